This design comes from an exercise in tuning for small area and a short achievable clock period on the open sky130 flow, not from production work.
RTL that was checked went through simulation tests only; none was proved equivalent to the original.
Runs are listed by start time; runs that overlapped did not see each other's results, and the first one shown may already differ from the original design.
Not every run is shown, and edits may drop behaviour that the tests do not exercise.
Function not checked in runs 3, 4, 7 and 11: the RTL went through the layout flow alone.
No activity file was given, so power comes from the tool's default toggle rates.

`flow/run.sh`:
```
#!/bin/bash
# synth_recipe.tcl (not shown) runs the flow's synth.tcl, then flattens the netlist and writes it again
# the make line also repeats each setting of config.mk as NAME=value (left out here)
make -C /OpenROAD-flow-scripts/flow DESIGN_CONFIG=/design/flow/config.mk WORK_HOME=/design/flow/orfs CLKGATE_MAP_FILE= SYNTH_SCRIPT=/design/flow/synth_recipe.tcl finish
```
`flow/config.mk`:
```
export PLATFORM = sky130hd
export DESIGN_NAME = fused_mult_top
export DESIGN_NICKNAME = fused_mult_top
export VERILOG_FILES = /design/flow/design.v
export SDC_FILE = /design/flow/constraint.sdc
export NUM_CORES = 4
export LEC_CHECK = 0
export CAP_MARGIN = 20
export CORE_MARGIN = 2
export CORE_UTILIZATION = 40
export PLACE_DENSITY = 0.6
export SLEW_MARGIN = 20
```
`flow/constraint.sdc`:
```
create_clock -name core_clock -period 11.0 [get_ports {clk}]
set_input_delay 2.2000 -clock core_clock [delete_from_list [all_inputs] [get_ports {clk}]]
set_output_delay 2.2000 -clock core_clock [all_outputs]
set_load 0.01 [all_outputs]
```
`flow/design.v`:
```
`default_nettype none
package fused_mult_pkg;
	typedef logic [54-1:0] operand_t;
	typedef logic [9-1:0] slice_t;
	typedef logic [18-1:0] slice_prod_t;
	typedef logic [45-1:0] result_t;
	typedef logic [1:0] mode_t;
endpackage
`default_nettype wire
`default_nettype none
module operand_distributor (
	input  fused_mult_pkg::operand_t a,
	input  fused_mult_pkg::operand_t b,
	input  logic                     a_sign,
	input  logic                     b_sign,
	input  fused_mult_pkg::mode_t    mode,
	output fused_mult_pkg::slice_t   [6-1:0] a_slice,
	output fused_mult_pkg::slice_t   [6-1:0] b_slice,
	output logic   [6-1:0] a_slice_sign,
	output logic   [6-1:0] b_slice_sign
);
	localparam int A_PARTS = 3;
	localparam int B_PARTS = 2;
	logic wide_mode;
	assign wide_mode = (mode == 2'd0);
	always_comb begin
		for (int k = 0; k < 6; k++) begin
			if (wide_mode) begin
				a_slice[k] = a[9*(k % A_PARTS) +: 9];
				b_slice[k] = b[9*(k / A_PARTS) +: 9];
				a_slice_sign[k] = a_sign && ((k % A_PARTS) == (A_PARTS - 1));
				b_slice_sign[k] = b_sign && ((k / A_PARTS) == (B_PARTS - 1));
			end else begin
				a_slice[k] = a[9*k +: 9];
				b_slice[k] = b[9*k +: 9];
				a_slice_sign[k] = a_sign;
				b_slice_sign[k] = b_sign;
			end
		end
	end
endmodule
`default_nettype wire
`default_nettype none
module slice_mult (
	input  logic                        clk,
	input  logic                        reset,
	input  fused_mult_pkg::slice_t      a_slice,
	input  fused_mult_pkg::slice_t      b_slice,
	input  logic                        a_sign,
	input  logic                        b_sign,
	input  fused_mult_pkg::mode_t       mode,
	output fused_mult_pkg::slice_prod_t product
);
	localparam int LANE4_W = 4;
	localparam int LANES4  = 2;
	localparam int LANE2_W = 2;
	localparam int LANES2  = 4;
	logic signed [9:0]     a_full;
	logic signed [9:0]     b_full;
	logic signed [2*9+1:0] prod_full;
	logic signed [LANE4_W:0]     a_lane4    [LANES4];
	logic signed [LANE4_W:0]     b_lane4    [LANES4];
	logic signed [2*LANE4_W+1:0] prod_lane4 [LANES4];
	logic signed [LANE2_W:0]     a_lane2    [LANES2];
	logic signed [LANE2_W:0]     b_lane2    [LANES2];
	logic signed [2*LANE2_W+1:0] prod_lane2 [LANES2];
	logic signed [18-1:0] sum4;
	logic signed [18-1:0] sum2;
	fused_mult_pkg::slice_prod_t        product_next;
	assign a_full    = {a_sign & a_slice[9-1], a_slice};
	assign b_full    = {b_sign & b_slice[9-1], b_slice};
	assign prod_full = a_full * b_full;
	always_comb begin
		sum4 = '0;
		for (int l = 0; l < LANES4; l++) begin
			a_lane4[l] = {a_sign & a_slice[LANE4_W*l+LANE4_W-1], a_slice[LANE4_W*l +: LANE4_W]};
			b_lane4[l] = {b_sign & b_slice[LANE4_W*l+LANE4_W-1], b_slice[LANE4_W*l +: LANE4_W]};
			prod_lane4[l] = a_lane4[l] * b_lane4[l];
			sum4 = sum4 + prod_lane4[l];
		end
	end
	always_comb begin
		sum2 = '0;
		for (int l = 0; l < LANES2; l++) begin
			a_lane2[l] = {a_sign & a_slice[LANE2_W*l+LANE2_W-1], a_slice[LANE2_W*l +: LANE2_W]};
			b_lane2[l] = {b_sign & b_slice[LANE2_W*l+LANE2_W-1], b_slice[LANE2_W*l +: LANE2_W]};
			prod_lane2[l] = a_lane2[l] * b_lane2[l];
			sum2 = sum2 + prod_lane2[l];
		end
	end
	always_comb begin
		case (mode)
			2'd2: product_next = sum4;
			2'd3: product_next = sum2;
			default:       product_next = prod_full[18-1:0];
		endcase
	end
	always_ff @(posedge clk) begin
		if (reset) begin
			product <= '0;
		end else begin
			product <= product_next;
		end
	end
endmodule
`default_nettype wire
`default_nettype none
module product_reducer (
	input  logic                        clk,
	input  logic                        reset,
	input  fused_mult_pkg::slice_prod_t [6-1:0] product,
	input  fused_mult_pkg::mode_t       mode,
	input  logic                        a_sign,
	input  logic                        b_sign,
	output fused_mult_pkg::result_t     result
);
	localparam int A_PARTS = 3;
	localparam int B_PARTS = 2;
	localparam int EXT_W   = 45 - 18;
	fused_mult_pkg::mode_t   mode_q;
	logic                    a_sign_q;
	logic                    b_sign_q;
	logic                    wide_mode_q;
	logic                    slice_signed [6];
	fused_mult_pkg::result_t term_ext     [6];
	fused_mult_pkg::result_t term         [6];
	fused_mult_pkg::result_t sum;
	always_ff @(posedge clk) begin
		if (reset) begin
			mode_q   <= 2'd0;
			a_sign_q <= 1'b0;
			b_sign_q <= 1'b0;
		end else begin
			mode_q   <= mode;
			a_sign_q <= a_sign;
			b_sign_q <= b_sign;
		end
	end
	assign wide_mode_q = (mode_q == 2'd0);
	always_comb begin
		for (int k = 0; k < 6; k++) begin
			if (wide_mode_q) begin
				slice_signed[k] = (a_sign_q && ((k % A_PARTS) == (A_PARTS - 1)))
					|| (b_sign_q && ((k / A_PARTS) == (B_PARTS - 1)));
			end else begin
				slice_signed[k] = a_sign_q || b_sign_q;
			end
		end
	end
	always_comb begin
		for (int k = 0; k < 6; k++) begin
			term_ext[k] = {{EXT_W{slice_signed[k] & product[k][18-1]}},
				product[k]};
			if (wide_mode_q) begin
				term[k] = term_ext[k] << (9 * ((k % A_PARTS) + (k / A_PARTS)));
			end else begin
				term[k] = term_ext[k];
			end
		end
	end
	always_comb begin
		sum = '0;
		for (int k = 0; k < 6; k++) begin
			sum = sum + term[k];
		end
	end
	always_ff @(posedge clk) begin
		if (reset) begin
			result <= '0;
		end else begin
			result <= sum;
		end
	end
endmodule
`default_nettype wire
`default_nettype none
module fused_mult_top (
	input  logic                     clk,
	input  logic                     reset,
	input  fused_mult_pkg::operand_t a,
	input  fused_mult_pkg::operand_t b,
	input  logic                     a_sign,
	input  logic                     b_sign,
	input  fused_mult_pkg::mode_t    mode,
	output fused_mult_pkg::result_t  result
);
	fused_mult_pkg::slice_t      [6-1:0] a_slice;
	fused_mult_pkg::slice_t      [6-1:0] b_slice;
	logic        [6-1:0] a_slice_sign;
	logic        [6-1:0] b_slice_sign;
	fused_mult_pkg::slice_prod_t [6-1:0] product;
	operand_distributor u_operand_distributor (
		.a            (a),
		.b            (b),
		.a_sign       (a_sign),
		.b_sign       (b_sign),
		.mode         (mode),
		.a_slice      (a_slice),
		.b_slice      (b_slice),
		.a_slice_sign (a_slice_sign),
		.b_slice_sign (b_slice_sign)
	);
	for (genvar k = 0; k < 6; k++) begin : g_slice
		slice_mult u_slice_mult (
			.clk     (clk),
			.reset   (reset),
			.a_slice (a_slice[k]),
			.b_slice (b_slice[k]),
			.a_sign  (a_slice_sign[k]),
			.b_sign  (b_slice_sign[k]),
			.mode    (mode),
			.product (product[k])
		);
	end
	product_reducer u_product_reducer (
		.clk     (clk),
		.reset   (reset),
		.product (product),
		.mode    (mode),
		.a_sign  (a_sign),
		.b_sign  (b_sign),
		.result  (result)
	);
endmodule
`default_nettype wire
```
==> results.json, run 1 <==
{
  "syn_nets": 8503,
  "stdcell_count": 8576,
  "initial_core_util_pct": 40.23,
  "use_met3_pct": 3.497,
  "async_reset_ff_share_pct": 0,
  "pin_count": 159,
  "arrival_ns": 10.93,
  "root_buffer": "clkbuf_16",
  "drive_above_1_share_pct": 4.242,
  "crit_start": "b[12]",
  "syn_avg_cell_area_um2": 8.840,
  "synth_top_area_share_pct": 39.90,
  "cts_resized": 0,
  "vias": 43780,
  "cts_tree": "done",
  "placed_area_um2": 62090,
  "grt-busiest-layer": "met2",
  "synthTopCellsByCount": "inv_1 (1,498), fa_1 (1,149), ha_1 (719)",
  "rsz0062_at_grt": "no",
  "fin_nets": 8642,
  "postCtsHoldBufs": 0,
  "fin_area_um2": 62670,
  "maxSlewHeadroom_pct": 30.61,
  "h-tree-depth": 4,
  "run_status": "no timing/DRC/antenna violations",
  "critical_path_required_ns": 11.34,
  "crit_path_end": "g_slice[3].u_slice_mult.product[16]$_SDFF_PP0_",
  "die_width_um": 383.6,
  "cts.path.max_buffers": 2,
  "use_met2_pct": 40.60,
  "rows": 139,
  "seq_area_um2": 3143,
  "antenna_found_initial": 7,
  "dieArea_um2": 147200,
  "r2r-start": "u_product_reducer.mode_q[0]$_SDFF_PP0_",
  "r2r_end": "u_product_reducer.result[44]$_SDFF_PP0_",
  "syn_area_um2": 57650,
  "overflow": 0,
  "hpwlAfterDp_mm": 159.8,
  "portBuffers": 158,
  "crit_type": "input port to register",
  "r2r_cells": 32,
  "place_congestion": 0.9631,
  "antenna_left": 0,
  "period_minus_slack_ns": 10.60,
  "detail_route.iter0.violations": 3300,
  "areaGrowthSynthToFinish_pct": 8.703,
  "dp_cells": 8544,
  "clock_sinks": 157,
  "yosys.area.top_type": "fa_1",
  "fillers": 14360,
  "cpMostUsedCell": "fa_1",
  "first_global_vias": 46880,
  "clock_latency_ns": 0.49,
  "max_stage_delay_ns": 0.65,
  "slowest_stage": "clkdlybuf4s50_1",
  "cts_setup_buffers": 0,
  "remaining_drc_errors": 0,
  "synth_cell_types": 84,
  "critPathLaunchType": "input port",
  "synth_top_flop_cell": "dfxtp_1",
  "fp.coreArea_um2": 143300,
  "grt_max_degree": 87,
  "numCtsBuffers": 17,
  "fmax_mhz": 94.36,
  "cp-end-kind": "register",
  "multi_input_area_um2": 48150,
  "ys_seq_elements": 157,
  "hold_violations": 0,
  "hp-class": "register to register",
  "r2r_setup_slack_ns": 2.51,
  "timing.final.crit_share_pct": 96.35,
  "use_met1_pct": 34.31,
  "grt_pass1_wl_mm": 279.4,
  "setup_violations": 0,
  "synth_most_common_cell": "inv_1",
  "drt_wl_total_mm": 180.3,
  "avgViaCountPerCell": 5.105,
  "fin_worst_skew_ns": 0.02300,
  "die_h_um": 383.6,
  "ys_warn_count": 12,
  "grt_use_total_pct": 25.11,
  "max_slew.worst_pin.slew_ns": 1.041,
  "synth_area_leaders": "fa_1 (40%), ha_1 (16%), inv_1 (9.8%)",
  "avgRoutedWirePerCell_um": 21.02,
  "firstDrtPassIters": 6,
  "clk_pin_slew_ns": 0.08,
  "drv_slew": 0,
  "synthCells": 6521,
  "synth_edf_count": 0,
  "max_cap_violations": 0,
  "yosysSeqAreaShare_pct": 5.452,
  "path_max_fanout": 4
}
sequential cells by signal, summed over array words and instances (netlist names):
name,cells
g_slice.u_slice_mult.product,108
u_product_reducer.a_sign_q,1
u_product_reducer.b_sign_q,1
u_product_reducer.mode_q,2
u_product_reducer.result,45
metrics by stage:
| step | TNS [ns] | setup WS, ns | hold slack (ns) | utilization (%) |
|---|---|---|---|---|
| 2_1_floorplan | 0 | 0.1277 | 0.6580 | - |
| 3_3_place_gp | 0 | 0.1933 | 0.8488 | 43.32 |
| 4_1_cts | 0 | 0.4891 | 0.8632 | 43.73 |
| 3_5_place_dp | -0.03246 | -0.03246 | 0.8352 | 43.32 |
| 5_1_grt | 0 | 0.1109 | 0.9093 | 43.73 |
| 6_report | 0 | 0.4018 | 0.8540 | 43.73 |
cell families (layout without fill, tap and decap cells):
| group | count (synthesis) | count (layout) | share of synthesized area, % |
|---|---|---|---|
| AOI/OAI and AO/OA | 795 | 795 | 8.862 |
| xor gates and xnor gates | 373 | 373 | 5.680 |
| adders and majority gates | 1868 | 1868 | 55.51 |
| buffers and inverters | 1691 | 1842 | 11.06 |
| DFF | 157 | 157 | 5.452 |
| muxes | 67 | 67 | 1.163 |
| other | 0 | 1 | 0 |
| and+or+nand+nor | 1570 | 1570 | 12.28 |
placed cells by master, fill, tap and decap left out, types with 8 or more instances in the layout:
cell type / synthesis / routed
mux2i_1: 67 / 67
nand2_1: 682 / 682
o21a_1: 31 / 31
nand2b_1: 71 / 71
o221a_2: 8 / 8
a21o_1: 144 / 144
or3_1: 15 / 15
inv_1: 1498 / 1498
nand3_1: 59 / 59
dfxtp_1: 157 / 157
clkdlybuf4s50_1: 0 / 153
nor2b_1: 72 / 71
a21boi_0: 10 / 10
o21ai_0: 103 / 103
a211oi_1: 38 / 38
a21oi_1: 293 / 293
xor2_1: 97 / 97
buf_4: 1 / 150
or2_2: 51 / 51
nor3_1: 28 / 28
nor2_1: 383 / 382
xnor2_1: 275 / 275
o21ai_1: 8 / 8
a31oi_1: 20 / 20
clkbuf_16: 0 / 17
nand4_1: 13 / 13
o211ai_1: 11 / 11
fa_1: 1149 / 1149
and2_1: 141 / 140
ha_1: 719 / 719
and3_1: 31 / 31
a21oi_2: 8 / 8
o21bai_1: 62 / 62
metal layers:
| metal | vias to the layer above | wire length, um |
|---|---|---|
| li1 | 20250 | - |
| met1 | 21880 | 79460 |
| met2 | 1385 | 82170 |
| met3 | 265 | 11160 |
| met4 | 4 | 7452 |
| met5 | - | 25 |
worst max-delay path, delay by kind of cell:
family	cells	cell delay (ns)
AO/OA/AOI/OAI	8	1.64
buffers and inverters	8	1.10
adder cells (fa/ha/maj)	11	5.12
AND/OR/NAND/NOR	5	0.86
how the worst min path moves through the flow:
stage / start / to / cells after the start
final: g_slice[3].u_slice_mult.product[0]$_SDFF_PP0_ / u_product_reducer.result[0]$_SDFF_PP0_ / 3
after detailed placement: g_slice[3].u_slice_mult.product[0]$_SDFF_PP0_ / u_product_reducer.result[0]$_SDFF_PP0_ / 3
after CTS: g_slice[3].u_slice_mult.product[0]$_SDFF_PP0_ / u_product_reducer.result[0]$_SDFF_PP0_ / 3
after floorplan: g_slice[3].u_slice_mult.product[0]$_SDFF_PP0_ / u_product_reducer.result[0]$_SDFF_PP0_ / 3
after global placement: g_slice[3].u_slice_mult.product[0]$_SDFF_PP0_ / u_product_reducer.result[0]$_SDFF_PP0_ / 3
after global routing: g_slice[3].u_slice_mult.product[0]$_SDFF_PP0_ / u_product_reducer.result[0]$_SDFF_PP0_ / 3
layout make-up:
type	count	area share, %
Antenna cell	1	0.003993
Clock inverter	13	0.2256
Sequential cell	157	5.016
Timing Repair Buffer	311	4.435
Clock buffer	18	0.7008
Multi-Input combinational cell	4673	76.83
Tap cell	1903	3.800
Inverter	1500	8.985
Power of run 1 is not shown: the default activity estimate is doubtful for this run.
==> run 2: too many edits to list; what changed since run 1 <==
flow/design.v: 225 -> 2086 lines; modules unchanged: 0
  fused_mult_top: edited, 48 -> 2075 lines, shown in part
  removed: operand_distributor, slice_mult, product_reducer
  code outside the modules changed too, not shown
==> module fused_mult_top, changes in run 2, first 53 of 2104 lines <==
@@ -9,40 +9,2067 @@
 	output fused_mult_pkg::result_t  result
 );
-	fused_mult_pkg::slice_t      [6-1:0] a_slice;
-	fused_mult_pkg::slice_t      [6-1:0] b_slice;
-	logic        [6-1:0] a_slice_sign;
-	logic        [6-1:0] b_slice_sign;
-	fused_mult_pkg::slice_prod_t [6-1:0] product;
-	operand_distributor u_operand_distributor (
-		.a            (a),
-		.b            (b),
-		.a_sign       (a_sign),
-		.b_sign       (b_sign),
-		.mode         (mode),
-		.a_slice      (a_slice),
-		.b_slice      (b_slice),
-		.a_slice_sign (a_slice_sign),
-		.b_slice_sign (b_slice_sign)
-	);
-	for (genvar k = 0; k < 6; k++) begin : g_slice
-		slice_mult u_slice_mult (
-			.clk     (clk),
-			.reset   (reset),
-			.a_slice (a_slice[k]),
-			.b_slice (b_slice[k]),
-			.a_sign  (a_slice_sign[k]),
-			.b_sign  (b_slice_sign[k]),
-			.mode    (mode),
-			.product (product[k])
-		);
+	logic [53:0] as_w, bs_w, a_d, b_d;
+	wire wide = (mode == 2'd0);
+	assign as_w[8:0] = wide ? a[8:0] : a[8:0];
+	assign bs_w[8:0] = wide ? b[8:0] : b[8:0];
+	assign as_w[17:9] = wide ? a[17:9] : a[17:9];
+	assign bs_w[17:9] = wide ? b[17:9] : b[17:9];
+	assign as_w[26:18] = wide ? a[26:18] : a[26:18];
+	assign bs_w[26:18] = wide ? b[8:0] : b[26:18];
+	assign as_w[35:27] = wide ? a[17:9] : a[35:27];
+	assign bs_w[35:27] = wide ? b[8:0] : b[35:27];
+	assign as_w[44:36] = wide ? a[8:0] : a[44:36];
+	assign bs_w[44:36] = wide ? b[17:9] : b[44:36];
+	assign as_w[53:45] = wide ? a[26:18] : a[53:45];
+	assign bs_w[53:45] = wide ? b[17:9] : b[53:45];
+	always_comb begin
+		for (int k = 0; k < 6; k++) begin
+			case (mode)
+				2'd2: begin
+					a_d[9*k +: 9] = {1'b0, as_w[9*k +: 8]};
+					b_d[9*k +: 9] = {1'b0, bs_w[9*k +: 4], bs_w[9*k+4 +: 4]};
+				end
+				2'd3: begin
+					a_d[9*k +: 9] = {1'b0, as_w[9*k +: 8]};
==> results.json, run 2 <==
{
  "run_status": "no timing/DRC/antenna violations",
  "fin_setup_tns_ns": 0,
  "setup_violations": 0,
  "synth_most_common_cell": "fa_1",
  "async_reset_ff_share_pct": 0,
  "portBuffers": 158,
  "synth_top_area_share_pct": 35.10,
  "syn_avg_cell_area_um2": 9.186,
  "syn_nets": 4008,
  "grt_use_total_pct": 26.41,
  "ys_seq_elements": 216,
  "arrival_ns": 9.22,
  "synthCells": 3266,
  "fmax_mhz": 114.4,
  "period_minus_slack_ns": 8.739,
  "use_met2_pct": 42.47,
  "overflow": 0,
  "drv_slew": 0,
  "top_regs": "aq x54, bq x54",
  "remaining_drc_errors": 0,
  "synth_cell_types": 74,
  "yosysSeqAreaShare_pct": 14.41,
  "clock_latency_ns": 0.59,
  "synthTopCellsByCount": "fa_1 (526), inv_1 (457), nand2_1 (388)",
  "avgViaCountPerCell": 5.376,
  "min_path_cells": 1,
  "hpwlAfterDp_mm": 82.87,
  "clock_sinks": 216,
  "use_met1_pct": 36.06,
  "first_global_vias": 23700,
  "use_met3_pct": 4.565,
  "fin_nets": 4020,
  "hp-class": "register to register",
  "cts_tree": "done",
  "drt_wl_total_mm": 102.1,
  "yosys.area.top_type": "fa_1",
  "maxSlewHeadroom_pct": 18.68,
  "postCtsHoldBufs": 0,
  "initial_core_util_pct": 40.37,
  "r2r_cells": 19,
  "fin_worst_skew_ns": 0.03281,
  "hold_slack_ns": 0.4810,
  "grt_max_degree": 89,
  "pin_count": 159,
  "max_stage_delay_ns": 1.02,
  "areaGrowthSynthToFinish_pct": 10.29,
  "numCtsBuffers": 26,
  "cp-end-kind": "register",
  "avgRoutedWirePerCell_um": 23.93,
  "cts_resized": 0,
  "max_slew.worst_pin.slew_ns": 1.217,
  "synth_top_flop_cell": "dfxtp_1",
  "critical_path_required_ns": 11.48,
  "h-tree-depth": 1,
  "cp_cell_sequence": "inv_1, nor2_1, buf_4, nand2_1, xor2_1, fa_1, inv_1, fa_1, fa_1, fa_1, fa_1, fa_1, mux4_2, fa_1, fa_1, fa_1, inv_1, fa_1, and2_1",
  "clk_pin_slew_ns": 0.07,
  "cts_setup_buffers": 0,
  "vias": 22940,
  "layout_commonest_cell": "fa_1",
  "rows": 100,
  "crit_type": "register to register",
  "detail_route.iter0.violations": 1876,
  "antenna_found_initial": 1,
  "root_buffer": "clkbuf_16",
  "path_max_fanout": 81,
  "die_width_um": 277.9,
  "slowest_stage": "dfxtp_4",
  "syn_area_um2": 30000,
  "critPathLaunchType": "register",
  "dieArea_um2": 77210,
  "fin_util_pct": 44.52,
  "antenna_left": 0,
  "grt-busiest-layer": "met2",
  "place_congestion": 0.9716,
  "grt_pass1_wl_mm": 152.6,
  "hold_violations": 0,
  "max_cap_violations": 0,
  "synth_edf_count": 0,
  "ys_warn_count": 1,
  "antenna_cells": 0,
  "firstDrtPassIters": 6,
  "die_h_um": 277.9,
  "cts.path.max_buffers": 3,
  "drive_above_1_share_pct": 5.458,
  "fp.coreArea_um2": 74320,
  "final_cell_mix": "fa_1 (526), inv_1 (457), nand2_1 (386), dfxtp_1 (213), and2_1 (208)",
  "rsz0062_at_grt": "no",
  "timing.final.crit_share_pct": 79.45,
  "cpMostUsedCell": "fa_1",
  "synth_area_leaders": "fa_1 (35%), dfxtp_1 (14%), inv_1 (5.7%)"
}
==> run 2: changes by cell type after synthesis, sizes merged, moves of 202 or more <==
cell / previous run / this run
nor2: 384 / 130
a21oi: 302 / 100
ha: 719 / 102
nand2: 682 / 388
inv: 1498 / 457
fa: 1149 / 526
==> run 2: per-stage QoR <==
stage               cells  setup slack, ns  area (um^2)
floorplan            3266            3.772        30000
global placement     4218            2.350        32140
detailed placement   4219            2.278        32160
CTS                  4267            2.282        33090
global route         4267            1.916        33090
finish               4267            2.261        33090
==> run 2: layer usage <==
metal | vias up | share of wire, % | wire (um)
met1 | 11430 | 42 | 42740
li1 | 10180 | - | -
met4 | 0 | 4.0 | 4074
met2 | 1133 | 46 | 46620
met5 | - | 0 | 0
met3 | 188 | 8.5 | 8678
==> run 2: critical path: cells and delay by family (launching register included) <==
kind | cells | cell delay, ns
XOR/XNOR | 1 | 0.40
buffers and inverters | 4 | 0.56
flip-flops | 1 | 1.02
multiplexers | 1 | 0.52
adder cells (fa/ha/maj) | 10 | 5.14
AND/OR/NAND/NOR | 3 | 0.97
==> run 2: cell families (layout without fill, tap and decap cells) <==
family,Yosys count,count (layout),share of synthesized area (%)
AND/OR/NAND/NOR,1059,1059,17.52
adder cells (fa/ha/maj),628,628,39.35
buffers and inverters,655,687,8.553
XOR/XNOR,254,254,7.415
multiplexers,134,134,6.080
flip-flops,216,216,14.41
AO/OA/AOI/OAI,320,320,6.673
==> run 2: final timing paths <==
kind	end	slack [ns]	start
setup / recovery	sum_q[10]$_SDFF_PP0_	2.26	ctl[2]$_DFF_P_
hold / removal	sum_q[44]$_SDFF_PP0_	0.48	rst_q$_DFF_P_
setup reg to reg	sum_q[10]$_SDFF_PP0_	2.26	ctl[2]$_DFF_P_
hold reg to reg	sum_q[44]$_SDFF_PP0_	0.48	rst_q$_DFF_P_
==> run 2: layout make-up <==
cell class	instances	area, um^2
Clock buffer	33	726.9
Clock inverter	15	200.2
Fill cell	7308	41230
Inverter	457	1715
Multi-Input combinational cell	2395	23130
Sequential cell	216	4333
Tap cell	969	1212
Timing Repair Buffer	182	1769
Power of run 2 is not shown: the default activity estimate is doubtful for this run.
--- run 3: outline of the changes from run 2 ---
flow/design.v: 2086 -> 2043 lines; modules unchanged: 0
  fused_mult_top: edited, 2075 -> 2013 lines, shown in part
  fm_fa: new, 10 lines
  fm_ha: new, 9 lines
==> module fused_mult_top, changes in run 3, first 24 of 3993 lines <==
@@ -41,2035 +41,1973 @@
 		end
 	end
+	wire [3:0] ctl_d = {mode, a_sign, b_sign};
+	logic [35:0] cd, cq;
+	assign cd[0] = (ctl_d == 4'd0) | (ctl_d == 4'd1) | (ctl_d == 4'd2) | (ctl_d == 4'd3) | (ctl_d == 4'd4) | (ctl_d == 4'd5) | (ctl_d == 4'd6) | (ctl_d == 4'd7);
+	assign cd[1] = (ctl_d == 4'd0) | (ctl_d == 4'd1) | (ctl_d == 4'd2) | (ctl_d == 4'd3) | (ctl_d == 4'd4) | (ctl_d == 4'd5) | (ctl_d == 4'd6) | (ctl_d == 4'd7) | (ctl_d == 4'd8) | (ctl_d == 4'd9) | (ctl_d == 4'd10) | (ctl_d == 4'd11);
+	assign cd[2] = (ctl_d == 4'd9) | (ctl_d == 4'd11) | (ctl_d == 4'd13) | (ctl_d == 4'd15);
+	assign cd[3] = (ctl_d == 4'd5) | (ctl_d == 4'd7);
+	assign cd[4] = (ctl_d == 4'd14) | (ctl_d == 4'd15);
+	assign cd[5] = (ctl_d == 4'd9) | (ctl_d == 4'd11) | (ctl_d == 4'd13) | (ctl_d == 4'd14);
+	assign cd[6] = (ctl_d == 4'd13) | (ctl_d == 4'd15);
+	assign cd[7] = (ctl_d == 4'd9) | (ctl_d == 4'd11);
+	assign cd[8] = (ctl_d == 4'd10) | (ctl_d == 4'd11) | (ctl_d == 4'd14) | (ctl_d == 4'd15);
+	assign cd[9] = (ctl_d == 4'd10) | (ctl_d == 4'd11) | (ctl_d == 4'd13) | (ctl_d == 4'd14);
+	assign cd[10] = (ctl_d == 4'd10) | (ctl_d == 4'd11);
+	assign cd[11] = (ctl_d == 4'd9) | (ctl_d == 4'd10);
+	assign cd[12] = (ctl_d == 4'd6) | (ctl_d == 4'd7);
+	assign cd[13] = (ctl_d == 4'd5) | (ctl_d == 4'd6);
+	assign cd[14] = (ctl_d == 4'd1) | (ctl_d == 4'd3) | (ctl_d == 4'd5) | (ctl_d == 4'd7);
+	assign cd[15] = (ctl_d == 4'd1) | (ctl_d == 4'd3) | (ctl_d == 4'd5) | (ctl_d == 4'd6);
+	assign cd[16] = (ctl_d == 4'd2) | (ctl_d == 4'd3) | (ctl_d == 4'd6) | (ctl_d == 4'd7);
+	assign cd[17] = (ctl_d == 4'd2) | (ctl_d == 4'd3) | (ctl_d == 4'd5) | (ctl_d == 4'd6);
+	assign cd[18] = (ctl_d == 4'd1) | (ctl_d == 4'd2) | (ctl_d == 4'd5) | (ctl_d == 4'd6);
==> module fm_fa as of run 3 <==
module fm_fa (
	input  logic a,
	input  logic b,
	input  logic c,
	output logic s,
	output logic co
);
	assign s  = a ^ b ^ c;
	assign co = (a & b) | (a & c) | (b & c);
endmodule
==> module fm_ha as of run 3 <==
module fm_ha (
	input  logic a,
	input  logic b,
	output logic s,
	output logic co
);
	assign s  = a ^ b;
	assign co = a & b;
endmodule
--- a/flow/config.mk
+++ b/flow/config.mk
@@ -11,2 +11,4 @@
 export PLACE_DENSITY = 0.6
 export SLEW_MARGIN = 20
+export SYNTH_HIERARCHICAL = 1
+export SYNTH_MINIMUM_KEEP_SIZE = 0
==> results.json, run 3 <==
{
  "postCtsHoldBufs": 0,
  "switchingPower_mw": 4.583,
  "drive_above_1_share_pct": 5.466,
  "r2r_cells": 16,
  "cp-end-kind": "register",
  "r2r_end": "row_q[2][5]$_SDFF_PP0_",
  "stdcell_count": 3694,
  "hpwlAfterDp_mm": 79.08,
  "drv_slew": 0,
  "regMostFlops": "row_q",
  "cts_setup_buffers": 0,
  "r2r-start": "cq[0]$_DFF_P_",
  "clock_sinks": 279,
  "avgRoutedWirePerCell_um": 27.22,
  "dp_cells": 3640,
  "critPathLaunchType": "register",
  "r2r_setup_slack_ns": 3.33,
  "drt_wl_total_mm": 100.6,
  "holdPathEnd": "row_q[0][44]$_SDFF_PP0_",
  "grt_pass1_wl_mm": 148.8,
  "die_h_um": 273.3,
  "period_minus_slack_ns": 7.673,
  "synth_top_flop_cell": "dfxtp_1",
  "synth_top_area_share_pct": 36.36,
  "layout_commonest_cell": "fa_1",
  "portBuffers": 158,
  "rows": 98,
  "min_path_cells": 1,
  "p_seq_share_pct": 15.1,
  "syn_avg_cell_area_um2": 10.69,
  "overflow": 0,
  "clock_latency_ns": 0.60,
  "fp.coreArea_um2": 71610,
  "pin_count": 159,
  "fin_worst_skew_ns": 0.01901,
  "synth_cell_types": 60,
  "fin_util_pct": 44.99,
  "fin_setup_tns_ns": 0,
  "vias": 21620,
  "yosysSeqAreaShare_pct": 19.25,
  "first_global_vias": 22850,
  "cts.path.max_buffers": 3,
  "synth_most_common_cell": "fa_1",
  "areaGrowthSynthToFinish_pct": 11.02,
  "max_slew.worst_pin.slew_ns": 1.193,
  "run_status": "no timing/DRC/antenna violations",
  "numCtsBuffers": 30,
  "avgViaCountPerCell": 5.852,
  "die_width_um": 273.3,
  "dieArea_um2": 74720,
  "root_buffer": "clkbuf_16",
  "firstDrtPassIters": 12,
  "ir_drop_uv": 356.2,
  "fin_ws_ns": 3.327,
  "hp-class": "register to register",
  "arrival_ns": 8.16,
  "async_reset_ff_share_pct": 0,
  "largest_reg_flops": 134,
  "path_max_fanout": 117,
  "synthCells": 2714,
  "critical_path_required_ns": 11.49,
  "place_congestion": 1.018,
  "clk_pin_slew_ns": 0.06,
  "grt_max_degree": 118,
  "ys_warn_count": 9,
  "syn_area_um2": 29020,
  "fin_nets": 3459,
  "final_cell_mix": "fa_1 (527), dfxtp_1 (271), and3_1 (264), and2_1 (249), xnor2_1 (237)",
  "timing.final.crit_share_pct": 69.75,
  "max_cap_violations": 0,
  "maxSlewHeadroom_pct": 20.37,
  "fillers": 6691,
  "hold_violations": 0,
  "power_switching_share_pct": 50.60,
  "h-tree-depth": 1,
  "rsz0062_at_grt": "no",
  "intPower_mw": 4.475,
  "ys_seq_elements": 279,
  "top_regs": "row_q x134, aq x54, bq x54",
  "yosys.area.top_type": "fa_1",
  "synthTopCellsByCount": "fa_1 (527), dfxtp_1 (279), and3_1 (264)",
  "comb_power_share_pct": 73.1,
  "dp_slack_ns": 3.440,
  "initial_core_util_pct": 40.52,
  "p_clk_share_pct": 11.8,
  "cts_resized": 0,
  "antenna_cells": 0,
  "remaining_drc_errors": 0,
  "syn_nets": 3450,
  "crit_type": "register to register",
  "antenna_left": 0,
  "fmax_mhz": 130.3,
  "power.density_nw_per_um2": 281.2,
  "grt_use_total_pct": 26.65,
  "holdCritStartpoint": "cq[35]$_DFF_P_",
  "antenna_found_initial": 1,
  "detail_route.iter0.violations": 2519,
  "synth_area_leaders": "fa_1 (36%), dfxtp_1 (19%), xnor2_1 (7.2%)",
  "power_leakage_nw": 14.77,
  "cts_tree": "done",
  "synth_edf_count": 0,
  "setup_violations": 0
}
[run 3: cell type report]
| type | count | area, um^2 | share of cell area [%] |
|---|---|---|---|
| timing repair buffer | 172 | 1694 | 5.258 |
| inverter | 99 | 371.6 | 1.153 |
| tap | 950 | 1189 | 3.689 |
| sequential | 279 | 5600 | 17.38 |
| clock buffer | 43 | 870.8 | 2.703 |
| multi-input combinational | 2141 | 22330 | 69.32 |
| clock inverter | 10 | 158.9 | 0.4932 |
[run 3: power groups by stage]
| stage | logic (mW) | clock network (mW) | registers, mW |
|---|---|---|---|
| after detailed placement | 6.47 | 0 | 1.39 |
| final | 6.63 | 1.07 | 1.37 |
| after CTS | 6.48 | 1.09 | 1.36 |
| after global placement | 6.37 | 0 | 1.38 |
| after global routing | 7.07 | 1.13 | 1.38 |
| after floorplan | 3.78 | 0 | 1.26 |
[run 3: logic make-up after synthesis]
family	count (synthesis)	synth area share (%)
mux	75	4.070
compound gates	292	7.770
flops	279	19.25
xor+xnor	252	7.606
buf+inv	294	3.846
fa+ha+maj	622	40.45
simple gates	900	17.01
[run 3: Yosys stat by module, one instance, submodules excluded]
module | cell area, um^2 | copies in the design
fused_mult_top | 18720 | 1
fm_fa | 20.02 | 482
fm_ha | 12.51 | 52
[run 3: how the worst max path moves through the flow]
stage                             start                       to  slack [ns]  cells past startpoint
after detailed placement  cq[0]$_DFF_P_   row_q[2][5]$_SDFF_PP0_        3.44                     16
after global routing      cq[0]$_DFF_P_   row_q[2][5]$_SDFF_PP0_        3.05                     16
after CTS                 cq[0]$_DFF_P_   row_q[2][5]$_SDFF_PP0_        3.42                     16
final                     cq[0]$_DFF_P_   row_q[2][5]$_SDFF_PP0_        3.33                     16
after floorplan           cq[0]$_DFF_P_  row_q[2][11]$_SDFF_PP0_        5.01                     16
after global placement    cq[0]$_DFF_P_   row_q[2][5]$_SDFF_PP0_        3.65                     16
[run 3: critical path: stages (launching register included)]
cell and delay (ns):
dfxtp_4 0.57, buf_4 0.77, buf_4 0.82, and3_1 0.31, fa_1 0.45, fa_1 0.45, fa_1 0.40, fa_1 0.49
fa_1 0.45, ha_1 0.38, a222oi_1 0.36, inv_1 0.12, fa_1 0.45, fa_1 0.40, fa_1 0.41, fa_1 0.45
and2_1 0.16
[run 3: per-layer routing]
| metal | vias to the layer above | global-route usage [%] | wire [um] |
|---|---|---|---|
| met5 | - | 0 | 0 |
| met4 | 0 | 11.07 | 4830 |
| met3 | 241 | 4.272 | 8988 |
| met2 | 1245 | 42.20 | 45460 |
| met1 | 10960 | 36.38 | 41280 |
| li1 | 9177 | - | - |
[run 3: metrics by stage]
step / hold slack (ns) / area, um^2 / power (mW)
6_report: 0.5149 / 32220 / 9.058
5_1_grt: 0.5206 / 32220 / 9.583
4_1_cts: 0.5223 / 32200 / 8.939
3_5_place_dp: 0.5107 / 31170 / 7.858
3_3_place_gp: 0.5151 / 31170 / 7.756
2_1_floorplan: 0.3988 / 29020 / 5.040
## Run 4: large edit since run 3, in outline
flow/design.v: 2043 -> 2072 lines; modules unchanged: 2
  fused_mult_top: edited, 2013 -> 2033 lines, shown in part
  fm_reg: new, 9 lines
==> module fused_mult_top as of run 4, first 44 of 2033 lines <==
module fused_mult_top (
	input  logic                     clk,
	input  logic                     reset,
	input  fused_mult_pkg::operand_t a,
	input  fused_mult_pkg::operand_t b,
	input  logic                     a_sign,
	input  logic                     b_sign,
	input  fused_mult_pkg::mode_t    mode,
	output fused_mult_pkg::result_t  result
);
	logic [53:0] as_w, bs_w, a_d, b_d;
	wire wide = (mode == 2'd0);
	assign as_w[8:0] = wide ? a[8:0] : a[8:0];
	assign bs_w[8:0] = wide ? b[8:0] : b[8:0];
	assign as_w[17:9] = wide ? a[17:9] : a[17:9];
	assign bs_w[17:9] = wide ? b[17:9] : b[17:9];
	assign as_w[26:18] = wide ? a[26:18] : a[26:18];
	assign bs_w[26:18] = wide ? b[8:0] : b[26:18];
	assign as_w[35:27] = wide ? a[17:9] : a[35:27];
	assign bs_w[35:27] = wide ? b[8:0] : b[35:27];
	assign as_w[44:36] = wide ? a[8:0] : a[44:36];
	assign bs_w[44:36] = wide ? b[17:9] : b[44:36];
	assign as_w[53:45] = wide ? a[26:18] : a[53:45];
	assign bs_w[53:45] = wide ? b[17:9] : b[53:45];
	always_comb begin
		for (int k = 0; k < 6; k++) begin
			case (mode)
				2'd2: begin
					a_d[9*k +: 9] = {1'b0, as_w[9*k +: 8]};
					b_d[9*k +: 9] = {1'b0, bs_w[9*k +: 4], bs_w[9*k+4 +: 4]};
				end
				2'd3: begin
					a_d[9*k +: 9] = {1'b0, as_w[9*k +: 8]};
					b_d[9*k +: 9] = {1'b0, bs_w[9*k +: 2], bs_w[9*k+2 +: 2], bs_w[9*k+4 +: 2], bs_w[9*k+6 +: 2]};
				end
				default: begin
					a_d[9*k +: 9] = as_w[9*k +: 9];
					b_d[9*k +: 9] = bs_w[9*k +: 9];
				end
			endcase
		end
	end
	wire [3:0] ctl_d = {mode, a_sign, b_sign};
	wire cd0 = (ctl_d == 4'd0) | (ctl_d == 4'd1) | (ctl_d == 4'd2) | (ctl_d == 4'd3) | (ctl_d == 4'd4) | (ctl_d == 4'd5) | (ctl_d == 4'd6) | (ctl_d == 4'd7);
==> module fm_reg as of run 4 <==
module fm_reg #(
	parameter int W = 1
) (
	input  logic         clk,
	input  logic [W-1:0] d,
	output logic [W-1:0] q
);
	always_ff @(posedge clk) q <= d;
endmodule
==> results.json, run 4 <==
{
  "fin_setup_tns_ns": 0,
  "power_leakage_nw": 15.60,
  "max_slew.worst_pin.slew_ns": 1.160,
  "max_cap_violations": 0,
  "overflow": 0,
  "crit_type": "register to output pin",
  "switchingPower_mw": 4.724,
  "drive_above_1_share_pct": 6.051,
  "run_status": "no timing/DRC/antenna violations",
  "synth_area_leaders": "fa_1 (35%), dfxtp_1 (23%), xnor2_1 (6.9%)",
  "grt_use_total_pct": 27.85,
  "rows": 101,
  "path_buf_inv": 1,
  "async_reset_ff_share_pct": 0,
  "wl_met3_mm": 7.906,
  "portBuffers": 158,
  "totalPowerFinal_mw": 9.745,
  "wl_met2_mm": 49.76,
  "initial_core_util_pct": 40.19,
  "min_path_cells": 1,
  "remaining_drc_errors": 0,
  "synth_most_common_cell": "fa_1",
  "first_global_vias": 23250,
  "placed_area_um2": 32640,
  "ir_drop_uv": 390.2,
  "maxSlewHeadroom_pct": 22.59,
  "critical_path_required_ns": 8.80,
  "wl_met1_mm": 46.71,
  "setup_violations": 0,
  "path_depth": 12,
  "place_congestion": 0.9931,
  "fillers": 7071,
  "synthTopCellsByCount": "fa_1 (527), dfxtp_1 (355), and3_1 (258)",
  "antenna_found_initial": 9,
  "hpwlAfterDp_mm": 86.54,
  "intPower_mw": 5.022,
  "fmax_mhz": 150.0,
  "drt_wl_total_mm": 109.0,
  "clock_sinks": 355,
  "cts.path.max_buffers": 3,
  "hp-class": "register to register",
  "cts_tree": "done",
  "critPathLaunchType": "register",
  "power.density_nw_per_um2": 285.4,
  "hold_violations": 0,
  "cp-end-kind": "output pin",
  "root_buffer": "clkbuf_16",
  "yosys.area.top_type": "fa_1",
  "stdcell_count": 3807,
  "detail_route.iter0.violations": 2431,
  "cts_setup_buffers": 0,
  "antenna_left": 0,
  "layout_commonest_cell": "fa_1",
  "power_switching_share_pct": 48.47,
  "cts_resized": 0,
  "path_max_fanout": 5,
  "final_cell_mix": "fa_1 (527), dfxtp_1 (355), and3_1 (258), and2_1 (245), xnor2_1 (239)",
  "pin_count": 159,
  "avgRoutedWirePerCell_um": 28.64,
  "timing.final.crit_share_pct": 60.59,
  "vias": 21880,
  "synth_top_flop_cell": "dfxtp_1",
  "die_width_um": 279.5,
  "clk_pin_slew_ns": 0.06,
  "ys_warn_count": 13,
  "fin_util_pct": 45.19,
  "clock_latency_ns": 0.62,
  "largest_reg_flops": 134,
  "regMostFlops": "row_q",
  "top_regs": "row_q x134, aq x54, bq x54",
  "yosysSeqAreaShare_pct": 23.40,
  "hold_slack_ns": 0.5074,
  "fp.coreArea_um2": 75570,
  "grt_max_degree": 134,
  "areaGrowthSynthToFinish_pct": 12.45,
  "rsz0062_at_grt": "no",
  "fin_nets": 3529,
  "syn_avg_cell_area_um2": 11.06,
  "postCtsHoldBufs": 0,
  "period_minus_slack_ns": 6.665,
  "dp_cells": 3726,
  "avgViaCountPerCell": 5.746,
  "fin_ws_ns": 4.335,
  "fin_area_um2": 34150,
  "syn_area_um2": 30370,
  "r2r_setup_slack_ns": 4.54,
  "ys_seq_elements": 355,
  "r2r_cells": 16,
  "slowest_stage": "clkdlybuf4s50_1",
  "drv_slew": 0,
  "h-tree-depth": 2,
  "p_seq_share_pct": 17.2,
  "dieArea_um2": 78140,
  "syn_nets": 3482,
  "numCtsBuffers": 42,
  "die_h_um": 279.5,
  "fin_worst_skew_ns": 0.05216,
  "synthCells": 2746,
  "p_clk_share_pct": 15.4,
  "synth_edf_count": 0,
  "grt_pass1_wl_mm": 159.0,
  "cp_cell_sequence": "fa_1, ha_1, fa_1, a211oi_1, o21ai_1, o21ai_1, a21oi_1, o211ai_1, a21oi_2, a41oi_2, xnor2_1, clkdlybuf4s50_1",
  "synth_top_area_share_pct": 34.74,
  "crit_family": "compound AO/OA/AOI/OAI gates",
  "max_stage_delay_ns": 0.58,
  "firstDrtPassIters": 11,
  "dp_slack_ns": 4.644,
  "arrival_ns": 4.47,
  "comb_power_share_pct": 67.4,
  "dr.max_layer_used": "met5",
  "synth_cell_types": 60
}
## run 4: cell count changes in the layout (fill, tap and decap cells not counted), sizes merged, moves of 6 or more
cell and change:
dfxtp +76, clkinv +8, a21o +6, o21ai -6, nand3 +13, nand2 -26
## run 4: logic make-up after synthesis
logic type                 Yosys count  share of synthesized area (%)
DFF                                355                          23.40
buffers and inverters              270                          3.420
muxes                               75                          3.889
adders and majority gates          622                          38.65
AOI/OAI and AO/OA                  293                          7.424
and+or+nand+nor                    877                          15.89
xor gates and xnor gates           254                          7.325
## run 4: area by class of cell
type	count	area, um^2	area share [%]
Tap cell	978	1224	3.583
Timing Repair Buffer	177	1737	5.085
Clock inverter	29	370.4	1.084
Multi-Input combinational cell	2121	22240	65.13
Clock buffer	48	1104	3.231
Sequential cell	355	7107	20.81
Antenna cell	3	7.507	0.02198
Inverter	96	360.3	1.055
## run 4: worst paths after layout
path                               start                 endpoint
hold / removal             rst_q$_DFF_P_   row_q[0][0]$_SDFF_PP0_
hold reg to reg            rst_q$_DFF_P_   row_q[0][0]$_SDFF_PP0_
setup reg to reg     u_ctl1.q[0]$_DFF_P_  row_q[2][10]$_SDFF_PP0_
setup / recovery  row_q[0][1]$_SDFF_PP0_               result[43]
## run 4: metal layers
layer  vias up  track usage (%)
met5         -                0
met4         2            10.83
met3       194            3.553
met2      1128            44.74
met1     11130            38.40
li1       9422                -
## run 4: worst reg2reg max path, delay by kind of cell (launching register included)
family / cells / cell delay, ns
buf+inv: 2 / 0.52
simple gates: 3 / 0.70
flops: 1 / 0.31
xor+xnor: 1 / 0.19
fa+ha+maj: 9 / 4.22
compound gates: 1 / 0.36
## run 4: power by group through the flow
stage                     Clock (mW)  Combinational [mW]  Sequential, mW
after global placement             0                6.37            1.70
after global routing            1.58                7.02            1.69
after CTS                       1.53                6.42            1.67
after floorplan                    0                3.77            1.56
after detailed placement           0                6.40            1.70
final                           1.50                6.57            1.67
## run 4: per-module statistics from Yosys (local to each module, per instance), a selection
module / copies in the design / cell area (um^2) / flops+latches / cells
fused_mult_top: 1 / 17830 / 243 / 2100
fm_fa: 482 / 20.02 / 0 / 1
fm_ha: 52 / 12.51 / 0 / 1
==> run 5: too many edits to list; what changed since run 4 <==
flow/design.v: 2072 -> 2088 lines; modules unchanged: 3
  fused_mult_top: edited, 2033 -> 2040 lines, shown in part
  fm_hai: new, 9 lines
==> module fused_mult_top as of run 5, first 44 of 2040 lines <==
module fused_mult_top (
	input  logic                     clk,
	input  logic                     reset,
	input  fused_mult_pkg::operand_t a,
	input  fused_mult_pkg::operand_t b,
	input  logic                     a_sign,
	input  logic                     b_sign,
	input  fused_mult_pkg::mode_t    mode,
	output fused_mult_pkg::result_t  result
);
	logic [53:0] as_w, bs_w, a_d, b_d;
	wire wide = (mode == 2'd0);
	assign as_w[8:0] = wide ? a[8:0] : a[8:0];
	assign bs_w[8:0] = wide ? b[8:0] : b[8:0];
	assign as_w[17:9] = wide ? a[17:9] : a[17:9];
	assign bs_w[17:9] = wide ? b[17:9] : b[17:9];
	assign as_w[26:18] = wide ? a[26:18] : a[26:18];
	assign bs_w[26:18] = wide ? b[8:0] : b[26:18];
	assign as_w[35:27] = wide ? a[17:9] : a[35:27];
	assign bs_w[35:27] = wide ? b[8:0] : b[35:27];
	assign as_w[44:36] = wide ? a[8:0] : a[44:36];
	assign bs_w[44:36] = wide ? b[17:9] : b[44:36];
	assign as_w[53:45] = wide ? a[26:18] : a[53:45];
	assign bs_w[53:45] = wide ? b[17:9] : b[53:45];
	always_comb begin
		for (int k = 0; k < 6; k++) begin
			case (mode)
				2'd2: begin
					a_d[9*k +: 9] = {1'b0, as_w[9*k +: 8]};
					b_d[9*k +: 9] = {1'b0, bs_w[9*k +: 4], bs_w[9*k+4 +: 4]};
				end
				2'd3: begin
					a_d[9*k +: 9] = {1'b0, as_w[9*k +: 8]};
					b_d[9*k +: 9] = {1'b0, bs_w[9*k +: 2], bs_w[9*k+2 +: 2], bs_w[9*k+4 +: 2], bs_w[9*k+6 +: 2]};
				end
				default: begin
					a_d[9*k +: 9] = as_w[9*k +: 9];
					b_d[9*k +: 9] = bs_w[9*k +: 9];
				end
			endcase
		end
	end
	wire [3:0] ctl_d = {mode, a_sign, b_sign};
	wire cd0 = (ctl_d == 4'd0) | (ctl_d == 4'd1) | (ctl_d == 4'd2) | (ctl_d == 4'd3) | (ctl_d == 4'd4) | (ctl_d == 4'd5) | (ctl_d == 4'd6) | (ctl_d == 4'd7);
==> module fm_hai as of run 5 <==
module fm_hai (
	input  logic a,
	input  logic b,
	output logic s,
	output logic co
);
	assign s  = ~(a ^ b);
	assign co = a | b;
endmodule
removed: flow/run.sh
==> flow/flow/run.sh (new file) <==
#!/bin/bash
# The standard layout (standard.sh, unchanged synthesis and steps),
# with plain buf_2 cells as the port buffers instead of the resizer's
# default pick (a clock delay buffer).
export BUFFER_PORTS_ARGS="-buffer_cell sky130_fd_sc_hd__buf_2"
bash standard.sh > standard.log 2>&1
==> flow/standard.sh (new file) <==
#!/bin/bash
# synth_recipe.tcl (not shown) runs the flow's synth.tcl, then flattens the netlist and writes it again
# the make line also repeats each setting of config.mk as NAME=value (left out here)
make -C /OpenROAD-flow-scripts/flow DESIGN_CONFIG=/design/flow/config.mk WORK_HOME=/design/flow/orfs CLKGATE_MAP_FILE= SYNTH_SCRIPT=/design/flow/synth_recipe.tcl "${@:-finish}"
--- a/flow/config.mk
+++ b/flow/config.mk
@@ -9,5 +9,7 @@
 export CORE_MARGIN = 2
 export CORE_UTILIZATION = 40
+export CTS_BUF_LIST = sky130_fd_sc_hd__clkbuf_4 sky130_fd_sc_hd__clkbuf_8
 export PLACE_DENSITY = 0.6
+export SETUP_SLACK_MARGIN = 5
 export SLEW_MARGIN = 20
 export SYNTH_HIERARCHICAL = 1
==> results.json, run 5 <==
{
  "antenna_found_initial": 5,
  "regMostFlops": "row_q",
  "fin_nets": 3462,
  "synth_edf_count": 0,
  "die_h_um": 273.8,
  "fin_ws_ns": 4.696,
  "clock_latency_ns": 0.71,
  "hpwlAfterDp_mm": 82.01,
  "remaining_drc_errors": 0,
  "avgViaCountPerCell": 5.911,
  "grt_max_degree": 67,
  "numCtsBuffers": 52,
  "synthTopCellsByCount": "fa_1 (527), dfxtp_1 (312), and3_1 (243)",
  "final_cell_mix": "fa_1 (520), and3_1 (243), xnor2_1 (231), dfxtp_1 (200), buf_2 (153)",
  "detail_route.iter0.violations": 2505,
  "areaGrowthSynthToFinish_pct": 12.40,
  "max_cap_violations": 0,
  "stdcell_count": 3721,
  "synth_cell_types": 71,
  "vias": 22000,
  "fp.coreArea_um2": 71730,
  "drv_slew": 0,
  "crit_type": "register to output pin",
  "critical_path_required_ns": 8.80,
  "largest_reg_flops": 134,
  "hold_violations": 0,
  "grt_use_total_pct": 27.74,
  "setup_violations": 0,
  "pin_count": 159,
  "fin_area_um2": 32730,
  "initial_core_util_pct": 40.59,
  "max_stage_delay_ns": 0.54,
  "rows": 98,
  "drt_wl_total_mm": 105.5,
  "path_buf_inv": 4,
  "path_max_fanout": 4,
  "die_width_um": 273.8,
  "ys_warn_count": 14,
  "cp-end-kind": "output pin",
  "placed_area_um2": 30510,
  "root_buffer": "clkbuf_8",
  "layout_commonest_cell": "fa_1",
  "clk_pin_slew_ns": 0.06,
  "synth_top_area_share_pct": 36.24,
  "top_regs": "row_q x134, aq x54, bq x54",
  "critPathLaunchType": "register",
  "max_slew.worst_pin.slew_ns": 1.223,
  "syn_avg_cell_area_um2": 11.01,
  "dieArea_um2": 74960,
  "arrival_ns": 4.10,
  "hp-class": "register to register",
  "h-tree-depth": 2,
  "place_congestion": 1.032,
  "clock_sinks": 312,
  "timing.final.crit_share_pct": 57.31,
  "portBuffers": 158,
  "rsz0062_at_grt": "yes",
  "first_global_vias": 22970,
  "firstDrtPassIters": 14,
  "cts.path.max_buffers": 3,
  "async_reset_ff_share_pct": 0,
  "overflow": 0,
  "maxSlewHeadroom_pct": 18.14,
  "grt_pass1_wl_mm": 152.1,
  "ys_seq_elements": 312,
  "run_status": "no timing/DRC/antenna violations",
  "dp_slack_ns": 4.564,
  "cp_cell_sequence": "inv_2, fa_1, inv_2, ha_4, fa_2, a21oi_4, o211ai_1, a211oi_4, buf_6, o21ai_4, a221oi_4, o21bai_4, a21oi_4, o21ai_2, mux2_4, buf_6",
  "syn_area_um2": 29110,
  "synth_area_leaders": "fa_1 (36%), dfxtp_1 (21%), xnor2_1 (7.0%)",
  "slowest_stage": "fa_1",
  "avgRoutedWirePerCell_um": 28.35,
  "fin_worst_skew_ns": 0.06751,
  "period_minus_slack_ns": 6.304,
  "cts_tree": "done",
  "crit_family": "compound AO/OA/AOI/OAI gates",
  "fmax_mhz": 158.6,
  "synth_most_common_cell": "fa_1",
  "syn_nets": 3380,
  "synthCells": 2644,
  "fin_setup_tns_ns": 0,
  "dp_cells": 3595,
  "yosys.area.top_type": "fa_1",
  "antenna_left": 0,
  "yosysSeqAreaShare_pct": 21.45,
  "synth_top_flop_cell": "dfxtp_1",
  "drive_above_1_share_pct": 20.14
}
-- run 5: cell count changes after synthesis, moves of 15 or more --
| cell | before | now |
|---|---|---|
| nand2_1 | 172 | 148 |
| dfxtp_1 | 355 | 312 |
| nand3_1 | 100 | 134 |
| and2_1 | 245 | 134 |
| clkbuf_1 | 155 | 140 |
| and3_1 | 258 | 243 |
| nor2_1 | 48 | 93 |
-- run 5: modules after synthesis (local to each module, per instance), excerpt --
module	cells inside	flops+latches
fm_fa	1	0
fm_ha	1	0
fused_mult_top	2042	244
-- run 5: per-layer routing --
metal	track usage, %	vias to the layer above	wire, um
met4	10.77	4	4595
met2	44.40	1289	48570
met3	5.009	252	9061
li1	-	9204	-
met1	37.40	11250	43250
met5	0	-	27
-- run 5: timing repair --
item | 4_1_cts | 5_1_grt
setup endpoints to repair | 50 | 47
setup buffers | 13 | 14
pin swaps | 28 | 34
hold buffers | 0 | 0
hold endpoints to repair | 0 | 0
gates resized for setup | 105 | 145
-- run 5: logic make-up (layout without fill, tap and decap cells) --
group,count (synthesis),after routing,synth area share (%)
multiplexers,78,78,4.199
buffers and inverters,273,399,3.739
XOR/XNOR,249,249,7.491
adder cells (fa/ha/maj),622,622,40.32
AO/OA/AOI/OAI,286,286,7.706
AND/OR/NAND/NOR,824,824,15.09
other,0,1,0
flip-flops,312,312,21.45
-- run 5: final cells by class --
class / count / area, um^2
fillers: 6648 / 39010
multi-input cells: 2059 / 22250
flip-flops and latches: 312 / 6454
well taps: 950 / 1189
repair buffers: 199 / 1179
clock buffers: 77 / 972.2
inverters: 102 / 382.9
clock inverters: 21 / 299.0
diodes: 1 / 2.502
-- run 5: stage by stage --
step                utilization (%)  hold WS [ns]
floorplan                         -        0.3096
global placement              42.53        0.3614
detailed placement            42.53        0.3726
CTS                           44.86        0.3490
global route                  45.62        0.3529
finish                        45.62        0.3711
-- run 5: worst paths after layout --
check                             from                   end  slack, ns  cells after the start
hold reg to reg   u_ctl0.q[35]$_DFF_P_  row_q[0][44]$_DFF_P_       0.37                      0
hold / removal    u_ctl0.q[35]$_DFF_P_  row_q[0][44]$_DFF_P_       0.37                      0
setup / recovery   row_q[2][1]$_DFF_P_            result[43]       4.70                     16
setup reg to reg   u_ctl2.q[1]$_DFF_P_   row_q[2][5]$_DFF_P_       5.06                     14
Power of run 5 is not shown: the default activity estimate is doubtful for this run.
==> run 6: changes to the inputs <==
==> flow/run.sh (new file) <==
#!/bin/bash
# synth_recipe.tcl (not shown) runs the flow's synth.tcl, then flattens the netlist and writes it again
# the make line also repeats each setting of config.mk as NAME=value (left out here)
make -C /OpenROAD-flow-scripts/flow DESIGN_CONFIG=/design/flow/config.mk WORK_HOME=/design/flow/orfs CLKGATE_MAP_FILE= SYNTH_SCRIPT=/design/flow/synth_recipe.tcl finish
--- a/flow/config.mk
+++ b/flow/config.mk
@@ -9,5 +9,4 @@
 export CORE_MARGIN = 2
 export CORE_UTILIZATION = 40
-export CTS_BUF_LIST = sky130_fd_sc_hd__clkbuf_4 sky130_fd_sc_hd__clkbuf_8
 export PLACE_DENSITY = 0.6
 export SETUP_SLACK_MARGIN = 5
removed: flow/flow/run.sh
removed: flow/standard.sh
==> results.json, run 6 <==
{
  "vias": 22150,
  "arrival_ns": 4.05,
  "portBuffers": 158,
  "synth_top_flop_cell": "dfxtp_1",
  "die_h_um": 273.8,
  "firstDrtPassIters": 13,
  "cp-end-kind": "output pin",
  "ys_seq_elements": 312,
  "rsz0062_at_grt": "yes",
  "path_max_fanout": 5,
  "antenna_left": 0,
  "multi_input_area_um2": 22350,
  "grt_pass1_wl_mm": 150.8,
  "fillers": 6553,
  "critical_path_required_ns": 8.80,
  "hp-class": "register to register",
  "r2r_end": "row_q[2][7]$_DFF_P_",
  "drt_wl_total_mm": 103.2,
  "h-tree-depth": 2,
  "slowest_stage": "fa_2",
  "avgViaCountPerCell": 5.976,
  "detail_route.iter0.violations": 2736,
  "largest_reg_flops": 134,
  "yosys.area.top_type": "fa_1",
  "synth_edf_count": 0,
  "clock_sinks": 312,
  "path_buf_inv": 2,
  "run_status": "no timing/DRC/antenna violations",
  "fin_nets": 3462,
  "avgRoutedWirePerCell_um": 27.86,
  "crit_type": "register to output pin",
  "syn_area_um2": 29110,
  "cp_cell_sequence": "fa_2, ha_4, a211oi_4, nor2_2, o31a_1, a21o_1, a221o_2, a31oi_4, buf_6, or4_4, a22oi_2, mux2_4, buf_6",
  "synth_top_area_share_pct": 36.24,
  "seq_area_um2": 6445,
  "remaining_drc_errors": 0,
  "yosysSeqAreaShare_pct": 21.45,
  "async_reset_ff_share_pct": 0,
  "overflow": 0,
  "dieArea_um2": 74960,
  "min_path_cells": 0,
  "regMostFlops": "row_q",
  "fin_setup_tns_ns": 0,
  "synth_cell_types": 71,
  "r2r_cells": 13,
  "fp.coreArea_um2": 71730,
  "initial_core_util_pct": 40.59,
  "max_slew.worst_pin.slew_ns": 0.9667,
  "synthCells": 2644,
  "final_cell_mix": "fa_1 (519), and3_1 (243), xnor2_1 (226), dfxtp_1 (211), nand2_1 (147)",
  "fin_worst_skew_ns": 0.02955,
  "top_regs": "row_q x134, aq x54, bq x54",
  "holdCritStartpoint": "u_ctl0.q[35]$_DFF_P_",
  "antenna_found_initial": 3,
  "r2r_setup_slack_ns": 5.01,
  "hold_violations": 0,
  "syn_avg_cell_area_um2": 11.01,
  "first_global_vias": 23210,
  "synth_most_common_cell": "fa_1",
  "antenna_cells": 0,
  "grt_use_total_pct": 27.30,
  "r2r-start": "aq[21]$_DFF_P_",
  "grt_max_degree": 76,
  "clk_pin_slew_ns": 0.07,
  "cts.path.max_buffers": 3,
  "place_congestion": 1.004,
  "hpwlAfterDp_mm": 80.19,
  "areaGrowthSynthToFinish_pct": 15.78,
  "drive_above_1_share_pct": 14.55,
  "synth_area_leaders": "fa_1 (36%), dfxtp_1 (21%), xnor2_1 (7.0%)",
  "max_cap_violations": 0,
  "maxSlewHeadroom_pct": 35.55,
  "holdPathEnd": "row_q[0][44]$_DFF_P_",
  "ys_warn_count": 14,
  "crit_family": "compound AO/OA/AOI/OAI gates",
  "hold_slack_ns": 0.4230,
  "synthTopCellsByCount": "fa_1 (527), dfxtp_1 (312), and3_1 (243)",
  "fmax_mhz": 160.0,
  "drv_slew": 0,
  "syn_nets": 3380,
  "die_width_um": 273.8,
  "layout_commonest_cell": "fa_1",
  "critPathLaunchType": "register",
  "timing.final.crit_share_pct": 56.81,
  "pin_count": 159,
  "setup_violations": 0,
  "clock_latency_ns": 0.59,
  "cpMostUsedCell": "buf_6",
  "root_buffer": "clkbuf_16",
  "cts_tree": "done",
  "period_minus_slack_ns": 6.250,
  "max_stage_delay_ns": 0.61,
  "postCtsHoldBufs": 0,
  "numCtsBuffers": 38,
  "rows": 98
}
## run 6: worst reg2reg max path, stage by stage, from the launching register on
cell      delay (ns)
dfxtp_2         0.52
nand2_1         0.12
xnor2_1         0.20
fa_1            0.46
fa_1            0.42
fa_1            0.44
fa_1            0.42
fa_1            0.46
fa_1            0.45
fa_2            0.45
a222oi_1        0.79
inv_1           0.18
fa_1            0.49
fa_1            0.46
## run 6: per-layer routing
metal	vias to the layer above	part of all wire [%]	global-route usage (%)	routed length (um)
met5	-	0	0	0
met4	0	5.5	13.57	5628
met3	295	9.4	4.728	9684
met2	1362	45	43.16	46660
met1	11290	40	36.21	41260
li1	9202	-	-	-
## run 6: area by class of cell
class	instances	share of cell area [%]
Multi-Input combinational cell	2059	66.30
Sequential cell	312	19.12
Timing Repair Buffer	213	5.969
Tap cell	950	3.526
Clock buffer	45	3.081
Inverter	102	1.136
Clock inverter	25	0.8723
## run 6: what timing repair did
item	in CTS	in global routing
resized for setup	223	123
setup buffers	19	18
cloned	0	0
setup endpoints to repair	54	49
pin swaps	52	29
## run 6: worst max path at each step
stage / startpoint / end / slack (ns) / cells past startpoint
after detailed placement: row_q[0][1]$_DFF_P_ / result[37] / 4.34 / 15
after global placement: row_q[0][1]$_DFF_P_ / result[43] / 4.36 / 15
after CTS: row_q[2][2]$_DFF_P_ / result[42] / 4.66 / 13
final: row_q[2][2]$_DFF_P_ / result[42] / 4.75 / 13
after floorplan: u_ctl0.q[12]$_DFF_P_ / row_q[1][14]$_DFF_P_ / 5.28 / 14
after global routing: row_q[2][1]$_DFF_P_ / result[43] / 4.66 / 16
## run 6: metrics by stage
step           util, %  cell area (um^2)  setup WS (ns)  std cells
4_1_cts          46.24             33170          4.665       3686
3_3_place_gp     43.64             31300          4.363       3597
3_5_place_dp     43.64             31300          4.342       3597
5_1_grt          46.99             33710          4.657       3706
2_1_floorplan        -             29110          5.284       2644
6_report         46.99             33710          4.750       3706
## run 6: Yosys stat by module, one instance, submodules excluded, a selection
module / cell area, um^2 / times used
fused_mult_top: 17450 / 1
fm_fa: 20.02 / 482
fm_ha: 12.51 / 52
## run 6: cells by family (layout without fill, tap and decap cells)
| family | after synthesis | count (layout) | share of synthesized area [%] |
|---|---|---|---|
| buffers and inverters | 273 | 385 | 3.739 |
| adder cells (fa/ha/maj) | 622 | 622 | 40.32 |
| XOR/XNOR | 249 | 249 | 7.491 |
| AND/OR/NAND/NOR | 824 | 824 | 15.09 |
| flip-flops | 312 | 312 | 21.45 |
| AO/OA/AOI/OAI | 286 | 286 | 7.706 |
| multiplexers | 78 | 78 | 4.199 |
Power of run 6 is not shown: the default activity estimate is doubtful for this run.
--- run 7: outline of the changes from run 6 ---
flow/design.v: 2088 -> 2086 lines; modules unchanged: 4
  fused_mult_top: edited, 2040 -> 2038 lines, shown in part
==> module fused_mult_top, changes in run 7, first 27 of 2114 lines <==
@@ -27,6 +27,6 @@
 			case (mode)
 				2'd2: begin
-					a_d[9*k +: 9] = {1'b0, as_w[9*k +: 8]};
-					b_d[9*k +: 9] = {1'b0, bs_w[9*k +: 4], bs_w[9*k+4 +: 4]};
+					a_d[9*k +: 9] = {as_w[9*k +: 8], 1'b0};
+					b_d[9*k +: 9] = {bs_w[9*k +: 4], bs_w[9*k+4 +: 4], 1'b0};
 				end
 				2'd3: begin
@@ -43,51 +43,54 @@
 	wire [3:0] ctl_d = {mode, a_sign, b_sign};
 	wire cd0 = (ctl_d == 4'd0) | (ctl_d == 4'd1) | (ctl_d == 4'd2) | (ctl_d == 4'd3) | (ctl_d == 4'd4) | (ctl_d == 4'd5) | (ctl_d == 4'd6) | (ctl_d == 4'd7);
-	wire cd1 = (ctl_d == 4'd0) | (ctl_d == 4'd1) | (ctl_d == 4'd2) | (ctl_d == 4'd3) | (ctl_d == 4'd4) | (ctl_d == 4'd5) | (ctl_d == 4'd6) | (ctl_d == 4'd7) | (ctl_d == 4'd8) | (ctl_d == 4'd9) | (ctl_d == 4'd10) | (ctl_d == 4'd11);
-	wire cd2 = (ctl_d == 4'd9) | (ctl_d == 4'd11) | (ctl_d == 4'd13) | (ctl_d == 4'd15);
+	wire cd1 = (ctl_d == 4'd0) | (ctl_d == 4'd1) | (ctl_d == 4'd2) | (ctl_d == 4'd3) | (ctl_d == 4'd4) | (ctl_d == 4'd5) | (ctl_d == 4'd6) | (ctl_d == 4'd7) | (ctl_d == 4'd12) | (ctl_d == 4'd13) | (ctl_d == 4'd14) | (ctl_d == 4'd15);
+	wire cd2 = (ctl_d == 4'd13) | (ctl_d == 4'd15);
 	wire cd3 = (ctl_d == 4'd5) | (ctl_d == 4'd7);
-	wire cd4 = (ctl_d == 4'd14) | (ctl_d == 4'd15);
-	wire cd5 = (ctl_d == 4'd9) | (ctl_d == 4'd11) | (ctl_d == 4'd13) | (ctl_d == 4'd14);
-	wire cd6 = (ctl_d == 4'd13) | (ctl_d == 4'd15);
-	wire cd7 = (ctl_d == 4'd9) | (ctl_d == 4'd11);
-	wire cd8 = (ctl_d == 4'd10) | (ctl_d == 4'd11) | (ctl_d == 4'd14) | (ctl_d == 4'd15);
-	wire cd9 = (ctl_d == 4'd10) | (ctl_d == 4'd11) | (ctl_d == 4'd13) | (ctl_d == 4'd14);
-	wire cd10 = (ctl_d == 4'd10) | (ctl_d == 4'd11);
-	wire cd11 = (ctl_d == 4'd9) | (ctl_d == 4'd10);
-	wire cd12 = (ctl_d == 4'd6) | (ctl_d == 4'd7);
-	wire cd13 = (ctl_d == 4'd5) | (ctl_d == 4'd6);
removed: flow/run.sh
==> flow/flow/run.sh (new file) <==
#!/bin/bash
# The standard layout (standard.sh, unchanged synthesis and steps),
# with plain buf_2 cells as the port buffers instead of the resizer's
# default pick (a clock delay buffer).
export BUFFER_PORTS_ARGS="-buffer_cell sky130_fd_sc_hd__buf_2"
bash standard.sh > standard.log 2>&1
==> flow/standard.sh (new file) <==
#!/bin/bash
# synth_recipe.tcl (not shown) runs the flow's synth.tcl, then flattens the netlist and writes it again
# the make line also repeats each setting of config.mk as NAME=value (left out here)
make -C /OpenROAD-flow-scripts/flow DESIGN_CONFIG=/design/flow/config.mk WORK_HOME=/design/flow/orfs CLKGATE_MAP_FILE= SYNTH_SCRIPT=/design/flow/synth_recipe.tcl "${@:-finish}"
==> results.json, run 7 <==
{
  "run_status": "no timing/DRC/antenna violations",
  "arrival_ns": 3.83,
  "fin_ws_ns": 4.971,
  "synth_top_area_share_pct": 35.53,
  "synth_area_leaders": "fa_1 (36%), dfxtp_1 (21%), xnor2_1 (7.0%)",
  "fin_util_pct": 44.77,
  "areaGrowthSynthToFinish_pct": 10.38,
  "power.density_nw_per_um2": 284.4,
  "crit_family": "adder cells",
  "first_global_vias": 22960,
  "regMostFlops": "row_q",
  "syn_avg_cell_area_um2": 10.84,
  "fp.coreArea_um2": 73210,
  "yosys.area.top_type": "fa_1",
  "timing.final.crit_share_pct": 54.80,
  "pin_count": 159,
  "hpwlAfterDp_mm": 83.15,
  "drt_wl_total_mm": 104.0,
  "max_stage_delay_ns": 0.51,
  "path_max_fanout": 3,
  "holdPathEnd": "row_q[0][44]$_SDFF_PP0_",
  "cts.path.max_buffers": 3,
  "syn_area_um2": 29690,
  "grt_use_total_pct": 26.97,
  "cp-end-kind": "output pin",
  "r2r-start": "aq[35]$_DFF_P_",
  "maxSlewHeadroom_pct": 24.35,
  "dieArea_um2": 76420,
  "crit_type": "register to output pin",
  "period_minus_slack_ns": 6.029,
  "r2r_setup_slack_ns": 5.09,
  "synth_most_common_cell": "fa_1",
  "cp_cell_sequence": "fa_1, ha_4, fa_2, a21oi_4, o21ai_2, and4_4, o311ai_4, buf_6, o31ai_4, a21oi_4, o21ai_4, buf_4, buf_6, xor2_2, buf_2",
  "cts_tree": "done",
  "synth_cell_types": 72,
  "fin_nets": 3525,
  "synth_top_flop_cell": "dfxtp_1",
  "grt_max_degree": 116,
  "top_regs": "row_q x134, aq x54, bq x54",
  "remaining_drc_errors": 0,
  "yosysSeqAreaShare_pct": 20.97,
  "async_reset_ff_share_pct": 0,
  "seq_area_um2": 6287,
  "portBuffers": 158,
  "grt_pass1_wl_mm": 153.2,
  "root_buffer": "clkbuf_16",
  "power_leakage_nw": 15.11,
  "detail_route.iter0.violations": 2110,
  "firstDrtPassIters": 8,
  "vias": 21940,
  "setup_violations": 0,
  "layout_commonest_cell": "fa_1",
  "fin_setup_tns_ns": 0,
  "hp-class": "register to register",
  "overflow": 0,
  "largest_reg_flops": 134,
  "fillers": 6827,
  "syn_nets": 3476,
  "max_cap_violations": 0,
  "drv_slew": 0,
  "final_cell_mix": "fa_1 (526), and3_1 (282), dfxtp_1 (266), xnor2_1 (237), and2_1 (220)",
  "clock_latency_ns": 0.59,
  "critPathLaunchType": "register",
  "crit_start": "row_q[2][1]$_SDFF_PP0_",
  "avgViaCountPerCell": 5.813,
  "rows": 99,
  "die_width_um": 276.5,
  "critical_path_required_ns": 8.80,
  "holdCritStartpoint": "u_ctl0.q[38]$_DFF_P_",
  "path_buf_inv": 4,
  "initial_core_util_pct": 40.56,
  "min_path_cells": 1,
  "drive_above_1_share_pct": 14.32,
  "synth_edf_count": 0,
  "antenna_cells": 0,
  "max_slew.worst_pin.slew_ns": 1.134,
  "ir_drop_uv": 267.9,
  "hold_violations": 0,
  "clk_pin_slew_ns": 0.07,
  "antenna_left": 0,
  "r2r_cells": 13,
  "synthCells": 2740,
  "h-tree-depth": 2,
  "rsz0062_at_grt": "yes",
  "antenna_found_initial": 3,
  "synthTopCellsByCount": "fa_1 (527), dfxtp_1 (311), and3_1 (282)",
  "fin_worst_skew_ns": 0.03755,
  "place_congestion": 0.9679,
  "multi_input_area_um2": 22900,
  "ys_seq_elements": 311,
  "dp_slack_ns": 4.835,
  "clock_sinks": 311,
  "ys_warn_count": 15,
  "r2r_end": "row_q[1][8]$_SDFF_PP0_",
  "slowest_stage": "fa_1",
  "die_h_um": 276.5,
  "numCtsBuffers": 35,
  "avgRoutedWirePerCell_um": 27.56,
  "fmax_mhz": 165.9
}
-- run 7: cell count changes after synthesis, sizes merged, moves of 14 or more --
cell / change
a21oi: +22
a222oi: -77
a22o: +69
a22oi: -15
and2: +86
and3: +38
clkbuf: +14
inv: -66
mux2i: +17
nand3: +34
nor2: -35
o21ai: +42
-- run 7: cell families (layout without fill, tap and decap cells) --
family / Yosys count / after routing / share of synthesized area, %
mux: 85 / 85 / 4.134
buf+inv: 222 / 297 / 3.076
simple gates: 932 / 932 / 17.39
flops: 311 / 311 / 20.97
xor+xnor: 253 / 253 / 7.463
compound gates: 315 / 315 / 7.429
fa+ha+maj: 622 / 622 / 39.53
-- run 7: layout make-up --
type                            count  share of cell area [%]
Clock buffer                       44                   2.898
Clock inverter                     19                  0.6261
Inverter                           39                  0.4467
Multi-Input combinational cell   2207                   69.86
Sequential cell                   311                   19.18
Tap cell                          959                   3.661
Timing Repair Buffer              195                   3.321
-- run 7: what timing repair did --
action | 4_1_cts | 5_1_grt
setup buffers | 8 | 12
pin swaps | 23 | 14
gates resized for setup | 51 | 62
hold buffers | 0 | 0
endpoints found under the setup margin | 37 | 30
cloned | 0 | 0
-- run 7: Yosys stat by module, one instance, submodules excluded, excerpt --
module / times used / flip-flops and latches / cells
fused_mult_top: 1 / 243 / 2138
fm_fa: 482 / 0 / 1
fm_ha: 52 / 0 / 1
-- run 7: worst max-delay path by stage --
stage                             end  slack (ns)  cells past startpoint
6_report                   result[33]        4.97                     15
3_5_place_dp   row_q[1][8]$_SDFF_PP0_        4.83                     13
3_3_place_gp   row_q[1][8]$_SDFF_PP0_        4.89                     13
2_1_floorplan  row_q[1][8]$_SDFF_PP0_        5.25                     14
5_1_grt                    result[37]        4.85                     14
4_1_cts                    result[37]        4.88                     14
-- run 7: per-stage QoR --
stage / power [mW] / hold WS, ns / cells / area [um^2]
2_1_floorplan: 5.138 / 0.4057 / 2740 / 29690
3_5_place_dp: 7.927 / 0.4184 / 3691 / 31070
3_3_place_gp: 7.887 / 0.4197 / 3691 / 31070
6_report: 9.321 / 0.4198 / 3774 / 32770
5_1_grt: 9.842 / 0.4340 / 3774 / 32770
4_1_cts: 9.157 / 0.4162 / 3762 / 32490
-- run 7: report_power, final --
group	switching [mW]	internal (mW)
Sequential	0.246	1.29
Clock	0.520	0.654
Combinational	3.85	2.76
-- run 7: worst reg2reg max path, stage by stage, from the launching register on --
cell,delay (ns)
dfxtp_1,0.69
nand3_1,0.19
xnor2_1,0.17
fa_1,0.42
fa_1,0.45
fa_1,0.45
fa_1,0.46
fa_1,0.47
fa_1,0.64
a22o_1,0.28
fa_1,0.45
fa_1,0.55
fa_1,0.41
and2_1,0.16
-- run 7: routing by layer --
| layer | part of all wire [%] | GRT usage, % |
|---|---|---|
| met1 | 42 | 36.88 |
| met2 | 44 | 41.47 |
| met3 | 8.4 | 4.817 |
| met4 | 5.3 | 12.99 |
| met5 | 0 | 0 |
==> run 8: changes to the inputs <==
--- a/flow/design.v
+++ b/flow/design.v
@@ -1604,5 +1604,5 @@
 	fm_fa u_fa1096 (.a(x885), .b(s1095), .c(x902), .s(s1096), .co(k1096));
 	wire s1097, k1097;
-	fm_ha u_ha1097 (.a(x956), .b(x929), .s(s1097), .co(k1097));
+	fm_fa u_fa1097 (.a(x956), .b(x929), .c(x992), .s(s1097), .co(k1097));
 	wire s1098, k1098;
 	fm_fa u_fa1098 (.a(x1029), .b(x869), .c(x1063), .s(s1098), .co(k1098));
@@ -1610,440 +1610,484 @@
 	fm_fa u_fa1099 (.a(x886), .b(k1095), .c(s1098), .s(s1099), .co(k1099));
 	wire s1100, k1100;
-	fm_fa u_fa1100 (.a(k1097), .b(x903), .c(x957), .s(s1100), .co(k1100));
+	fm_fa u_fa1100 (.a(x903), .b(x957), .c(x930), .s(s1100), .co(k1100));
 	wire s1101, k1101;
-	fm_fa u_fa1101 (.a(x930), .b(x993), .c(k1096), .s(s1101), .co(k1101));
+	fm_fa u_fa1101 (.a(x993), .b(k1096), .c(k1097), .s(s1101), .co(k1101));
 	wire s1102, k1102;
-	fm_fa u_fa1102 (.a(x1030), .b(x870), .c(x1064), .s(s1102), .co(k1102));
+	fm_ha u_ha1102 (.a(s1099), .b(s1100), .s(s1102), .co(k1102));
 	wire s1103, k1103;
-	fm_fa u_fa1103 (.a(x887), .b(k1098), .c(s1102), .s(s1103), .co(k1103));
+	fm_fa u_fa1103 (.a(x1030), .b(x870), .c(x1064), .s(s1103), .co(k1103));
 	wire s1104, k1104;
-	fm_fa u_fa1104 (.a(x904), .b(x958), .c(x931), .s(s1104), .co(k1104));
+	fm_fa u_fa1104 (.a(x887), .b(k1098), .c(s1103), .s(s1104), .co(k1104));
 	wire s1105, k1105;
-	fm_fa u_fa1105 (.a(x994), .b(k1099), .c(k1100), .s(s1105), .co(k1105));
+	fm_fa u_fa1105 (.a(x904), .b(x958), .c(x931), .s(s1105), .co(k1105));
 	wire s1106, k1106;
-	fm_ha u_ha1106 (.a(k1101), .b(s1103), .s(s1106), .co(k1106));
+	fm_fa u_fa1106 (.a(x994), .b(k1099), .c(k1100), .s(s1106), .co(k1106));
 	wire s1107, k1107;
-	fm_fa u_fa1107 (.a(x1031), .b(x871), .c(x1065), .s(s1107), .co(k1107));
+	fm_fa u_fa1107 (.a(k1101), .b(s1104), .c(k1102), .s(s1107), .co(k1107));
 	wire s1108, k1108;
-	fm_fa u_fa1108 (.a(x888), .b(k1102), .c(x905), .s(s1108), .co(k1108));
+	fm_ha u_ha1108 (.a(s1105), .b(s1106), .s(s1108), .co(k1108));
 	wire s1109, k1109;
-	fm_fa u_fa1109 (.a(x959), .b(s1107), .c(k1103), .s(s1109), .co(k1109));
+	fm_fa u_fa1109 (.a(x1031), .b(x871), .c(x1065), .s(s1109), .co(k1109));
 	wire s1110, k1110;
-	fm_fa u_fa1110 (.a(x932), .b(x995), .c(k1104), .s(s1110), .co(k1110));
+	fm_fa u_fa1110 (.a(x888), .b(k1103), .c(x905), .s(s1110), .co(k1110));
 	wire s1111, k1111;
-	fm_fa u_fa1111 (.a(k1105), .b(k1106), .c(s1108), .s(s1111), .co(k1111));
+	fm_fa u_fa1111 (.a(x959), .b(s1109), .c(k1104), .s(s1111), .co(k1111));
 	wire s1112, k1112;
-	fm_fa u_fa1112 (.a(cq1[6]), .b(x1032), .c(x872), .s(s1112), .co(k1112));
+	fm_fa u_fa1112 (.a(x932), .b(x995), .c(k1105), .s(s1112), .co(k1112));
 	wire s1113, k1113;
-	fm_fa u_fa1113 (.a(x1066), .b(x889), .c(k1107), .s(s1113), .co(k1113));
+	fm_fa u_fa1113 (.a(k1106), .b(s1110), .c(s1111), .s(s1113), .co(k1113));
 	wire s1114, k1114;
-	fm_fa u_fa1114 (.a(s1112), .b(x906), .c(x960), .s(s1114), .co(k1114));
+	fm_fa u_fa1114 (.a(k1107), .b(k1108), .c(s1112), .s(s1114), .co(k1114));
 	wire s1115, k1115;
-	fm_fa u_fa1115 (.a(k1108), .b(s1113), .c(x933), .s(s1115), .co(k1115));
+	fm_fa u_fa1115 (.a(cq1[6]), .b(x1032), .c(x872), .s(s1115), .co(k1115));
 	wire s1116, k1116;
-	fm_fa u_fa1116 (.a(x996), .b(k1109), .c(k1110), .s(s1116), .co(k1116));
+	fm_fa u_fa1116 (.a(x1066), .b(x889), .c(k1109), .s(s1116), .co(k1116));
 	wire s1117, k1117;
-	fm_ha u_ha1117 (.a(s1114), .b(k1111), .s(s1117), .co(k1117));
+	fm_fa u_fa1117 (.a(s1115), .b(x906), .c(x960), .s(s1117), .co(k1117));
 	wire s1118, k1118;
-	fm_fa u_fa1118 (.a(cq0[27]), .b(x1033), .c(x873), .s(s1118), .co(k1118));
+	fm_fa u_fa1118 (.a(k1110), .b(s1116), .c(x933), .s(s1118), .co(k1118));
 	wire s1119, k1119;
-	fm_fa u_fa1119 (.a(x1067), .b(x890), .c(k1112), .s(s1119), .co(k1119));
+	fm_fa u_fa1119 (.a(x996), .b(k1111), .c(k1112), .s(s1119), .co(k1119));
 	wire s1120, k1120;
-	fm_fa u_fa1120 (.a(s1118), .b(x907), .c(x961), .s(s1120), .co(k1120));
+	fm_fa u_fa1120 (.a(s1117), .b(s1118), .c(k1113), .s(s1120), .co(k1120));
 	wire s1121, k1121;
-	fm_fa u_fa1121 (.a(k1113), .b(s1119), .c(k1114), .s(s1121), .co(k1121));
+	fm_ha u_ha1121 (.a(s1119), .b(k1114), .s(s1121), .co(k1121));
 	wire s1122, k1122;
-	fm_fa u_fa1122 (.a(x934), .b(x997), .c(k1115), .s(s1122), .co(k1122));
+	fm_fa u_fa1122 (.a(cq0[27]), .b(x1033), .c(x873), .s(s1122), .co(k1122));
 	wire s1123, k1123;
-	fm_fa u_fa1123 (.a(s1120), .b(k1117), .c(k1116), .s(s1123), .co(k1123));
+	fm_fa u_fa1123 (.a(x1067), .b(x890), .c(k1115), .s(s1123), .co(k1123));
 	wire s1124, k1124;
-	fm_fa u_fa1124 (.a(cq0[28]), .b(x1034), .c(x874), .s(s1124), .co(k1124));
+	fm_fa u_fa1124 (.a(s1122), .b(x907), .c(x961), .s(s1124), .co(k1124));
 	wire s1125, k1125;
-	fm_fa u_fa1125 (.a(x1068), .b(x891), .c(s1124), .s(s1125), .co(k1125));
+	fm_fa u_fa1125 (.a(k1116), .b(s1123), .c(k1117), .s(s1125), .co(k1125));
 	wire s1126, k1126;
-	fm_fa u_fa1126 (.a(k1118), .b(k1119), .c(x908), .s(s1126), .co(k1126));
+	fm_fa u_fa1126 (.a(x934), .b(x997), .c(k1118), .s(s1126), .co(k1126));
 	wire s1127, k1127;
-	fm_fa u_fa1127 (.a(x962), .b(s1125), .c(x935), .s(s1127), .co(k1127));
+	fm_fa u_fa1127 (.a(s1124), .b(k1119), .c(s1125), .s(s1127), .co(k1127));
 	wire s1128, k1128;
-	fm_fa u_fa1128 (.a(x998), .b(k1120), .c(s1126), .s(s1128), .co(k1128));
+	fm_fa u_fa1128 (.a(s1126), .b(k1120), .c(k1121), .s(s1128), .co(k1128));
 	wire s1129, k1129;
-	fm_fa u_fa1129 (.a(k1121), .b(s1127), .c(k1122), .s(s1129), .co(k1129));
+	fm_fa u_fa1129 (.a(cq0[28]), .b(x1034), .c(x874), .s(s1129), .co(k1129));
 	wire s1130, k1130;
-	fm_fa u_fa1130 (.a(cq0[29]), .b(x1035), .c(x875), .s(s1130), .co(k1130));
+	fm_fa u_fa1130 (.a(x1068), .b(x891), .c(s1129), .s(s1130), .co(k1130));
 	wire s1131, k1131;
-	fm_fa u_fa1131 (.a(x1069), .b(x892), .c(s1130), .s(s1131), .co(k1131));
+	fm_fa u_fa1131 (.a(k1122), .b(k1123), .c(x908), .s(s1131), .co(k1131));
 	wire s1132, k1132;
-	fm_fa u_fa1132 (.a(k1124), .b(x909), .c(x936), .s(s1132), .co(k1132));
+	fm_fa u_fa1132 (.a(x962), .b(s1130), .c(x935), .s(s1132), .co(k1132));
 	wire s1133, k1133;
-	fm_fa u_fa1133 (.a(x963), .b(x999), .c(s1131), .s(s1133), .co(k1133));
+	fm_fa u_fa1133 (.a(x998), .b(k1124), .c(s1131), .s(s1133), .co(k1133));
 	wire s1134, k1134;
-	fm_fa u_fa1134 (.a(k1125), .b(k1126), .c(s1132), .s(s1134), .co(k1134));
+	fm_fa u_fa1134 (.a(k1125), .b(s1132), .c(k1126), .s(s1134), .co(k1134));
 	wire s1135, k1135;
-	fm_fa u_fa1135 (.a(s1133), .b(k1127), .c(k1128), .s(s1135), .co(k1135));
+	fm_fa u_fa1135 (.a(s1133), .b(k1127), .c(s1134), .s(s1135), .co(k1135));
 	wire s1136, k1136;
-	fm_fa u_fa1136 (.a(cq0[30]), .b(x1036), .c(x876), .s(s1136), .co(k1136));
+	fm_fa u_fa1136 (.a(cq0[29]), .b(x1035), .c(x875), .s(s1136), .co(k1136));
 	wire s1137, k1137;
-	fm_fa u_fa1137 (.a(x1070), .b(x893), .c(k1130), .s(s1137), .co(k1137));
+	fm_fa u_fa1137 (.a(x1069), .b(x892), .c(s1136), .s(s1137), .co(k1137));
 	wire s1138, k1138;
-	fm_fa u_fa1138 (.a(s1136), .b(x910), .c(x964), .s(s1138), .co(k1138));
+	fm_fa u_fa1138 (.a(k1129), .b(x909), .c(x936), .s(s1138), .co(k1138));
 	wire s1139, k1139;
-	fm_fa u_fa1139 (.a(x1000), .b(x937), .c(k1131), .s(s1139), .co(k1139));
+	fm_fa u_fa1139 (.a(x963), .b(x999), .c(s1137), .s(s1139), .co(k1139));
 	wire s1140, k1140;
-	fm_fa u_fa1140 (.a(s1137), .b(k1132), .c(s1138), .s(s1140), .co(k1140));
+	fm_fa u_fa1140 (.a(k1130), .b(k1131), .c(s1138), .s(s1140), .co(k1140));
 	wire s1141, k1141;
-	fm_fa u_fa1141 (.a(k1133), .b(s1139), .c(s1140), .s(s1141), .co(k1141));
+	fm_fa u_fa1141 (.a(s1139), .b(k1132), .c(k1133), .s(s1141), .co(k1141));
 	wire s1142, k1142;
-	fm_fa u_fa1142 (.a(cq0[31]), .b(x1037), .c(x877), .s(s1142), .co(k1142));
+	fm_fa u_fa1142 (.a(s1140), .b(k1134), .c(s1141), .s(s1142), .co(k1142));
 	wire s1143, k1143;
-	fm_fa u_fa1143 (.a(x1071), .b(x894), .c(k1136), .s(s1143), .co(k1143));
+	fm_fa u_fa1143 (.a(cq0[30]), .b(x1036), .c(x876), .s(s1143), .co(k1143));
 	wire s1144, k1144;
-	fm_fa u_fa1144 (.a(s1142), .b(x911), .c(x965), .s(s1144), .co(k1144));
+	fm_fa u_fa1144 (.a(x1070), .b(x893), .c(k1136), .s(s1144), .co(k1144));
 	wire s1145, k1145;
-	fm_fa u_fa1145 (.a(k1137), .b(s1143), .c(x1001), .s(s1145), .co(k1145));
+	fm_fa u_fa1145 (.a(s1143), .b(x910), .c(x964), .s(s1145), .co(k1145));
 	wire s1146, k1146;
-	fm_fa u_fa1146 (.a(x938), .b(k1138), .c(s1144), .s(s1146), .co(k1146));
+	fm_fa u_fa1146 (.a(x1000), .b(x937), .c(k1137), .s(s1146), .co(k1146));
 	wire s1147, k1147;
-	fm_fa u_fa1147 (.a(k1139), .b(s1145), .c(s1146), .s(s1147), .co(k1147));
+	fm_fa u_fa1147 (.a(s1144), .b(k1138), .c(s1145), .s(s1147), .co(k1147));
 	wire s1148, k1148;
-	fm_fa u_fa1148 (.a(cq0[32]), .b(x1038), .c(x878), .s(s1148), .co(k1148));
+	fm_fa u_fa1148 (.a(k1139), .b(s1146), .c(s1147), .s(s1148), .co(k1148));
 	wire s1149, k1149;
-	fm_fa u_fa1149 (.a(k1142), .b(x1072), .c(x895), .s(s1149), .co(k1149));
+	fm_fa u_fa1149 (.a(k1140), .b(s1148), .c(k1141), .s(s1149), .co(k1149));
 	wire s1150, k1150;
-	fm_fa u_fa1150 (.a(s1148), .b(k1143), .c(x912), .s(s1150), .co(k1150));
+	fm_fa u_fa1150 (.a(cq0[31]), .b(x1037), .c(x877), .s(s1150), .co(k1150));
 	wire s1151, k1151;
-	fm_fa u_fa1151 (.a(x966), .b(s1149), .c(k1144), .s(s1151), .co(k1151));
+	fm_fa u_fa1151 (.a(x1071), .b(x894), .c(k1143), .s(s1151), .co(k1151));
 	wire s1152, k1152;
-	fm_fa u_fa1152 (.a(x1002), .b(x939), .c(k1145), .s(s1152), .co(k1152));
+	fm_fa u_fa1152 (.a(s1150), .b(x911), .c(x965), .s(s1152), .co(k1152));
 	wire s1153, k1153;
-	fm_fa u_fa1153 (.a(s1150), .b(k1146), .c(s1151), .s(s1153), .co(k1153));
+	fm_fa u_fa1153 (.a(k1144), .b(s1151), .c(x1001), .s(s1153), .co(k1153));
 	wire s1154, k1154;
-	fm_fa u_fa1154 (.a(cq0[33]), .b(x1039), .c(x879), .s(s1154), .co(k1154));
+	fm_fa u_fa1154 (.a(x938), .b(k1145), .c(s1152), .s(s1154), .co(k1154));
 	wire s1155, k1155;
-	fm_fa u_fa1155 (.a(x1073), .b(x896), .c(k1148), .s(s1155), .co(k1155));
+	fm_fa u_fa1155 (.a(k1146), .b(s1153), .c(s1154), .s(s1155), .co(k1155));
 	wire s1156, k1156;
-	fm_fa u_fa1156 (.a(s1154), .b(k1149), .c(x913), .s(s1156), .co(k1156));
+	fm_fa u_fa1156 (.a(k1147), .b(s1155), .c(k1148), .s(s1156), .co(k1156));
 	wire s1157, k1157;
-	fm_fa u_fa1157 (.a(x967), .b(s1155), .c(k1150), .s(s1157), .co(k1157));
+	fm_fa u_fa1157 (.a(cq0[32]), .b(x1038), .c(x878), .s(s1157), .co(k1157));
 	wire s1158, k1158;
-	fm_fa u_fa1158 (.a(x1003), .b(x940), .c(k1151), .s(s1158), .co(k1158));
+	fm_fa u_fa1158 (.a(k1150), .b(x1072), .c(x895), .s(s1158), .co(k1158));
 	wire s1159, k1159;
-	fm_fa u_fa1159 (.a(s1156), .b(k1152), .c(s1157), .s(s1159), .co(k1159));
+	fm_fa u_fa1159 (.a(s1157), .b(k1151), .c(x912), .s(s1159), .co(k1159));
 	wire s1160, k1160;
-	fm_fa u_fa1160 (.a(cq0[34]), .b(x1040), .c(x880), .s(s1160), .co(k1160));
+	fm_fa u_fa1160 (.a(x966), .b(s1158), .c(k1152), .s(s1160), .co(k1160));
 	wire s1161, k1161;
-	fm_fa u_fa1161 (.a(x1074), .b(x897), .c(s1160), .s(s1161), .co(k1161));
+	fm_fa u_fa1161 (.a(x1002), .b(x939), .c(k1153), .s(s1161), .co(k1161));
 	wire s1162, k1162;
-	fm_fa u_fa1162 (.a(k1154), .b(k1155), .c(x914), .s(s1162), .co(k1162));
+	fm_fa u_fa1162 (.a(s1159), .b(k1154), .c(s1160), .s(s1162), .co(k1162));
 	wire s1163, k1163;
-	fm_fa u_fa1163 (.a(x968), .b(s1161), .c(x1004), .s(s1163), .co(k1163));
+	fm_fa u_fa1163 (.a(s1161), .b(k1155), .c(s1162), .s(s1163), .co(k1163));
 	wire s1164, k1164;
-	fm_fa u_fa1164 (.a(x941), .b(k1156), .c(s1162), .s(s1164), .co(k1164));
+	fm_fa u_fa1164 (.a(cq0[33]), .b(x1039), .c(x879), .s(s1164), .co(k1164));
 	wire s1165, k1165;
-	fm_fa u_fa1165 (.a(k1157), .b(s1163), .c(k1158), .s(s1165), .co(k1165));
+	fm_fa u_fa1165 (.a(x1073), .b(x896), .c(k1157), .s(s1165), .co(k1165));
 	wire s1166, k1166;
-	fm_fa u_fa1166 (.a(cq0[34]), .b(x1041), .c(x881), .s(s1166), .co(k1166));
+	fm_fa u_fa1166 (.a(s1164), .b(k1158), .c(x913), .s(s1166), .co(k1166));
 	wire s1167, k1167;
-	fm_fa u_fa1167 (.a(x1075), .b(x898), .c(s1166), .s(s1167), .co(k1167));
+	fm_fa u_fa1167 (.a(x967), .b(s1165), .c(k1159), .s(s1167), .co(k1167));
 	wire s1168, k1168;
-	fm_fa u_fa1168 (.a(k1160), .b(x1005), .c(x915), .s(s1168), .co(k1168));
+	fm_fa u_fa1168 (.a(x1003), .b(x940), .c(k1160), .s(s1168), .co(k1168));
 	wire s1169, k1169;
-	fm_fa u_fa1169 (.a(x942), .b(x969), .c(s1167), .s(s1169), .co(k1169));
+	fm_fa u_fa1169 (.a(s1166), .b(k1161), .c(s1167), .s(s1169), .co(k1169));
 	wire s1170, k1170;
-	fm_fa u_fa1170 (.a(k1161), .b(k1162), .c(s1168), .s(s1170), .co(k1170));
+	fm_fa u_fa1170 (.a(s1168), .b(k1162), .c(s1169), .s(s1170), .co(k1170));
 	wire s1171, k1171;
-	fm_fa u_fa1171 (.a(s1169), .b(k1163), .c(k1164), .s(s1171), .co(k1171));
+	fm_fa u_fa1171 (.a(cq0[34]), .b(x1040), .c(x880), .s(s1171), .co(k1171));
 	wire s1172, k1172;
-	fm_fa u_fa1172 (.a(cq0[34]), .b(x1042), .c(x882), .s(s1172), .co(k1172));
+	fm_fa u_fa1172 (.a(x1074), .b(x897), .c(s1171), .s(s1172), .co(k1172));
 	wire s1173, k1173;
-	fm_fa u_fa1173 (.a(x1076), .b(x899), .c(s1172), .s(s1173), .co(k1173));
+	fm_fa u_fa1173 (.a(k1164), .b(k1165), .c(x914), .s(s1173), .co(k1173));
 	wire s1174, k1174;
-	fm_fa u_fa1174 (.a(k1166), .b(s1173), .c(x916), .s(s1174), .co(k1174));
+	fm_fa u_fa1174 (.a(x968), .b(s1172), .c(x1004), .s(s1174), .co(k1174));
 	wire s1175, k1175;
-	fm_fa u_fa1175 (.a(x970), .b(x1006), .c(x943), .s(s1175), .co(k1175));
+	fm_fa u_fa1175 (.a(x941), .b(k1166), .c(s1173), .s(s1175), .co(k1175));
 	wire s1176, k1176;
-	fm_fa u_fa1176 (.a(k1167), .b(k1168), .c(s1174), .s(s1176), .co(k1176));
+	fm_fa u_fa1176 (.a(k1167), .b(s1174), .c(k1168), .s(s1176), .co(k1176));
 	wire s1177, k1177;
 	fm_fa u_fa1177 (.a(s1175), .b(k1169), .c(s1176), .s(s1177), .co(k1177));
 	wire s1178, k1178;
-	fm_fa u_fa1178 (.a(cq0[34]), .b(x1043), .c(x883), .s(s1178), .co(k1178));
+	fm_fa u_fa1178 (.a(cq0[34]), .b(x1041), .c(x881), .s(s1178), .co(k1178));
 	wire s1179, k1179;
-	fm_fa u_fa1179 (.a(x1077), .b(x900), .c(s1178), .s(s1179), .co(k1179));
+	fm_fa u_fa1179 (.a(x1075), .b(x898), .c(s1178), .s(s1179), .co(k1179));
 	wire s1180, k1180;
-	fm_fa u_fa1180 (.a(k1172), .b(s1179), .c(x917), .s(s1180), .co(k1180));
+	fm_fa u_fa1180 (.a(k1171), .b(x1005), .c(x915), .s(s1180), .co(k1180));
 	wire s1181, k1181;
-	fm_fa u_fa1181 (.a(x971), .b(k1173), .c(x1007), .s(s1181), .co(k1181));
+	fm_fa u_fa1181 (.a(x942), .b(x969), .c(s1179), .s(s1181), .co(k1181));
 	wire s1182, k1182;
-	fm_fa u_fa1182 (.a(x944), .b(s1180), .c(k1174), .s(s1182), .co(k1182));
+	fm_fa u_fa1182 (.a(k1172), .b(k1173), .c(s1180), .s(s1182), .co(k1182));
 	wire s1183, k1183;
-	fm_fa u_fa1183 (.a(k1175), .b(s1181), .c(s1182), .s(s1183), .co(k1183));
+	fm_fa u_fa1183 (.a(s1181), .b(k1174), .c(k1175), .s(s1183), .co(k1183));
 	wire s1184, k1184;
-	fm_fa u_fa1184 (.a(cq0[34]), .b(x1044), .c(x884), .s(s1184), .co(k1184));
+	fm_fa u_fa1184 (.a(s1182), .b(k1176), .c(s1183), .s(s1184), .co(k1184));
 	wire s1185, k1185;
-	fm_fa u_fa1185 (.a(s1184), .b(x1078), .c(x901), .s(s1185), .co(k1185));
+	fm_fa u_fa1185 (.a(cq0[34]), .b(x1042), .c(x882), .s(s1185), .co(k1185));
 	wire s1186, k1186;
-	fm_fa u_fa1186 (.a(s1185), .b(k1178), .c(x972), .s(s1186), .co(k1186));
+	fm_fa u_fa1186 (.a(x1076), .b(x899), .c(s1185), .s(s1186), .co(k1186));
 	wire s1187, k1187;
-	fm_fa u_fa1187 (.a(k1179), .b(x918), .c(x1008), .s(s1187), .co(k1187));
+	fm_fa u_fa1187 (.a(k1178), .b(s1186), .c(x916), .s(s1187), .co(k1187));
 	wire s1188, k1188;
-	fm_fa u_fa1188 (.a(x945), .b(s1186), .c(s1187), .s(s1188), .co(k1188));
+	fm_fa u_fa1188 (.a(x970), .b(x1006), .c(x943), .s(s1188), .co(k1188));
 	wire s1189, k1189;
-	fm_fa u_fa1189 (.a(k1180), .b(k1181), .c(s1188), .s(s1189), .co(k1189));
+	fm_fa u_fa1189 (.a(k1179), .b(k1180), .c(s1187), .s(s1189), .co(k1189));
 	wire s1190, k1190;
-	fm_fa u_fa1190 (.a(cq0[35]), .b(k1184), .c(x973), .s(s1190), .co(k1190));
+	fm_fa u_fa1190 (.a(s1188), .b(k1181), .c(s1189), .s(s1190), .co(k1190));
 	wire s1191, k1191;
-	fm_fa u_fa1191 (.a(k1185), .b(s1190), .c(x1009), .s(s1191), .co(k1191));
+	fm_fa u_fa1191 (.a(k1182), .b(s1190), .c(k1183), .s(s1191), .co(k1191));
 	wire s1192, k1192;
-	fm_fa u_fa1192 (.a(s1191), .b(k1186), .c(x919), .s(s1192), .co(k1192));
+	fm_fa u_fa1192 (.a(cq0[34]), .b(x1043), .c(x883), .s(s1192), .co(k1192));
 	wire s1193, k1193;
-	fm_fa u_fa1193 (.a(x946), .b(k1187), .c(s1192), .s(s1193), .co(k1193));
+	fm_fa u_fa1193 (.a(x1077), .b(x900), .c(s1192), .s(s1193), .co(k1193));
 	wire s1194, k1194;
-	fm_fa u_fa1194 (.a(cq0[36]), .b(x1010), .c(x974), .s(s1194), .co(k1194));
+	fm_fa u_fa1194 (.a(k1185), .b(s1193), .c(x917), .s(s1194), .co(k1194));
 	wire s1195, k1195;
-	fm_fa u_fa1195 (.a(s1194), .b(k1190), .c(k1191), .s(s1195), .co(k1195));
+	fm_fa u_fa1195 (.a(x971), .b(k1186), .c(x1007), .s(s1195), .co(k1195));
 	wire s1196, k1196;
-	fm_fa u_fa1196 (.a(x920), .b(s1195), .c(x947), .s(s1196), .co(k1196));
+	fm_fa u_fa1196 (.a(x944), .b(s1194), .c(k1187), .s(s1196), .co(k1196));
 	wire s1197, k1197;
-	fm_fa u_fa1197 (.a(cq0[34]), .b(x975), .c(k1194), .s(s1197), .co(k1197));
+	fm_fa u_fa1197 (.a(k1188), .b(s1195), .c(s1196), .s(s1197), .co(k1197));
 	wire s1198, k1198;
-	fm_fa u_fa1198 (.a(x1011), .b(s1197), .c(k1195), .s(s1198), .co(k1198));
+	fm_fa u_fa1198 (.a(k1189), .b(s1197), .c(k1190), .s(s1198), .co(k1198));
 	wire s1199, k1199;
-	fm_ha u_ha1199 (.a(x921), .b(x948), .s(s1199), .co(k1199));
+	fm_fa u_fa1199 (.a(cq0[34]), .b(x1044), .c(x884), .s(s1199), .co(k1199));
 	wire s1200, k1200;
-	fm_fa u_fa1200 (.a(cq0[36]), .b(x976), .c(x1012), .s(s1200), .co(k1200));
+	fm_fa u_fa1200 (.a(s1199), .b(x1078), .c(x901), .s(s1200), .co(k1200));
 	wire s1201, k1201;
-	fm_fa u_fa1201 (.a(k1197), .b(s1200), .c(x922), .s(s1201), .co(k1201));
+	fm_fa u_fa1201 (.a(s1200), .b(k1192), .c(x972), .s(s1201), .co(k1201));
 	wire s1202, k1202;
-	fm_ha u_ha1202 (.a(k1198), .b(k1199), .s(s1202), .co(k1202));
+	fm_fa u_fa1202 (.a(k1193), .b(x918), .c(x1008), .s(s1202), .co(k1202));
 	wire s1203, k1203;
-	fm_fa u_fa1203 (.a(cq0[36]), .b(x977), .c(k1200), .s(s1203), .co(k1203));
+	fm_fa u_fa1203 (.a(x945), .b(s1201), .c(s1202), .s(s1203), .co(k1203));
 	wire s1204, k1204;
-	fm_fa u_fa1204 (.a(x1013), .b(s1203), .c(x923), .s(s1204), .co(k1204));
+	fm_fa u_fa1204 (.a(k1194), .b(k1195), .c(s1203), .s(s1204), .co(k1204));
 	wire s1205, k1205;
-	fm_ha u_ha1205 (.a(x950), .b(k1201), .s(s1205), .co(k1205));
+	fm_fa u_fa1205 (.a(k1196), .b(s1204), .c(k1197), .s(s1205), .co(k1205));
 	wire s1206, k1206;
-	fm_fa u_fa1206 (.a(cq0[36]), .b(x978), .c(x1014), .s(s1206), .co(k1206));
+	fm_fa u_fa1206 (.a(cq0[35]), .b(k1199), .c(x973), .s(s1206), .co(k1206));
 	wire s1207, k1207;
-	fm_fa u_fa1207 (.a(k1203), .b(s1206), .c(x924), .s(s1207), .co(k1207));
+	fm_fa u_fa1207 (.a(k1200), .b(s1206), .c(x1009), .s(s1207), .co(k1207));
 	wire s1208, k1208;
-	fm_ha u_ha1208 (.a(x951), .b(k1204), .s(s1208), .co(k1208));
+	fm_fa u_fa1208 (.a(s1207), .b(k1201), .c(x919), .s(s1208), .co(k1208));
 	wire s1209, k1209;
-	fm_fa u_fa1209 (.a(cq0[36]), .b(x979), .c(x1015), .s(s1209), .co(k1209));
+	fm_fa u_fa1209 (.a(x946), .b(k1202), .c(s1208), .s(s1209), .co(k1209));
 	wire s1210, k1210;
-	fm_fa u_fa1210 (.a(k1206), .b(s1209), .c(x925), .s(s1210), .co(k1210));
+	fm_fa u_fa1210 (.a(k1203), .b(s1209), .c(k1204), .s(s1210), .co(k1210));
 	wire s1211, k1211;
-	fm_ha u_ha1211 (.a(x952), .b(k1207), .s(s1211), .co(k1211));
+	fm_fa u_fa1211 (.a(cq0[36]), .b(x1010), .c(x974), .s(s1211), .co(k1211));
 	wire s1212, k1212;
-	fm_fa u_fa1212 (.a(cq0[36]), .b(x980), .c(x1016), .s(s1212), .co(k1212));
+	fm_fa u_fa1212 (.a(s1211), .b(k1206), .c(k1207), .s(s1212), .co(k1212));
 	wire s1213, k1213;
-	fm_fa u_fa1213 (.a(k1209), .b(x926), .c(s1212), .s(s1213), .co(k1213));
+	fm_fa u_fa1213 (.a(x920), .b(s1212), .c(x947), .s(s1213), .co(k1213));
 	wire s1214, k1214;
-	fm_ha u_ha1214 (.a(x953), .b(s1213), .s(s1214), .co(k1214));
+	fm_fa u_fa1214 (.a(k1208), .b(s1213), .c(k1209), .s(s1214), .co(k1214));
 	wire s1215, k1215;
-	fm_fa u_fa1215 (.a(cq0[36]), .b(x927), .c(x981), .s(s1215), .co(k1215));
+	fm_fa u_fa1215 (.a(cq0[34]), .b(x975), .c(k1211), .s(s1215), .co(k1215));
 	wire s1216, k1216;
-	fm_fa u_fa1216 (.a(x1017), .b(x954), .c(k1212), .s(s1216), .co(k1216));
+	fm_fa u_fa1216 (.a(x1011), .b(s1215), .c(k1212), .s(s1216), .co(k1216));
 	wire s1217, k1217;
-	fm_ha u_ha1217 (.a(s1215), .b(k1213), .s(s1217), .co(k1217));
+	fm_fa u_fa1217 (.a(x921), .b(x948), .c(k1213), .s(s1217), .co(k1217));
 	wire s1218, k1218;
-	fm_fa u_fa1218 (.a(cq0[37]), .b(x928), .c(x955), .s(s1218), .co(k1218));
+	fm_ha u_ha1218 (.a(s1216), .b(s1217), .s(s1218), .co(k1218));
 	wire s1219, k1219;
-	fm_fa u_fa1219 (.a(s1218), .b(x982), .c(x1018), .s(s1219), .co(k1219));
+	fm_fa u_fa1219 (.a(cq0[36]), .b(x976), .c(x1012), .s(s1219), .co(k1219));
 	wire s1220, k1220;
-	fm_ha u_ha1220 (.a(k1215), .b(k1216), .s(s1220), .co(k1220));
+	fm_fa u_fa1220 (.a(k1215), .b(s1219), .c(x922), .s(s1220), .co(k1220));
 	wire s1221, k1221;
-	fm_fa u_fa1221 (.a(cq0[36]), .b(x1045), .c(k1218), .s(s1221), .co(k1221));
+	fm_fa u_fa1221 (.a(k1216), .b(x949), .c(s1220), .s(s1221), .co(k1221));
 	wire s1222, k1222;
-	fm_fa u_fa1222 (.a(x983), .b(s1221), .c(x1019), .s(s1222), .co(k1222));
+	fm_ha u_ha1222 (.a(k1217), .b(k1218), .s(s1222), .co(k1222));
 	wire s1223, k1223;
-	fm_fa u_fa1223 (.a(cq0[36]), .b(x1046), .c(x1079), .s(s1223), .co(k1223));
+	fm_fa u_fa1223 (.a(cq0[36]), .b(x977), .c(k1219), .s(s1223), .co(k1223));
 	wire s1224, k1224;
-	fm_fa u_fa1224 (.a(s1223), .b(k1221), .c(x984), .s(s1224), .co(k1224));
+	fm_fa u_fa1224 (.a(x1013), .b(s1223), .c(x923), .s(s1224), .co(k1224));
 	wire s1225, k1225;
-	fm_fa u_fa1225 (.a(cq0[36]), .b(x1047), .c(x1080), .s(s1225), .co(k1225));
+	fm_fa u_fa1225 (.a(x950), .b(k1220), .c(s1224), .s(s1225), .co(k1225));
 	wire s1226, k1226;
-	fm_fa u_fa1226 (.a(k1223), .b(s1225), .c(x985), .s(s1226), .co(k1226));
+	fm_ha u_ha1226 (.a(k1221), .b(s1225), .s(s1226), .co(k1226));
 	wire s1227, k1227;
-	fm_fa u_fa1227 (.a(cq0[36]), .b(x1048), .c(x1081), .s(s1227), .co(k1227));
+	fm_fa u_fa1227 (.a(cq0[36]), .b(x978), .c(x1014), .s(s1227), .co(k1227));
 	wire s1228, k1228;
-	fm_fa u_fa1228 (.a(k1225), .b(s1227), .c(x986), .s(s1228), .co(k1228));
+	fm_fa u_fa1228 (.a(k1223), .b(s1227), .c(x924), .s(s1228), .co(k1228));
 	wire s1229, k1229;
-	fm_fa u_fa1229 (.a(cq0[36]), .b(x1049), .c(x1082), .s(s1229), .co(k1229));
+	fm_fa u_fa1229 (.a(x951), .b(k1224), .c(s1228), .s(s1229), .co(k1229));
 	wire s1230, k1230;
-	fm_fa u_fa1230 (.a(k1227), .b(s1229), .c(x1023), .s(s1230), .co(k1230));
+	fm_ha u_ha1230 (.a(k1225), .b(s1229), .s(s1230), .co(k1230));
 	wire s1231, k1231;
-	fm_fa u_fa1231 (.a(cq0[36]), .b(x1050), .c(x1083), .s(s1231), .co(k1231));
+	fm_fa u_fa1231 (.a(cq0[36]), .b(x979), .c(x1015), .s(s1231), .co(k1231));
 	wire s1232, k1232;
-	fm_fa u_fa1232 (.a(k1229), .b(s1231), .c(x988), .s(s1232), .co(k1232));
+	fm_fa u_fa1232 (.a(k1227), .b(s1231), .c(x925), .s(s1232), .co(k1232));
 	wire s1233, k1233;
-	fm_fa u_fa1233 (.a(cq0[36]), .b(x1051), .c(x1084), .s(s1233), .co(k1233));
+	fm_fa u_fa1233 (.a(x952), .b(k1228), .c(s1232), .s(s1233), .co(k1233));
 	wire s1234, k1234;
-	fm_fa u_fa1234 (.a(k1231), .b(s1233), .c(x989), .s(s1234), .co(k1234));
+	fm_ha u_ha1234 (.a(s1233), .b(k1229), .s(s1234), .co(k1234));
 	wire s1235, k1235;
-	fm_fa u_fa1235 (.a(cq0[36]), .b(x1052), .c(x1085), .s(s1235), .co(k1235));
+	fm_fa u_fa1235 (.a(cq0[36]), .b(x980), .c(x1016), .s(s1235), .co(k1235));
 	wire s1236, k1236;
-	fm_fa u_fa1236 (.a(k1233), .b(x990), .c(s1235), .s(s1236), .co(k1236));
+	fm_fa u_fa1236 (.a(k1231), .b(x926), .c(s1235), .s(s1236), .co(k1236));
 	wire s1237, k1237;
-	fm_fa u_fa1237 (.a(cq0[36]), .b(x991), .c(x1053), .s(s1237), .co(k1237));
+	fm_fa u_fa1237 (.a(x953), .b(s1236), .c(k1232), .s(s1237), .co(k1237));
 	wire s1238, k1238;
-	fm_fa u_fa1238 (.a(x1027), .b(x1086), .c(k1235), .s(s1238), .co(k1238));
+	fm_ha u_ha1238 (.a(s1237), .b(k1233), .s(s1238), .co(k1238));
 	wire s1239, k1239;
-	fm_fa u_fa1239 (.a(cq0[36]), .b(x1054), .c(x1087), .s(s1239), .co(k1239));
+	fm_fa u_fa1239 (.a(cq0[36]), .b(x927), .c(x981), .s(s1239), .co(k1239));
 	wire s1240, k1240;
-	fm_ha u_ha1240 (.a(cq0[36]), .b(x1055), .s(s1240), .co(k1240));
+	fm_fa u_fa1240 (.a(x1017), .b(x954), .c(k1235), .s(s1240), .co(k1240));
 	wire s1241, k1241;
-	fm_ha u_ha1241 (.a(cq0[36]), .b(x1056), .s(s1241), .co(k1241));
+	fm_fa u_fa1241 (.a(s1239), .b(k1236), .c(s1240), .s(s1241), .co(k1241));
 	wire s1242, k1242;
-	fm_ha u_ha1242 (.a(cq0[36]), .b(x1057), .s(s1242), .co(k1242));
+	fm_ha u_ha1242 (.a(s1241), .b(k1237), .s(s1242), .co(k1242));
 	wire s1243, k1243;
-	fm_ha u_ha1243 (.a(cq0[36]), .b(x1058), .s(s1243), .co(k1243));
+	fm_fa u_fa1243 (.a(cq0[37]), .b(x928), .c(x955), .s(s1243), .co(k1243));
 	wire s1244, k1244;
-	fm_ha u_ha1244 (.a(cq0[36]), .b(x1059), .s(s1244), .co(k1244));
+	fm_fa u_fa1244 (.a(s1243), .b(x982), .c(x1018), .s(s1244), .co(k1244));
 	wire s1245, k1245;
-	fm_ha u_ha1245 (.a(cq0[36]), .b(x1060), .s(s1245), .co(k1245));
+	fm_fa u_fa1245 (.a(k1239), .b(k1240), .c(s1244), .s(s1245), .co(k1245));
 	wire s1246, k1246;
-	fm_ha u_ha1246 (.a(cq0[36]), .b(x1061), .s(s1246), .co(k1246));
-	logic [44:0] row_d [3];
-	assign row_d[0][0] = x992;
+	fm_ha u_ha1246 (.a(k1241), .b(s1245), .s(s1246), .co(k1246));
+	wire s1247, k1247;
+	fm_fa u_fa1247 (.a(cq0[36]), .b(x1045), .c(k1243), .s(s1247), .co(k1247));
+	wire s1248, k1248;
+	fm_fa u_fa1248 (.a(x983), .b(s1247), .c(x1019), .s(s1248), .co(k1248));
+	wire s1249, k1249;
+	fm_fa u_fa1249 (.a(k1244), .b(s1248), .c(k1245), .s(s1249), .co(k1249));
+	wire s1250, k1250;
+	fm_fa u_fa1250 (.a(cq0[36]), .b(x1046), .c(x1079), .s(s1250), .co(k1250));
+	wire s1251, k1251;
+	fm_fa u_fa1251 (.a(s1250), .b(k1247), .c(x984), .s(s1251), .co(k1251));
+	wire s1252, k1252;
+	fm_fa u_fa1252 (.a(x1020), .b(k1248), .c(s1251), .s(s1252), .co(k1252));
+	wire s1253, k1253;
+	fm_fa u_fa1253 (.a(cq0[36]), .b(x1047), .c(x1080), .s(s1253), .co(k1253));
+	wire s1254, k1254;
+	fm_fa u_fa1254 (.a(k1250), .b(s1253), .c(x985), .s(s1254), .co(k1254));
+	wire s1255, k1255;
+	fm_fa u_fa1255 (.a(k1251), .b(x1021), .c(s1254), .s(s1255), .co(k1255));
+	wire s1256, k1256;
+	fm_fa u_fa1256 (.a(cq0[36]), .b(x1048), .c(x1081), .s(s1256), .co(k1256));
+	wire s1257, k1257;
+	fm_fa u_fa1257 (.a(k1253), .b(s1256), .c(x986), .s(s1257), .co(k1257));
+	wire s1258, k1258;
+	fm_fa u_fa1258 (.a(x1022), .b(k1254), .c(s1257), .s(s1258), .co(k1258));
+	wire s1259, k1259;
+	fm_fa u_fa1259 (.a(cq0[36]), .b(x1049), .c(x1082), .s(s1259), .co(k1259));
+	wire s1260, k1260;
+	fm_fa u_fa1260 (.a(k1256), .b(s1259), .c(x1023), .s(s1260), .co(k1260));
+	wire s1261, k1261;
+	fm_fa u_fa1261 (.a(x987), .b(k1257), .c(s1260), .s(s1261), .co(k1261));
+	wire s1262, k1262;
+	fm_fa u_fa1262 (.a(cq0[36]), .b(x1050), .c(x1083), .s(s1262), .co(k1262));
+	wire s1263, k1263;
+	fm_fa u_fa1263 (.a(k1259), .b(s1262), .c(x988), .s(s1263), .co(k1263));
+	wire s1264, k1264;
+	fm_fa u_fa1264 (.a(x1024), .b(k1260), .c(s1263), .s(s1264), .co(k1264));
+	wire s1265, k1265;
+	fm_fa u_fa1265 (.a(cq0[36]), .b(x1051), .c(x1084), .s(s1265), .co(k1265));
+	wire s1266, k1266;
+	fm_fa u_fa1266 (.a(k1262), .b(s1265), .c(x989), .s(s1266), .co(k1266));
+	wire s1267, k1267;
+	fm_fa u_fa1267 (.a(x1025), .b(s1266), .c(k1263), .s(s1267), .co(k1267));
+	wire s1268, k1268;
+	fm_fa u_fa1268 (.a(cq0[36]), .b(x1052), .c(x1085), .s(s1268), .co(k1268));
+	wire s1269, k1269;
+	fm_fa u_fa1269 (.a(k1265), .b(x990), .c(s1268), .s(s1269), .co(k1269));
+	wire s1270, k1270;
+	fm_fa u_fa1270 (.a(x1026), .b(s1269), .c(k1266), .s(s1270), .co(k1270));
+	wire s1271, k1271;
+	fm_fa u_fa1271 (.a(cq0[36]), .b(x991), .c(x1053), .s(s1271), .co(k1271));
+	wire s1272, k1272;
+	fm_fa u_fa1272 (.a(x1027), .b(x1086), .c(k1268), .s(s1272), .co(k1272));
+	wire s1273, k1273;
+	fm_fa u_fa1273 (.a(s1271), .b(k1269), .c(s1272), .s(s1273), .co(k1273));
+	wire s1274, k1274;
+	fm_fa u_fa1274 (.a(cq0[36]), .b(x1054), .c(x1087), .s(s1274), .co(k1274));
+	wire s1275, k1275;
+	fm_fa u_fa1275 (.a(k1271), .b(k1272), .c(s1274), .s(s1275), .co(k1275));
+	wire s1276, k1276;
+	fm_fa u_fa1276 (.a(cq0[36]), .b(x1055), .c(x1088), .s(s1276), .co(k1276));
+	wire s1277, k1277;
+	fm_ha u_ha1277 (.a(k1274), .b(s1276), .s(s1277), .co(k1277));
+	wire s1278, k1278;
+	fm_fa u_fa1278 (.a(cq0[36]), .b(x1056), .c(x1089), .s(s1278), .co(k1278));
+	wire s1279, k1279;
+	fm_ha u_ha1279 (.a(s1278), .b(k1276), .s(s1279), .co(k1279));
+	wire s1280, k1280;
+	fm_fa u_fa1280 (.a(cq0[36]), .b(x1057), .c(x1090), .s(s1280), .co(k1280));
+	wire s1281, k1281;
+	fm_ha u_ha1281 (.a(s1280), .b(k1278), .s(s1281), .co(k1281));
+	wire s1282, k1282;
+	fm_fa u_fa1282 (.a(cq0[36]), .b(x1058), .c(x1091), .s(s1282), .co(k1282));
+	wire s1283, k1283;
+	fm_ha u_ha1283 (.a(s1282), .b(k1280), .s(s1283), .co(k1283));
+	wire s1284, k1284;
+	fm_fa u_fa1284 (.a(cq0[36]), .b(x1059), .c(x1092), .s(s1284), .co(k1284));
+	wire s1285, k1285;
+	fm_ha u_ha1285 (.a(s1284), .b(k1282), .s(s1285), .co(k1285));
+	wire s1286, k1286;
+	fm_fa u_fa1286 (.a(cq0[36]), .b(x1060), .c(x1093), .s(s1286), .co(k1286));
+	wire s1287, k1287;
+	fm_ha u_ha1287 (.a(s1286), .b(k1284), .s(s1287), .co(k1287));
+	wire s1288, k1288;
+	fm_fa u_fa1288 (.a(cq0[36]), .b(x1061), .c(x1094), .s(s1288), .co(k1288));
+	wire s1289, k1289;
+	fm_ha u_ha1289 (.a(s1288), .b(k1286), .s(s1289), .co(k1289));
+	wire s1290, k1290;
+	fm_ha u_ha1290 (.a(cq0[38]), .b(k1288), .s(s1290), .co(k1290));
+	logic [44:0] row_d [2];
+	assign row_d[0][0] = s1096;
 	assign row_d[1][0] = s1097;
-	assign row_d[2][0] = s1096;
-	assign row_d[0][1] = s1099;
-	assign row_d[1][1] = s1100;
-	assign row_d[2][1] = s1101;
-	assign row_d[0][2] = s1104;
-	assign row_d[1][2] = s1105;
-	assign row_d[2][2] = s1106;
-	assign row_d[0][3] = s1109;
-	assign row_d[1][3] = s1110;
-	assign row_d[2][3] = s1111;
-	assign row_d[0][4] = s1115;
-	assign row_d[1][4] = s1117;
-	assign row_d[2][4] = s1116;
-	assign row_d[0][5] = s1121;
-	assign row_d[1][5] = s1122;
-	assign row_d[2][5] = s1123;
-	assign row_d[0][6] = s1128;
-	assign row_d[1][6] = k1123;
-	assign row_d[2][6] = s1129;
-	assign row_d[0][7] = s1134;
-	assign row_d[1][7] = k1129;
-	assign row_d[2][7] = s1135;
-	assign row_d[0][8] = k1134;
-	assign row_d[1][8] = s1141;
-	assign row_d[2][8] = k1135;
-	assign row_d[0][9] = k1140;
-	assign row_d[1][9] = s1147;
-	assign row_d[2][9] = k1141;
-	assign row_d[0][10] = s1152;
-	assign row_d[1][10] = k1147;
-	assign row_d[2][10] = s1153;
-	assign row_d[0][11] = s1158;
-	assign row_d[1][11] = k1153;
-	assign row_d[2][11] = s1159;
-	assign row_d[0][12] = s1164;
-	assign row_d[1][12] = k1159;
-	assign row_d[2][12] = s1165;
-	assign row_d[0][13] = s1170;
-	assign row_d[1][13] = k1165;
-	assign row_d[2][13] = s1171;
-	assign row_d[0][14] = k1170;
-	assign row_d[1][14] = s1177;
-	assign row_d[2][14] = k1171;
-	assign row_d[0][15] = k1176;
-	assign row_d[1][15] = s1183;
-	assign row_d[2][15] = k1177;
-	assign row_d[0][16] = k1182;
-	assign row_d[1][16] = s1189;
-	assign row_d[2][16] = k1183;
-	assign row_d[0][17] = k1188;
-	assign row_d[1][17] = s1193;
-	assign row_d[2][17] = k1189;
-	assign row_d[0][18] = k1192;
-	assign row_d[1][18] = s1196;
-	assign row_d[2][18] = k1193;
-	assign row_d[0][19] = k1196;
-	assign row_d[1][19] = s1198;
-	assign row_d[2][19] = s1199;
-	assign row_d[0][20] = x949;
-	assign row_d[1][20] = s1201;
-	assign row_d[2][20] = s1202;
-	assign row_d[0][21] = s1204;
-	assign row_d[1][21] = k1202;
-	assign row_d[2][21] = s1205;
-	assign row_d[0][22] = s1207;
-	assign row_d[1][22] = k1205;
-	assign row_d[2][22] = s1208;
-	assign row_d[0][23] = s1210;
-	assign row_d[1][23] = k1208;
-	assign row_d[2][23] = s1211;
-	assign row_d[0][24] = k1210;
-	assign row_d[1][24] = s1214;
-	assign row_d[2][24] = k1211;
-	assign row_d[0][25] = s1216;
-	assign row_d[1][25] = k1214;
-	assign row_d[2][25] = s1217;
-	assign row_d[0][26] = s1219;
-	assign row_d[1][26] = k1217;
-	assign row_d[2][26] = s1220;
-	assign row_d[0][27] = k1219;
-	assign row_d[1][27] = k1220;
-	assign row_d[2][27] = s1222;
-	assign row_d[0][28] = x1020;
-	assign row_d[1][28] = k1222;
-	assign row_d[2][28] = s1224;
-	assign row_d[0][29] = k1224;
-	assign row_d[1][29] = x1021;
-	assign row_d[2][29] = s1226;
-	assign row_d[0][30] = x1022;
-	assign row_d[1][30] = k1226;
-	assign row_d[2][30] = s1228;
-	assign row_d[0][31] = x987;
-	assign row_d[1][31] = k1228;
-	assign row_d[2][31] = s1230;
-	assign row_d[0][32] = x1024;
-	assign row_d[1][32] = k1230;
-	assign row_d[2][32] = s1232;
-	assign row_d[0][33] = x1025;
-	assign row_d[1][33] = s1234;
-	assign row_d[2][33] = k1232;
-	assign row_d[0][34] = x1026;
-	assign row_d[1][34] = s1236;
-	assign row_d[2][34] = k1234;
-	assign row_d[0][35] = s1237;
-	assign row_d[1][35] = k1236;
-	assign row_d[2][35] = s1238;
-	assign row_d[0][36] = k1237;
-	assign row_d[1][36] = k1238;
-	assign row_d[2][36] = s1239;
-	assign row_d[0][37] = s1240;
-	assign row_d[1][37] = x1088;
-	assign row_d[2][37] = k1239;
-	assign row_d[0][38] = k1240;
-	assign row_d[1][38] = x1089;
-	assign row_d[2][38] = s1241;
-	assign row_d[0][39] = x1090;
-	assign row_d[1][39] = s1242;
-	assign row_d[2][39] = k1241;
-	assign row_d[0][40] = x1091;
-	assign row_d[1][40] = s1243;
-	assign row_d[2][40] = k1242;
-	assign row_d[0][41] = x1092;
-	assign row_d[1][41] = s1244;
-	assign row_d[2][41] = k1243;
-	assign row_d[0][42] = s1245;
-	assign row_d[1][42] = x1093;
-	assign row_d[2][42] = k1244;
-	assign row_d[0][43] = s1246;
-	assign row_d[1][43] = x1094;
-	assign row_d[2][43] = k1245;
-	assign row_d[0][44] = cq0[38];
-	assign row_d[1][44] = k1246;
-	assign row_d[2][44] = 1'b0;
-	logic [44:0] row_q [3];
+	assign row_d[0][1] = s1101;
+	assign row_d[1][1] = s1102;
+	assign row_d[0][2] = s1107;
+	assign row_d[1][2] = s1108;
+	assign row_d[0][3] = s1113;
+	assign row_d[1][3] = s1114;
+	assign row_d[0][4] = s1120;
+	assign row_d[1][4] = s1121;
+	assign row_d[0][5] = s1127;
+	assign row_d[1][5] = s1128;
+	assign row_d[0][6] = k1128;
+	assign row_d[1][6] = s1135;
+	assign row_d[0][7] = k1135;
+	assign row_d[1][7] = s1142;
+	assign row_d[0][8] = k1142;
+	assign row_d[1][8] = s1149;
+	assign row_d[0][9] = s1156;
+	assign row_d[1][9] = k1149;
+	assign row_d[0][10] = s1163;
+	assign row_d[1][10] = k1156;
+	assign row_d[0][11] = k1163;
+	assign row_d[1][11] = s1170;
+	assign row_d[0][12] = k1170;
+	assign row_d[1][12] = s1177;
+	assign row_d[0][13] = k1177;
+	assign row_d[1][13] = s1184;
+	assign row_d[0][14] = k1184;
+	assign row_d[1][14] = s1191;
+	assign row_d[0][15] = s1198;
+	assign row_d[1][15] = k1191;
+	assign row_d[0][16] = s1205;
+	assign row_d[1][16] = k1198;
+	assign row_d[0][17] = s1210;
+	assign row_d[1][17] = k1205;
+	assign row_d[0][18] = s1214;
+	assign row_d[1][18] = k1210;
+	assign row_d[0][19] = k1214;
+	assign row_d[1][19] = s1218;
+	assign row_d[0][20] = s1221;
+	assign row_d[1][20] = s1222;
+	assign row_d[0][21] = k1222;
+	assign row_d[1][21] = s1226;
+	assign row_d[0][22] = k1226;
+	assign row_d[1][22] = s1230;
+	assign row_d[0][23] = k1230;
+	assign row_d[1][23] = s1234;
+	assign row_d[0][24] = s1238;
+	assign row_d[1][24] = k1234;
+	assign row_d[0][25] = s1242;
+	assign row_d[1][25] = k1238;
+	assign row_d[0][26] = k1242;
+	assign row_d[1][26] = s1246;
+	assign row_d[0][27] = k1246;
+	assign row_d[1][27] = s1249;
+	assign row_d[0][28] = k1249;
+	assign row_d[1][28] = s1252;
+	assign row_d[0][29] = k1252;
+	assign row_d[1][29] = s1255;
+	assign row_d[0][30] = k1255;
+	assign row_d[1][30] = s1258;
+	assign row_d[0][31] = k1258;
+	assign row_d[1][31] = s1261;
+	assign row_d[0][32] = s1264;
+	assign row_d[1][32] = k1261;
+	assign row_d[0][33] = s1267;
+	assign row_d[1][33] = k1264;
+	assign row_d[0][34] = s1270;
+	assign row_d[1][34] = k1267;
+	assign row_d[0][35] = s1273;
+	assign row_d[1][35] = k1270;
+	assign row_d[0][36] = k1273;
+	assign row_d[1][36] = s1275;
+	assign row_d[0][37] = k1275;
+	assign row_d[1][37] = s1277;
+	assign row_d[0][38] = k1277;
+	assign row_d[1][38] = s1279;
+	assign row_d[0][39] = k1279;
+	assign row_d[1][39] = s1281;
+	assign row_d[0][40] = s1283;
+	assign row_d[1][40] = k1281;
+	assign row_d[0][41] = s1285;
+	assign row_d[1][41] = k1283;
+	assign row_d[0][42] = s1287;
+	assign row_d[1][42] = k1285;
+	assign row_d[0][43] = s1289;
+	assign row_d[1][43] = k1287;
+	assign row_d[0][44] = s1290;
+	assign row_d[1][44] = k1289;
+	logic [44:0] row_q [2];
+	logic zero_q;
 	always_ff @(posedge clk) begin
-		for (int r = 0; r < 3; r++)
-			row_q[r] <= (reset || rst_q) ? '0 : row_d[r];
+		zero_q <= reset | rst_q;
+		for (int r = 0; r < 2; r++) row_q[r] <= row_d[r];
 	end
-	wire [44:0] sum_o = row_q[0] + row_q[1] + row_q[2];
-	assign result = sum_o;
+	wire [44:0] sum_o = row_q[0] + row_q[1];
+	assign result = sum_o & {45{~zero_q}};
 endmodule
 module fm_reg #(
==> results.json, run 8 <==
{
  "run_status": "no timing/DRC/antenna violations",
  "r2r_setup_slack_ns": 5.05,
  "drive_above_1_share_pct": 15.83,
  "antenna_found_initial": 1,
  "cp-end-kind": "output pin",
  "cts_tree": "done",
  "maxSlewHeadroom_pct": 28.20,
  "place_congestion": 0.9790,
  "die_h_um": 270.3,
  "drt_wl_total_mm": 105.2,
  "grt_pass1_wl_mm": 152.7,
  "numCtsBuffers": 30,
  "layout_commonest_cell": "fa_1",
  "fin_ws_ns": 5.046,
  "hold_violations": 0,
  "path_max_fanout": 4,
  "hpwlAfterDp_mm": 83.89,
  "ys_seq_elements": 268,
  "crit_family": "compound AO/OA/AOI/OAI gates",
  "setup_violations": 0,
  "h-tree-depth": 1,
  "die_width_um": 270.3,
  "cp_cell_sequence": "ha_4, inv_2, fa_2, and2b_2, o211ai_1, a211o_1, a21oi_2, o211ai_1, buf_4, a2111oi_4, o21ai_1, o31ai_2, buf_2",
  "slowest_stage": "a2111oi_4",
  "max_cap_violations": 0,
  "holdPathEnd": "zero_q$_DFF_P_",
  "r2r-start": "aq[25]$_DFF_P_",
  "cpMostUsedCell": "o211ai_1",
  "fmax_mhz": 167.9,
  "yosysSeqAreaShare_pct": 18.91,
  "fp.coreArea_um2": 70150,
  "detail_route.iter0.violations": 2281,
  "r2r_end": "row_q[1][12]$_DFF_P_",
  "syn_area_um2": 28370,
  "dieArea_um2": 73080,
  "remaining_drc_errors": 0,
  "path_buf_inv": 3,
  "synthTopCellsByCount": "fa_1 (526), dfxtp_1 (268), and3_1 (267)",
  "vias": 21900,
  "rsz0062_at_grt": "yes",
  "clock_latency_ns": 0.59,
  "ys_warn_count": 15,
  "largest_reg_flops": 90,
  "synth_edf_count": 0,
  "top_regs": "row_q x90, aq x54, bq x54",
  "period_minus_slack_ns": 5.954,
  "final_cell_mix": "fa_1 (507), and3_1 (267), nand2_1 (236), xnor2_1 (225), nand3_1 (170)",
  "r2r_cells": 13,
  "yosys.area.top_type": "fa_1",
  "initial_core_util_pct": 40.45,
  "async_reset_ff_share_pct": 0,
  "root_buffer": "clkbuf_16",
  "critPathLaunchType": "register",
  "avgRoutedWirePerCell_um": 28.19,
  "synth_top_flop_cell": "dfxtp_1",
  "antenna_left": 0,
  "overflow": 0,
  "firstDrtPassIters": 6,
  "max_slew.worst_pin.slew_ns": 1.077,
  "synth_top_area_share_pct": 37.11,
  "rows": 97,
  "max_stage_delay_ns": 0.44,
  "syn_nets": 3455,
  "synth_area_leaders": "fa_1 (37%), dfxtp_1 (19%), xnor2_1 (7.1%)",
  "antenna_cells": 0,
  "clock_sinks": 268,
  "postCtsHoldBufs": 0,
  "holdCritStartpoint": "rst_q$_DFF_P_",
  "pin_count": 159,
  "min_path_cells": 1,
  "dp_slack_ns": 4.454,
  "hp-class": "register to register",
  "dp_cells": 3657,
  "areaGrowthSynthToFinish_pct": 11.05,
  "synth_most_common_cell": "fa_1",
  "arrival_ns": 3.75,
  "synthCells": 2718,
  "crit_type": "register to output pin",
  "synth_cell_types": 62,
  "critical_path_required_ns": 8.80,
  "timing.final.crit_share_pct": 54.13,
  "regMostFlops": "row_q",
  "first_global_vias": 22680,
  "portBuffers": 158,
  "fin_util_pct": 44.92,
  "syn_avg_cell_area_um2": 10.44,
  "clk_pin_slew_ns": 0.07,
  "grt_max_degree": 106,
  "fin_nets": 3506,
  "fin_setup_tns_ns": 0,
  "cts.path.max_buffers": 3,
  "drv_slew": 0,
  "avgViaCountPerCell": 5.867,
  "stdcell_count": 3733,
  "fin_worst_skew_ns": 0.02256,
  "grt_use_total_pct": 28.15
}
[run 8: what timing repair did]
item                                    in CTS  in global routing
resized for setup                          116                 99
pin swaps                                    1                 16
endpoints found under the setup margin      29                 29
setup buffers                                3                 16
[run 8: worst register-to-register path, stage by stage (launching register included)]
cell     delay [ns]
dfxtp_1        0.63
nand2_1        0.13
xnor2_1        0.16
fa_1           0.42
fa_1           0.52
fa_1           0.47
fa_1           0.55
fa_1           0.52
a22o_1         0.30
fa_1           0.39
fa_1           0.41
fa_2           0.39
fa_1           0.53
fa_1           0.41
[run 8: Yosys stat by module, one instance, submodules excluded, a selection]
module / flip-flops and latches / cells inside / cell area (um^2)
fm_ha: 0 / 1 / 12.51
fm_fa: 0 / 1 / 20.02
fused_mult_top: 200 / 2072 / 15840
[run 8: metal layers]
layer / share of wire, % / vias to the layer above / GRT usage, % / wire length (um)
met5: 0 / - / 0 / 0
met4: 4.9 / 0 / 10.92 / 5184
met3: 8.1 / 210 / 4.214 / 8533
met2: 45 / 1243 / 44.80 / 47480
met1: 42 / 11080 / 38.75 / 44020
li1: - / 9370 / - / -
[run 8: logic make-up after synthesis]
| group | share of synthesized area (%) |
|---|---|
| muxes | 3.611 |
| xor gates and xnor gates | 7.439 |
| AOI/OAI and AO/OA | 8.259 |
| DFF | 18.91 |
| buffers and inverters | 2.725 |
| and+or+nand+nor | 17.67 |
| adders and majority gates | 41.39 |
[run 8: how the worst max path moves through the flow]
stage	slack (ns)	cells past startpoint	startpoint	endpoint
6_report	5.05	13	row_q[0][0]$_DFF_P_	result[44]
2_1_floorplan	5.00	14	u_ctl0.q[6]$_DFF_P_	row_q[1][6]$_DFF_P_
5_1_grt	4.92	13	row_q[0][0]$_DFF_P_	result[44]
3_5_place_dp	4.45	14	u_ctl0.q[5]$_DFF_P_	row_q[1][12]$_DFF_P_
4_1_cts	4.98	12	aq[20]$_DFF_P_	row_q[1][12]$_DFF_P_
3_3_place_gp	4.50	14	u_ctl0.q[5]$_DFF_P_	row_q[1][12]$_DFF_P_
[run 8: metrics by stage]
stage          hold slack [ns]  instance area, um^2
6_report                0.4151                31510
5_1_grt                 0.4261                31510
4_1_cts                 0.4199                31080
3_5_place_dp            0.4055                29810
3_3_place_gp            0.3992                29810
2_1_floorplan           0.3925                28380
[run 8: layout make-up]
cell class	instances	area (um^2)
Sequential cell	268	5635
Clock buffer	37	817.0
Inverter	31	116.4
Timing Repair Buffer	193	1157
Tap cell	940	1176
Clock inverter	19	212.7
Fill cell	6640	38640
Multi-Input combinational cell	2245	22400
Power of run 8 is not shown: the default activity estimate is doubtful for this run.
==> run 9: changes to the inputs <==
--- a/flow/config.mk
+++ b/flow/config.mk
@@ -9,4 +9,6 @@
 export CORE_MARGIN = 2
 export CORE_UTILIZATION = 40
+export CTS_CLUSTER_DIAMETER = 100
+export CTS_CLUSTER_SIZE = 30
 export PLACE_DENSITY = 0.6
 export SETUP_SLACK_MARGIN = 5
==> results.json, run 9 <==
{
  "syn_nets": 3455,
  "holdPathEnd": "zero_q$_DFF_P_",
  "root_buffer": "clkbuf_16",
  "antenna_left": 0,
  "pin_count": 159,
  "cts.path.max_buffers": 3,
  "synth_area_leaders": "fa_1 (37%), dfxtp_1 (19%), xnor2_1 (7.1%)",
  "firstDrtPassIters": 6,
  "crit_family": "compound AO/OA/AOI/OAI gates",
  "grt_pass1_wl_mm": 152.4,
  "arrival_ns": 3.77,
  "rows": 97,
  "min_path_cells": 1,
  "cp_cell_sequence": "ha_4, inv_2, fa_2, and2b_2, o211ai_1, a211o_1, a21oi_2, o211ai_1, a2111oi_4, o21ai_1, o31ai_2, buf_2",
  "syn_avg_cell_area_um2": 10.44,
  "synth_most_common_cell": "fa_1",
  "synth_cell_types": 62,
  "drive_above_1_share_pct": 16.37,
  "crit_type": "register to output pin",
  "hold_violations": 0,
  "clock_latency_ns": 0.55,
  "vias": 21890,
  "avgRoutedWirePerCell_um": 28.37,
  "detail_route.iter0.violations": 2124,
  "setup_violations": 0,
  "cp-end-kind": "output pin",
  "critical_path_required_ns": 8.80,
  "max_stage_delay_ns": 0.54,
  "initial_core_util_pct": 40.45,
  "r2r_setup_slack_ns": 5.07,
  "yosys.area.top_type": "fa_1",
  "synth_top_flop_cell": "dfxtp_1",
  "top_regs": "row_q x90, aq x54, bq x54",
  "max_cap_violations": 0,
  "final_cell_mix": "fa_1 (498), and3_1 (267), nand2_1 (236), xnor2_1 (220), nand3_1 (170)",
  "die_width_um": 270.3,
  "grt_use_total_pct": 28.10,
  "numCtsBuffers": 17,
  "place_congestion": 0.9790,
  "portBuffers": 158,
  "layout_commonest_cell": "fa_1",
  "r2r_cells": 13,
  "async_reset_ff_share_pct": 0,
  "rsz0062_at_grt": "yes",
  "path_max_fanout": 4,
  "die_h_um": 270.3,
  "fp.coreArea_um2": 70150,
  "synth_edf_count": 0,
  "syn_area_um2": 28370,
  "dieArea_um2": 73080,
  "run_status": "no timing/DRC/antenna violations",
  "drv_slew": 0,
  "period_minus_slack_ns": 5.968,
  "postCtsHoldBufs": 0,
  "yosysSeqAreaShare_pct": 18.91,
  "max_slew.worst_pin.slew_ns": 1.082,
  "antenna_found_initial": 1,
  "fmax_mhz": 167.6,
  "synth_top_area_share_pct": 37.11,
  "cpMostUsedCell": "o211ai_1",
  "hpwlAfterDp_mm": 83.89,
  "maxSlewHeadroom_pct": 27.85,
  "h-tree-depth": 1,
  "fillers": 6668,
  "synthCells": 2718,
  "path_buf_inv": 2,
  "fin_nets": 3514,
  "r2r-start": "bq[11]$_DFF_P_",
  "ys_warn_count": 15,
  "hp-class": "register to register",
  "ys_seq_elements": 268,
  "largest_reg_flops": 90,
  "avgViaCountPerCell": 5.872,
  "first_global_vias": 22560,
  "grt_max_degree": 106,
  "holdCritStartpoint": "rst_q$_DFF_P_",
  "regMostFlops": "row_q",
  "r2r_end": "row_q[1][12]$_DFF_P_",
  "synthTopCellsByCount": "fa_1 (526), dfxtp_1 (268), and3_1 (267)",
  "remaining_drc_errors": 0,
  "slowest_stage": "a2111oi_4",
  "drt_wl_total_mm": 105.7,
  "cts_tree": "done",
  "clock_sinks": 268,
  "fin_worst_skew_ns": 0.02338,
  "overflow": 0,
  "critPathLaunchType": "register",
  "timing.final.crit_share_pct": 54.26,
  "areaGrowthSynthToFinish_pct": 10.58,
  "fin_setup_tns_ns": 0,
  "clk_pin_slew_ns": 0.10
}
## run 9: final cells by class
cell class	instances	area (um^2)	area share [%]
multi-input combinational	2245	22450	71.54
sequential	268	5667	18.06
timing repair buffer	214	1340	4.271
tap	940	1176	3.748
clock buffer	18	439.2	1.400
clock inverter	10	187.7	0.5981
inverter	31	116.4	0.3708
antenna	1	2.502	0.007975
## run 9: what timing repair did
item	in CTS	in global routing
setup endpoints to repair	29	31
gates resized for setup	122	124
pin swaps	1	24
cloned	0	0
setup buffers	2	38
## run 9: layer usage
metal	global-route usage (%)	wire length [um]	up-vias
met5	0	0	-
met4	10.67	5279	0
met3	4.241	8615	215
met2	44.83	47740	1203
met1	38.64	44100	11100
li1	-	-	9364
## run 9: worst max-delay path by stage
| stage | start | to | cells past startpoint | slack (ns) |
|---|---|---|---|---|
| floorplan | u_ctl0.q[6]$_DFF_P_ | row_q[1][6]$_DFF_P_ | 14 | 5.00 |
| global placement | u_ctl0.q[5]$_DFF_P_ | row_q[1][12]$_DFF_P_ | 14 | 4.50 |
| detailed placement | u_ctl0.q[5]$_DFF_P_ | row_q[1][12]$_DFF_P_ | 14 | 4.45 |
| CTS | row_q[0][0]$_DFF_P_ | result[32] | 12 | 4.95 |
| global route | row_q[0][0]$_DFF_P_ | result[44] | 12 | 4.90 |
| finish | row_q[0][0]$_DFF_P_ | result[44] | 12 | 5.03 |
## run 9: per-module statistics from Yosys, one instance, submodules excluded, a selection
module	times used	cell area, um^2
fused_mult_top	1	15840
fm_fa	525	20.02
fm_ha	53	12.51
## run 9: kinds of logic (layout without fill, tap and decap cells)
kind of cell / after synthesis / count (layout) / share of synthesized area [%]
AND/OR/NAND/NOR: 967 / 967 / 17.67
adder cells (fa/ha/maj): 623 / 623 / 41.39
AO/OA/AOI/OAI: 347 / 347 / 8.259
flip-flops: 268 / 268 / 18.91
XOR/XNOR: 241 / 241 / 7.439
buffers and inverters: 205 / 273 / 2.725
multiplexers: 67 / 67 / 3.611
other: 0 / 1 / 0
## run 9: metrics by stage
step	instances	hold WS, ns	setup slack [ns]	instance area [um^2]	util (%)
floorplan	2718	0.3925	5.001	28380	-
global placement	3657	0.3992	4.502	29810	42.49
detailed placement	3657	0.4055	4.454	29810	42.49
CTS	3687	0.4309	4.952	30680	43.74
global route	3726	0.4398	4.905	31380	44.73
finish	3727	0.4255	5.032	31380	44.73
Power of run 9 is not shown: the default activity estimate is doubtful for this run.
==> run 10: changes to the inputs <==
==> flow/flow/run.sh (replaced) <==
#!/bin/bash
export BUFFER_PORTS_ARGS="-buffer_cell sky130_fd_sc_hd__buf_2"
bash standard.sh SETUP_SLACK_MARGIN=6 finish > standard.log 2>&1
--- a/flow/config.mk
+++ b/flow/config.mk
@@ -9,6 +9,4 @@
 export CORE_MARGIN = 2
 export CORE_UTILIZATION = 40
-export CTS_CLUSTER_DIAMETER = 100
-export CTS_CLUSTER_SIZE = 30
 export PLACE_DENSITY = 0.6
 export SETUP_SLACK_MARGIN = 5
==> results.json, run 10 <==
{
  "grt-busiest-layer": "met2",
  "place_congestion": 0.9776,
  "antenna_found_initial": 4,
  "final_cell_mix": "fa_1 (333), and3_1 (250), nand2_1 (229), fa_2 (193), xnor2_1 (186)",
  "async_reset_ff_share_pct": 0,
  "areaGrowthSynthToFinish_pct": 21.43,
  "synth_cell_types": 62,
  "cts_tree": "done",
  "crit_type": "register to register",
  "grt_use_total_pct": 29.27,
  "rsz0062_at_grt": "yes",
  "top_regs": "row_q x90, aq x54, bq x54",
  "yosys.area.top_type": "fa_1",
  "clock_latency_ns": 0.58,
  "regMostFlops": "row_q",
  "die_width_um": 270.3,
  "maxSlewHeadroom_pct": 26.60,
  "synth_area_leaders": "fa_1 (37%), dfxtp_1 (19%), xnor2_1 (7.1%)",
  "fin_nets": 3627,
  "setup_violations": 0,
  "arrival_ns": 6.27,
  "avgRoutedWirePerCell_um": 28.46,
  "hold_violations": 0,
  "r2r_setup_slack_ns": 5.18,
  "critPathLaunchType": "register",
  "cts.path.max_buffers": 3,
  "hpwlAfterDp_mm": 83.31,
  "postCtsHoldBufs": 0,
  "fin_setup_tns_ns": 0,
  "detail_route.iter0.violations": 2397,
  "synth_top_area_share_pct": 37.11,
  "portBuffers": 158,
  "initial_core_util_pct": 40.45,
  "max_cap_violations": 0,
  "yosysSeqAreaShare_pct": 18.91,
  "overflow": 0,
  "path_max_fanout": 7,
  "remaining_drc_errors": 0,
  "timing.final.crit_share_pct": 52.91,
  "synth_top_flop_cell": "dfxtp_1",
  "fp.coreArea_um2": 70150,
  "ys_warn_count": 15,
  "crit_path_end": "row_q[1][7]$_DFF_P_",
  "h-tree-depth": 1,
  "fin_area_um2": 34450,
  "use_met2_pct": 45.97,
  "crit_start": "aq[32]$_DFF_P_",
  "hold_slack_ns": 0.4170,
  "max_slew.worst_pin.slew_ns": 1.099,
  "run_status": "no timing/DRC/antenna violations",
  "antenna_left": 0,
  "hp-class": "register to register",
  "avgViaCountPerCell": 5.948,
  "cp-end-kind": "register",
  "synth_most_common_cell": "fa_1",
  "synthCells": 2718,
  "grt_pass1_wl_mm": 158.8,
  "drt_wl_total_mm": 109.7,
  "fmax_mhz": 171.8,
  "r2r_cells": 12,
  "root_buffer": "clkbuf_16",
  "rows": 97,
  "numCtsBuffers": 28,
  "syn_area_um2": 28370,
  "critical_path_required_ns": 11.45,
  "use_met3_pct": 5.174,
  "use_met1_pct": 40.17,
  "vias": 22930,
  "synthTopCellsByCount": "fa_1 (526), dfxtp_1 (268), and3_1 (267)",
  "firstDrtPassIters": 5,
  "syn_avg_cell_area_um2": 10.44,
  "placed_area_um2": 30260,
  "synth_edf_count": 0,
  "clock_sinks": 268,
  "period_minus_slack_ns": 5.820,
  "largest_reg_flops": 90,
  "syn_nets": 3455,
  "clk_pin_slew_ns": 0.06,
  "pin_count": 159,
  "r2r-start": "aq[32]$_DFF_P_",
  "die_h_um": 270.3,
  "layout_commonest_cell": "fa_1",
  "r2r_end": "row_q[1][7]$_DFF_P_",
  "ys_seq_elements": 268,
  "dieArea_um2": 73080,
  "drive_above_1_share_pct": 31.01,
  "fin_worst_skew_ns": 0.01495,
  "drv_slew": 0,
  "grt_max_degree": 80,
  "first_global_vias": 23880
}
-- run 10: changes by cell type in the layout (fill, tap and decap cells not counted), moves of 25 or more --
cell,before,now
xnor2_2,9,42
buf_4,39,81
fa_2,28,193
buf_6,8,51
xnor2_1,220,186
ha_1,95,70
fa_1,498,333
dfxtp_4,61,87
-- run 10: timing repair --
| item | in CTS | in global routing |
|---|---|---|
| pin swaps | 120 | 76 |
| gates cloned | 4 | 0 |
| setup buffers | 102 | 36 |
| gates resized for setup | 493 | 91 |
| endpoints found under the setup margin | 96 | 79 |
| hold endpoints to repair | 0 | 0 |
-- run 10: per-layer routing --
layer / vias up / wire, um
met3: 255 / 10110
met5: - / 22
met2: 1431 / 49250
met1: 11620 / 45100
li1: 9620 / -
met4: 4 / 5221
-- run 10: kinds of logic (layout without fill, tap and decap cells) --
group           Yosys count  count (layout)  synth area share [%]
other cells               0               2                     0
fa+ha+maj               623             623                 41.39
flops                   268             268                 18.91
buf+inv                 205             399                 2.725
xor+xnor                241             241                 7.439
simple gates            967             967                 17.67
mux                      67              67                 3.611
compound gates          347             347                 8.259
-- run 10: modules after synthesis (local to each module, per instance), a selection --
| module | times used | area [um^2] | cells | flops+latches |
|---|---|---|---|---|
| fused_mult_top | 1 | 15840 | 2072 | 200 |
| fm_ha | 53 | 12.51 | 1 | 0 |
| fm_fa | 525 | 20.02 | 1 | 0 |
-- run 10: cell type report --
class                           instances  area (um^2)
Fill cell                            6436        35700
Inverter                               31        116.4
Clock inverter                         17        173.9
Tap cell                              940         1176
Sequential cell                       268         5759
Clock buffer                           35        757.0
Multi-Input combinational cell       2245        23880
Timing Repair Buffer                  316         2582
Antenna cell                            2        5.005
-- run 10: through the flow --
| stage | cells | worst slack, ns | utilization [%] |
|---|---|---|---|
| after detailed placement | 3657 | 4.694 | 43.13 |
| final | 3854 | 5.180 | 49.12 |
| after floorplan | 2718 | 5.547 | - |
| after global routing | 3852 | 5.102 | 49.11 |
| after CTS | 3815 | 5.234 | 48.15 |
| after global placement | 3657 | 4.786 | 43.13 |
-- run 10: worst min-delay path by stage --
stage,depth (start not counted),startpoint,slack (ns),end
6_report,1,rst_q$_DFF_P_,0.42,zero_q$_DFF_P_
5_1_grt,1,rst_q$_DFF_P_,0.42,zero_q$_DFF_P_
4_1_cts,1,rst_q$_DFF_P_,0.42,zero_q$_DFF_P_
3_5_place_dp,1,rst_q$_DFF_P_,0.41,zero_q$_DFF_P_
3_3_place_gp,1,rst_q$_DFF_P_,0.40,zero_q$_DFF_P_
2_1_floorplan,1,rst_q$_DFF_P_,0.39,zero_q$_DFF_P_
-- run 10: critical path: stages (launching register included) --
cell and delay (ns):
dfxtp_4 0.40, and3_4 0.20, fa_1 0.56, fa_1 0.46
fa_2 0.55, fa_2 0.44, fa_2 0.36, fa_2 0.63
a22o_1 0.24, fa_2 0.48, fa_2 0.39, fa_2 0.55
fa_2 0.42
Power of run 10 is not shown: the default activity estimate is doubtful for this run.
==> run 11: changes to the inputs <==
--- a/flow/design.v
+++ b/flow/design.v
@@ -2119,12 +2119,3 @@
 	assign co = a & b;
 endmodule
-module fm_hai (
-	input  logic a,
-	input  logic b,
-	output logic s,
-	output logic co
-);
-	assign s  = ~(a ^ b);
-	assign co = a | b;
-endmodule
 `default_nettype wire
==> flow/flow/run.sh (replaced) <==
#!/bin/bash
# The standard layout (standard.sh, unchanged synthesis and steps),
# with plain buf_1 cells as the port buffers instead of the resizer's
# default pick (a clock delay buffer).
export BUFFER_PORTS_ARGS="-buffer_cell sky130_fd_sc_hd__buf_1"
bash standard.sh > standard.log 2>&1
--- a/flow/config.mk
+++ b/flow/config.mk
@@ -9,4 +9,6 @@
 export CORE_MARGIN = 2
 export CORE_UTILIZATION = 40
+export CTS_CLUSTER_DIAMETER = 100
+export CTS_CLUSTER_SIZE = 30
 export PLACE_DENSITY = 0.6
 export SETUP_SLACK_MARGIN = 5
==> results.json, run 11 <==
{
  "avgRoutedWirePerCell_um": 28.90,
  "synth_most_common_cell": "fa_1",
  "detail_route.iter0.violations": 2212,
  "avgViaCountPerCell": 5.922,
  "synth_area_leaders": "fa_1 (37%), dfxtp_1 (19%), xnor2_1 (7.1%)",
  "synth_cell_types": 62,
  "max_slew.worst_pin.slew_ns": 1.080,
  "setup_violations": 0,
  "overflow": 0,
  "grt_max_degree": 106,
  "root_buffer": "clkbuf_16",
  "critPathLaunchType": "register",
  "arrival_ns": 6.41,
  "cts.path.max_buffers": 3,
  "cts_tree": "done",
  "initial_core_util_pct": 40.45,
  "timing.final.crit_share_pct": 54.39,
  "run_status": "no timing/DRC/antenna violations",
  "firstDrtPassIters": 7,
  "clk_pin_slew_ns": 0.11,
  "place_congestion": 0.9753,
  "crit_type": "register to register",
  "fp.coreArea_um2": 70150,
  "syn_area_um2": 28370,
  "layout_commonest_cell": "fa_1",
  "die_width_um": 270.3,
  "period_minus_slack_ns": 5.983,
  "synthCells": 2718,
  "synth_edf_count": 0,
  "max_cap_violations": 0,
  "antenna_left": 0,
  "hp-class": "register to register",
  "drt_wl_total_mm": 107.2,
  "hold_violations": 0,
  "yosysSeqAreaShare_pct": 18.91,
  "antenna_found_initial": 5,
  "dieArea_um2": 73080,
  "synth_top_area_share_pct": 37.11,
  "first_global_vias": 22560,
  "largest_reg_flops": 90,
  "rows": 97,
  "postCtsHoldBufs": 0,
  "syn_avg_cell_area_um2": 10.44,
  "areaGrowthSynthToFinish_pct": 9.114,
  "die_h_um": 270.3,
  "ys_seq_elements": 268,
  "fin_worst_skew_ns": 0.01894,
  "yosys.area.top_type": "fa_1",
  "remaining_drc_errors": 0,
  "rsz0062_at_grt": "yes",
  "final_cell_mix": "fa_1 (511), and3_1 (267), nand2_1 (236), xnor2_1 (225), nand3_1 (169)",
  "synthTopCellsByCount": "fa_1 (526), dfxtp_1 (268), and3_1 (267)",
  "regMostFlops": "row_q",
  "critical_path_required_ns": 11.43,
  "grt_pass1_wl_mm": 154.2,
  "drive_above_1_share_pct": 9.754,
  "pin_count": 159,
  "h-tree-depth": 1,
  "fmax_mhz": 167.1,
  "maxSlewHeadroom_pct": 27.90,
  "cp-end-kind": "register",
  "fin_setup_tns_ns": 0,
  "hpwlAfterDp_mm": 85.85,
  "syn_nets": 3455,
  "fin_nets": 3496,
  "numCtsBuffers": 16,
  "grt_use_total_pct": 28.58,
  "drv_slew": 0,
  "vias": 21960,
  "path_max_fanout": 9,
  "async_reset_ff_share_pct": 0,
  "clock_latency_ns": 0.55,
  "clock_sinks": 268,
  "ys_warn_count": 15,
  "top_regs": "row_q x90, aq x54, bq x54",
  "synth_top_flop_cell": "dfxtp_1",
  "portBuffers": 158
}
-- run 11: timing repair --
item | CTS | global route
setup endpoints to repair | 28 | 30
endpoints found under the hold margin | 0 | 0
pin swaps | 0 | 15
setup buffers | 3 | 19
gates resized for setup | 131 | 100
-- run 11: logic make-up (layout without fill, tap and decap cells) --
logic type | count (synthesis) | count (layout) | synth area share [%]
multiplexers | 67 | 67 | 3.611
AO/OA/AOI/OAI | 347 | 347 | 8.259
flip-flops | 268 | 268 | 18.91
buffers and inverters | 205 | 255 | 2.725
adder cells (fa/ha/maj) | 623 | 623 | 41.39
AND/OR/NAND/NOR | 967 | 967 | 17.67
other | 0 | 1 | 0
XOR/XNOR | 241 | 241 | 7.439
-- run 11: worst max-delay path, cell delays in order (launching register included) --
cell	delay [ns]
dfxtp_2	0.57
nand3_1	0.14
xnor2_1	0.19
fa_1	0.50
fa_1	0.47
fa_1	0.58
fa_1	0.44
fa_1	0.57
a22o_1	0.32
fa_1	0.40
fa_1	0.40
fa_2	0.37
fa_1	0.51
fa_1	0.41
-- run 11: final timing paths --
path              cells after the start                   end            from  slack (ns)
hold reg to reg                       1        zero_q$_DFF_P_   rst_q$_DFF_P_        0.42
hold / removal                        1        zero_q$_DFF_P_   rst_q$_DFF_P_        0.42
setup reg to reg                     13  row_q[1][12]$_DFF_P_  bq[21]$_DFF_P_        5.02
setup / recovery                     13  row_q[1][12]$_DFF_P_  bq[21]$_DFF_P_        5.02
-- run 11: per-layer routing --
layer	wire length (um)	global-route usage, %
met3	8775	3.432
met4	5022	10.56
met2	48600	45.89
met1	44780	39.76
met5	0	0
-- run 11: layout make-up --
type / count / area (um^2)
clock inverter: 11 / 186.4
clock buffer: 16 / 400.4
antenna: 1 / 2.502
fill: 6735 / 39190
tap: 940 / 1176
multi-input combinational: 2245 / 22410
inverter: 31 / 116.4
timing repair buffer: 197 / 1003
sequential: 268 / 5662
-- run 11: per-module statistics from Yosys, one instance, submodules excluded, a selection --
module          cells  area, um^2
fm_fa               1       20.02
fused_mult_top   2072       15840
fm_ha               1       12.51
-- run 11: metrics by stage --
stage / setup slack (ns) / cell area (um^2) / utilization [%] / std cells / hold slack, ns
floorplan: 5.001 / 28380 / - / 2718 / 0.3925
global placement: 4.504 / 29620 / 42.22 / 3658 / 0.4013
detailed placement: 4.436 / 29620 / 42.22 / 3658 / 0.3997
CTS: 4.964 / 30440 / 43.40 / 3688 / 0.4249
global route: 4.954 / 30960 / 44.13 / 3708 / 0.4623
finish: 5.017 / 30960 / 44.14 / 3709 / 0.4245
Power of run 11 is not shown: the default activity estimate is doubtful for this run.
==> run 12: changes to the inputs <==
--- a/flow/design.v
+++ b/flow/design.v
@@ -93,26 +93,4 @@
 	logic [38:0] cq0;
 	fm_reg #(.W(39)) u_ctl0 (.clk(clk), .d({cd38, cd37, cd36, cd35, cd34, cd33, cd32, cd31, cd30, cd29, cd28, cd27, cd26, cd25, cd24, cd23, cd22, cd21, cd20, cd19, cd18, cd17, cd16, cd15, cd14, cd13, cd12, cd11, cd10, cd9, cd8, cd7, cd6, cd5, cd4, cd3, cd2, cd1, cd0}), .q(cq0));
-	logic [6:0] cq1;
-	fm_reg #(.W(7)) u_ctl1 (.clk(clk), .d({cd6, cd26, cd25, cd24, cd1, cd4, cd0}), .q(cq1));
-	logic [4:0] cq2;
-	fm_reg #(.W(5)) u_ctl2 (.clk(clk), .d({cd26, cd25, cd24, cd4, cd0}), .q(cq2));
-	logic [4:0] cq3;
-	fm_reg #(.W(5)) u_ctl3 (.clk(clk), .d({cd26, cd24, cd25, cd4, cd0}), .q(cq3));
-	logic [3:0] cq4;
-	fm_reg #(.W(4)) u_ctl4 (.clk(clk), .d({cd26, cd25, cd4, cd0}), .q(cq4));
-	logic [1:0] cq5;
-	fm_reg #(.W(2)) u_ctl5 (.clk(clk), .d({cd4, cd0}), .q(cq5));
-	logic [0:0] cq6;
-	fm_reg #(.W(1)) u_ctl6 (.clk(clk), .d({cd0}), .q(cq6));
-	logic [0:0] cq7;
-	fm_reg #(.W(1)) u_ctl7 (.clk(clk), .d({cd0}), .q(cq7));
-	logic [0:0] cq8;
-	fm_reg #(.W(1)) u_ctl8 (.clk(clk), .d({cd0}), .q(cq8));
-	logic [0:0] cq9;
-	fm_reg #(.W(1)) u_ctl9 (.clk(clk), .d({cd0}), .q(cq9));
-	logic [0:0] cq10;
-	fm_reg #(.W(1)) u_ctl10 (.clk(clk), .d({cd0}), .q(cq10));
-	logic [0:0] cq11;
-	fm_reg #(.W(1)) u_ctl11 (.clk(clk), .d({cd0}), .q(cq11));
 	logic [53:0] aq, bq;
 	logic        rst_q;
@@ -172,8 +150,8 @@
 	wire p48 = (aq[5] & bq[3]) ^ cq0[6];
 	wire p49 = (aq[5] & bq[4] & cq0[4]) ^ cq0[10];
-	wire p50 = aq[5] & bq[5] & cq1[0];
-	wire p51 = aq[5] & bq[6] & cq1[0];
-	wire p52 = aq[5] & bq[7] & cq1[0];
-	wire p53 = (aq[5] & bq[8] & cq1[0]) ^ cq0[3];
+	wire p50 = aq[5] & bq[5] & cq0[0];
+	wire p51 = aq[5] & bq[6] & cq0[0];
+	wire p52 = aq[5] & bq[7] & cq0[0];
+	wire p53 = (aq[5] & bq[8] & cq0[0]) ^ cq0[3];
 	wire p54 = aq[6] & bq[0] & cq0[1];
 	wire p55 = (aq[6] & bq[1]) ^ cq0[2];
@@ -181,8 +159,8 @@
 	wire p57 = aq[6] & bq[3] & cq0[4];
 	wire p58 = (aq[6] & bq[4] & cq0[4]) ^ cq0[10];
-	wire p59 = aq[6] & bq[5] & cq1[0];
-	wire p60 = aq[6] & bq[6] & cq1[0];
-	wire p61 = aq[6] & bq[7] & cq1[0];
-	wire p62 = (aq[6] & bq[8] & cq1[0]) ^ cq0[3];
+	wire p59 = aq[6] & bq[5] & cq0[0];
+	wire p60 = aq[6] & bq[6] & cq0[0];
+	wire p61 = aq[6] & bq[7] & cq0[0];
+	wire p62 = (aq[6] & bq[8] & cq0[0]) ^ cq0[3];
 	wire p63 = (aq[7] & bq[0] & cq0[1]) ^ cq0[5];
 	wire p64 = (aq[7] & bq[1]) ^ cq0[6];
@@ -190,17 +168,17 @@
 	wire p66 = aq[7] & bq[3] & cq0[4];
 	wire p67 = (aq[7] & bq[4] & cq0[4]) ^ cq0[10];
-	wire p68 = aq[7] & bq[5] & cq1[0];
-	wire p69 = aq[7] & bq[6] & cq1[0];
-	wire p70 = aq[7] & bq[7] & cq1[0];
-	wire p71 = (aq[7] & bq[8] & cq1[0]) ^ cq0[3];
-	wire p72 = (aq[8] & bq[0] & cq1[0]) ^ cq0[11];
+	wire p68 = aq[7] & bq[5] & cq0[0];
+	wire p69 = aq[7] & bq[6] & cq0[0];
+	wire p70 = aq[7] & bq[7] & cq0[0];
+	wire p71 = (aq[7] & bq[8] & cq0[0]) ^ cq0[3];
+	wire p72 = (aq[8] & bq[0] & cq0[0]) ^ cq0[11];
 	wire p73 = (aq[8] & bq[1] & cq0[4]) ^ cq0[12];
 	wire p74 = (aq[8] & bq[2] & cq0[4]) ^ cq0[12];
 	wire p75 = (aq[8] & bq[3] & cq0[4]) ^ cq0[12];
 	wire p76 = (aq[8] & bq[4] & cq0[4]) ^ cq0[13];
-	wire p77 = (aq[8] & bq[5] & cq1[0]) ^ cq0[11];
-	wire p78 = (aq[8] & bq[6] & cq1[0]) ^ cq0[11];
-	wire p79 = (aq[8] & bq[7] & cq1[0]) ^ cq0[11];
-	wire p80 = (aq[8] & bq[8] & cq1[0]) ^ cq0[14];
+	wire p77 = (aq[8] & bq[5] & cq0[0]) ^ cq0[11];
+	wire p78 = (aq[8] & bq[6] & cq0[0]) ^ cq0[11];
+	wire p79 = (aq[8] & bq[7] & cq0[0]) ^ cq0[11];
+	wire p80 = (aq[8] & bq[8] & cq0[0]) ^ cq0[14];
 	wire s81, k81;
 	fm_ha u_ha81 (.a(p10), .b(p18), .s(s81), .co(k81));
@@ -315,166 +293,166 @@
 	wire s136, k136;
 	fm_fa u_fa136 (.a(p71), .b(p79), .c(k134), .s(s136), .co(k136));
-	wire p137 = aq[27] & bq[27] & cq1[0];
-	wire p138 = aq[27] & bq[28] & cq1[0];
-	wire p139 = aq[27] & bq[29] & cq1[0];
-	wire p140 = aq[27] & bq[30] & cq1[0];
-	wire p141 = aq[27] & bq[31] & cq1[0];
-	wire p142 = aq[27] & bq[32] & cq1[0];
+	wire p137 = aq[27] & bq[27] & cq0[0];
+	wire p138 = aq[27] & bq[28] & cq0[0];
+	wire p139 = aq[27] & bq[29] & cq0[0];
+	wire p140 = aq[27] & bq[30] & cq0[0];
+	wire p141 = aq[27] & bq[31] & cq0[0];
+	wire p142 = aq[27] & bq[32] & cq0[0];
 	wire p143 = aq[27] & bq[33] & cq0[1];
 	wire p144 = (aq[27] & bq[34] & cq0[1]) ^ cq0[2];
-	wire p145 = (aq[27] & bq[35] & cq1[0]) ^ cq0[3];
-	wire p146 = aq[28] & bq[27] & cq2[0];
-	wire p147 = aq[28] & bq[28] & cq2[0];
-	wire p148 = aq[28] & bq[29] & cq2[0];
-	wire p149 = aq[28] & bq[30] & cq2[0];
-	wire p150 = aq[28] & bq[31] & cq2[0];
-	wire p151 = aq[28] & bq[32] & cq1[1];
+	wire p145 = (aq[27] & bq[35] & cq0[0]) ^ cq0[3];
+	wire p146 = aq[28] & bq[27] & cq0[0];
+	wire p147 = aq[28] & bq[28] & cq0[0];
+	wire p148 = aq[28] & bq[29] & cq0[0];
+	wire p149 = aq[28] & bq[30] & cq0[0];
+	wire p150 = aq[28] & bq[31] & cq0[0];
+	wire p151 = aq[28] & bq[32] & cq0[4];
 	wire p152 = (aq[28] & bq[33]) ^ cq0[5];
 	wire p153 = (aq[28] & bq[34]) ^ cq0[6];
-	wire p154 = (aq[28] & bq[35] & cq1[1]) ^ cq0[7];
-	wire p155 = aq[29] & bq[27] & cq2[0];
-	wire p156 = aq[29] & bq[28] & cq2[0];
-	wire p157 = aq[29] & bq[29] & cq2[0];
-	wire p158 = aq[29] & bq[30] & cq2[0];
+	wire p154 = (aq[28] & bq[35] & cq0[4]) ^ cq0[7];
+	wire p155 = aq[29] & bq[27] & cq0[0];
+	wire p156 = aq[29] & bq[28] & cq0[0];
+	wire p157 = aq[29] & bq[29] & cq0[0];
+	wire p158 = aq[29] & bq[30] & cq0[0];
 	wire p159 = aq[29] & bq[31] & cq0[1];
 	wire p160 = (aq[29] & bq[32]) ^ cq0[2];
-	wire p161 = aq[29] & bq[33] & cq1[1];
-	wire p162 = aq[29] & bq[34] & cq1[1];
-	wire p163 = (aq[29] & bq[35] & cq1[1]) ^ cq0[7];
-	wire p164 = aq[30] & bq[27] & cq2[0];
-	wire p165 = aq[30] & bq[28] & cq2[0];
-	wire p166 = aq[30] & bq[29] & cq2[0];
-	wire p167 = aq[30] & bq[30] & cq2[0];
+	wire p161 = aq[29] & bq[33] & cq0[4];
+	wire p162 = aq[29] & bq[34] & cq0[4];
+	wire p163 = (aq[29] & bq[35] & cq0[4]) ^ cq0[7];
+	wire p164 = aq[30] & bq[27] & cq0[0];
+	wire p165 = aq[30] & bq[28] & cq0[0];
+	wire p166 = aq[30] & bq[29] & cq0[0];
+	wire p167 = aq[30] & bq[30] & cq0[0];
 	wire p168 = (aq[30] & bq[31] & cq0[1]) ^ cq0[5];
 	wire p169 = (aq[30] & bq[32]) ^ cq0[6];
-	wire p170 = aq[30] & bq[33] & cq1[1];
-	wire p171 = aq[30] & bq[34] & cq1[1];
-	wire p172 = (aq[30] & bq[35] & cq1[1]) ^ cq0[7];
-	wire p173 = aq[31] & bq[27] & cq2[0];
-	wire p174 = aq[31] & bq[28] & cq2[0];
+	wire p170 = aq[30] & bq[33] & cq0[4];
+	wire p171 = aq[30] & bq[34] & cq0[4];
+	wire p172 = (aq[30] & bq[35] & cq0[4]) ^ cq0[7];
+	wire p173 = aq[31] & bq[27] & cq0[0];
+	wire p174 = aq[31] & bq[28] & cq0[0];
 	wire p175 = aq[31] & bq[29] & cq0[1];
 	wire p176 = (aq[31] & bq[30] & cq0[1]) ^ cq0[2];
-	wire p177 = aq[31] & bq[31] & cq2[0];
-	wire p178 = (aq[31] & bq[32] & cq1[1]) ^ cq0[8];
-	wire p179 = (aq[31] & bq[33] & cq1[1]) ^ cq0[8];
-	wire p180 = (aq[31] & bq[34] & cq1[1]) ^ cq0[8];
-	wire p181 = (aq[31] & bq[35] & cq1[1]) ^ cq0[9];
-	wire p182 = aq[32] & bq[27] & cq2[0];
-	wire p183 = aq[32] & bq[28] & cq1[1];
+	wire p177 = aq[31] & bq[31] & cq0[0];
+	wire p178 = (aq[31] & bq[32] & cq0[4]) ^ cq0[8];
+	wire p179 = (aq[31] & bq[33] & cq0[4]) ^ cq0[8];
+	wire p180 = (aq[31] & bq[34] & cq0[4]) ^ cq0[8];
+	wire p181 = (aq[31] & bq[35] & cq0[4]) ^ cq0[9];
+	wire p182 = aq[32] & bq[27] & cq0[0];
+	wire p183 = aq[32] & bq[28] & cq0[4];
 	wire p184 = (aq[32] & bq[29]) ^ cq0[5];
 	wire p185 = (aq[32] & bq[30]) ^ cq0[6];
-	wire p186 = (aq[32] & bq[31] & cq1[1]) ^ cq0[10];
-	wire p187 = aq[32] & bq[32] & cq2[0];
-	wire p188 = aq[32] & bq[33] & cq2[0];
-	wire p189 = aq[32] & bq[34] & cq2[0];
-	wire p190 = (aq[32] & bq[35] & cq2[0]) ^ cq0[3];
+	wire p186 = (aq[32] & bq[31] & cq0[4]) ^ cq0[10];
+	wire p187 = aq[32] & bq[32] & cq0[0];
+	wire p188 = aq[32] & bq[33] & cq0[0];
+	wire p189 = aq[32] & bq[34] & cq0[0];
+	wire p190 = (aq[32] & bq[35] & cq0[0]) ^ cq0[3];
 	wire p191 = aq[33] & bq[27] & cq0[1];
 	wire p192 = (aq[33] & bq[28]) ^ cq0[2];
-	wire p193 = aq[33] & bq[29] & cq1[1];
-	wire p194 = aq[33] & bq[30] & cq1[1];
-	wire p195 = (aq[33] & bq[31] & cq1[1]) ^ cq0[10];
-	wire p196 = aq[33] & bq[32] & cq2[0];
-	wire p197 = aq[33] & bq[33] & cq2[0];
-	wire p198 = aq[33] & bq[34] & cq2[0];
-	wire p199 = (aq[33] & bq[35] & cq3[0]) ^ cq0[3];
+	wire p193 = aq[33] & bq[29] & cq0[4];
+	wire p194 = aq[33] & bq[30] & cq0[4];
+	wire p195 = (aq[33] & bq[31] & cq0[4]) ^ cq0[10];
+	wire p196 = aq[33] & bq[32] & cq0[0];
+	wire p197 = aq[33] & bq[33] & cq0[0];
+	wire p198 = aq[33] & bq[34] & cq0[0];
+	wire p199 = (aq[33] & bq[35] & cq0[0]) ^ cq0[3];
 	wire p200 = (aq[34] & bq[27] & cq0[1]) ^ cq0[5];
 	wire p201 = (aq[34] & bq[28]) ^ cq0[6];
-	wire p202 = aq[34] & bq[29] & cq1[1];
-	wire p203 = aq[34] & bq[30] & cq1[1];
-	wire p204 = (aq[34] & bq[31] & cq1[1]) ^ cq0[10];
-	wire p205 = aq[34] & bq[32] & cq3[0];
-	wire p206 = aq[34] & bq[33] & cq3[0];
-	wire p207 = aq[34] & bq[34] & cq3[0];
-	wire p208 = (aq[34] & bq[35] & cq3[0]) ^ cq0[3];
-	wire p209 = (aq[35] & bq[27] & cq3[0]) ^ cq0[11];
-	wire p210 = (aq[35] & bq[28] & cq1[1]) ^ cq0[12];
-	wire p211 = (aq[35] & bq[29] & cq1[1]) ^ cq0[12];
-	wire p212 = (aq[35] & bq[30] & cq1[1]) ^ cq0[12];
-	wire p213 = (aq[35] & bq[31] & cq1[1]) ^ cq0[13];
-	wire p214 = (aq[35] & bq[32] & cq3[0]) ^ cq0[11];
-	wire p215 = (aq[35] & bq[33] & cq3[0]) ^ cq0[11];
-	wire p216 = (aq[35] & bq[34] & cq3[0]) ^ cq0[11];
-	wire p217 = (aq[35] & bq[35] & cq3[0]) ^ cq0[14];
-	wire p218 = aq[36] & bq[36] & cq3[0];
-	wire p219 = aq[36] & bq[37] & cq3[0];
-	wire p220 = aq[36] & bq[38] & cq3[0];
-	wire p221 = aq[36] & bq[39] & cq3[0];
-	wire p222 = aq[36] & bq[40] & cq3[0];
-	wire p223 = aq[36] & bq[41] & cq3[0];
+	wire p202 = aq[34] & bq[29] & cq0[4];
+	wire p203 = aq[34] & bq[30] & cq0[4];
+	wire p204 = (aq[34] & bq[31] & cq0[4]) ^ cq0[10];
+	wire p205 = aq[34] & bq[32] & cq0[0];
+	wire p206 = aq[34] & bq[33] & cq0[0];
+	wire p207 = aq[34] & bq[34] & cq0[0];
+	wire p208 = (aq[34] & bq[35] & cq0[0]) ^ cq0[3];
+	wire p209 = (aq[35] & bq[27] & cq0[0]) ^ cq0[11];
+	wire p210 = (aq[35] & bq[28] & cq0[4]) ^ cq0[12];
+	wire p211 = (aq[35] & bq[29] & cq0[4]) ^ cq0[12];
+	wire p212 = (aq[35] & bq[30] & cq0[4]) ^ cq0[12];
+	wire p213 = (aq[35] & bq[31] & cq0[4]) ^ cq0[13];
+	wire p214 = (aq[35] & bq[32] & cq0[0]) ^ cq0[11];
+	wire p215 = (aq[35] & bq[33] & cq0[0]) ^ cq0[11];
+	wire p216 = (aq[35] & bq[34] & cq0[0]) ^ cq0[11];
+	wire p217 = (aq[35] & bq[35] & cq0[0]) ^ cq0[14];
+	wire p218 = aq[36] & bq[36] & cq0[0];
+	wire p219 = aq[36] & bq[37] & cq0[0];
+	wire p220 = aq[36] & bq[38] & cq0[0];
+	wire p221 = aq[36] & bq[39] & cq0[0];
+	wire p222 = aq[36] & bq[40] & cq0[0];
+	wire p223 = aq[36] & bq[41] & cq0[0];
 	wire p224 = aq[36] & bq[42] & cq0[1];
 	wire p225 = (aq[36] & bq[43] & cq0[1]) ^ cq0[2];
-	wire p226 = (aq[36] & bq[44] & cq3[0]) ^ cq0[15];
-	wire p227 = aq[37] & bq[36] & cq3[0];
-	wire p228 = aq[37] & bq[37] & cq3[0];
-	wire p229 = aq[37] & bq[38] & cq3[0];
-	wire p230 = aq[37] & bq[39] & cq3[0];
-	wire p231 = aq[37] & bq[40] & cq3[0];
-	wire p232 = aq[37] & bq[41] & cq2[1];
+	wire p226 = (aq[36] & bq[44] & cq0[0]) ^ cq0[15];
+	wire p227 = aq[37] & bq[36] & cq0[0];
+	wire p228 = aq[37] & bq[37] & cq0[0];
+	wire p229 = aq[37] & bq[38] & cq0[0];
+	wire p230 = aq[37] & bq[39] & cq0[0];
+	wire p231 = aq[37] & bq[40] & cq0[0];
+	wire p232 = aq[37] & bq[41] & cq0[4];
 	wire p233 = (aq[37] & bq[42]) ^ cq0[5];
 	wire p234 = (aq[37] & bq[43]) ^ cq0[6];
-	wire p235 = (aq[37] & bq[44] & cq2[1]) ^ cq0[16];
-	wire p236 = aq[38] & bq[36] & cq3[0];
-	wire p237 = aq[38] & bq[37] & cq3[0];
-	wire p238 = aq[38] & bq[38] & cq4[0];
-	wire p239 = aq[38] & bq[39] & cq4[0];
+	wire p235 = (aq[37] & bq[44] & cq0[4]) ^ cq0[16];
+	wire p236 = aq[38] & bq[36] & cq0[0];
+	wire p237 = aq[38] & bq[37] & cq0[0];
+	wire p238 = aq[38] & bq[38] & cq0[0];
+	wire p239 = aq[38] & bq[39] & cq0[0];
 	wire p240 = aq[38] & bq[40] & cq0[1];
 	wire p241 = (aq[38] & bq[41]) ^ cq0[2];
-	wire p242 = aq[38] & bq[42] & cq2[1];
-	wire p243 = aq[38] & bq[43] & cq2[1];
-	wire p244 = (aq[38] & bq[44] & cq2[1]) ^ cq0[16];
-	wire p245 = aq[39] & bq[36] & cq4[0];
-	wire p246 = aq[39] & bq[37] & cq4[0];
-	wire p247 = aq[39] & bq[38] & cq4[0];
-	wire p248 = aq[39] & bq[39] & cq4[0];
+	wire p242 = aq[38] & bq[42] & cq0[4];
+	wire p243 = aq[38] & bq[43] & cq0[4];
+	wire p244 = (aq[38] & bq[44] & cq0[4]) ^ cq0[16];
+	wire p245 = aq[39] & bq[36] & cq0[0];
+	wire p246 = aq[39] & bq[37] & cq0[0];
+	wire p247 = aq[39] & bq[38] & cq0[0];
+	wire p248 = aq[39] & bq[39] & cq0[0];
 	wire p249 = (aq[39] & bq[40] & cq0[1]) ^ cq0[5];
 	wire p250 = (aq[39] & bq[41]) ^ cq0[6];
-	wire p251 = aq[39] & bq[42] & cq2[1];
-	wire p252 = aq[39] & bq[43] & cq2[1];
-	wire p253 = (aq[39] & bq[44] & cq2[1]) ^ cq0[16];
-	wire p254 = aq[40] & bq[36] & cq4[0];
-	wire p255 = aq[40] & bq[37] & cq4[0];
+	wire p251 = aq[39] & bq[42] & cq0[4];
+	wire p252 = aq[39] & bq[43] & cq0[4];
+	wire p253 = (aq[39] & bq[44] & cq0[4]) ^ cq0[16];
+	wire p254 = aq[40] & bq[36] & cq0[0];
+	wire p255 = aq[40] & bq[37] & cq0[0];
 	wire p256 = aq[40] & bq[38] & cq0[1];
 	wire p257 = (aq[40] & bq[39] & cq0[1]) ^ cq0[2];
-	wire p258 = aq[40] & bq[40] & cq4[0];
-	wire p259 = (aq[40] & bq[41] & cq2[1]) ^ cq0[8];
-	wire p260 = (aq[40] & bq[42] & cq2[1]) ^ cq0[8];
-	wire p261 = (aq[40] & bq[43] & cq2[1]) ^ cq0[8];
-	wire p262 = (aq[40] & bq[44] & cq2[1]) ^ cq0[17];
-	wire p263 = aq[41] & bq[36] & cq4[0];
-	wire p264 = aq[41] & bq[37] & cq2[1];
+	wire p258 = aq[40] & bq[40] & cq0[0];
+	wire p259 = (aq[40] & bq[41] & cq0[4]) ^ cq0[8];
+	wire p260 = (aq[40] & bq[42] & cq0[4]) ^ cq0[8];
+	wire p261 = (aq[40] & bq[43] & cq0[4]) ^ cq0[8];
+	wire p262 = (aq[40] & bq[44] & cq0[4]) ^ cq0[17];
+	wire p263 = aq[41] & bq[36] & cq0[0];
+	wire p264 = aq[41] & bq[37] & cq0[4];
 	wire p265 = (aq[41] & bq[38]) ^ cq0[5];
 	wire p266 = (aq[41] & bq[39]) ^ cq0[6];
-	wire p267 = (aq[41] & bq[40] & cq2[1]) ^ cq0[10];
-	wire p268 = aq[41] & bq[41] & cq4[0];
-	wire p269 = aq[41] & bq[42] & cq4[0];
-	wire p270 = aq[41] & bq[43] & cq4[0];
-	wire p271 = (aq[41] & bq[44] & cq4[0]) ^ cq0[15];
+	wire p267 = (aq[41] & bq[40] & cq0[4]) ^ cq0[10];
+	wire p268 = aq[41] & bq[41] & cq0[0];
+	wire p269 = aq[41] & bq[42] & cq0[0];
+	wire p270 = aq[41] & bq[43] & cq0[0];
+	wire p271 = (aq[41] & bq[44] & cq0[0]) ^ cq0[15];
 	wire p272 = aq[42] & bq[36] & cq0[1];
 	wire p273 = (aq[42] & bq[37]) ^ cq0[2];
-	wire p274 = aq[42] & bq[38] & cq2[1];
-	wire p275 = aq[42] & bq[39] & cq2[1];
-	wire p276 = (aq[42] & bq[40] & cq2[1]) ^ cq0[10];
-	wire p277 = aq[42] & bq[41] & cq4[0];
-	wire p278 = aq[42] & bq[42] & cq4[0];
-	wire p279 = aq[42] & bq[43] & cq4[0];
-	wire p280 = (aq[42] & bq[44] & cq4[0]) ^ cq0[15];
+	wire p274 = aq[42] & bq[38] & cq0[4];
+	wire p275 = aq[42] & bq[39] & cq0[4];
+	wire p276 = (aq[42] & bq[40] & cq0[4]) ^ cq0[10];
+	wire p277 = aq[42] & bq[41] & cq0[0];
+	wire p278 = aq[42] & bq[42] & cq0[0];
+	wire p279 = aq[42] & bq[43] & cq0[0];
+	wire p280 = (aq[42] & bq[44] & cq0[0]) ^ cq0[15];
 	wire p281 = (aq[43] & bq[36] & cq0[1]) ^ cq0[5];
 	wire p282 = (aq[43] & bq[37]) ^ cq0[6];
-	wire p283 = aq[43] & bq[38] & cq2[1];
-	wire p284 = aq[43] & bq[39] & cq2[1];
-	wire p285 = (aq[43] & bq[40] & cq2[1]) ^ cq0[10];
-	wire p286 = aq[43] & bq[41] & cq4[0];
-	wire p287 = aq[43] & bq[42] & cq4[0];
-	wire p288 = aq[43] & bq[43] & cq4[0];
-	wire p289 = (aq[43] & bq[44] & cq4[0]) ^ cq0[15];
-	wire p290 = (aq[44] & bq[36] & cq4[0]) ^ cq0[11];
-	wire p291 = (aq[44] & bq[37] & cq2[1]) ^ cq0[12];
-	wire p292 = (aq[44] & bq[38] & cq2[1]) ^ cq0[12];
-	wire p293 = (aq[44] & bq[39] & cq2[1]) ^ cq0[12];
-	wire p294 = (aq[44] & bq[40] & cq2[1]) ^ cq0[13];
-	wire p295 = (aq[44] & bq[41] & cq4[0]) ^ cq0[11];
-	wire p296 = (aq[44] & bq[42] & cq5[0]) ^ cq0[11];
-	wire p297 = (aq[44] & bq[43] & cq5[0]) ^ cq0[11];
-	wire p298 = (aq[44] & bq[44] & cq5[0]) ^ cq0[18];
+	wire p283 = aq[43] & bq[38] & cq0[4];
+	wire p284 = aq[43] & bq[39] & cq0[4];
+	wire p285 = (aq[43] & bq[40] & cq0[4]) ^ cq0[10];
+	wire p286 = aq[43] & bq[41] & cq0[0];
+	wire p287 = aq[43] & bq[42] & cq0[0];
+	wire p288 = aq[43] & bq[43] & cq0[0];
+	wire p289 = (aq[43] & bq[44] & cq0[0]) ^ cq0[15];
+	wire p290 = (aq[44] & bq[36] & cq0[0]) ^ cq0[11];
+	wire p291 = (aq[44] & bq[37] & cq0[4]) ^ cq0[12];
+	wire p292 = (aq[44] & bq[38] & cq0[4]) ^ cq0[12];
+	wire p293 = (aq[44] & bq[39] & cq0[4]) ^ cq0[12];
+	wire p294 = (aq[44] & bq[40] & cq0[4]) ^ cq0[13];
+	wire p295 = (aq[44] & bq[41] & cq0[0]) ^ cq0[11];
+	wire p296 = (aq[44] & bq[42] & cq0[0]) ^ cq0[11];
+	wire p297 = (aq[44] & bq[43] & cq0[0]) ^ cq0[11];
+	wire p298 = (aq[44] & bq[44] & cq0[0]) ^ cq0[18];
 	wire s299, k299;
 	fm_fa u_fa299 (.a(p138), .b(p146), .c(p219), .s(s299), .co(k299));
@@ -747,166 +725,166 @@
 	wire s433, k433;
 	fm_fa u_fa433 (.a(k429), .b(s432), .c(k430), .s(s433), .co(k433));
-	wire p434 = aq[9] & bq[9] & cq5[0];
-	wire p435 = aq[9] & bq[10] & cq5[0];
-	wire p436 = aq[9] & bq[11] & cq5[0];
-	wire p437 = aq[9] & bq[12] & cq5[0];
-	wire p438 = aq[9] & bq[13] & cq5[0];
-	wire p439 = aq[9] & bq[14] & cq5[0];
-	wire p440 = aq[9] & bq[15] & cq1[2];
-	wire p441 = (aq[9] & bq[16] & cq1[2]) ^ cq0[2];
-	wire p442 = (aq[9] & bq[17] & cq5[0]) ^ cq0[15];
-	wire p443 = aq[10] & bq[9] & cq5[0];
-	wire p444 = aq[10] & bq[10] & cq5[0];
-	wire p445 = aq[10] & bq[11] & cq5[0];
-	wire p446 = aq[10] & bq[12] & cq5[0];
-	wire p447 = aq[10] & bq[13] & cq5[0];
-	wire p448 = aq[10] & bq[14] & cq3[1];
+	wire p434 = aq[9] & bq[9] & cq0[0];
+	wire p435 = aq[9] & bq[10] & cq0[0];
+	wire p436 = aq[9] & bq[11] & cq0[0];
+	wire p437 = aq[9] & bq[12] & cq0[0];
+	wire p438 = aq[9] & bq[13] & cq0[0];
+	wire p439 = aq[9] & bq[14] & cq0[0];
+	wire p440 = aq[9] & bq[15] & cq0[1];
+	wire p441 = (aq[9] & bq[16] & cq0[1]) ^ cq0[2];
+	wire p442 = (aq[9] & bq[17] & cq0[0]) ^ cq0[15];
+	wire p443 = aq[10] & bq[9] & cq0[0];
+	wire p444 = aq[10] & bq[10] & cq0[0];
+	wire p445 = aq[10] & bq[11] & cq0[0];
+	wire p446 = aq[10] & bq[12] & cq0[0];
+	wire p447 = aq[10] & bq[13] & cq0[0];
+	wire p448 = aq[10] & bq[14] & cq0[4];
 	wire p449 = (aq[10] & bq[15]) ^ cq0[5];
 	wire p450 = (aq[10] & bq[16]) ^ cq0[6];
-	wire p451 = (aq[10] & bq[17] & cq3[1]) ^ cq0[16];
-	wire p452 = aq[11] & bq[9] & cq5[0];
-	wire p453 = aq[11] & bq[10] & cq5[0];
-	wire p454 = aq[11] & bq[11] & cq5[0];
-	wire p455 = aq[11] & bq[12] & cq5[0];
-	wire p456 = aq[11] & bq[13] & cq1[2];
+	wire p451 = (aq[10] & bq[17] & cq0[4]) ^ cq0[16];
+	wire p452 = aq[11] & bq[9] & cq0[0];
+	wire p453 = aq[11] & bq[10] & cq0[0];
+	wire p454 = aq[11] & bq[11] & cq0[0];
+	wire p455 = aq[11] & bq[12] & cq0[0];
+	wire p456 = aq[11] & bq[13] & cq0[1];
 	wire p457 = (aq[11] & bq[14]) ^ cq0[2];
-	wire p458 = aq[11] & bq[15] & cq3[1];
-	wire p459 = aq[11] & bq[16] & cq3[1];
-	wire p460 = (aq[11] & bq[17] & cq3[1]) ^ cq0[16];
-	wire p461 = aq[12] & bq[9] & cq5[0];
-	wire p462 = aq[12] & bq[10] & cq5[0];
-	wire p463 = aq[12] & bq[11] & cq5[0];
-	wire p464 = aq[12] & bq[12] & cq5[0];
-	wire p465 = (aq[12] & bq[13] & cq1[2]) ^ cq0[5];
+	wire p458 = aq[11] & bq[15] & cq0[4];
+	wire p459 = aq[11] & bq[16] & cq0[4];
+	wire p460 = (aq[11] & bq[17] & cq0[4]) ^ cq0[16];
+	wire p461 = aq[12] & bq[9] & cq0[0];
+	wire p462 = aq[12] & bq[10] & cq0[0];
+	wire p463 = aq[12] & bq[11] & cq0[0];
+	wire p464 = aq[12] & bq[12] & cq0[0];
+	wire p465 = (aq[12] & bq[13] & cq0[1]) ^ cq0[5];
 	wire p466 = (aq[12] & bq[14]) ^ cq0[6];
-	wire p467 = aq[12] & bq[15] & cq3[1];
-	wire p468 = aq[12] & bq[16] & cq3[1];
-	wire p469 = (aq[12] & bq[17] & cq3[1]) ^ cq0[16];
-	wire p470 = aq[13] & bq[9] & cq5[0];
-	wire p471 = aq[13] & bq[10] & cq6[0];
-	wire p472 = aq[13] & bq[11] & cq1[2];
-	wire p473 = (aq[13] & bq[12] & cq1[2]) ^ cq0[2];
-	wire p474 = aq[13] & bq[13] & cq6[0];
-	wire p475 = (aq[13] & bq[14] & cq3[1]) ^ cq0[8];
-	wire p476 = (aq[13] & bq[15] & cq3[1]) ^ cq0[8];
-	wire p477 = (aq[13] & bq[16] & cq3[1]) ^ cq0[8];
-	wire p478 = (aq[13] & bq[17] & cq3[1]) ^ cq0[17];
-	wire p479 = aq[14] & bq[9] & cq6[0];
-	wire p480 = aq[14] & bq[10] & cq3[1];
+	wire p467 = aq[12] & bq[15] & cq0[4];
+	wire p468 = aq[12] & bq[16] & cq0[4];
+	wire p469 = (aq[12] & bq[17] & cq0[4]) ^ cq0[16];
+	wire p470 = aq[13] & bq[9] & cq0[0];
+	wire p471 = aq[13] & bq[10] & cq0[0];
+	wire p472 = aq[13] & bq[11] & cq0[1];
+	wire p473 = (aq[13] & bq[12] & cq0[1]) ^ cq0[2];
+	wire p474 = aq[13] & bq[13] & cq0[0];
+	wire p475 = (aq[13] & bq[14] & cq0[4]) ^ cq0[8];
+	wire p476 = (aq[13] & bq[15] & cq0[4]) ^ cq0[8];
+	wire p477 = (aq[13] & bq[16] & cq0[4]) ^ cq0[8];
+	wire p478 = (aq[13] & bq[17] & cq0[4]) ^ cq0[17];
+	wire p479 = aq[14] & bq[9] & cq0[0];
+	wire p480 = aq[14] & bq[10] & cq0[4];
 	wire p481 = (aq[14] & bq[11]) ^ cq0[5];
 	wire p482 = (aq[14] & bq[12]) ^ cq0[6];
-	wire p483 = (aq[14] & bq[13] & cq3[1]) ^ cq0[10];
-	wire p484 = aq[14] & bq[14] & cq6[0];
-	wire p485 = aq[14] & bq[15] & cq6[0];
-	wire p486 = aq[14] & bq[16] & cq6[0];
-	wire p487 = (aq[14] & bq[17] & cq6[0]) ^ cq0[15];
-	wire p488 = aq[15] & bq[9] & cq1[2];
+	wire p483 = (aq[14] & bq[13] & cq0[4]) ^ cq0[10];
+	wire p484 = aq[14] & bq[14] & cq0[0];
+	wire p485 = aq[14] & bq[15] & cq0[0];
+	wire p486 = aq[14] & bq[16] & cq0[0];
+	wire p487 = (aq[14] & bq[17] & cq0[0]) ^ cq0[15];
+	wire p488 = aq[15] & bq[9] & cq0[1];
 	wire p489 = (aq[15] & bq[10]) ^ cq0[2];
-	wire p490 = aq[15] & bq[11] & cq3[1];
-	wire p491 = aq[15] & bq[12] & cq3[1];
-	wire p492 = (aq[15] & bq[13] & cq3[1]) ^ cq0[10];
-	wire p493 = aq[15] & bq[14] & cq6[0];
-	wire p494 = aq[15] & bq[15] & cq6[0];
-	wire p495 = aq[15] & bq[16] & cq6[0];
-	wire p496 = (aq[15] & bq[17] & cq6[0]) ^ cq0[15];
-	wire p497 = (aq[16] & bq[9] & cq1[2]) ^ cq0[5];
+	wire p490 = aq[15] & bq[11] & cq0[4];
+	wire p491 = aq[15] & bq[12] & cq0[4];
+	wire p492 = (aq[15] & bq[13] & cq0[4]) ^ cq0[10];
+	wire p493 = aq[15] & bq[14] & cq0[0];
+	wire p494 = aq[15] & bq[15] & cq0[0];
+	wire p495 = aq[15] & bq[16] & cq0[0];
+	wire p496 = (aq[15] & bq[17] & cq0[0]) ^ cq0[15];
+	wire p497 = (aq[16] & bq[9] & cq0[1]) ^ cq0[5];
 	wire p498 = (aq[16] & bq[10]) ^ cq0[6];
-	wire p499 = aq[16] & bq[11] & cq3[1];
-	wire p500 = aq[16] & bq[12] & cq3[1];
-	wire p501 = (aq[16] & bq[13] & cq3[1]) ^ cq0[10];
-	wire p502 = aq[16] & bq[14] & cq6[0];
-	wire p503 = aq[16] & bq[15] & cq6[0];
-	wire p504 = aq[16] & bq[16] & cq6[0];
-	wire p505 = (aq[16] & bq[17] & cq6[0]) ^ cq0[15];
-	wire p506 = (aq[17] & bq[9] & cq6[0]) ^ cq0[11];
-	wire p507 = (aq[17] & bq[10] & cq3[1]) ^ cq0[12];
-	wire p508 = (aq[17] & bq[11] & cq3[1]) ^ cq0[12];
-	wire p509 = (aq[17] & bq[12] & cq3[1]) ^ cq0[12];
-	wire p510 = (aq[17] & bq[13] & cq3[1]) ^ cq0[13];
-	wire p511 = (aq[17] & bq[14] & cq6[0]) ^ cq0[11];
-	wire p512 = (aq[17] & bq[15] & cq6[0]) ^ cq0[11];
-	wire p513 = (aq[17] & bq[16] & cq6[0]) ^ cq0[11];
-	wire p514 = (aq[17] & bq[17] & cq6[0]) ^ cq0[18];
-	wire p515 = aq[18] & bq[18] & cq6[0];
-	wire p516 = aq[18] & bq[19] & cq6[0];
-	wire p517 = aq[18] & bq[20] & cq6[0];
-	wire p518 = aq[18] & bq[21] & cq6[0];
-	wire p519 = aq[18] & bq[22] & cq7[0];
-	wire p520 = aq[18] & bq[23] & cq7[0];
-	wire p521 = aq[18] & bq[24] & cq1[2];
-	wire p522 = (aq[18] & bq[25] & cq1[2]) ^ cq0[2];
-	wire p523 = (aq[18] & bq[26] & cq7[0]) ^ cq0[3];
-	wire p524 = aq[19] & bq[18] & cq7[0];
-	wire p525 = aq[19] & bq[19] & cq7[0];
-	wire p526 = aq[19] & bq[20] & cq7[0];
-	wire p527 = aq[19] & bq[21] & cq7[0];
-	wire p528 = aq[19] & bq[22] & cq7[0];
-	wire p529 = aq[19] & bq[23] & cq4[1];
+	wire p499 = aq[16] & bq[11] & cq0[4];
+	wire p500 = aq[16] & bq[12] & cq0[4];
+	wire p501 = (aq[16] & bq[13] & cq0[4]) ^ cq0[10];
+	wire p502 = aq[16] & bq[14] & cq0[0];
+	wire p503 = aq[16] & bq[15] & cq0[0];
+	wire p504 = aq[16] & bq[16] & cq0[0];
+	wire p505 = (aq[16] & bq[17] & cq0[0]) ^ cq0[15];
+	wire p506 = (aq[17] & bq[9] & cq0[0]) ^ cq0[11];
+	wire p507 = (aq[17] & bq[10] & cq0[4]) ^ cq0[12];
+	wire p508 = (aq[17] & bq[11] & cq0[4]) ^ cq0[12];
+	wire p509 = (aq[17] & bq[12] & cq0[4]) ^ cq0[12];
+	wire p510 = (aq[17] & bq[13] & cq0[4]) ^ cq0[13];
+	wire p511 = (aq[17] & bq[14] & cq0[0]) ^ cq0[11];
+	wire p512 = (aq[17] & bq[15] & cq0[0]) ^ cq0[11];
+	wire p513 = (aq[17] & bq[16] & cq0[0]) ^ cq0[11];
+	wire p514 = (aq[17] & bq[17] & cq0[0]) ^ cq0[18];
+	wire p515 = aq[18] & bq[18] & cq0[0];
+	wire p516 = aq[18] & bq[19] & cq0[0];
+	wire p517 = aq[18] & bq[20] & cq0[0];
+	wire p518 = aq[18] & bq[21] & cq0[0];
+	wire p519 = aq[18] & bq[22] & cq0[0];
+	wire p520 = aq[18] & bq[23] & cq0[0];
+	wire p521 = aq[18] & bq[24] & cq0[1];
+	wire p522 = (aq[18] & bq[25] & cq0[1]) ^ cq0[2];
+	wire p523 = (aq[18] & bq[26] & cq0[0]) ^ cq0[3];
+	wire p524 = aq[19] & bq[18] & cq0[0];
+	wire p525 = aq[19] & bq[19] & cq0[0];
+	wire p526 = aq[19] & bq[20] & cq0[0];
+	wire p527 = aq[19] & bq[21] & cq0[0];
+	wire p528 = aq[19] & bq[22] & cq0[0];
+	wire p529 = aq[19] & bq[23] & cq0[4];
 	wire p530 = (aq[19] & bq[24]) ^ cq0[5];
 	wire p531 = (aq[19] & bq[25]) ^ cq0[6];
-	wire p532 = (aq[19] & bq[26] & cq4[1]) ^ cq0[7];
-	wire p533 = aq[20] & bq[18] & cq7[0];
-	wire p534 = aq[20] & bq[19] & cq7[0];
-	wire p535 = aq[20] & bq[20] & cq7[0];
-	wire p536 = aq[20] & bq[21] & cq7[0];
-	wire p537 = aq[20] & bq[22] & cq1[2];
+	wire p532 = (aq[19] & bq[26] & cq0[4]) ^ cq0[7];
+	wire p533 = aq[20] & bq[18] & cq0[0];
+	wire p534 = aq[20] & bq[19] & cq0[0];
+	wire p535 = aq[20] & bq[20] & cq0[0];
+	wire p536 = aq[20] & bq[21] & cq0[0];
+	wire p537 = aq[20] & bq[22] & cq0[1];
 	wire p538 = (aq[20] & bq[23]) ^ cq0[2];
-	wire p539 = aq[20] & bq[24] & cq4[1];
-	wire p540 = aq[20] & bq[25] & cq4[1];
-	wire p541 = (aq[20] & bq[26] & cq4[1]) ^ cq0[7];
-	wire p542 = aq[21] & bq[18] & cq7[0];
-	wire p543 = aq[21] & bq[19] & cq7[0];
-	wire p544 = aq[21] & bq[20] & cq7[0];
-	wire p545 = aq[21] & bq[21] & cq7[0];
-	wire p546 = (aq[21] & bq[22] & cq1[2]) ^ cq0[5];
+	wire p539 = aq[20] & bq[24] & cq0[4];
+	wire p540 = aq[20] & bq[25] & cq0[4];
+	wire p541 = (aq[20] & bq[26] & cq0[4]) ^ cq0[7];
+	wire p542 = aq[21] & bq[18] & cq0[0];
+	wire p543 = aq[21] & bq[19] & cq0[0];
+	wire p544 = aq[21] & bq[20] & cq0[0];
+	wire p545 = aq[21] & bq[21] & cq0[0];
+	wire p546 = (aq[21] & bq[22] & cq0[1]) ^ cq0[5];
 	wire p547 = (aq[21] & bq[23]) ^ cq0[6];
-	wire p548 = aq[21] & bq[24] & cq4[1];
-	wire p549 = aq[21] & bq[25] & cq4[1];
-	wire p550 = (aq[21] & bq[26] & cq4[1]) ^ cq0[7];
-	wire p551 = aq[22] & bq[18] & cq7[0];
-	wire p552 = aq[22] & bq[19] & cq7[0];
-	wire p553 = aq[22] & bq[20] & cq1[2];
-	wire p554 = (aq[22] & bq[21] & cq1[2]) ^ cq0[2];
-	wire p555 = aq[22] & bq[22] & cq7[0];
-	wire p556 = (aq[22] & bq[23] & cq4[1]) ^ cq0[8];
-	wire p557 = (aq[22] & bq[24] & cq4[1]) ^ cq0[8];
-	wire p558 = (aq[22] & bq[25] & cq4[1]) ^ cq0[8];
-	wire p559 = (aq[22] & bq[26] & cq4[1]) ^ cq0[9];
-	wire p560 = aq[23] & bq[18] & cq7[0];
-	wire p561 = aq[23] & bq[19] & cq4[1];
+	wire p548 = aq[21] & bq[24] & cq0[4];
+	wire p549 = aq[21] & bq[25] & cq0[4];
+	wire p550 = (aq[21] & bq[26] & cq0[4]) ^ cq0[7];
+	wire p551 = aq[22] & bq[18] & cq0[0];
+	wire p552 = aq[22] & bq[19] & cq0[0];
+	wire p553 = aq[22] & bq[20] & cq0[1];
+	wire p554 = (aq[22] & bq[21] & cq0[1]) ^ cq0[2];
+	wire p555 = aq[22] & bq[22] & cq0[0];
+	wire p556 = (aq[22] & bq[23] & cq0[4]) ^ cq0[8];
+	wire p557 = (aq[22] & bq[24] & cq0[4]) ^ cq0[8];
+	wire p558 = (aq[22] & bq[25] & cq0[4]) ^ cq0[8];
+	wire p559 = (aq[22] & bq[26] & cq0[4]) ^ cq0[9];
+	wire p560 = aq[23] & bq[18] & cq0[0];
+	wire p561 = aq[23] & bq[19] & cq0[4];
 	wire p562 = (aq[23] & bq[20]) ^ cq0[5];
 	wire p563 = (aq[23] & bq[21]) ^ cq0[6];
-	wire p564 = (aq[23] & bq[22] & cq4[1]) ^ cq0[10];
-	wire p565 = aq[23] & bq[23] & cq7[0];
-	wire p566 = aq[23] & bq[24] & cq7[0];
-	wire p567 = aq[23] & bq[25] & cq7[0];
-	wire p568 = (aq[23] & bq[26] & cq7[0]) ^ cq0[3];
-	wire p569 = aq[24] & bq[18] & cq1[2];
+	wire p564 = (aq[23] & bq[22] & cq0[4]) ^ cq0[10];
+	wire p565 = aq[23] & bq[23] & cq0[0];
+	wire p566 = aq[23] & bq[24] & cq0[0];
+	wire p567 = aq[23] & bq[25] & cq0[0];
+	wire p568 = (aq[23] & bq[26] & cq0[0]) ^ cq0[3];
+	wire p569 = aq[24] & bq[18] & cq0[1];
 	wire p570 = (aq[24] & bq[19]) ^ cq0[2];
-	wire p571 = aq[24] & bq[20] & cq4[1];
-	wire p572 = aq[24] & bq[21] & cq4[1];
-	wire p573 = (aq[24] & bq[22] & cq4[1]) ^ cq0[10];
-	wire p574 = aq[24] & bq[23] & cq8[0];
-	wire p575 = aq[24] & bq[24] & cq8[0];
-	wire p576 = aq[24] & bq[25] & cq8[0];
-	wire p577 = (aq[24] & bq[26] & cq8[0]) ^ cq0[3];
-	wire p578 = (aq[25] & bq[18] & cq1[2]) ^ cq0[5];
+	wire p571 = aq[24] & bq[20] & cq0[4];
+	wire p572 = aq[24] & bq[21] & cq0[4];
+	wire p573 = (aq[24] & bq[22] & cq0[4]) ^ cq0[10];
+	wire p574 = aq[24] & bq[23] & cq0[0];
+	wire p575 = aq[24] & bq[24] & cq0[0];
+	wire p576 = aq[24] & bq[25] & cq0[0];
+	wire p577 = (aq[24] & bq[26] & cq0[0]) ^ cq0[3];
+	wire p578 = (aq[25] & bq[18] & cq0[1]) ^ cq0[5];
 	wire p579 = (aq[25] & bq[19]) ^ cq0[6];
-	wire p580 = aq[25] & bq[20] & cq4[1];
-	wire p581 = aq[25] & bq[21] & cq4[1];
-	wire p582 = (aq[25] & bq[22] & cq4[1]) ^ cq0[10];
-	wire p583 = aq[25] & bq[23] & cq8[0];
-	wire p584 = aq[25] & bq[24] & cq8[0];
-	wire p585 = aq[25] & bq[25] & cq8[0];
-	wire p586 = (aq[25] & bq[26] & cq8[0]) ^ cq0[3];
-	wire p587 = (aq[26] & bq[18] & cq8[0]) ^ cq0[19];
-	wire p588 = (aq[26] & bq[19] & cq4[1]) ^ cq0[20];
-	wire p589 = (aq[26] & bq[20] & cq4[1]) ^ cq0[20];
-	wire p590 = (aq[26] & bq[21] & cq4[1]) ^ cq0[20];
-	wire p591 = (aq[26] & bq[22] & cq4[1]) ^ cq0[21];
-	wire p592 = (aq[26] & bq[23] & cq8[0]) ^ cq0[19];
-	wire p593 = (aq[26] & bq[24] & cq8[0]) ^ cq0[19];
-	wire p594 = (aq[26] & bq[25] & cq8[0]) ^ cq0[19];
-	wire p595 = (aq[26] & bq[26] & cq8[0]) ^ cq0[22];
+	wire p580 = aq[25] & bq[20] & cq0[4];
+	wire p581 = aq[25] & bq[21] & cq0[4];
+	wire p582 = (aq[25] & bq[22] & cq0[4]) ^ cq0[10];
+	wire p583 = aq[25] & bq[23] & cq0[0];
+	wire p584 = aq[25] & bq[24] & cq0[0];
+	wire p585 = aq[25] & bq[25] & cq0[0];
+	wire p586 = (aq[25] & bq[26] & cq0[0]) ^ cq0[3];
+	wire p587 = (aq[26] & bq[18] & cq0[0]) ^ cq0[19];
+	wire p588 = (aq[26] & bq[19] & cq0[4]) ^ cq0[20];
+	wire p589 = (aq[26] & bq[20] & cq0[4]) ^ cq0[20];
+	wire p590 = (aq[26] & bq[21] & cq0[4]) ^ cq0[20];
+	wire p591 = (aq[26] & bq[22] & cq0[4]) ^ cq0[21];
+	wire p592 = (aq[26] & bq[23] & cq0[0]) ^ cq0[19];
+	wire p593 = (aq[26] & bq[24] & cq0[0]) ^ cq0[19];
+	wire p594 = (aq[26] & bq[25] & cq0[0]) ^ cq0[19];
+	wire p595 = (aq[26] & bq[26] & cq0[0]) ^ cq0[22];
 	wire s596, k596;
 	fm_fa u_fa596 (.a(p435), .b(p443), .c(p516), .s(s596), .co(k596));
@@ -1179,85 +1157,85 @@
 	wire s730, k730;
 	fm_fa u_fa730 (.a(k726), .b(s729), .c(k727), .s(s730), .co(k730));
-	wire p731 = aq[45] & bq[45] & cq8[0];
-	wire p732 = aq[45] & bq[46] & cq8[0];
-	wire p733 = aq[45] & bq[47] & cq8[0];
-	wire p734 = aq[45] & bq[48] & cq8[0];
-	wire p735 = aq[45] & bq[49] & cq8[0];
-	wire p736 = aq[45] & bq[50] & cq8[0];
-	wire p737 = aq[45] & bq[51] & cq1[2];
-	wire p738 = (aq[45] & bq[52] & cq1[2]) ^ cq0[2];
-	wire p739 = (aq[45] & bq[53] & cq8[0]) ^ cq0[15];
-	wire p740 = aq[46] & bq[45] & cq8[0];
-	wire p741 = aq[46] & bq[46] & cq8[0];
-	wire p742 = aq[46] & bq[47] & cq8[0];
-	wire p743 = aq[46] & bq[48] & cq8[0];
-	wire p744 = aq[46] & bq[49] & cq9[0];
-	wire p745 = aq[46] & bq[50] & cq5[1];
+	wire p731 = aq[45] & bq[45] & cq0[0];
+	wire p732 = aq[45] & bq[46] & cq0[0];
+	wire p733 = aq[45] & bq[47] & cq0[0];
+	wire p734 = aq[45] & bq[48] & cq0[0];
+	wire p735 = aq[45] & bq[49] & cq0[0];
+	wire p736 = aq[45] & bq[50] & cq0[0];
+	wire p737 = aq[45] & bq[51] & cq0[1];
+	wire p738 = (aq[45] & bq[52] & cq0[1]) ^ cq0[2];
+	wire p739 = (aq[45] & bq[53] & cq0[0]) ^ cq0[15];
+	wire p740 = aq[46] & bq[45] & cq0[0];
+	wire p741 = aq[46] & bq[46] & cq0[0];
+	wire p742 = aq[46] & bq[47] & cq0[0];
+	wire p743 = aq[46] & bq[48] & cq0[0];
+	wire p744 = aq[46] & bq[49] & cq0[0];
+	wire p745 = aq[46] & bq[50] & cq0[4];
 	wire p746 = (aq[46] & bq[51]) ^ cq0[5];
 	wire p747 = (aq[46] & bq[52]) ^ cq0[6];
-	wire p748 = (aq[46] & bq[53] & cq5[1]) ^ cq0[16];
-	wire p749 = aq[47] & bq[45] & cq9[0];
-	wire p750 = aq[47] & bq[46] & cq9[0];
-	wire p751 = aq[47] & bq[47] & cq9[0];
-	wire p752 = aq[47] & bq[48] & cq9[0];
-	wire p753 = aq[47] & bq[49] & cq1[2];
+	wire p748 = (aq[46] & bq[53] & cq0[4]) ^ cq0[16];
+	wire p749 = aq[47] & bq[45] & cq0[0];
+	wire p750 = aq[47] & bq[46] & cq0[0];
+	wire p751 = aq[47] & bq[47] & cq0[0];
+	wire p752 = aq[47] & bq[48] & cq0[0];
+	wire p753 = aq[47] & bq[49] & cq0[1];
 	wire p754 = (aq[47] & bq[50]) ^ cq0[2];
-	wire p755 = aq[47] & bq[51] & cq5[1];
-	wire p756 = aq[47] & bq[52] & cq5[1];
-	wire p757 = (aq[47] & bq[53] & cq5[1]) ^ cq0[16];
-	wire p758 = aq[48] & bq[45] & cq9[0];
-	wire p759 = aq[48] & bq[46] & cq9[0];
-	wire p760 = aq[48] & bq[47] & cq9[0];
-	wire p761 = aq[48] & bq[48] & cq9[0];
-	wire p762 = (aq[48] & bq[49] & cq1[2]) ^ cq0[5];
+	wire p755 = aq[47] & bq[51] & cq0[4];
+	wire p756 = aq[47] & bq[52] & cq0[4];
+	wire p757 = (aq[47] & bq[53] & cq0[4]) ^ cq0[16];
+	wire p758 = aq[48] & bq[45] & cq0[0];
+	wire p759 = aq[48] & bq[46] & cq0[0];
+	wire p760 = aq[48] & bq[47] & cq0[0];
+	wire p761 = aq[48] & bq[48] & cq0[0];
+	wire p762 = (aq[48] & bq[49] & cq0[1]) ^ cq0[5];
 	wire p763 = (aq[48] & bq[50]) ^ cq0[6];
-	wire p764 = aq[48] & bq[51] & cq5[1];
-	wire p765 = aq[48] & bq[52] & cq5[1];
-	wire p766 = (aq[48] & bq[53] & cq5[1]) ^ cq0[16];
-	wire p767 = aq[49] & bq[45] & cq9[0];
-	wire p768 = aq[49] & bq[46] & cq9[0];
-	wire p769 = aq[49] & bq[47] & cq1[2];
-	wire p770 = (aq[49] & bq[48] & cq1[2]) ^ cq0[2];
-	wire p771 = aq[49] & bq[49] & cq9[0];
-	wire p772 = (aq[49] & bq[50] & cq5[1]) ^ cq0[8];
-	wire p773 = (aq[49] & bq[51] & cq5[1]) ^ cq0[8];
-	wire p774 = (aq[49] & bq[52] & cq5[1]) ^ cq0[8];
-	wire p775 = (aq[49] & bq[53] & cq5[1]) ^ cq0[17];
-	wire p776 = aq[50] & bq[45] & cq9[0];
-	wire p777 = aq[50] & bq[46] & cq5[1];
+	wire p764 = aq[48] & bq[51] & cq0[4];
+	wire p765 = aq[48] & bq[52] & cq0[4];
+	wire p766 = (aq[48] & bq[53] & cq0[4]) ^ cq0[16];
+	wire p767 = aq[49] & bq[45] & cq0[0];
+	wire p768 = aq[49] & bq[46] & cq0[0];
+	wire p769 = aq[49] & bq[47] & cq0[1];
+	wire p770 = (aq[49] & bq[48] & cq0[1]) ^ cq0[2];
+	wire p771 = aq[49] & bq[49] & cq0[0];
+	wire p772 = (aq[49] & bq[50] & cq0[4]) ^ cq0[8];
+	wire p773 = (aq[49] & bq[51] & cq0[4]) ^ cq0[8];
+	wire p774 = (aq[49] & bq[52] & cq0[4]) ^ cq0[8];
+	wire p775 = (aq[49] & bq[53] & cq0[4]) ^ cq0[17];
+	wire p776 = aq[50] & bq[45] & cq0[0];
+	wire p777 = aq[50] & bq[46] & cq0[4];
 	wire p778 = (aq[50] & bq[47]) ^ cq0[5];
 	wire p779 = (aq[50] & bq[48]) ^ cq0[6];
-	wire p780 = (aq[50] & bq[49] & cq5[1]) ^ cq0[10];
-	wire p781 = aq[50] & bq[50] & cq9[0];
-	wire p782 = aq[50] & bq[51] & cq9[0];
-	wire p783 = aq[50] & bq[52] & cq9[0];
-	wire p784 = (aq[50] & bq[53] & cq9[0]) ^ cq0[15];
-	wire p785 = aq[51] & bq[45] & cq1[2];
+	wire p780 = (aq[50] & bq[49] & cq0[4]) ^ cq0[10];
+	wire p781 = aq[50] & bq[50] & cq0[0];
+	wire p782 = aq[50] & bq[51] & cq0[0];
+	wire p783 = aq[50] & bq[52] & cq0[0];
+	wire p784 = (aq[50] & bq[53] & cq0[0]) ^ cq0[15];
+	wire p785 = aq[51] & bq[45] & cq0[1];
 	wire p786 = (aq[51] & bq[46]) ^ cq0[2];
-	wire p787 = aq[51] & bq[47] & cq5[1];
-	wire p788 = aq[51] & bq[48] & cq5[1];
-	wire p789 = (aq[51] & bq[49] & cq5[1]) ^ cq0[10];
-	wire p790 = aq[51] & bq[50] & cq9[0];
-	wire p791 = aq[51] & bq[51] & cq9[0];
-	wire p792 = aq[51] & bq[52] & cq9[0];
-	wire p793 = (aq[51] & bq[53] & cq9[0]) ^ cq0[15];
-	wire p794 = (aq[52] & bq[45] & cq1[2]) ^ cq0[5];
+	wire p787 = aq[51] & bq[47] & cq0[4];
+	wire p788 = aq[51] & bq[48] & cq0[4];
+	wire p789 = (aq[51] & bq[49] & cq0[4]) ^ cq0[10];
+	wire p790 = aq[51] & bq[50] & cq0[0];
+	wire p791 = aq[51] & bq[51] & cq0[0];
+	wire p792 = aq[51] & bq[52] & cq0[0];
+	wire p793 = (aq[51] & bq[53] & cq0[0]) ^ cq0[15];
+	wire p794 = (aq[52] & bq[45] & cq0[1]) ^ cq0[5];
 	wire p795 = (aq[52] & bq[46]) ^ cq0[6];
-	wire p796 = aq[52] & bq[47] & cq5[1];
-	wire p797 = aq[52] & bq[48] & cq5[1];
-	wire p798 = (aq[52] & bq[49] & cq5[1]) ^ cq0[10];
-	wire p799 = aq[52] & bq[50] & cq9[0];
-	wire p800 = aq[52] & bq[51] & cq9[0];
-	wire p801 = aq[52] & bq[52] & cq9[0];
-	wire p802 = (aq[52] & bq[53] & cq10[0]) ^ cq0[15];
-	wire p803 = (aq[53] & bq[45] & cq10[0]) ^ cq0[19];
-	wire p804 = (aq[53] & bq[46] & cq5[1]) ^ cq0[20];
-	wire p805 = (aq[53] & bq[47] & cq5[1]) ^ cq0[20];
-	wire p806 = (aq[53] & bq[48] & cq5[1]) ^ cq0[20];
-	wire p807 = (aq[53] & bq[49] & cq5[1]) ^ cq0[21];
-	wire p808 = (aq[53] & bq[50] & cq10[0]) ^ cq0[19];
-	wire p809 = (aq[53] & bq[51] & cq10[0]) ^ cq0[19];
-	wire p810 = (aq[53] & bq[52] & cq10[0]) ^ cq0[19];
-	wire p811 = (aq[53] & bq[53] & cq10[0]) ^ cq0[23];
+	wire p796 = aq[52] & bq[47] & cq0[4];
+	wire p797 = aq[52] & bq[48] & cq0[4];
+	wire p798 = (aq[52] & bq[49] & cq0[4]) ^ cq0[10];
+	wire p799 = aq[52] & bq[50] & cq0[0];
+	wire p800 = aq[52] & bq[51] & cq0[0];
+	wire p801 = aq[52] & bq[52] & cq0[0];
+	wire p802 = (aq[52] & bq[53] & cq0[0]) ^ cq0[15];
+	wire p803 = (aq[53] & bq[45] & cq0[0]) ^ cq0[19];
+	wire p804 = (aq[53] & bq[46] & cq0[4]) ^ cq0[20];
+	wire p805 = (aq[53] & bq[47] & cq0[4]) ^ cq0[20];
+	wire p806 = (aq[53] & bq[48] & cq0[4]) ^ cq0[20];
+	wire p807 = (aq[53] & bq[49] & cq0[4]) ^ cq0[21];
+	wire p808 = (aq[53] & bq[50] & cq0[0]) ^ cq0[19];
+	wire p809 = (aq[53] & bq[51] & cq0[0]) ^ cq0[19];
+	wire p810 = (aq[53] & bq[52] & cq0[0]) ^ cq0[19];
+	wire p811 = (aq[53] & bq[53] & cq0[0]) ^ cq0[23];
 	wire s812, k812;
 	fm_ha u_ha812 (.a(p733), .b(p741), .s(s812), .co(k812));
@@ -1372,50 +1350,50 @@
 	wire s867, k867;
 	fm_fa u_fa867 (.a(p802), .b(p810), .c(k865), .s(s867), .co(k867));
-	wire x868 = (p0 & cq10[0]) | (s95 & cq0[24]);
-	wire x869 = (p1 & cq10[0]) | (s101 & cq0[24]);
-	wire x870 = (p2 & cq10[0]) | (s107 & cq0[24]);
-	wire x871 = (s82 & cq10[0]) | (s114 & cq0[24]);
-	wire x872 = (s86 & cq10[0]) | (k115 & cq0[24]);
-	wire x873 = (s89 & cq10[0]) | (s126 & cq0[24]);
-	wire x874 = (s95 & cq10[0]) | (s130 & cq0[24]);
-	wire x875 = (s101 & cq10[0]) | (s133 & cq0[24]);
-	wire x876 = (s107 & cq10[0]) | (s135 & cq0[24]);
-	wire x877 = (s114 & cq10[0]) | (s136 & cq0[24]);
-	wire x878 = (k115 & cq10[0]) | (p80 & cq0[24]);
-	wire x879 = (s126 & cq10[0]);
-	wire x880 = (s130 & cq10[0]);
-	wire x881 = (s133 & cq10[0]);
-	wire x882 = (s135 & cq10[0]);
-	wire x883 = (s136 & cq10[0]);
-	wire x884 = (p80 & cq10[0]);
+	wire x868 = (p0 & cq0[0]) | (s95 & cq0[24]);
+	wire x869 = (p1 & cq0[0]) | (s101 & cq0[24]);
+	wire x870 = (p2 & cq0[0]) | (s107 & cq0[24]);
+	wire x871 = (s82 & cq0[0]) | (s114 & cq0[24]);
+	wire x872 = (s86 & cq0[0]) | (k115 & cq0[24]);
+	wire x873 = (s89 & cq0[0]) | (s126 & cq0[24]);
+	wire x874 = (s95 & cq0[0]) | (s130 & cq0[24]);
+	wire x875 = (s101 & cq0[0]) | (s133 & cq0[24]);
+	wire x876 = (s107 & cq0[0]) | (s135 & cq0[24]);
+	wire x877 = (s114 & cq0[0]) | (s136 & cq0[24]);
+	wire x878 = (k115 & cq0[0]) | (p80 & cq0[24]);
+	wire x879 = (s126 & cq0[0]);
+	wire x880 = (s130 & cq0[0]);
+	wire x881 = (s133 & cq0[0]);
+	wire x882 = (s135 & cq0[0]);
+	wire x883 = (s136 & cq0[0]);
+	wire x884 = (p80 & cq0[0]);
 	wire x885 = (s94 & cq0[24]);
-	wire x886 = (p9 & cq10[0]) | (s100 & cq0[24]);
-	wire x887 = (s81 & cq11[0]) | (s108 & cq0[24]);
-	wire x888 = (s83 & cq11[0]) | (s115 & cq0[24]);
-	wire x889 = (s85 & cq11[0]) | (s121 & cq0[24]);
-	wire x890 = (s90 & cq11[0]) | (k121 & cq0[24]);
-	wire x891 = (s94 & cq11[0]) | (k126 & cq0[24]);
-	wire x892 = (s100 & cq11[0]) | (k130 & cq0[24]);
-	wire x893 = (s108 & cq11[0]) | (k133 & cq0[24]);
-	wire x894 = (s115 & cq11[0]) | (k135 & cq0[24]);
-	wire x895 = (s121 & cq11[0]) | (k136 & cq0[24]);
-	wire x896 = (k121 & cq11[0]);
-	wire x897 = (k126 & cq11[0]);
-	wire x898 = (k130 & cq11[0]);
-	wire x899 = (k133 & cq11[0]);
-	wire x900 = (k135 & cq11[0]);
-	wire x901 = (k136 & cq11[0]);
+	wire x886 = (p9 & cq0[0]) | (s100 & cq0[24]);
+	wire x887 = (s81 & cq0[0]) | (s108 & cq0[24]);
+	wire x888 = (s83 & cq0[0]) | (s115 & cq0[24]);
+	wire x889 = (s85 & cq0[0]) | (s121 & cq0[24]);
+	wire x890 = (s90 & cq0[0]) | (k121 & cq0[24]);
+	wire x891 = (s94 & cq0[0]) | (k126 & cq0[24]);
+	wire x892 = (s100 & cq0[0]) | (k130 & cq0[24]);
+	wire x893 = (s108 & cq0[0]) | (k133 & cq0[24]);
+	wire x894 = (s115 & cq0[0]) | (k135 & cq0[24]);
+	wire x895 = (s121 & cq0[0]) | (k136 & cq0[24]);
+	wire x896 = (k121 & cq0[0]);
+	wire x897 = (k126 & cq0[0]);
+	wire x898 = (k130 & cq0[0]);
+	wire x899 = (k133 & cq0[0]);
+	wire x900 = (k135 & cq0[0]);
+	wire x901 = (k136 & cq0[0]);
 	wire x902 = (p137 & cq0[25]) | (s333 & cq0[24]);
 	wire x903 = (p227 & cq0[25]) | (s347 & cq0[24]);
-	wire x904 = (s301 & cq0[25]) | (s362 & cq1[3]);
-	wire x905 = (s306 & cq0[25]) | (s376 & cq1[3]);
-	wire x906 = (s313 & cq0[25]) | (s390 & cq1[3]);
-	wire x907 = (s323 & cq0[25]) | (k391 & cq1[3]);
-	wire x908 = (s333 & cq0[25]) | (s413 & cq1[3]);
-	wire x909 = (s347 & cq0[25]) | (k413 & cq1[3]);
-	wire x910 = (s362 & cq0[25]) | (s427 & cq1[3]);
-	wire x911 = (p137 & cq0[26]) | (s376 & cq0[25]) | (s431 & cq1[3]);
-	wire x912 = (p227 & cq0[26]) | (s390 & cq0[25]) | (s433 & cq1[3]);
-	wire x913 = (s301 & cq0[26]) | (k391 & cq0[25]) | (k432 & cq1[3]);
+	wire x904 = (s301 & cq0[25]) | (s362 & cq0[24]);
+	wire x905 = (s306 & cq0[25]) | (s376 & cq0[24]);
+	wire x906 = (s313 & cq0[25]) | (s390 & cq0[24]);
+	wire x907 = (s323 & cq0[25]) | (k391 & cq0[24]);
+	wire x908 = (s333 & cq0[25]) | (s413 & cq0[24]);
+	wire x909 = (s347 & cq0[25]) | (k413 & cq0[24]);
+	wire x910 = (s362 & cq0[25]) | (s427 & cq0[24]);
+	wire x911 = (p137 & cq0[26]) | (s376 & cq0[25]) | (s431 & cq0[24]);
+	wire x912 = (p227 & cq0[26]) | (s390 & cq0[25]) | (s433 & cq0[24]);
+	wire x913 = (s301 & cq0[26]) | (k391 & cq0[25]) | (k432 & cq0[24]);
 	wire x914 = (s306 & cq0[26]) | (s413 & cq0[25]);
 	wire x915 = (s313 & cq0[26]) | (k413 & cq0[25]);
@@ -1433,170 +1411,170 @@
 	wire x927 = (s433 & cq0[26]);
 	wire x928 = (k432 & cq0[26]);
-	wire x929 = (p218 & cq0[25]) | (s334 & cq1[3]);
-	wire x930 = (s299 & cq0[25]) | (s346 & cq1[3]);
-	wire x931 = (s302 & cq0[25]) | (s361 & cq1[3]);
-	wire x932 = (s307 & cq0[25]) | (s377 & cq1[3]);
-	wire x933 = (s314 & cq0[25]) | (s391 & cq1[3]);
-	wire x934 = (s322 & cq0[25]) | (s403 & cq1[3]);
-	wire x935 = (s334 & cq1[4]) | (k403 & cq1[3]);
-	wire x936 = (s346 & cq1[4]) | (s421 & cq1[3]);
-	wire x937 = (s361 & cq1[4]) | (k421 & cq1[3]);
-	wire x938 = (p218 & cq0[26]) | (s377 & cq1[4]) | (k427 & cq1[3]);
-	wire x939 = (s299 & cq0[26]) | (s391 & cq1[4]) | (k431 & cq1[3]);
-	wire x940 = (s302 & cq0[26]) | (s403 & cq1[4]) | (k433 & cq1[3]);
-	wire x941 = (s307 & cq0[26]) | (k403 & cq1[4]);
-	wire x942 = (s314 & cq0[26]) | (s421 & cq1[4]);
-	wire x943 = (s322 & cq0[26]) | (k421 & cq1[4]);
-	wire x944 = (s334 & cq1[5]) | (k427 & cq1[4]);
-	wire x945 = (s346 & cq1[5]) | (k431 & cq1[4]);
-	wire x946 = (s361 & cq1[5]) | (k433 & cq1[4]);
-	wire x947 = (s377 & cq1[5]);
-	wire x948 = (s391 & cq1[5]);
-	wire x949 = (s403 & cq1[5]);
-	wire x950 = (k403 & cq1[5]);
-	wire x951 = (s421 & cq1[5]);
-	wire x952 = (k421 & cq1[5]);
-	wire x953 = (k427 & cq1[5]);
-	wire x954 = (k431 & cq1[5]);
-	wire x955 = (k433 & cq1[5]);
-	wire x956 = (p434 & cq1[4]) | (s630 & cq1[3]);
-	wire x957 = (p524 & cq1[4]) | (s644 & cq1[3]);
-	wire x958 = (s598 & cq1[4]) | (s659 & cq2[2]);
-	wire x959 = (s603 & cq1[4]) | (s673 & cq2[2]);
-	wire x960 = (s610 & cq1[4]) | (s687 & cq2[2]);
-	wire x961 = (s620 & cq1[4]) | (k688 & cq2[2]);
-	wire x962 = (s630 & cq1[4]) | (s710 & cq2[2]);
-	wire x963 = (s644 & cq1[4]) | (k710 & cq2[2]);
-	wire x964 = (s659 & cq1[4]) | (s724 & cq2[2]);
-	wire x965 = (s673 & cq1[4]) | (s728 & cq2[2]);
-	wire x966 = (s687 & cq1[4]) | (s730 & cq2[2]);
-	wire x967 = (k688 & cq1[4]) | (k729 & cq2[2]);
-	wire x968 = (s710 & cq2[3]);
-	wire x969 = (k710 & cq2[3]);
-	wire x970 = (s724 & cq2[3]);
-	wire x971 = (s728 & cq2[3]);
-	wire x972 = (s730 & cq2[3]);
-	wire x973 = (k729 & cq2[3]);
-	wire x974 = (p434 & cq1[5]);
-	wire x975 = (p524 & cq1[5]);
-	wire x976 = (s598 & cq1[5]);
-	wire x977 = (s603 & cq1[5]);
-	wire x978 = (s610 & cq1[5]);
-	wire x979 = (s620 & cq1[5]);
-	wire x980 = (s630 & cq1[5]);
-	wire x981 = (s644 & cq1[5]);
-	wire x982 = (s659 & cq1[5]);
-	wire x983 = (s673 & cq1[5]);
-	wire x984 = (s687 & cq1[5]);
-	wire x985 = (k688 & cq1[5]);
-	wire x986 = (s710 & cq2[4]);
-	wire x987 = (k710 & cq2[4]);
-	wire x988 = (s724 & cq2[4]);
-	wire x989 = (s728 & cq2[4]);
-	wire x990 = (s730 & cq2[4]);
-	wire x991 = (k729 & cq2[4]);
-	wire x992 = (p515 & cq2[3]) | (s631 & cq2[2]);
-	wire x993 = (s596 & cq2[3]) | (s643 & cq2[2]);
-	wire x994 = (s599 & cq2[3]) | (s658 & cq2[2]);
-	wire x995 = (s604 & cq2[3]) | (s674 & cq2[2]);
-	wire x996 = (s611 & cq2[3]) | (s688 & cq2[2]);
-	wire x997 = (s619 & cq2[3]) | (s700 & cq2[2]);
-	wire x998 = (s631 & cq2[3]) | (k700 & cq2[2]);
-	wire x999 = (s643 & cq2[3]) | (s718 & cq2[2]);
-	wire x1000 = (s658 & cq2[3]) | (k718 & cq2[2]);
-	wire x1001 = (s674 & cq2[3]) | (k724 & cq2[2]);
-	wire x1002 = (s688 & cq2[3]) | (k728 & cq2[2]);
-	wire x1003 = (s700 & cq2[3]) | (k730 & cq2[2]);
-	wire x1004 = (k700 & cq2[3]);
-	wire x1005 = (s718 & cq2[3]);
-	wire x1006 = (k718 & cq2[3]);
-	wire x1007 = (k724 & cq2[3]);
-	wire x1008 = (k728 & cq2[3]);
-	wire x1009 = (k730 & cq2[3]);
-	wire x1010 = (p515 & cq2[4]);
-	wire x1011 = (s596 & cq2[4]);
-	wire x1012 = (s599 & cq2[4]);
-	wire x1013 = (s604 & cq2[4]);
-	wire x1014 = (s611 & cq2[4]);
-	wire x1015 = (s619 & cq2[4]);
-	wire x1016 = (s631 & cq2[4]);
-	wire x1017 = (s643 & cq2[4]);
-	wire x1018 = (s658 & cq2[4]);
-	wire x1019 = (s674 & cq2[4]);
-	wire x1020 = (s688 & cq2[4]);
-	wire x1021 = (s700 & cq2[4]);
-	wire x1022 = (k700 & cq2[4]);
-	wire x1023 = (s718 & cq2[4]);
-	wire x1024 = (k718 & cq2[4]);
-	wire x1025 = (k724 & cq2[4]);
-	wire x1026 = (k728 & cq2[4]);
-	wire x1027 = (k730 & cq2[4]);
-	wire x1028 = (p731 & cq3[2]) | (s826 & cq2[2]);
-	wire x1029 = (p732 & cq3[2]) | (s832 & cq2[2]);
-	wire x1030 = (p749 & cq3[2]) | (s838 & cq3[3]);
-	wire x1031 = (s813 & cq3[2]) | (s845 & cq3[3]);
-	wire x1032 = (s817 & cq3[2]) | (k846 & cq3[3]);
-	wire x1033 = (s820 & cq3[2]) | (s857 & cq3[3]);
-	wire x1034 = (s826 & cq3[2]) | (s861 & cq3[3]);
-	wire x1035 = (s832 & cq3[2]) | (s864 & cq3[3]);
-	wire x1036 = (s838 & cq3[2]) | (s866 & cq3[3]);
-	wire x1037 = (s845 & cq3[2]) | (s867 & cq3[3]);
-	wire x1038 = (k846 & cq3[2]) | (p811 & cq3[3]);
-	wire x1039 = (s857 & cq3[2]);
-	wire x1040 = (s861 & cq3[2]);
-	wire x1041 = (s864 & cq3[2]);
-	wire x1042 = (s866 & cq3[2]);
-	wire x1043 = (s867 & cq3[2]);
-	wire x1044 = (p811 & cq3[2]);
-	wire x1045 = (p731 & cq3[4]);
-	wire x1046 = (p732 & cq3[4]);
-	wire x1047 = (p749 & cq3[4]);
-	wire x1048 = (s813 & cq3[4]);
-	wire x1049 = (s817 & cq3[4]);
-	wire x1050 = (s820 & cq3[4]);
-	wire x1051 = (s826 & cq3[4]);
-	wire x1052 = (s832 & cq3[4]);
-	wire x1053 = (s838 & cq3[4]);
-	wire x1054 = (s845 & cq3[4]);
-	wire x1055 = (k846 & cq3[4]);
-	wire x1056 = (s857 & cq3[4]);
-	wire x1057 = (s861 & cq3[4]);
-	wire x1058 = (s864 & cq3[4]);
-	wire x1059 = (s866 & cq3[4]);
-	wire x1060 = (s867 & cq3[4]);
-	wire x1061 = (p811 & cq3[4]);
-	wire x1062 = (s825 & cq3[3]);
-	wire x1063 = (p740 & cq3[2]) | (s831 & cq3[3]);
-	wire x1064 = (s812 & cq3[2]) | (s839 & cq3[3]);
-	wire x1065 = (s814 & cq3[2]) | (s846 & cq3[3]);
-	wire x1066 = (s816 & cq3[2]) | (s852 & cq3[3]);
-	wire x1067 = (s821 & cq3[2]) | (k852 & cq3[3]);
-	wire x1068 = (s825 & cq3[2]) | (k857 & cq3[3]);
-	wire x1069 = (s831 & cq3[2]) | (k861 & cq3[3]);
-	wire x1070 = (s839 & cq4[2]) | (k864 & cq3[3]);
-	wire x1071 = (s846 & cq4[2]) | (k866 & cq3[3]);
-	wire x1072 = (s852 & cq4[2]) | (k867 & cq3[3]);
-	wire x1073 = (k852 & cq4[2]);
-	wire x1074 = (k857 & cq4[2]);
-	wire x1075 = (k861 & cq4[2]);
-	wire x1076 = (k864 & cq4[2]);
-	wire x1077 = (k866 & cq4[2]);
-	wire x1078 = (k867 & cq4[2]);
-	wire x1079 = (p740 & cq3[4]);
-	wire x1080 = (s812 & cq3[4]);
-	wire x1081 = (s814 & cq3[4]);
-	wire x1082 = (s816 & cq3[4]);
-	wire x1083 = (s821 & cq3[4]);
-	wire x1084 = (s825 & cq3[4]);
-	wire x1085 = (s831 & cq3[4]);
-	wire x1086 = (s839 & cq4[3]);
-	wire x1087 = (s846 & cq4[3]);
-	wire x1088 = (s852 & cq4[3]);
-	wire x1089 = (k852 & cq4[3]);
-	wire x1090 = (k857 & cq4[3]);
-	wire x1091 = (k861 & cq4[3]);
-	wire x1092 = (k864 & cq4[3]);
-	wire x1093 = (k866 & cq4[3]);
-	wire x1094 = (k867 & cq4[3]);
+	wire x929 = (p218 & cq0[25]) | (s334 & cq0[24]);
+	wire x930 = (s299 & cq0[25]) | (s346 & cq0[24]);
+	wire x931 = (s302 & cq0[25]) | (s361 & cq0[24]);
+	wire x932 = (s307 & cq0[25]) | (s377 & cq0[24]);
+	wire x933 = (s314 & cq0[25]) | (s391 & cq0[24]);
+	wire x934 = (s322 & cq0[25]) | (s403 & cq0[24]);
+	wire x935 = (s334 & cq0[25]) | (k403 & cq0[24]);
+	wire x936 = (s346 & cq0[25]) | (s421 & cq0[24]);
+	wire x937 = (s361 & cq0[25]) | (k421 & cq0[24]);
+	wire x938 = (p218 & cq0[26]) | (s377 & cq0[25]) | (k427 & cq0[24]);
+	wire x939 = (s299 & cq0[26]) | (s391 & cq0[25]) | (k431 & cq0[24]);
+	wire x940 = (s302 & cq0[26]) | (s403 & cq0[25]) | (k433 & cq0[24]);
+	wire x941 = (s307 & cq0[26]) | (k403 & cq0[25]);
+	wire x942 = (s314 & cq0[26]) | (s421 & cq0[25]);
+	wire x943 = (s322 & cq0[26]) | (k421 & cq0[25]);
+	wire x944 = (s334 & cq0[26]) | (k427 & cq0[25]);
+	wire x945 = (s346 & cq0[26]) | (k431 & cq0[25]);
+	wire x946 = (s361 & cq0[26]) | (k433 & cq0[25]);
+	wire x947 = (s377 & cq0[26]);
+	wire x948 = (s391 & cq0[26]);
+	wire x949 = (s403 & cq0[26]);
+	wire x950 = (k403 & cq0[26]);
+	wire x951 = (s421 & cq0[26]);
+	wire x952 = (k421 & cq0[26]);
+	wire x953 = (k427 & cq0[26]);
+	wire x954 = (k431 & cq0[26]);
+	wire x955 = (k433 & cq0[26]);
+	wire x956 = (p434 & cq0[25]) | (s630 & cq0[24]);
+	wire x957 = (p524 & cq0[25]) | (s644 & cq0[24]);
+	wire x958 = (s598 & cq0[25]) | (s659 & cq0[24]);
+	wire x959 = (s603 & cq0[25]) | (s673 & cq0[24]);
+	wire x960 = (s610 & cq0[25]) | (s687 & cq0[24]);
+	wire x961 = (s620 & cq0[25]) | (k688 & cq0[24]);
+	wire x962 = (s630 & cq0[25]) | (s710 & cq0[24]);
+	wire x963 = (s644 & cq0[25]) | (k710 & cq0[24]);
+	wire x964 = (s659 & cq0[25]) | (s724 & cq0[24]);
+	wire x965 = (s673 & cq0[25]) | (s728 & cq0[24]);
+	wire x966 = (s687 & cq0[25]) | (s730 & cq0[24]);
+	wire x967 = (k688 & cq0[25]) | (k729 & cq0[24]);
+	wire x968 = (s710 & cq0[25]);
+	wire x969 = (k710 & cq0[25]);
+	wire x970 = (s724 & cq0[25]);
+	wire x971 = (s728 & cq0[25]);
+	wire x972 = (s730 & cq0[25]);
+	wire x973 = (k729 & cq0[25]);
+	wire x974 = (p434 & cq0[26]);
+	wire x975 = (p524 & cq0[26]);
+	wire x976 = (s598 & cq0[26]);
+	wire x977 = (s603 & cq0[26]);
+	wire x978 = (s610 & cq0[26]);
+	wire x979 = (s620 & cq0[26]);
+	wire x980 = (s630 & cq0[26]);
+	wire x981 = (s644 & cq0[26]);
+	wire x982 = (s659 & cq0[26]);
+	wire x983 = (s673 & cq0[26]);
+	wire x984 = (s687 & cq0[26]);
+	wire x985 = (k688 & cq0[26]);
+	wire x986 = (s710 & cq0[26]);
+	wire x987 = (k710 & cq0[26]);
+	wire x988 = (s724 & cq0[26]);
+	wire x989 = (s728 & cq0[26]);
+	wire x990 = (s730 & cq0[26]);
+	wire x991 = (k729 & cq0[26]);
+	wire x992 = (p515 & cq0[25]) | (s631 & cq0[24]);
+	wire x993 = (s596 & cq0[25]) | (s643 & cq0[24]);
+	wire x994 = (s599 & cq0[25]) | (s658 & cq0[24]);
+	wire x995 = (s604 & cq0[25]) | (s674 & cq0[24]);
+	wire x996 = (s611 & cq0[25]) | (s688 & cq0[24]);
+	wire x997 = (s619 & cq0[25]) | (s700 & cq0[24]);
+	wire x998 = (s631 & cq0[25]) | (k700 & cq0[24]);
+	wire x999 = (s643 & cq0[25]) | (s718 & cq0[24]);
+	wire x1000 = (s658 & cq0[25]) | (k718 & cq0[24]);
+	wire x1001 = (s674 & cq0[25]) | (k724 & cq0[24]);
+	wire x1002 = (s688 & cq0[25]) | (k728 & cq0[24]);
+	wire x1003 = (s700 & cq0[25]) | (k730 & cq0[24]);
+	wire x1004 = (k700 & cq0[25]);
+	wire x1005 = (s718 & cq0[25]);
+	wire x1006 = (k718 & cq0[25]);
+	wire x1007 = (k724 & cq0[25]);
+	wire x1008 = (k728 & cq0[25]);
+	wire x1009 = (k730 & cq0[25]);
+	wire x1010 = (p515 & cq0[26]);
+	wire x1011 = (s596 & cq0[26]);
+	wire x1012 = (s599 & cq0[26]);
+	wire x1013 = (s604 & cq0[26]);
+	wire x1014 = (s611 & cq0[26]);
+	wire x1015 = (s619 & cq0[26]);
+	wire x1016 = (s631 & cq0[26]);
+	wire x1017 = (s643 & cq0[26]);
+	wire x1018 = (s658 & cq0[26]);
+	wire x1019 = (s674 & cq0[26]);
+	wire x1020 = (s688 & cq0[26]);
+	wire x1021 = (s700 & cq0[26]);
+	wire x1022 = (k700 & cq0[26]);
+	wire x1023 = (s718 & cq0[26]);
+	wire x1024 = (k718 & cq0[26]);
+	wire x1025 = (k724 & cq0[26]);
+	wire x1026 = (k728 & cq0[26]);
+	wire x1027 = (k730 & cq0[26]);
+	wire x1028 = (p731 & cq0[25]) | (s826 & cq0[24]);
+	wire x1029 = (p732 & cq0[25]) | (s832 & cq0[24]);
+	wire x1030 = (p749 & cq0[25]) | (s838 & cq0[24]);
+	wire x1031 = (s813 & cq0[25]) | (s845 & cq0[24]);
+	wire x1032 = (s817 & cq0[25]) | (k846 & cq0[24]);
+	wire x1033 = (s820 & cq0[25]) | (s857 & cq0[24]);
+	wire x1034 = (s826 & cq0[25]) | (s861 & cq0[24]);
+	wire x1035 = (s832 & cq0[25]) | (s864 & cq0[24]);
+	wire x1036 = (s838 & cq0[25]) | (s866 & cq0[24]);
+	wire x1037 = (s845 & cq0[25]) | (s867 & cq0[24]);
+	wire x1038 = (k846 & cq0[25]) | (p811 & cq0[24]);
+	wire x1039 = (s857 & cq0[25]);
+	wire x1040 = (s861 & cq0[25]);
+	wire x1041 = (s864 & cq0[25]);
+	wire x1042 = (s866 & cq0[25]);
+	wire x1043 = (s867 & cq0[25]);
+	wire x1044 = (p811 & cq0[25]);
+	wire x1045 = (p731 & cq0[26]);
+	wire x1046 = (p732 & cq0[26]);
+	wire x1047 = (p749 & cq0[26]);
+	wire x1048 = (s813 & cq0[26]);
+	wire x1049 = (s817 & cq0[26]);
+	wire x1050 = (s820 & cq0[26]);
+	wire x1051 = (s826 & cq0[26]);
+	wire x1052 = (s832 & cq0[26]);
+	wire x1053 = (s838 & cq0[26]);
+	wire x1054 = (s845 & cq0[26]);
+	wire x1055 = (k846 & cq0[26]);
+	wire x1056 = (s857 & cq0[26]);
+	wire x1057 = (s861 & cq0[26]);
+	wire x1058 = (s864 & cq0[26]);
+	wire x1059 = (s866 & cq0[26]);
+	wire x1060 = (s867 & cq0[26]);
+	wire x1061 = (p811 & cq0[26]);
+	wire x1062 = (s825 & cq0[24]);
+	wire x1063 = (p740 & cq0[25]) | (s831 & cq0[24]);
+	wire x1064 = (s812 & cq0[25]) | (s839 & cq0[24]);
+	wire x1065 = (s814 & cq0[25]) | (s846 & cq0[24]);
+	wire x1066 = (s816 & cq0[25]) | (s852 & cq0[24]);
+	wire x1067 = (s821 & cq0[25]) | (k852 & cq0[24]);
+	wire x1068 = (s825 & cq0[25]) | (k857 & cq0[24]);
+	wire x1069 = (s831 & cq0[25]) | (k861 & cq0[24]);
+	wire x1070 = (s839 & cq0[25]) | (k864 & cq0[24]);
+	wire x1071 = (s846 & cq0[25]) | (k866 & cq0[24]);
+	wire x1072 = (s852 & cq0[25]) | (k867 & cq0[24]);
+	wire x1073 = (k852 & cq0[25]);
+	wire x1074 = (k857 & cq0[25]);
+	wire x1075 = (k861 & cq0[25]);
+	wire x1076 = (k864 & cq0[25]);
+	wire x1077 = (k866 & cq0[25]);
+	wire x1078 = (k867 & cq0[25]);
+	wire x1079 = (p740 & cq0[26]);
+	wire x1080 = (s812 & cq0[26]);
+	wire x1081 = (s814 & cq0[26]);
+	wire x1082 = (s816 & cq0[26]);
+	wire x1083 = (s821 & cq0[26]);
+	wire x1084 = (s825 & cq0[26]);
+	wire x1085 = (s831 & cq0[26]);
+	wire x1086 = (s839 & cq0[26]);
+	wire x1087 = (s846 & cq0[26]);
+	wire x1088 = (s852 & cq0[26]);
+	wire x1089 = (k852 & cq0[26]);
+	wire x1090 = (k857 & cq0[26]);
+	wire x1091 = (k861 & cq0[26]);
+	wire x1092 = (k864 & cq0[26]);
+	wire x1093 = (k866 & cq0[26]);
+	wire x1094 = (k867 & cq0[26]);
 	wire s1095, k1095;
 	fm_fa u_fa1095 (.a(x1028), .b(x868), .c(x1062), .s(s1095), .co(k1095));
@@ -1640,5 +1618,5 @@
 	fm_fa u_fa1114 (.a(k1107), .b(k1108), .c(s1112), .s(s1114), .co(k1114));
 	wire s1115, k1115;
-	fm_fa u_fa1115 (.a(cq1[6]), .b(x1032), .c(x872), .s(s1115), .co(k1115));
+	fm_fa u_fa1115 (.a(cq0[6]), .b(x1032), .c(x872), .s(s1115), .co(k1115));
 	wire s1116, k1116;
 	fm_fa u_fa1116 (.a(x1066), .b(x889), .c(k1109), .s(s1116), .co(k1116));
--- a/flow/config.mk
+++ b/flow/config.mk
@@ -8,8 +8,8 @@
 export CAP_MARGIN = 20
 export CORE_MARGIN = 2
-export CORE_UTILIZATION = 40
+export CORE_UTILIZATION = 60
 export CTS_CLUSTER_DIAMETER = 100
 export CTS_CLUSTER_SIZE = 30
-export PLACE_DENSITY = 0.6
+export PLACE_DENSITY = 0.75
 export SETUP_SLACK_MARGIN = 5
 export SLEW_MARGIN = 20
==> results.json, run 12 <==
{
  "clk_pin_slew_ns": 0.11,
  "crit_family": "adder cells",
  "yosysSeqAreaShare_pct": 17.19,
  "antenna_found_initial": 3,
  "cp-end-kind": "register",
  "syn_nets": 3395,
  "fp.coreArea_um2": 45580,
  "syn_area_um2": 27830,
  "avgViaCountPerCell": 6.783,
  "grt_max_degree": 99,
  "ys_warn_count": 10,
  "top_regs": "row_q x90, aq x54, bq x54",
  "max_stage_delay_ns": 0.71,
  "rsz0062_at_grt": "yes",
  "hold_violations": 0,
  "fmax_mhz": 164.1,
  "cts_tree": "done",
  "hp-class": "register to register",
  "hold_slack_ns": 0.4445,
  "clock_sinks": 239,
  "die_width_um": 219.4,
  "path_max_fanout": 9,
  "synth_edf_count": 0,
  "path_buf_inv": 0,
  "h-tree-depth": 1,
  "avgRoutedWirePerCell_um": 30.75,
  "timing.final.crit_share_pct": 55.41,
  "syn_avg_cell_area_um2": 10.47,
  "synth_area_leaders": "fa_1 (38%), dfxtp_1 (17%), xnor2_1 (7.2%)",
  "firstDrtPassIters": 9,
  "vias": 22370,
  "drive_above_1_share_pct": 12.62,
  "hpwlAfterDp_mm": 74.87,
  "layout_commonest_cell": "fa_1",
  "arrival_ns": 6.50,
  "detail_route.iter0.violations": 2813,
  "yosys.area.top_type": "fa_1",
  "synth_cell_types": 63,
  "pin_count": 159,
  "async_reset_ff_share_pct": 0,
  "final_cell_mix": "fa_1 (428), and3_1 (264), xnor2_1 (221), dfxtp_1 (174), nand3_1 (172)",
  "max_slew.worst_pin.slew_ns": 1.133,
  "rows": 78,
  "fin_nets": 3425,
  "cp_cell_sequence": "nand3_1, xnor2_1, fa_1, fa_1, fa_1, fa_2, a22o_1, fa_1, fa_1, fa_1, fa_1, fa_1",
  "regMostFlops": "row_q",
  "grt_use_total_pct": 42.40,
  "synth_most_common_cell": "fa_1",
  "initial_core_util_pct": 61.06,
  "critPathLaunchType": "register",
  "synth_top_area_share_pct": 37.84,
  "first_global_vias": 23070,
  "place_congestion": 1.031,
  "dieArea_um2": 48120,
  "use_met2_pct": 66.08,
  "largest_reg_flops": 90,
  "remaining_drc_errors": 0,
  "fin_area_um2": 30370,
  "root_buffer": "clkbuf_16",
  "use_met1_pct": 53.81,
  "crit_type": "register to register",
  "setup_violations": 0,
  "critical_path_required_ns": 11.41,
  "drt_wl_total_mm": 101.4,
  "run_status": "no timing/DRC/antenna violations",
  "fin_util_pct": 66.63,
  "areaGrowthSynthToFinish_pct": 9.113,
  "cts.path.max_buffers": 3,
  "grt_pass1_wl_mm": 147.1,
  "portBuffers": 158,
  "numCtsBuffers": 14,
  "fin_setup_tns_ns": 0,
  "antenna_left": 0,
  "synthTopCellsByCount": "fa_1 (526), and3_1 (269), dfxtp_1 (239)",
  "use_met3_pct": 10.70,
  "grt-busiest-layer": "met2",
  "placed_area_um2": 28580,
  "maxSlewHeadroom_pct": 24.30,
  "max_cap_violations": 0,
  "clock_latency_ns": 0.56,
  "drv_slew": 0,
  "slowest_stage": "dfxtp_1",
  "synth_top_flop_cell": "dfxtp_1",
  "fin_worst_skew_ns": 0.05669,
  "ys_seq_elements": 239,
  "cpMostUsedCell": "fa_1",
  "die_h_um": 219.4,
  "synthCells": 2658,
  "overflow": 0,
  "period_minus_slack_ns": 6.095
}
-- run 12: path summary, 6_finish.rpt --
path             startpoint                   to  slack [ns]  cells past startpoint
max          bq[53]$_DFF_P_  row_q[1][6]$_DFF_P_        4.90                     12
min           rst_q$_DFF_P_       zero_q$_DFF_P_        0.44                      1
min reg2reg   rst_q$_DFF_P_       zero_q$_DFF_P_        0.44                      1
max reg2reg  bq[53]$_DFF_P_  row_q[1][6]$_DFF_P_        4.90                     12
-- run 12: kinds of logic (layout without fill, tap and decap cells) --
family          Yosys count  in the layout  synth area share (%)
compound gates          328            328                 8.020
xor+xnor                246            246                 7.742
fa+ha+maj               623            623                 42.20
buf+inv                 228            265                 3.143
flops                   239            239                 17.19
mux                      87             87                 4.487
other cells               0              2                     0
simple gates            907            907                 17.22
-- run 12: repair_timing --
item                                    4_1_cts  5_1_grt
gates resized for setup                     103      122
hold endpoints to repair                      0        0
setup buffers                                13       10
endpoints found under the setup margin       43       27
hold buffers                                  0        0
pin swaps                                     5       45
gates cloned                                 12        3
-- run 12: per-module statistics from Yosys (local to each module, per instance), a selection --
module          flip-flops and latches  area, um^2  times used  cells
fm_ha                                0       12.51          53      1
fm_fa                                0       20.02         525      1
fused_mult_top                     200       15880           1   2041
-- run 12: per-stage QoR --
step	setup WS, ns	std cells
5_1_grt	4.872	3296
2_1_floorplan	5.001	2658
4_1_cts	4.923	3282
3_5_place_dp	4.081	3234
3_3_place_gp	4.151	3234
6_report	4.905	3297
-- run 12: worst register-to-register path, stage by stage, from the launching register on --
cell and delay [ns]:
dfxtp_1 0.71, nand3_1 0.22, xnor2_1 0.24, fa_1 0.48
fa_1 0.47, fa_1 0.39, fa_2 0.68, a22o_1 0.26
fa_1 0.49, fa_1 0.59, fa_1 0.48, fa_1 0.54
fa_1 0.40
-- run 12: final cells by class --
cell class	count	area, um^2
inverters	28	105.1
clock buffers	16	379.1
repair buffers	214	1521
multi-input cells	2191	22620
well taps	600	750.7
flip-flops and latches	239	4876
fillers	3601	15210
diodes	2	5.005
clock inverters	7	105.1
-- run 12: routing by layer --
metal,routed length (um),share of wire [%]
met4,7264,7.2
met2,45550,45
met1,36950,36
met5,18,0.018
met3,11600,11
Power of run 12 is not shown: the default activity estimate is doubtful for this run.
==> run 13: changes to the inputs <==
--- a/flow/config.mk
+++ b/flow/config.mk
@@ -8,8 +8,9 @@
 export CAP_MARGIN = 20
 export CORE_MARGIN = 2
-export CORE_UTILIZATION = 60
+export CORE_UTILIZATION = 40
 export CTS_CLUSTER_DIAMETER = 100
 export CTS_CLUSTER_SIZE = 30
-export PLACE_DENSITY = 0.75
+export GPL_TIMING_DRIVEN = 1
+export PLACE_DENSITY = 0.6
 export SETUP_SLACK_MARGIN = 5
 export SLEW_MARGIN = 20
==> results.json, run 13 <==
{
  "run_status": "no timing/DRC/antenna violations",
  "critPathLaunchType": "register",
  "ys_seq_elements": 239,
  "synth_cell_types": 63,
  "remaining_drc_errors": 0,
  "syn_area_um2": 27830,
  "hpwlAfterDp_mm": 81.08,
  "holdCritStartpoint": "rst_q$_DFF_P_",
  "ys_warn_count": 10,
  "fp.coreArea_um2": 68710,
  "synth_xor_area_share_pct": 7.742,
  "period_minus_slack_ns": 6.084,
  "yosys.area.top_type": "fa_1",
  "final_cell_mix": "fa_1 (474), and3_1 (269), xnor2_1 (219), dfxtp_1 (180), nand3_1 (173)",
  "synthTopCellsByCount": "fa_1 (526), and3_1 (269), dfxtp_1 (239)",
  "rows": 96,
  "syn_avg_cell_area_um2": 10.47,
  "fin_setup_tns_ns": 0,
  "max_slew.worst_pin.slew_ns": 1.014,
  "multi_input_area_um2": 22400,
  "seq_area_um2": 4878,
  "first_global_vias": 22920,
  "syn_nets": 3395,
  "grt_max_degree": 76,
  "antenna_left": 0,
  "die_width_um": 267.8,
  "root_buffer": "clkbuf_16",
  "synth_compound_area_share_pct": 8.021,
  "clk_pin_slew_ns": 0.11,
  "portBuffers": 158,
  "layout_commonest_cell": "fa_1",
  "avgViaCountPerCell": 6.024,
  "placed_area_um2": 29000,
  "vias": 21760,
  "synth_area_leaders": "fa_1 (38%), dfxtp_1 (17%), xnor2_1 (7.2%)",
  "drt_wl_total_mm": 104.9,
  "synth_most_common_cell": "fa_1",
  "setup_violations": 0,
  "critical_path_required_ns": 11.40,
  "synth-simple-area-share_pct": 17.22,
  "antenna_found_initial": 2,
  "crit_start": "bq[23]$_DFF_P_",
  "avgRoutedWirePerCell_um": 29.05,
  "h-tree-depth": 1,
  "synth_top_area_share_pct": 37.84,
  "grt_use_total_pct": 29.28,
  "fmax_mhz": 164.4,
  "hold_violations": 0,
  "yosysSeqAreaShare_pct": 17.19,
  "timing.final.crit_share_pct": 55.31,
  "cts.path.max_buffers": 3,
  "cp-end-kind": "register",
  "path_max_fanout": 9,
  "crit_type": "register to register",
  "dp_slack_ns": 4.139,
  "firstDrtPassIters": 6,
  "top_regs": "row_q x90, aq x54, bq x54",
  "clock_latency_ns": 0.53,
  "fin_area_um2": 30270,
  "synth_top_flop_cell": "dfxtp_1",
  "maxSlewHeadroom_pct": 32.21,
  "drive_above_1_share_pct": 9.590,
  "fin_worst_skew_ns": 0.05556,
  "hp-class": "register to register",
  "fillers": 6642,
  "largest_reg_flops": 90,
  "r2r-start": "bq[23]$_DFF_P_",
  "synth_edf_count": 0,
  "rsz0062_at_grt": "yes",
  "detail_route.iter0.violations": 2454,
  "synthAdderAreaFrac_pct": 42.20,
  "initial_core_util_pct": 40.51,
  "dieArea_um2": 71700,
  "regMostFlops": "row_q",
  "grt_pass1_wl_mm": 153.9,
  "numCtsBuffers": 14,
  "cts_tree": "done",
  "max_cap_violations": 0,
  "muxShareOfSynthArea_pct": 4.487,
  "clock_sinks": 239,
  "synthCells": 2658,
  "async_reset_ff_share_pct": 0,
  "fin_nets": 3411,
  "die_h_um": 267.8,
  "areaGrowthSynthToFinish_pct": 8.749,
  "place_congestion": 0.9503,
  "overflow": 0,
  "synth_comb_area_leader": "adder cells",
  "arrival_ns": 6.48,
  "drv_slew": 0,
  "pin_count": 159,
  "fin_ws_ns": 4.916
}
## run 13: cell counts after synthesis
No cell type changed its count.
## run 13: worst paths after layout
check / end / slack, ns / cells after the start
hold / removal: zero_q$_DFF_P_ / 0.43 / 1
setup / recovery: row_q[1][6]$_DFF_P_ / 4.92 / 13
setup reg to reg: row_q[1][6]$_DFF_P_ / 4.92 / 13
hold reg to reg: zero_q$_DFF_P_ / 0.43 / 1
## run 13: critical path: stages, from the launching register on
cell	delay [ns]
dfxtp_1	0.66
nand2_1	0.12
xnor2_1	0.26
fa_1	0.48
fa_1	0.45
fa_1	0.45
fa_1	0.44
fa_1	0.51
fa_1	0.53
a22o_1	0.25
fa_1	0.39
fa_1	0.41
fa_1	0.57
fa_1	0.41
## run 13: cell type report
type                    count  area share, %
inverters                  28         0.3473
flip-flops and latches    239          16.12
well taps                 931          3.849
diodes                      1       0.008268
clock buffers              15          1.240
multi-input cells        2191          74.01
clock inverters             7         0.3431
repair buffers            200          4.080
## run 13: modules after synthesis (local to each module, per instance), a selection
| module | flip-flops and latches | cell area (um^2) |
|---|---|---|
| fused_mult_top | 200 | 15880 |
| fm_fa | 0 | 20.02 |
| fm_ha | 0 | 12.51 |
## run 13: logic make-up (layout without fill, tap and decap cells)
family,after synthesis,in the layout
xor gates and xnor gates,246,246
DFF,239,239
AOI/OAI and AO/OA,328,328
buffers and inverters,228,250
and+or+nand+nor,907,907
adders and majority gates,623,623
muxes,87,87
other,0,1
## run 13: stage by stage
step                      hold slack, ns  std cells  utilization, %
after floorplan                   0.3925       2658               -
after global placement            0.4002       3566           42.21
after detailed placement          0.4071       3566           42.21
after CTS                         0.4330       3606           43.69
after global routing              0.4676       3612           44.05
final                             0.4274       3612           44.05
## run 13: routing by layer
metal | global-route usage, % | wire, um | vias up
li1 | - | - | 9062
met1 | 39.68 | 42610 | 11020
met2 | 46.02 | 46860 | 1421
met3 | 4.976 | 9701 | 258
met4 | 13.50 | 5749 | 0
met5 | 0 | 0 | -
## run 13: timing repair
item	in CTS	in global routing
resized for setup	93	56
setup buffers	11	4
hold buffers	0	0
setup endpoints to repair	40	21
cloned	7	1
hold endpoints to repair	0	0
pin swaps	4	9
Power of run 13 is not shown: the default activity estimate is doubtful for this run.
==> run 14: changes to the inputs <==
--- a/flow/config.mk
+++ b/flow/config.mk
@@ -11,5 +11,4 @@
 export CTS_CLUSTER_DIAMETER = 100
 export CTS_CLUSTER_SIZE = 30
-export GPL_TIMING_DRIVEN = 1
 export PLACE_DENSITY = 0.6
 export SETUP_SLACK_MARGIN = 5
==> results.json, run 14 <==
{
  "drv_slew": 0,
  "syn_area_um2": 27830,
  "antenna_left": 0,
  "clk_pin_slew_ns": 0.11,
  "clock_sinks": 239,
  "numCtsBuffers": 14,
  "path_max_fanout": 9,
  "path_buf_inv": 0,
  "fin_nets": 3411,
  "initial_core_util_pct": 40.51,
  "dieArea_um2": 71700,
  "use_met3_pct": 4.976,
  "grt_use_total_pct": 29.28,
  "use_met2_pct": 46.02,
  "grt-busiest-layer": "met2",
  "hpwlAfterDp_mm": 81.08,
  "synth_top_area_share_pct": 37.84,
  "timing.final.crit_share_pct": 55.31,
  "synthCells": 2658,
  "hold_violations": 0,
  "use_met1_pct": 39.68,
  "critical_path_required_ns": 11.40,
  "die_width_um": 267.8,
  "hp-class": "register to register",
  "async_reset_ff_share_pct": 0,
  "vias": 21760,
  "crit_family": "adder cells",
  "regMostFlops": "row_q",
  "cts_tree": "done",
  "portBuffers": 158,
  "ys_seq_elements": 239,
  "synth_cell_types": 63,
  "first_global_vias": 22920,
  "grt_pass1_wl_mm": 153.9,
  "overflow": 0,
  "yosysSeqAreaShare_pct": 17.19,
  "cp-end-kind": "register",
  "rows": 96,
  "antenna_found_initial": 2,
  "grt_max_degree": 76,
  "detail_route.iter0.violations": 2454,
  "max_stage_delay_ns": 0.66,
  "fmax_mhz": 164.4,
  "postCtsHoldBufs": 0,
  "period_minus_slack_ns": 6.084,
  "synthTopCellsByCount": "fa_1 (526), and3_1 (269), dfxtp_1 (239)",
  "h-tree-depth": 1,
  "remaining_drc_errors": 0,
  "root_buffer": "clkbuf_16",
  "crit_type": "register to register",
  "yosys.area.top_type": "fa_1",
  "setup_violations": 0,
  "top_regs": "row_q x90, aq x54, bq x54",
  "fillers": 6642,
  "fin_setup_tns_ns": 0,
  "max_cap_violations": 0,
  "pin_count": 159,
  "synth_most_common_cell": "fa_1",
  "cts.path.max_buffers": 3,
  "r2r-start": "bq[23]$_DFF_P_",
  "syn_avg_cell_area_um2": 10.47,
  "cp_cell_sequence": "nand2_1, xnor2_1, fa_1, fa_1, fa_1, fa_1, fa_1, fa_1, a22o_1, fa_1, fa_1, fa_1, fa_1",
  "clock_latency_ns": 0.53,
  "synth_top_flop_cell": "dfxtp_1",
  "layout_commonest_cell": "fa_1",
  "slowest_stage": "dfxtp_1",
  "rsz0062_at_grt": "yes",
  "syn_nets": 3395,
  "crit_start": "bq[23]$_DFF_P_",
  "drive_above_1_share_pct": 9.590,
  "fp.coreArea_um2": 68710,
  "die_h_um": 267.8,
  "fin_worst_skew_ns": 0.05556,
  "avgViaCountPerCell": 6.024,
  "holdCritStartpoint": "rst_q$_DFF_P_",
  "synth_edf_count": 0,
  "synth_area_leaders": "fa_1 (38%), dfxtp_1 (17%), xnor2_1 (7.2%)",
  "critPathLaunchType": "register",
  "firstDrtPassIters": 6,
  "drt_wl_total_mm": 104.9,
  "arrival_ns": 6.48,
  "place_congestion": 0.9503,
  "ys_warn_count": 10,
  "largest_reg_flops": 90,
  "maxSlewHeadroom_pct": 32.21,
  "avgRoutedWirePerCell_um": 29.05,
  "max_slew.worst_pin.slew_ns": 1.014,
  "final_cell_mix": "fa_1 (474), and3_1 (269), xnor2_1 (219), dfxtp_1 (180), nand3_1 (173)",
  "run_status": "no timing/DRC/antenna violations",
  "areaGrowthSynthToFinish_pct": 8.749,
  "cpMostUsedCell": "fa_1"
}
## run 14: stage by stage
stage	cells	util [%]	setup WS (ns)	hold WS, ns	instance area, um^2
floorplan	2658	-	5.001	0.3925	27840
global placement	3566	42.21	4.225	0.4002	29000
detailed placement	3566	42.21	4.139	0.4071	29000
CTS	3606	43.69	4.951	0.4330	30020
global route	3612	44.05	4.803	0.4676	30270
finish	3612	44.05	4.916	0.4274	30270
## run 14: Yosys stat by module, one instance, submodules excluded, a selection
module	cells	area (um^2)	copies in the design
fm_fa	1	20.02	525
fused_mult_top	2041	15880	1
fm_ha	1	12.51	53
## run 14: logic make-up (layout without fill, tap and decap cells)
kind of cell / count (synthesis) / count (layout) / share of synthesized area [%]
and+or+nand+nor: 907 / 907 / 17.22
adders and majority gates: 623 / 623 / 42.20
AOI/OAI and AO/OA: 328 / 328 / 8.020
xor gates and xnor gates: 246 / 246 / 7.742
DFF: 239 / 239 / 17.19
buffers and inverters: 228 / 250 / 3.143
muxes: 87 / 87 / 4.487
other: 0 / 1 / 0
## run 14: final timing paths
path / end / slack [ns] / depth (start not counted)
worst max-delay path: row_q[1][6]$_DFF_P_ / 4.92 / 13
worst min-delay path: zero_q$_DFF_P_ / 0.43 / 1
worst max register to register: row_q[1][6]$_DFF_P_ / 4.92 / 13
worst min register to register: zero_q$_DFF_P_ / 0.43 / 1
## run 14: cell type report
| cell class | count | area [um^2] | share of cell area, % |
|---|---|---|---|
| diodes | 1 | 2.502 | 0.008268 |
| clock inverters | 7 | 103.9 | 0.3431 |
| inverters | 28 | 105.1 | 0.3473 |
| multi-input cells | 2191 | 22400 | 74.01 |
| flip-flops and latches | 239 | 4878 | 16.12 |
| well taps | 931 | 1165 | 3.849 |
| clock buffers | 15 | 375.4 | 1.240 |
| repair buffers | 200 | 1235 | 4.080 |
## run 14: routing by layer
layer  routed length (um)  share of wire [%]  up-vias
met4                 5749                5.5        0
met5                    0                  0        -
met2                46860                 45     1421
li1                     -                  -     9062
met3                 9701                9.2      258
met1                42610                 41    11020
## run 14: worst reg2reg max path, stage by stage, from the launching register on
cell and delay (ns):
dfxtp_1 0.66, nand2_1 0.13, xnor2_1 0.26, fa_1 0.48, fa_1 0.45, fa_1 0.45
fa_1 0.44, fa_1 0.52, fa_1 0.53, a22o_1 0.26, fa_1 0.39, fa_1 0.41
fa_1 0.57, fa_1 0.41
## run 14: repair_timing
action	in CTS	in global routing
setup endpoints to repair	40	21
gates resized for setup	93	56
setup buffers	11	4
cloned	7	1
endpoints found under the hold margin	0	0
pin swaps	4	9
Power of run 14 is not shown: the default activity estimate is doubtful for this run.
==> run 15: changes to the inputs <==
--- a/flow/config.mk
+++ b/flow/config.mk
@@ -8,8 +8,8 @@
 export CAP_MARGIN = 20
 export CORE_MARGIN = 2
-export CORE_UTILIZATION = 40
+export CORE_UTILIZATION = 65
 export CTS_CLUSTER_DIAMETER = 100
 export CTS_CLUSTER_SIZE = 30
-export PLACE_DENSITY = 0.6
+export PLACE_DENSITY = 0.8
 export SETUP_SLACK_MARGIN = 5
 export SLEW_MARGIN = 20
==> results.json, run 15 <==
{
  "run_status": "no timing/DRC/antenna violations",
  "synth_top_area_share_pct": 37.84,
  "layout_commonest_cell": "fa_1",
  "die_h_um": 210.9,
  "grt_use_total_pct": 44.10,
  "initial_core_util_pct": 66.05,
  "multi_input_area_um2": 22650,
  "ys_seq_elements": 239,
  "setup_violations": 0,
  "avgViaCountPerCell": 7.014,
  "max_slew.worst_pin.slew_ns": 1.031,
  "clock_sinks": 239,
  "yosysSeqAreaShare_pct": 17.19,
  "maxSlewHeadroom_pct": 31.27,
  "timing.final.crit_share_pct": 55.70,
  "antenna_left": 0,
  "postCtsHoldBufs": 0,
  "syn_area_um2": 27830,
  "cp-end-kind": "register",
  "cts.path.max_buffers": 3,
  "grt_max_degree": 100,
  "max_cap_violations": 0,
  "largest_reg_flops": 90,
  "seq_area_um2": 4843,
  "portBuffers": 158,
  "cts_tree": "done",
  "r2r_setup_slack_ns": 4.87,
  "numCtsBuffers": 14,
  "dieArea_um2": 44490,
  "fillers": 3046,
  "fin_worst_skew_ns": 0.03817,
  "h-tree-depth": 1,
  "ys_warn_count": 10,
  "critical_path_required_ns": 11.42,
  "hold_violations": 0,
  "synth_edf_count": 0,
  "clock_latency_ns": 0.55,
  "arrival_ns": 6.55,
  "overflow": 0,
  "synthCells": 2658,
  "vias": 22620,
  "fin_nets": 3418,
  "hp-class": "register to register",
  "synth_most_common_cell": "fa_1",
  "drv_slew": 0,
  "async_reset_ff_share_pct": 0,
  "first_global_vias": 22860,
  "avgRoutedWirePerCell_um": 30.63,
  "clk_pin_slew_ns": 0.11,
  "syn_avg_cell_area_um2": 10.47,
  "synth_area_leaders": "fa_1 (38%), dfxtp_1 (17%), xnor2_1 (7.2%)",
  "drive_above_1_share_pct": 11.25,
  "critPathLaunchType": "register",
  "rows": 75,
  "areaGrowthSynthToFinish_pct": 8.403,
  "regMostFlops": "row_q",
  "top_regs": "row_q x90, aq x54, bq x54",
  "period_minus_slack_ns": 6.127,
  "rsz0062_at_grt": "yes",
  "drt_wl_total_mm": 98.79,
  "final_cell_mix": "fa_1 (436), and3_1 (261), xnor2_1 (223), dfxtp_1 (198), nand3_1 (172)",
  "remaining_drc_errors": 0,
  "grt_pass1_wl_mm": 142.9,
  "firstDrtPassIters": 7,
  "fin_setup_tns_ns": 0,
  "synth_cell_types": 63,
  "pin_count": 159,
  "synth_top_flop_cell": "dfxtp_1",
  "crit_type": "register to register",
  "hpwlAfterDp_mm": 72.28,
  "path_max_fanout": 9,
  "fmax_mhz": 163.2,
  "syn_nets": 3395,
  "die_width_um": 210.9,
  "antenna_found_initial": 2,
  "synthTopCellsByCount": "fa_1 (526), and3_1 (269), dfxtp_1 (239)",
  "yosys.area.top_type": "fa_1",
  "root_buffer": "clkbuf_16",
  "fp.coreArea_um2": 42130,
  "detail_route.iter0.violations": 3206,
  "place_congestion": 1.036
}
## run 15: cell types whose count changed in the layout (fill, tap and decap cells not counted), moves of 8 or more
cell / before / now
fa_1: 474 / 436
fa_2: 52 / 90
dfxtp_1: 180 / 198
dfxtp_2: 51 / 38
and3_1: 269 / 261
and3_4: 0 / 8
## run 15: cells by family after synthesis
group	after synthesis	share of synthesized area [%]
muxes	87	4.487
DFF	239	17.19
AOI/OAI and AO/OA	328	8.020
buffers and inverters	228	3.143
and+or+nand+nor	907	17.22
adders and majority gates	623	42.20
xor gates and xnor gates	246	7.742
## run 15: cell type report
class / count / share of cell area, %
Antenna cell: 1 / 0.008295
Clock buffer: 16 / 1.327
Clock inverter: 4 / 0.3193
Inverter: 28 / 0.3484
Multi-Input combinational cell: 2191 / 75.08
Sequential cell: 239 / 16.05
Tap cell: 539 / 2.235
Timing Repair Buffer: 207 / 4.624
## run 15: metal layers
| layer | up-vias | track usage [%] | share of wire, % |
|---|---|---|---|
| met4 | 0 | 25.33 | 7.9 |
| met1 | 11140 | 56.45 | 36 |
| met3 | 461 | 11.63 | 12 |
| met5 | - | 0 | 0 |
| li1 | 9088 | - | - |
| met2 | 1927 | 68.49 | 44 |
## run 15: final timing paths
check                  from                   to  depth (start not counted)
max reg2reg  aq[11]$_DFF_P_  row_q[1][6]$_DFF_P_                         13
min           rst_q$_DFF_P_       zero_q$_DFF_P_                          1
min reg2reg   rst_q$_DFF_P_       zero_q$_DFF_P_                          1
max          aq[11]$_DFF_P_  row_q[1][6]$_DFF_P_                         13
## run 15: Yosys stat by module (local to each module, per instance), a selection
module / cells / cell area [um^2] / copies in the design / flip-flops and latches
fm_fa: 1 / 20.02 / 525 / 0
fm_ha: 1 / 12.51 / 53 / 0
fused_mult_top: 2041 / 15880 / 1 / 200
## run 15: worst max-delay path: stages (launching register included)
cell	delay (ns)
dfxtp_1	0.72
nand2_1	0.14
xnor2_1	0.20
fa_1	0.52
fa_1	0.47
fa_2	0.41
fa_1	0.41
fa_1	0.53
fa_2	0.54
a22o_4	0.29
fa_1	0.39
fa_2	0.39
fa_2	0.58
fa_1	0.41
## run 15: per-stage QoR
step | utilization [%] | std cells | instance area, um^2 | hold slack (ns) | worst slack, ns
4_1_cts | 70.46 | 3215 | 29690 | 0.4347 | 4.954
3_5_place_dp | 67.68 | 3175 | 28510 | 0.4089 | 4.077
6_report | 71.60 | 3225 | 30170 | 0.4304 | 4.873
3_3_place_gp | 67.68 | 3175 | 28510 | 0.4011 | 4.174
5_1_grt | 71.60 | 3224 | 30170 | 0.4436 | 4.843
2_1_floorplan | - | 2658 | 27840 | 0.3925 | 5.001
## run 15: what timing repair did
item                                    in CTS  in global routing
pin swaps                                   11                 30
resized for setup                           93                 92
endpoints found under the setup margin      45                 26
setup buffers                               11                  4
endpoints found under the hold margin        0                  0
gates cloned                                 9                  5
Power of run 15 is not shown: the default activity estimate is doubtful for this run.
==> run 16: changes to the inputs <==
--- a/flow/config.mk
+++ b/flow/config.mk
@@ -6,12 +6,12 @@
 export NUM_CORES = 4
 export LEC_CHECK = 0
-export CAP_MARGIN = 20
+export CAP_MARGIN = 5
 export CORE_MARGIN = 2
-export CORE_UTILIZATION = 65
+export CORE_UTILIZATION = 40
 export CTS_CLUSTER_DIAMETER = 100
 export CTS_CLUSTER_SIZE = 30
-export PLACE_DENSITY = 0.8
+export PLACE_DENSITY = 0.6
 export SETUP_SLACK_MARGIN = 5
-export SLEW_MARGIN = 20
+export SLEW_MARGIN = 5
 export SYNTH_HIERARCHICAL = 1
 export SYNTH_MINIMUM_KEEP_SIZE = 0
==> results.json, run 16 <==
{
  "run_status": "no timing/DRC/antenna violations",
  "syn_nets": 3395,
  "syn_avg_cell_area_um2": 10.47,
  "detail_route.iter0.violations": 2454,
  "synth_area_leaders": "fa_1 (38%), dfxtp_1 (17%), xnor2_1 (7.2%)",
  "maxSlewHeadroom_pct": 32.21,
  "regMostFlops": "row_q",
  "cts_tree": "done",
  "cts.path.max_buffers": 3,
  "firstDrtPassIters": 6,
  "fp.coreArea_um2": 68710,
  "overflow": 0,
  "antenna_found_initial": 2,
  "avgRoutedWirePerCell_um": 29.05,
  "hpwlAfterDp_mm": 81.08,
  "remaining_drc_errors": 0,
  "setup_violations": 0,
  "cp-end-kind": "register",
  "clock_latency_ns": 0.53,
  "fin_setup_tns_ns": 0,
  "path_max_fanout": 9,
  "cp_cell_sequence": "nand2_1, xnor2_1, fa_1, fa_1, fa_1, fa_1, fa_1, fa_1, a22o_1, fa_1, fa_1, fa_1, fa_1",
  "yosysSeqAreaShare_pct": 17.19,
  "ys_seq_elements": 239,
  "syn_area_um2": 27830,
  "ys_warn_count": 10,
  "postCtsHoldBufs": 0,
  "pin_count": 159,
  "critPathLaunchType": "register",
  "h-tree-depth": 1,
  "seq_area_um2": 4878,
  "grt_use_total_pct": 29.28,
  "fin_nets": 3411,
  "place_congestion": 0.9503,
  "portBuffers": 158,
  "drv_slew": 0,
  "arrival_ns": 6.48,
  "areaGrowthSynthToFinish_pct": 8.749,
  "yosys.area.top_type": "fa_1",
  "first_global_vias": 22920,
  "antenna_left": 0,
  "initial_core_util_pct": 40.51,
  "fin_worst_skew_ns": 0.05556,
  "die_width_um": 267.8,
  "grt_pass1_wl_mm": 153.9,
  "slowest_stage": "dfxtp_1",
  "critical_path_required_ns": 11.40,
  "grt_max_degree": 76,
  "drt_wl_total_mm": 104.9,
  "dieArea_um2": 71700,
  "hp-class": "register to register",
  "largest_reg_flops": 90,
  "rows": 96,
  "synth_edf_count": 0,
  "synth_most_common_cell": "fa_1",
  "max_cap_violations": 0,
  "async_reset_ff_share_pct": 0,
  "final_cell_mix": "fa_1 (474), and3_1 (269), xnor2_1 (219), dfxtp_1 (180), nand3_1 (173)",
  "clock_sinks": 239,
  "root_buffer": "clkbuf_16",
  "vias": 21760,
  "synthTopCellsByCount": "fa_1 (526), and3_1 (269), dfxtp_1 (239)",
  "hold_violations": 0,
  "die_h_um": 267.8,
  "fmax_mhz": 164.4,
  "synthCells": 2658,
  "synth_top_area_share_pct": 37.84,
  "rsz0062_at_grt": "yes",
  "synth_top_flop_cell": "dfxtp_1",
  "layout_commonest_cell": "fa_1",
  "fillers": 6642,
  "drive_above_1_share_pct": 9.590,
  "numCtsBuffers": 14,
  "period_minus_slack_ns": 6.084,
  "cpMostUsedCell": "fa_1",
  "top_regs": "row_q x90, aq x54, bq x54",
  "timing.final.crit_share_pct": 55.31,
  "max_slew.worst_pin.slew_ns": 1.014,
  "clk_pin_slew_ns": 0.11,
  "multi_input_area_um2": 22400,
  "fin_util_pct": 44.05,
  "max_stage_delay_ns": 0.66,
  "crit_type": "register to register",
  "avgViaCountPerCell": 6.024,
  "synth_cell_types": 63
}
run 16: cell counts after synthesis:
No cell type changed its count.
run 16: critical path, delay by kind of cell (launching register included):
family	cells	cell delay [ns]
xor+xnor	1	0.26
simple gates	1	0.12
fa+ha+maj	10	4.64
compound gates	1	0.25
flops	1	0.66
run 16: layer usage:
metal  vias up  GRT usage [%]  routed length, um
met4         0          13.50               5749
met2      1421          46.02              46860
met3       258          4.976               9701
li1       9062              -                  -
met1     11020          39.68              42610
met5         -              0                  0
run 16: modules after synthesis (local to each module, per instance), a selection:
module	copies in the design	cell area, um^2	cells	flip-flops and latches
fm_fa	525	20.02	1	0
fm_ha	53	12.51	1	0
fused_mult_top	1	15880	2041	200
run 16: worst paths after layout:
check	startpoint	endpoint	slack [ns]	depth (start not counted)
hold reg to reg	rst_q$_DFF_P_	zero_q$_DFF_P_	0.43	1
setup reg to reg	bq[23]$_DFF_P_	row_q[1][6]$_DFF_P_	4.92	13
hold / removal	rst_q$_DFF_P_	zero_q$_DFF_P_	0.43	1
setup / recovery	bq[23]$_DFF_P_	row_q[1][6]$_DFF_P_	4.92	13
run 16: kinds of logic (layout without fill, tap and decap cells):
| kind of cell | count (synthesis) | after routing | share of synthesized area [%] |
|---|---|---|---|
| buffers and inverters | 228 | 250 | 3.143 |
| AO/OA/AOI/OAI | 328 | 328 | 8.020 |
| adder cells (fa/ha/maj) | 623 | 623 | 42.20 |
| AND/OR/NAND/NOR | 907 | 907 | 17.22 |
| other | 0 | 1 | 0 |
| XOR/XNOR | 246 | 246 | 7.742 |
| flip-flops | 239 | 239 | 17.19 |
| multiplexers | 87 | 87 | 4.487 |
run 16: final cells by class:
type	count	share of cell area, %
clock buffer	15	1.240
timing repair buffer	200	4.080
antenna	1	0.008268
multi-input combinational	2191	74.01
sequential	239	16.12
clock inverter	7	0.3431
tap	931	3.849
inverter	28	0.3473
run 16: what timing repair did:
action                     CTS  global route
gates resized for setup     93            56
gates cloned                 7             1
setup endpoints to repair   40            21
pin swaps                    4             9
setup buffers               11             4
run 16: per-stage QoR:
step	cells	instance area (um^2)	setup slack (ns)	hold WS (ns)
final	3612	30270	4.916	0.4274
after global routing	3612	30270	4.803	0.4676
after CTS	3606	30020	4.951	0.4330
after detailed placement	3566	29000	4.139	0.4071
after global placement	3566	29000	4.225	0.4002
after floorplan	2658	27840	5.001	0.3925
Power of run 16 is not shown: the default activity estimate is doubtful for this run.

## separate check: timing with driven ports
No port has a modelled driver above. Below, the same layouts with a new extraction and two added sets of constraints.
Step 1: set_driving_cell puts a clkbuf_16 on clk and a buf_2 on each other input, an assumption about the parent block.
Step 2 moves the port delays by t, midway between the first and last clock arrival at a register: inputs arrive t later, outputs are due t later. That takes back most of the time a late clock gives input paths.
Three values: ideal ports, drivers, drivers and shift; two values: the first two.
run	t (ns)	setup WS [ns]	worst setup path after step 2	slew at the worst register clock pin (ns)	worst slew at a driven data input, ns
run 1	0.542	0.402 / 0.439 / -0.102	input to register	0.08 / 0.08	0.07
run 2	0.637	2.261 / 2.261 / 2.261	register to register	0.07 / 0.07	0.06
run 3	0.655	3.327 / 3.327 / 3.327	register to register	0.07 / 0.07	0.05
run 4	0.655	4.335 / 4.267 / 4.543	register to register	0.08 / 0.08	0.06
run 5	0.736	4.696 / 4.633 / 5.061	register to register	0.07 / 0.07	0.07
run 6	0.639	4.750 / 4.686 / 5.010	register to register	0.07 / 0.07	0.06
run 7	0.635	4.971 / 4.906 / 5.093	register to register	0.07 / 0.07	0.08
run 8	0.639	5.046 / 4.985 / 5.053	register to register	0.07 / 0.07	0.10
run 9	0.601	5.032 / 4.972 / 5.071	register to register	0.11 / 0.11	0.10
run 10	0.633	5.180 / 5.180 / 5.180	register to register	0.07 / 0.07	0.06
run 11	0.597	5.017 / 5.017 / 5.017	register to register	0.11 / 0.11	0.09
run 12	0.593	4.905 / 4.905 / 4.905	register to register	0.12 / 0.12	0.07
run 13	0.567	4.916 / 4.916 / 4.916	register to register	0.11 / 0.11	0.07
run 14	0.567	4.916 / 4.916 / 4.916	register to register	0.11 / 0.11	0.07
run 15	0.589	4.873 / 4.873 / 4.873	register to register	0.11 / 0.11	0.07
run 16	0.567	4.916 / 4.916 / 4.916	register to register	0.11 / 0.11	0.07
With both steps, setup timing fails in run 1, where it was met with ideal ports. The setup slack of run 1, which loses most, moves by +0.037 ns with the drivers and by -0.504 ns with both steps.
